Context: an optimization exercise on an open-source flow, tuned for small area, a short achievable clock period and few clock cycles per item. The choices shown serve that exercise and are no tape-out recipe.
Where RTL was checked, it was by simulation tests only, not by an equivalence proof against the original.
Order is by start time. A run may have started before the one above it ended, and the first run may already hold edits.
The series may have gaps, and a smaller design here may also do less where the tests do not look.
No functional check of the RTL was part of runs 2 to 10, 12 to 15, 17, 21 to 23, 26 and 30.
Power and IR drop assume default switching activity.

<file path="flow/run.sh">
#!/bin/bash
# synth_recipe.tcl (not shown) runs the flow's synth.tcl, then flattens the netlist and writes it again
# the make line also repeats each setting of config.mk as NAME=value (left out here)
make -C /OpenROAD-flow-scripts/flow DESIGN_CONFIG=/design/flow/config.mk WORK_HOME=/design/flow/orfs CLKGATE_MAP_FILE= SYNTH_SCRIPT=/design/flow/synth_recipe.tcl finish
</file>
<file path="flow/config.mk">
export PLATFORM = sky130hd
export DESIGN_NAME = goldschmidt_ctrl
export DESIGN_NICKNAME = goldschmidt_ctrl
export VERILOG_FILES = /design/flow/design.v
export SDC_FILE = /design/flow/constraint.sdc
export NUM_CORES = 4
export LEC_CHECK = 0
export CAP_MARGIN = 20
export CORE_MARGIN = 2
export CORE_UTILIZATION = 40
export SLEW_MARGIN = 20
</file>
<file path="flow/constraint.sdc">
create_clock -name core_clock -period 11.5 [get_ports {clk}]
set_input_delay 2.3000 -clock core_clock [delete_from_list [all_inputs] [get_ports {clk}]]
set_output_delay 2.3000 -clock core_clock [all_outputs]
set_load 0.01 [all_outputs]
</file>
<file path="flow/design.v">
module goldschmidt_ctrl #(
    parameter int ITERS = 5
) (
    input  logic        clk,
    input  logic        rst_n,
    input  logic        start,
    input  logic [15:0] n,
    input  logic [15:0] d,
    output logic        busy,
    output logic        done,
    output logic [15:0] q,
    output logic        dbz
);
    typedef enum logic [2:0] {
        IDLE  = 3'd0,
        NORM  = 3'd1,
        MUL_D = 3'd2,
        MUL_N = 3'd3,
        OUT   = 3'd4
    } state_t;
    localparam logic [3:0] ITERS_L = 4'(ITERS);
    state_t      state;
    state_t      state_next;
    logic [15:0] n_lat;
    logic [15:0] d_lat;
    logic [31:0] d_acc;
    logic [47:0] n_acc;
    logic [31:0] f_reg;
    logic [3:0]  cnt;
    logic [3:0]  lead_p;
    logic [4:0]  norm_sh;
    logic [31:0] f_calc;
    logic [47:0] mul_a;
    logic [31:0] mul_b;
    logic [79:0] mul_p;
    logic [47:0] mul_sh;
    logic [3:0]  cnt_inc;
    logic        sat;
    logic [47:0] n_rnd;
    always_comb begin
        lead_p = 4'd0;
        for (int i = 0; i < 16; i++) begin
            if (d_lat[i]) lead_p = 4'(i);
        end
    end
    assign norm_sh = 5'd30 - {1'b0, lead_p};
    assign f_calc  = 32'd0 - d_acc;
    assign mul_a   = (state == MUL_D) ? {16'd0, d_acc} : n_acc;
    assign mul_b   = (state == MUL_D) ? f_calc : f_reg;
    assign mul_p   = {32'd0, mul_a} * {48'd0, mul_b};
    assign mul_sh  = 48'(mul_p >> 31);
    assign cnt_inc = cnt + 4'd1;
    assign n_rnd   = n_acc + (48'd1 << (norm_sh - 5'd10));
    assign sat     = |n_rnd[47:39];
    always_ff @(posedge clk) begin
        if (!rst_n) begin
            state <= IDLE;
        end else begin
            state <= state_next;
        end
    end
    always_comb begin
        state_next = state;
        busy       = 1'b1;
        case (state)
            IDLE: begin
                busy = 1'b0;
                if (start) state_next = (d == 16'd0) ? OUT : NORM;
            end
            NORM:    state_next = MUL_D;
            MUL_D:   state_next = MUL_N;
            MUL_N:   state_next = (cnt_inc < ITERS_L) ? MUL_D : OUT;
            OUT:     state_next = IDLE;
            default: state_next = IDLE;
        endcase
    end
    always_ff @(posedge clk) begin
        if (!rst_n) begin
            n_lat <= 16'd0;
            d_lat <= 16'd0;
            d_acc <= 32'd0;
            n_acc <= 48'd0;
            f_reg <= 32'd0;
            cnt   <= 4'd0;
            done  <= 1'b0;
            q     <= 16'h0000;
            dbz   <= 1'b0;
        end else begin
            done <= 1'b0;
            case (state)
                IDLE: begin
                    if (start) begin
                        n_lat <= n;
                        d_lat <= d;
                    end
                end
                NORM: begin
                    d_acc <= {16'd0, d_lat} << norm_sh;
                    n_acc <= {32'd0, n_lat} << norm_sh;
                    cnt   <= 4'd0;
                end
                MUL_D: begin
                    f_reg <= f_calc;
                    d_acc <= mul_sh[31:0];
                end
                MUL_N: begin
                    n_acc <= mul_sh;
                    cnt   <= cnt_inc;
                end
                OUT: begin
                    done <= 1'b1;
                    if (d_lat == 16'd0) begin
                        q   <= 16'hFFFF;
                        dbz <= 1'b1;
                    end else begin
                        q   <= sat ? 16'hFFFF : n_rnd[38:23];
                        dbz <= 1'b0;
                    end
                end
                default: ;
            endcase
        end
    end
endmodule
</file>
==> flow_metrics.py, run 1 <==
metrics = {
    "outcome": {
        "outcome": "timing/DRC/antenna clean",
    },
    "timing": {
        "setup-violations-final": 0,
        "fmax_ghz": 0.0903,
        "period_share_pct": 96.3,
        "hold_ws_ns": 0.483,
        "worst_pin_slew_ns": 1.22,
        "slew_violations": 0,
        "rsz0062_at_grt": "yes",
        "tns_ns": 0,
        "timing.slew.headroom_pct": 16.6,
        "finalHoldViolCount": 0,
        "finClkSkew_ns": 0.0225,
        "fin_crit_ns": 11.07,
    },
    "clocking": {
        "cts_resized": 0,
        "root_buffer": "clkbuf_16",
        "clk_pin_slew_ns": 0.08,
        "post_cts_buffers": 0,
        "cts_tree": "done",
        "cts_made_buffers": 17,
        "htree_num_levels": 4,
        "cts_sinks": 169,
        "postCtsHoldBufs": 0,
        "clock_latency_ns": 0.50,
        "cts.path.max_buffers": 2,
    },
    "synth": {
        "synth_ff_type": "dfxtp_1",
        "yosysTopAreaCellShare_pct": 47.2,
        "yosys-top-cells-count": "1575 x nand2_1, 1534 x inv_1, 1374 x fa_1",
        "ys_warn_count": 1,
        "synth_comb_area_leader": "adder cells",
        "async_flop_share_pct": 0,
        "syn_avg_cell_area_um2": 8.21,
        "synthMuxAreaShare_pct": 2.19,
        "synth_xor_xnor_area_share_pct": 1.38,
        "yosys.area_share.adder_pct": 53.8,
        "synth-compound-area-share_pct": 7.03,
        "yosys_register_bits": 169,
        "synthCells": 7107,
        "synth_area_mm2": 0.0583,
        "ys_types": 82,
        "synth.yosys.seq_area_share_pct": 5.80,
        "synthesis.nets": 8825,
        "yosys.area_share.simple_pct": 17.3,
        "synth-edff-count": 0,
        "synth_top_area_cell": "fa_1",
        "synth_area_leaders": "fa_1 47%, nand2_1 10%, inv_1 9.9%, ha_1 6.6%, dfxtp_1 5.8%",
        "post-synth-top-count-cell": "nand2_1",
    },
    "setup_path": {
        "crit_path_max_incr_delay_ns": 0.56,
        "cpMaxStageDelayCell": "or3_4",
        "worstSetupPathType": "flop to flop",
        "cp.arrival_ns": 11.48,
        "start_kind": "flop",
        "worstPathMaxFanout": 27,
        "critPathRequiredTime_ns": 11.91,
        "rr_worst_depth": 39,
        "endpoint_kind": "flop",
    },
    "route": {
        "drtPass1Iterations": 8,
        "drc": 0,
        "vias": 49100,
        "detail-route-antenna-nets": 0,
        "avgRoutedWirePerCell_um": 23.5,
        "vias_per_cell": 5.48,
        "drt_iter0_drc": 4491,
        "drt_wl_total_um": 210000,
    },
    "die": {
        "io_pins": 54,
        "dieWidth_um": 386,
        "core_area_mm2": 0.145,
        "fp.dieH_um": 386,
        "dieArea_mm2": 0.149,
        "initial_utilization_pct": 40.2,
        "rows": 140,
    },
    "power": {
        "p_switching_mw": 2.90,
        "power_frac_comb_pct": 71.9,
        "power_switching_share_pct": 59.3,
        "p_clk_share_pct": 13.0,
        "p_leak_nw": 29.5,
        "power_mw": 4.89,
        "p_per_area_mw_per_mm2": 77.8,
        "ir_drop_uv": 99.6,
        "pwr-share-seq_pct": 15.1,
        "p_int_mw": 1.99,
    },
    "grt": {
        "antenna_found_initial": 7,
        "grtUsageTotal_pct": 28.9,
        "grt_pass1_wl_um": 321000,
        "grt_pass1_vias": 51200,
        "grt_max_degree": 71,
        "grt_overflow": 0,
    },
    "placement": {
        "dp_cells": 8928,
        "dp_hpwl_um": 173000,
        "place.gp.congestion": 1.02,
        "io_buffer_count": 53,
        "place_area_mm2": 0.0621,
    },
    "hold_path": {
        "hold_class": "flop to flop",
        "holdPathStages": 2,
    },
    "layout": {
        "drive_above_1_share_pct": 5.25,
        "area_growth_pct": 7.67,
        "largest_reg_flops": 48,
        "layoutNonFillerInstCount": 8968,
        "num-fill-cells": 14700,
        "stdcell_area_mm2": 0.0628,
        "final_nets": 8750,
    },
    "job": {
        "maxCapViolations": 0,
    },
}
## critical path: cells and delay by family, from the launching register on
| family | cells | cell delay, ns |
|---|---|---|
| AO/OA/AOI/OAI | 7 | 1.62 |
| adder cells (fa/ha/maj) | 9 | 4.34 |
| buffers and inverters | 14 | 2.28 |
| flip-flops | 1 | 0.47 |
| AND/OR/NAND/NOR | 9 | 2.18 |
## layer usage
metal | vias up | part of all wire (%) | GRT usage (%)
met5 | - | 0.0033 | 0
met4 | 2 | 4.4 | 10.4
met3 | 399 | 8.4 | 4.58
met2 | 2122 | 46 | 46.2
met1 | 25500 | 41 | 39.7
li1 | 21100 | - | -
## power groups by stage
stage,Clock [mW],Sequential [mW],Combinational (mW)
global placement,0,0.745,3.39
floorplan,0,0.687,1.99
global route,0.663,0.741,3.71
detailed placement,0,0.746,3.40
finish,0.634,0.739,3.51
CTS,0.641,0.732,3.42
## area by class of cell
type	count	area (um^2)	share of cell area, %
Inverter	1537	5770	9.19
Tap cell	1917	2400	3.82
Clock buffer	19	453	0.721
Sequential cell	169	3380	5.39
Timing Repair Buffer	302	2650	4.21
Antenna cell	6	15.0	0.0239
Clock inverter	13	156	0.249
Multi-Input combinational cell	5005	48000	76.4
## logic make-up (layout without fill, tap and decap cells)
group                    after synthesis  in the layout
other                                  0              6
AO/OA/AOI/OAI                        635            635
flip-flops                           169            169
adder cells (fa/ha/maj)             1683           1683
multiplexers                         127            127
XOR/XNOR                              92             92
buffers and inverters               1934           1871
AND/OR/NAND/NOR                     2467           2468
## worst paths after layout
check,slack [ns],start,end
hold / removal,0.48,n_lat[1],n_lat[1]
setup reg to reg,0.43,state[1],n_acc[46]
setup / recovery,0.43,state[1],n_acc[46]
hold reg to reg,0.48,n_lat[1],n_lat[1]
## cell usage in the layout (no fill, tap or decap), types with 61 or more instances in the layout
cell type and count:
fa_1 1374, ha_1 309, a21oi_1 203, xnor2_1 61, and2_1 68, nand2_1 1566, nor2_1 521, mux2i_1 113
o21ai_0 92, dfxtp_1 169, inv_1 1534, buf_4 227
## per-stage QoR
| stage | worst slack [ns] | utilization, % |
|---|---|---|
| after floorplan | 1.59 | - |
| after global placement | 0.516 | 42.8 |
| after detailed placement | 0.452 | 42.8 |
| after CTS | 0.414 | 43.2 |
| after global routing | -0.00670 | 43.2 |
| final | 0.425 | 43.2 |
Testbench counts, summed over its fixed seeds: cycles 31,192, items 2,400.
==> run 2: changes to the inputs <==
==> flow/design.v (replaced) <==
module goldschmidt_ctrl #(
    parameter int ITERS = 5
) (
    input  logic        clk,
    input  logic        rst_n,
    input  logic        start,
    input  logic [15:0] n,
    input  logic [15:0] d,
    output logic        busy,
    output logic        done,
    output logic [15:0] q,
    output logic        dbz
);
    localparam int K = 2;
    logic [15:0] dr, rr, qr;
    logic [2:0] cnt;
    logic        sat;
    logic [2:0] cnt0;
    logic [31:0] ld;
    logic [15:0] rn, qn;
    assign sat = (n[15:8] >= d);
    always_comb begin
        ld   = 32'({n, 8'd0}) << 8 >> 8;
        ld   = 32'(n) << 8;
        cnt0 = 3'd7;
    end
    always_comb begin
        logic [16:0] t;
        rn = rr;
        qn = qr;
        for (int i = 0; i < K; i++) begin
            t = {rn, qn[15]} - {1'b0, dr};
            if (!t[16]) rn = t[15:0];
            else        rn = {rn[14:0], qn[15]};
            qn = {qn[14:0], ~t[16]};
        end
    end
    always_ff @(posedge clk) begin
        if (!rst_n) begin
            busy <= 1'b0;
            done <= 1'b0;
        end else begin
            done <= 1'b0;
            if (!busy) begin
                if (start) begin
                    if (sat) done <= 1'b1;
                    else     busy <= 1'b1;
                end
            end else if (cnt == '0) begin
                busy <= 1'b0;
                done <= 1'b1;
            end
        end
    end
    always_ff @(posedge clk) begin
        if (!busy) begin
            if (start) begin
                dr  <= d;
                dbz <= (d == 16'd0);
                cnt <= cnt0;
                if (sat) begin
                    qr <= 16'hFFFF;
                end else begin
                    rr <= ld[31:16];
                    qr <= ld[15:0];
                end
            end
        end else begin
            rr  <= rn;
            qr  <= qn;
            cnt <= cnt - 1'b1;
        end
    end
    assign q = qr;
endmodule
==> run 2 against run 1 <==
  * Cell count fell by 92%
  * Critical path depth shrank 17
  * Global-route usage decreased by 9.7 points
  * Non-clock buffer count is 247 lower
  * Final area shrank 91%
  * Wire length is 94% lower
  * Utilization is 4.9 points higher
  * Flip-flop and latch count is 115 lower
  * Synthesized cell count fell by 93%
  * Sequential share of layout area rose by 24 points
  * Clock skew fell by 0.015 ns
==> flow_metrics.py, run 2 <==
metrics = {
    "placement": {
        "dp_hpwl_um": 9200,
        "place.gp.congestion": 0.894,
        "pre_cts_slack_ns": 5.15,
        "io_buffer_count": 53,
    },
    "grt": {
        "grt_pass1_wl_um": 19600,
        "grt_max_degree": 54,
        "grt_overflow": 0,
        "grtUsageTotal_pct": 19.2,
        "grt_pass1_vias": 3797,
        "antenna_found_initial": 0,
    },
    "clocking": {
        "clock_latency_ns": 0.30,
        "cts_resized": 0,
        "clk_pin_slew_ns": 0.07,
        "cts_sinks": 54,
        "postCtsHoldBufs": 0,
        "cts_tree": "done",
        "cts_made_buffers": 5,
        "root_buffer": "clkbuf_16",
        "cts.path.max_buffers": 2,
        "htree_num_levels": 2,
        "post_cts_buffers": 0,
    },
    "die": {
        "dieWidth_um": 112,
        "rows": 39,
        "dieArea_mm2": 0.0127,
        "core_area_mm2": 0.0115,
        "initial_utilization_pct": 41.0,
        "fp.dieH_um": 112,
        "io_pins": 54,
    },
    "layout": {
        "final_nets": 623,
        "mostFrequentLayoutCells": "53 x clkdlybuf4s50_1, 52 x edfxtp_1, 46 x inv_1",
        "drive_above_1_share_pct": 8.07,
        "diodes": 0,
        "layout_commonest_cell": "clkdlybuf4s50_1",
        "area_growth_pct": 17.2,
        "num-fill-cells": 1085,
        "regArea_mm2": 0.00160,
        "multi_input_area_mm2": 0.00285,
    },
    "synth": {
        "synth_ff_type": "edfxtp_1",
        "synthesis.nets": 577,
        "synth.yosys.seq_area_share_pct": 34.0,
        "synth_top_area_cell": "edfxtp_1",
        "synth_area_leaders": "edfxtp_1 33%, ha_1 11%, mux2i_1 4.0%, inv_1 3.7%, xnor2_1 3.5%",
        "yosysTopAreaCellShare_pct": 33.2,
        "ys_warn_count": 1,
        "synth-edff-count": 52,
        "syn_avg_cell_area_um2": 9.45,
        "yosys_register_bits": 54,
        "ys_types": 79,
        "post-synth-top-count-cell": "edfxtp_1",
        "yosys-top-cells-count": "52 x edfxtp_1, 46 x inv_1, 44 x nand2_1",
        "async_flop_share_pct": 0,
        "synth_area_mm2": 0.00471,
        "synthCells": 498,
    },
    "route": {
        "vias_per_cell": 5.74,
        "avgRoutedWirePerCell_um": 17.3,
        "detail-route-antenna-nets": 0,
        "drt_iter0_drc": 253,
        "drtPass1Iterations": 5,
        "vias": 3946,
        "drc": 0,
        "drt_wl_total_um": 11900,
    },
    "setup_path": {
        "critPathRequiredTime_ns": 11.61,
        "worstPathMaxFanout": 25,
        "crit_path_max_incr_delay_ns": 0.61,
        "critical_path.top_delay_family": "compound AO/OA/AOI/OAI gates",
        "worstSetupPathType": "flop to flop",
        "path_buf_inv": 3,
        "endpoint_kind": "flop",
        "cp.arrival_ns": 6.50,
        "crit_chain": "inv_1 -> ha_1 -> inv_1 -> fa_1 -> a211oi_2 -> o21bai_1 -> o41ai_2 -> a21oi_2 -> a211o_1 -> o211ai_2 -> buf_4 -> mux2_1 -> ha_1 -> o21a_1 -> o21ai_0 -> and2_1 -> a311oi_1 -> o211a_1 -> or2_1 -> xnor2_1 -> a32o_1 -> a2111oi_2",
        "cpMaxStageDelayCell": "or2_1",
        "start_kind": "flop",
    },
    "timing": {
        "tns_ns": 0,
        "hold_ws_ns": 0.572,
        "setup-violations-final": 0,
        "timing.slew.headroom_pct": 34.6,
        "slew_violations": 0,
        "finClkSkew_ns": 0.00795,
        "post-route-worst-setup-slack_ns": 5.11,
        "fmax_ghz": 0.157,
        "fin_crit_ns": 6.39,
        "finalHoldViolCount": 0,
        "period_share_pct": 55.5,
        "worst_pin_slew_ns": 0.977,
        "rsz0062_at_grt": "no",
    },
    "outcome": {
        "outcome": "timing/DRC/antenna clean",
    },
    "hold_path": {
        "hold_class": "flop to flop",
    },
    "job": {
        "maxCapViolations": 0,
    },
}
[run 2: changes by cell type after synthesis, sizes merged, moves of 42 or more]
cell,previous run,this run
ha,309,42
o21ai,136,36
nand2,1575,44
nor3,49,7
fa,1374,2
inv,1537,46
mux2i,123,19
edfxtp,0,52
dfxtp,169,2
nor2,525,25
a21oi,214,27
clkbuf,366,9
and2,69,2
[run 2: per-layer routing]
metal,track usage (%),share of wire [%],up-vias
met3,2.86,5.7,13
met5,0,0,-
met4,5.28,1.7,0
met2,30.4,45,120
li1,-,-,1952
met1,27.6,48,1861
[run 2: final timing paths]
check	slack, ns	cells after the start	startpoint	endpoint
worst max register to register	5.11	22	qr[15]	rr[2]
worst min register to register	0.57	1	cnt[0]	cnt[0]
worst min-delay path	0.57	1	cnt[0]	cnt[0]
worst max-delay path	5.11	22	qr[15]	rr[2]
[run 2: logic make-up after synthesis]
family / after synthesis / synth area share [%]
AOI/OAI and AO/OA: 142 / 21.6
xor gates and xnor gates: 25 / 4.97
adders and majority gates: 44 / 12.0
buffers and inverters: 62 / 5.58
DFF: 54 / 34.0
muxes: 26 / 5.71
and+or+nand+nor: 145 / 16.1
[run 2: metrics by stage]
stage	instance area, um^2	util [%]	cells
after floorplan	4710	-	498
after global placement	5350	46.6	680
after detailed placement	5350	46.6	680
after CTS	5520	48.1	688
after global routing	5520	48.1	688
final	5520	48.1	688
[run 2: area by class of cell]
class / count / share of cell area, %
multi-input combinational: 382 / 51.7
sequential: 54 / 29.0
timing repair buffer: 55 / 9.89
tap: 143 / 3.24
inverter: 46 / 3.13
clock buffer: 6 / 2.34
clock inverter: 2 / 0.680
Power of run 2 is not shown: the default activity estimate is doubtful for this run.
==> run 3: changes to the inputs <==
--- a/flow/design.v
+++ b/flow/design.v
@@ -12,26 +12,35 @@
     output logic        dbz
 );
     localparam int K = 2;
-    logic [15:0] dr, rr, qr;
+    logic [15:0] dr;
+    logic [15:0] rr;
+    logic [15:0] qr;
     logic [2:0] cnt;
     logic        sat;
     logic [2:0] cnt0;
     logic [31:0] ld;
-    logic [15:0] rn, qn;
+    logic [15:0] rn;
+    logic [15:0] qn;
     assign sat = (n[15:8] >= d);
     always_comb begin
-        ld   = 32'({n, 8'd0}) << 8 >> 8;
         ld   = 32'(n) << 8;
         cnt0 = 3'd7;
+        if ((|d[15:12])) begin
+            ld   = 32'(n) << 12;
+            cnt0 = 3'd5;
+        end
+        if ((|d[15:14])) begin
+            ld   = 32'(n) << 14;
+            cnt0 = 3'd4;
+        end
     end
     always_comb begin
         logic [16:0] t;
         rn = rr;
         qn = qr;
         for (int i = 0; i < K; i++) begin
-            t = {rn, qn[15]} - {1'b0, dr};
-            if (!t[16]) rn = t[15:0];
-            else        rn = {rn[14:0], qn[15]};
+            t  = {rn, qn[15]} - {1'b0, dr};
+            rn = t[16] ? {rn[14:0], qn[15]} : t[15:0];
             qn = {qn[14:0], ~t[16]};
         end
     end
@@ -54,21 +63,16 @@
     end
     always_ff @(posedge clk) begin
         if (!busy) begin
-            if (start) begin
-                dr  <= d;
-                dbz <= (d == 16'd0);
-                cnt <= cnt0;
-                if (sat) begin
-                    qr <= 16'hFFFF;
-                end else begin
-                    rr <= ld[31:16];
-                    qr <= ld[15:0];
-                end
-            end
+            dr  <= d;
+            rr  <= ld[31:16];
+            qr  <= sat ? 16'hFFFF : ld[15:0];
+            cnt <= cnt0;
+            dbz <= (d == 16'd0);
         end else begin
             rr  <= rn;
             qr  <= qn;
             cnt <= cnt - 1'b1;
+            dbz <= 1'b0;
         end
     end
     assign q = qr;
==> run 3 against run 2 <==
  * Register-to-register slack improved by 0.76 ns
  * Count of clock-buffer cells in the layout decreased by 1
  * Synthesized cell count decreased by 2.8%
  * Wire length decreased by 6.7%
  * Critical endpoint is now rr[3]
  * Largest cell class unchanged
  * Highest routed layer unchanged
==> flow_metrics.py, run 3 <==
metrics = {
    "synth": {
        "ys_types": 67,
        "yosysTopAreaCellShare_pct": 18.3,
        "yosys-top-cells-count": "50 x nand2_1, 42 x ha_1, 38 x dfxtp_1",
        "synth_ff_type": "dfxtp_1",
        "synth_area_mm2": 0.00417,
        "async_flop_share_pct": 0,
        "synth-edff-count": 16,
        "yosys_register_bits": 54,
        "post-synth-top-count-cell": "nand2_1",
        "ys_warn_count": 1,
        "synth_top_area_cell": "dfxtp_1",
        "synth.yosys.seq_area_share_pct": 29.8,
        "synthesis.nets": 563,
        "synthCells": 484,
        "synth_area_leaders": "dfxtp_1 18%, ha_1 13%, edfxtp_1 12%, nand2_1 4.5%, a21oi_1 4.2%",
        "syn_avg_cell_area_um2": 8.61,
    },
    "setup_path": {
        "critPathRequiredTime_ns": 11.71,
        "cpMaxStageDelayCell": "a21oi_2",
        "start_kind": "flop",
        "cp.arrival_ns": 5.84,
        "cp-startpoint": "qr[15]",
        "r2r_start": "qr[15]",
        "endpoint_kind": "flop",
        "rr_worst_depth": 22,
        "rrSetupSlack_ns": 5.87,
        "r2r_end": "rr[3]",
        "worstPathMaxFanout": 23,
        "crit_path_max_incr_delay_ns": 0.46,
        "worstSetupPathType": "flop to flop",
        "cp-endpoint": "rr[3]",
        "crit_top_cell": "inv_1",
        "crit_chain": "inv_1 -> ha_1 -> inv_1 -> fa_1 -> a211oi_1 -> o21ai_2 -> nand4_1 -> a211oi_2 -> xor2_2 -> buf_4 -> inv_1 -> o41ai_2 -> ha_1 -> and3_1 -> and3_1 -> o211ai_1 -> nand2_1 -> a41o_1 -> a21o_1 -> a21oi_2 -> nor2_2 -> a311o_1",
    },
    "timing": {
        "finalHoldViolCount": 0,
        "worst_pin_slew_ns": 1.03,
        "fin_crit_ns": 5.63,
        "tns_ns": 0,
        "rsz0062_at_grt": "no",
        "fmax_ghz": 0.178,
        "period_share_pct": 48.9,
        "slew_violations": 0,
        "timing.slew.headroom_pct": 31.3,
        "finClkSkew_ns": 0.0101,
        "setup-violations-final": 0,
    },
    "grt": {
        "grt_overflow": 0,
        "antenna_found_initial": 0,
        "grt_max_degree": 50,
        "grt_pass1_wl_um": 18500,
        "grtUsageTotal_pct": 20.5,
        "grt_pass1_vias": 3759,
    },
    "die": {
        "fp.dieH_um": 106,
        "initial_utilization_pct": 40.7,
        "dieArea_mm2": 0.0112,
        "core_area_mm2": 0.0102,
        "dieWidth_um": 106,
        "rows": 37,
        "io_pins": 54,
    },
    "route": {
        "vias": 3804,
        "detail-route-antenna-nets": 0,
        "drt_wl_total_um": 11100,
        "drt_iter0_drc": 210,
        "drc": 0,
        "avgRoutedWirePerCell_um": 16.6,
        "vias_per_cell": 5.69,
        "drtPass1Iterations": 5,
    },
    "layout": {
        "layout_commonest_cell": "clkdlybuf4s50_1",
        "mostFrequentLayoutCells": "53 x clkdlybuf4s50_1, 50 x nand2_1, 42 x ha_1",
        "diodes": 0,
        "area_growth_pct": 18.4,
        "drive_above_1_share_pct": 8.07,
        "final_nets": 611,
    },
    "placement": {
        "dp_hpwl_um": 8700,
        "place.gp.congestion": 0.919,
        "io_buffer_count": 53,
    },
    "clocking": {
        "cts_resized": 0,
        "clk_pin_slew_ns": 0.10,
        "cts_made_buffers": 5,
        "clock_latency_ns": 0.32,
        "root_buffer": "clkbuf_8",
        "postCtsHoldBufs": 0,
        "post_cts_buffers": 0,
        "cts.path.max_buffers": 2,
        "cts_tree": "done",
        "cts_sinks": 54,
        "htree_num_levels": 2,
    },
    "outcome": {
        "outcome": "timing/DRC/antenna clean",
    },
    "job": {
        "maxCapViolations": 0,
    },
    "hold_path": {
        "holdPathStages": 1,
        "hold_class": "flop to flop",
    },
}
## run 3: cell count changes in the layout (fill, tap and decap cells not counted), moves of 5 or more
| cell | before | now |
|---|---|---|
| mux2_2 | 1 | 9 |
| dfxtp_1 | 1 | 38 |
| clkbuf_16 | 5 | 0 |
| clkbuf_8 | 0 | 5 |
| a21oi_1 | 23 | 35 |
| edfxtp_1 | 52 | 16 |
| inv_1 | 46 | 36 |
| o22ai_1 | 8 | 1 |
| mux2i_1 | 19 | 6 |
| mux2_1 | 6 | 0 |
| nand2_1 | 44 | 50 |
| o21ai_0 | 32 | 23 |
## run 3: layout make-up
| cell class | count | area [um^2] |
|---|---|---|
| Clock buffer | 5 | 68.8 |
| Clock inverter | 3 | 28.8 |
| Fill cell | 995 | 5300 |
| Inverter | 36 | 135 |
| Multi-Input combinational cell | 377 | 2720 |
| Sequential cell | 54 | 1240 |
| Tap cell | 136 | 170 |
| Timing Repair Buffer | 58 | 568 |
## run 3: kinds of logic (layout without fill, tap and decap cells)
family,count (synthesis),count (layout),synth area share (%)
compound gates,153,153,25.7
xor+xnor,24,24,5.23
fa+ha+maj,44,44,13.6
buf+inv,53,102,5.26
flops,54,54,29.8
mux,15,15,3.87
simple gates,141,141,16.5
## run 3: metal layers
| metal | share of wire, % | global-route usage [%] | wire, um | vias to the layer above |
|---|---|---|---|---|
| li1 | - | - | - | 1877 |
| met1 | 48 | 28.0 | 5380 | 1806 |
| met2 | 46 | 32.9 | 5080 | 107 |
| met3 | 4.4 | 3.56 | 486 | 14 |
| met4 | 1.5 | 6.30 | 166 | 0 |
| met5 | 0 | 0 | 0 | - |
## run 3: worst max-delay path, delay by kind of cell (launching register included)
kind / cells / cell delay (ns)
fa+ha+maj: 3 / 0.94
buf+inv: 4 / 0.56
simple gates: 5 / 0.89
flops: 1 / 0.36
compound gates: 9 / 2.61
xor+xnor: 1 / 0.14
## run 3: metrics by stage
stage / utilization (%) / area [um^2] / instances / setup slack, ns / hold slack, ns
floorplan: - / 4170 / 484 / 6.87 / 0.411
global placement: 47.2 / 4830 / 661 / 5.92 / 0.425
detailed placement: 47.2 / 4830 / 661 / 5.89 / 0.446
CTS: 48.1 / 4920 / 669 / 5.88 / 0.462
global route: 48.2 / 4930 / 669 / 5.51 / 0.473
finish: 48.2 / 4930 / 669 / 5.87 / 0.456
## run 3: worst min-delay path by stage
stage | endpoint | start | slack [ns]
CTS | cnt[0] | cnt[0] | 0.46
global route | cnt[0] | cnt[0] | 0.47
finish | cnt[0] | cnt[0] | 0.46
detailed placement | qr[6] | qr[4] | 0.45
floorplan | cnt[0] | cnt[0] | 0.41
global placement | cnt[0] | cnt[0] | 0.42
Power of run 3 is not shown: the default activity estimate is doubtful for this run.
==> run 4: changes to the inputs <==
--- a/flow/design.v
+++ b/flow/design.v
@@ -25,14 +25,6 @@
     always_comb begin
         ld   = 32'(n) << 8;
         cnt0 = 3'd7;
-        if ((|d[15:12])) begin
-            ld   = 32'(n) << 12;
-            cnt0 = 3'd5;
-        end
-        if ((|d[15:14])) begin
-            ld   = 32'(n) << 14;
-            cnt0 = 3'd4;
-        end
     end
     always_comb begin
         logic [16:0] t;
==> run 4 against run 3 <==
  * Still clean on timing, DRC and antenna
  * Die area down 7.1%
  * Flip-flop and latch count stayed put
  * Fmax increased by 2.4%
  * Register-to-register slack better by 0.13 ns
  * Worst setup slack gained 0.13 ns
  * Hold slack got worse by 0.068 ns
  * Global-route usage is 1.9 points lower
  * Non-clock buffer count decreased by 1
  * Cell count fell by 7.0%
  * Area after synthesis decreased by 7.4%
  * Highest routed layer unchanged
==> flow_metrics.py, run 4 <==
metrics = {
    "clocking": {
        "cts.path.max_buffers": 2,
        "root_buffer": "clkbuf_8",
        "htree_num_levels": 2,
        "cts_resized": 0,
        "cts_sinks": 54,
        "clk_pin_slew_ns": 0.11,
        "cts_made_buffers": 5,
        "post_cts_buffers": 0,
        "cts_tree": "done",
        "clock_latency_ns": 0.31,
        "postCtsHoldBufs": 0,
    },
    "die": {
        "dieArea_mm2": 0.0104,
        "fp.dieH_um": 102,
        "rows": 35,
        "dieWidth_um": 102,
        "io_pins": 54,
        "initial_utilization_pct": 41.5,
        "core_area_mm2": 0.00928,
    },
    "setup_path": {
        "critical_path.top_delay_family": "compound AO/OA/AOI/OAI gates",
        "path_buf_inv": 3,
        "crit_chain": "inv_1 -> ha_1 -> inv_1 -> fa_1 -> a211oi_1 -> o21ai_1 -> a31oi_1 -> o21ai_2 -> xor2_2 -> buf_6 -> mux2_2 -> ha_1 -> a211oi_1 -> o21ai_1 -> nand2_1 -> o31ai_1 -> a21o_1 -> a21o_1 -> xnor2_4 -> mux2i_1 -> a21oi_1",
        "crit_path_max_incr_delay_ns": 0.60,
        "critPathRequiredTime_ns": 11.68,
        "worstPathMaxFanout": 18,
        "r2r_end": "rr[7]",
        "cp-endpoint": "rr[7]",
        "cpMaxStageDelayCell": "xnor2_4",
        "rr_worst_depth": 21,
        "path_depth": 21,
        "r2r_start": "qr[15]",
        "rrSetupSlack_ns": 6.01,
        "endpoint_kind": "flop",
        "start_kind": "flop",
        "cp-startpoint": "qr[15]",
        "cp.arrival_ns": 5.67,
        "worstSetupPathType": "flop to flop",
    },
    "route": {
        "drt_iter0_drc": 105,
        "drc": 0,
        "drt_wl_total_um": 9170,
        "detail-route-antenna-nets": 0,
        "vias_per_cell": 5.17,
        "avgRoutedWirePerCell_um": 14.7,
        "vias": 3216,
        "drtPass1Iterations": 4,
    },
    "power": {
        "p_leak_nw": 2.02,
        "p_per_area_mw_per_mm2": 227,
        "ir_drop_uv": 99.9,
        "power_mw": 1.05,
    },
    "synth": {
        "yosysTopAreaCellShare_pct": 19.7,
        "synthesis.nets": 517,
        "synth_area_mm2": 0.00386,
        "yosys_register_bits": 54,
        "synth_top_area_cell": "dfxtp_1",
        "ys_types": 52,
        "synthCells": 438,
        "syn_avg_cell_area_um2": 8.81,
        "synth_ff_type": "dfxtp_1",
        "synth_area_leaders": "dfxtp_1 20%, ha_1 14%, edfxtp_1 12%, nand2_1 5.0%, mux2i_1 4.9%",
        "post-synth-top-count-cell": "nand2_1",
        "async_flop_share_pct": 0,
        "synth-edff-count": 16,
        "synth.yosys.seq_area_share_pct": 32.2,
        "yosys-top-cells-count": "51 x nand2_1, 42 x ha_1, 40 x inv_1",
        "ys_warn_count": 1,
    },
    "layout": {
        "diodes": 0,
        "drive_above_1_share_pct": 5.88,
        "final_nets": 571,
        "layout_commonest_cell": "clkdlybuf4s50_1",
        "area_growth_pct": 19.7,
        "mostFrequentLayoutCells": "53 x clkdlybuf4s50_1, 51 x nand2_1, 42 x ha_1",
        "fin_util_pct": 49.7,
    },
    "timing": {
        "fin_crit_ns": 5.49,
        "finalHoldViolCount": 0,
        "period_share_pct": 47.8,
        "timing.slew.headroom_pct": 53.8,
        "worst_pin_slew_ns": 0.693,
        "fmax_ghz": 0.182,
        "tns_ns": 0,
        "finClkSkew_ns": 0.0148,
        "slew_violations": 0,
        "rsz0062_at_grt": "no",
        "post-route-worst-setup-slack_ns": 6.01,
        "setup-violations-final": 0,
    },
    "grt": {
        "grt_max_degree": 38,
        "grt_pass1_wl_um": 15400,
        "grt_pass1_vias": 3224,
        "grt_overflow": 0,
        "grtUsageTotal_pct": 18.6,
        "antenna_found_initial": 0,
    },
    "placement": {
        "io_buffer_count": 53,
        "place.gp.congestion": 0.876,
        "pre_cts_slack_ns": 5.76,
        "dp_hpwl_um": 7320,
    },
    "outcome": {
        "outcome": "timing/DRC/antenna clean",
    },
    "hold_path": {
        "hold_class": "flop to flop",
    },
    "job": {
        "maxCapViolations": 0,
    },
}
==> run 4: cell types whose count changed after synthesis, sizes merged, moves of 5 or more <==
cell / previous run / this run
a21o: 19 / 10
a21oi: 39 / 30
a221oi: 5 / 0
a311o: 5 / 0
clkbuf: 12 / 6
mux2i: 6 / 20
nor2: 27 / 39
o21ai: 26 / 20
o21bai: 5 / 0
o311ai: 6 / 1
==> run 4: kinds of logic (layout without fill, tap and decap cells) <==
logic type,count (synthesis),in the layout,share of synthesized area [%]
simple gates,135,135,16.0
compound gates,100,100,17.1
flops,54,54,32.2
buf+inv,50,105,5.16
fa+ha+maj,44,44,14.7
mux,31,31,8.73
xor+xnor,24,24,6.13
==> run 4: final cells by class <==
| class | instances | area [um^2] |
|---|---|---|
| Clock buffer | 7 | 76.3 |
| Multi-Input combinational cell | 334 | 2420 |
| Tap cell | 129 | 161 |
| Sequential cell | 54 | 1240 |
| Fill cell | 947 | 4670 |
| Timing Repair Buffer | 57 | 564 |
| Clock inverter | 1 | 7.51 |
| Inverter | 40 | 150 |
==> run 4: worst min-delay path by stage <==
stage,end,depth (start not counted),from
2_1_floorplan,cnt[0],1,cnt[0]
3_3_place_gp,cnt[0],1,cnt[0]
3_5_place_dp,cnt[0],1,cnt[0]
4_1_cts,cnt[0],1,cnt[0]
5_1_grt,cnt[0],1,cnt[0]
6_report,cnt[0],1,cnt[0]
==> run 4: stage by stage <==
stage	cells	area (um^2)	hold slack (ns)
3_5_place_dp	613	4520	0.369
5_1_grt	622	4620	0.402
6_report	622	4620	0.388
4_1_cts	621	4610	0.392
3_3_place_gp	613	4520	0.366
2_1_floorplan	438	3860	0.358
==> run 4: report_power, final <==
group	switching, mW	internal [mW]	total, mW	leakage (nW)
sequential	0.0176	0.228	0.245	0.475
combinational	0.380	0.317	0.697	1.51
clock	0.0622	0.0433	0.105	0.0385
==> run 4: metal layers <==
layer	up-vias	GRT usage, %	wire length (um)
met3	6	3.15	391
met5	-	0	0
met1	1477	26.7	4570
li1	1668	-	-
met4	0	5.33	74
met2	65	28.8	4130
==> run 5: changes to the inputs <==
--- a/flow/design.v
+++ b/flow/design.v
@@ -11,7 +11,7 @@
     output logic [15:0] q,
     output logic        dbz
 );
-    localparam int K = 2;
+    localparam int K = 3;
     logic [15:0] dr;
     logic [15:0] rr;
     logic [15:0] qr;
@@ -23,8 +23,16 @@
     logic [15:0] qn;
     assign sat = (n[15:8] >= d);
     always_comb begin
-        ld   = 32'(n) << 8;
-        cnt0 = 3'd7;
+        ld   = 32'(n) << 6;
+        cnt0 = 3'd5;
+        if ((|d[15:12])) begin
+            ld   = 32'(n) << 12;
+            cnt0 = 3'd3;
+        end
+        if ((|d[15:15])) begin
+            ld   = 32'(n) << 15;
+            cnt0 = 3'd2;
+        end
     end
     always_comb begin
         logic [16:0] t;
==> run 5 against run 4 <==
  * Still clean
  * Die area grew 36%
  * Register-to-register slack lost 3.1 ns
  * Critical path depth grew 9
  * Largest cell class unchanged
==> flow_metrics.py, run 5 <==
metrics = {
    "placement": {
        "place.gp.congestion": 0.941,
        "place_area_mm2": 0.00603,
        "dp_cells": 877,
        "io_buffer_count": 53,
        "dp_hpwl_um": 12100,
    },
    "synth": {
        "synth_top_area_cell": "dfxtp_1",
        "synth-edff-count": 16,
        "yosys_register_bits": 54,
        "async_flop_share_pct": 0,
        "post-synth-top-count-cell": "nand2_1",
        "synth_ff_type": "dfxtp_1",
        "synthCells": 666,
        "synth.yosys.seq_area_share_pct": 23.3,
        "yosys-top-cells-count": "79 x nand2_1, 58 x ha_1, 46 x o21ai_0",
        "syn_avg_cell_area_um2": 7.99,
        "synthesis.nets": 762,
        "synth_area_mm2": 0.00532,
        "yosysTopAreaCellShare_pct": 14.3,
        "ys_types": 64,
        "synth_area_leaders": "dfxtp_1 14%, ha_1 14%, edfxtp_1 9.0%, nand2_1 5.6%, mux2i_1 4.3%",
        "ys_warn_count": 1,
    },
    "clocking": {
        "cts_made_buffers": 5,
        "cts_sinks": 54,
        "clk_pin_slew_ns": 0.07,
        "postCtsHoldBufs": 0,
        "post_cts_buffers": 0,
        "cts_tree": "done",
        "cts_resized": 0,
        "htree_num_levels": 2,
        "clock_latency_ns": 0.30,
        "cts.path.max_buffers": 2,
        "root_buffer": "clkbuf_16",
    },
    "timing": {
        "finClkSkew_ns": 0.00862,
        "fin_crit_ns": 8.63,
        "timing.slew.headroom_pct": 29.9,
        "slew_violations": 0,
        "period_share_pct": 75.1,
        "setup-violations-final": 0,
        "rsz0062_at_grt": "no",
        "tns_ns": 0,
        "finalHoldViolCount": 0,
        "worst_pin_slew_ns": 1.05,
        "fmax_ghz": 0.116,
    },
    "setup_path": {
        "cp.arrival_ns": 8.84,
        "worstSetupPathType": "flop to flop",
        "endpoint_kind": "flop",
        "crit_top_cell": "o21ai_0",
        "cpMaxStageDelayCell": "a21oi_1",
        "critPathRequiredTime_ns": 11.71,
        "worstPathMaxFanout": 29,
        "crit_path_max_incr_delay_ns": 0.81,
        "start_kind": "flop",
    },
    "grt": {
        "grtUsageTotal_pct": 21.9,
        "antenna_found_initial": 0,
        "grt_max_degree": 57,
        "grt_overflow": 0,
        "grt_pass1_wl_um": 25100,
        "grt_pass1_vias": 4870,
    },
    "route": {
        "drt_wl_total_um": 15300,
        "drc": 0,
        "vias": 5036,
        "avgRoutedWirePerCell_um": 17.2,
        "detail-route-antenna-nets": 0,
        "vias_per_cell": 5.69,
        "drt_iter0_drc": 345,
        "drtPass1Iterations": 5,
    },
    "job": {
        "maxCapViolations": 0,
    },
    "layout": {
        "layout_commonest_cell": "nand2_1",
        "area_growth_pct": 16.1,
        "final_nets": 804,
        "drive_above_1_share_pct": 5.36,
        "layoutNonFillerInstCount": 885,
        "diodes": 0,
        "num-fill-cells": 1327,
        "mostFrequentLayoutCells": "79 x nand2_1, 58 x ha_1, 53 x clkdlybuf4s50_1",
        "stdcell_area_mm2": 0.00618,
    },
    "hold_path": {
        "hold_class": "flop to flop",
    },
    "die": {
        "initial_utilization_pct": 40.5,
        "rows": 42,
        "dieWidth_um": 119,
        "dieArea_mm2": 0.0142,
        "io_pins": 54,
        "fp.dieH_um": 119,
        "core_area_mm2": 0.0131,
    },
    "outcome": {
        "outcome": "timing/DRC/antenna clean",
    },
}
## run 5: final timing paths
| check | slack [ns] | from | cells past startpoint | to |
|---|---|---|---|---|
| worst max register to register | 2.87 | dr[1] | 30 | rr[3] |
| worst min register to register | 0.45 | cnt[0] | 1 | cnt[0] |
| worst max-delay path | 2.87 | dr[1] | 30 | rr[3] |
| worst min-delay path | 0.45 | cnt[0] | 1 | cnt[0] |
## run 5: logic make-up after synthesis
family | after synthesis | share of synthesized area (%)
muxes | 30 | 5.88
and+or+nand+nor | 213 | 19.1
buffers and inverters | 70 | 5.22
adders and majority gates | 61 | 14.8
xor gates and xnor gates | 41 | 7.24
AOI/OAI and AO/OA | 197 | 24.5
DFF | 54 | 23.3
## run 5: stage by stage
stage / util [%] / hold WS (ns) / setup WS [ns]
global route: 47.0 / 0.461 / 2.08
global placement: 45.9 / 0.428 / 3.14
CTS: 47.0 / 0.449 / 2.92
finish: 47.0 / 0.450 / 2.87
detailed placement: 45.9 / 0.436 / 2.99
floorplan: - / 0.415 / 3.79
## run 5: critical path, delay by kind of cell (launching register included)
kind,cells,cell delay [ns]
buf+inv,4,0.77
xor+xnor,2,0.32
mux,2,0.64
flops,1,0.42
simple gates,2,0.35
compound gates,17,4.87
fa+ha+maj,3,1.16
## run 5: final cells by class
cell class | count | area, um^2 | area share [%]
repair buffers | 60 | 583 | 9.44
well taps | 176 | 220 | 3.56
inverters | 45 | 169 | 2.73
clock buffers | 7 | 143 | 2.31
flip-flops and latches | 54 | 1240 | 20.1
clock inverters | 1 | 5.00 | 0.0810
multi-input cells | 542 | 3820 | 61.8
## run 5: routing by layer
layer / GRT usage [%] / vias to the layer above / wire [um]
met5: 0 / - / 0
met4: 6.91 / 0 / 375
met3: 3.40 / 27 / 689
met2: 34.0 / 139 / 6720
met1: 31.2 / 2361 / 7470
li1: - / 2509 / -
Power of run 5 is left out: the tool's default activity adds up to more than one toggle a clock period on the data nets, which glitch-free logic cannot reach.
==> run 6: changes to the inputs <==
--- a/flow/design.v
+++ b/flow/design.v
@@ -11,27 +11,35 @@
     output logic [15:0] q,
     output logic        dbz
 );
-    localparam int K = 3;
+    localparam int K = 1;
     logic [15:0] dr;
     logic [15:0] rr;
     logic [15:0] qr;
-    logic [2:0] cnt;
+    logic [3:0] cnt;
     logic        sat;
-    logic [2:0] cnt0;
+    logic [3:0] cnt0;
     logic [31:0] ld;
     logic [15:0] rn;
     logic [15:0] qn;
     assign sat = (n[15:8] >= d);
     always_comb begin
-        ld   = 32'(n) << 6;
-        cnt0 = 3'd5;
+        ld   = 32'(n) << 8;
+        cnt0 = 4'd15;
         if ((|d[15:12])) begin
             ld   = 32'(n) << 12;
-            cnt0 = 3'd3;
+            cnt0 = 4'd11;
+        end
+        if ((|d[15:13])) begin
+            ld   = 32'(n) << 13;
+            cnt0 = 4'd10;
+        end
+        if ((|d[15:14])) begin
+            ld   = 32'(n) << 14;
+            cnt0 = 4'd9;
         end
         if ((|d[15:15])) begin
             ld   = 32'(n) << 15;
-            cnt0 = 3'd2;
+            cnt0 = 4'd8;
         end
     end
     always_comb begin
==> run 6 against run 5 <==
  * Register-to-register slack better by 5.6 ns
  * Clock skew is 0.00079 ns lower
  * Area after synthesis down 35%
  * Count of clock-buffer cells in the layout fell by 2
  * Fmax rose by 75%
  * Die area shrank 34%
  * Hold slack improved by 0.011 ns
  * Critical path depth fell by 22
  * Via count shrank 41%
  * Sequential share of layout area rose by 10 points
==> flow_metrics.py, run 6 <==
metrics = {
    "synth": {
        "yosys_register_bits": 55,
        "syn_avg_cell_area_um2": 8.54,
        "synth_area_mm2": 0.00348,
        "synth_area_leaders": "dfxtp_1 22%, edfxtp_1 14%, ha_1 9.0%, mux2i_1 7.5%, a21oi_1 6.3%",
        "synthCells": 407,
        "yosys-top-cells-count": "46 x nand2_1, 44 x a21oi_1, 42 x nor2_1",
        "ys_warn_count": 1,
        "synthesis.nets": 468,
        "synth-edff-count": 16,
        "synth_top_area_cell": "dfxtp_1",
        "synth_ff_type": "dfxtp_1",
        "yosysTopAreaCellShare_pct": 22.5,
        "async_flop_share_pct": 0,
        "ys_types": 48,
        "synth.yosys.seq_area_share_pct": 36.3,
        "post-synth-top-count-cell": "nand2_1",
    },
    "power": {
        "power_uw": 689,
        "pwr-share-seq_pct": 35.8,
        "p_switching_uw": 258,
        "p_clk_share_pct": 16.3,
        "ir_drop_uv": 78.5,
        "power_frac_comb_pct": 47.9,
        "p_per_area_mw_per_mm2": 165,
        "p_leak_nw": 1.79,
        "p_int_uw": 431,
        "power_switching_share_pct": 37.5,
    },
    "route": {
        "drt_wl_total_um": 8330,
        "detail-route-antenna-nets": 0,
        "drtPass1Iterations": 7,
        "avgRoutedWirePerCell_um": 14.9,
        "drc": 0,
        "vias": 2950,
        "drt_iter0_drc": 158,
        "vias_per_cell": 5.28,
    },
    "setup_path": {
        "critical_path.top_delay_family": "simple AND/OR/NAND/NOR gates",
        "path_buf_inv": 1,
        "crit_path_max_incr_delay_ns": 0.96,
        "rr_worst_depth": 11,
        "crit_chain": "clkdlybuf4s50_1 -> or3_1 -> nor3_2 -> nand2_1 -> nor2_1 -> o31ai_4 -> o21ai_0 -> and2_1",
        "worstPathMaxFanout": 31,
        "worstSetupPathType": "input port to flop",
        "start_kind": "input port",
        "critPathRequiredTime_ns": 11.76,
        "r2r_end": "rr[0]",
        "cp.arrival_ns": 5.19,
        "cpMaxStageDelayCell": "clkdlybuf4s50_1",
        "rrSetupSlack_ns": 8.48,
        "endpoint_kind": "flop",
        "r2r_start": "qr[15]",
    },
    "timing": {
        "rsz0062_at_grt": "no",
        "setup-violations-final": 0,
        "tns_ns": 0,
        "fmax_ghz": 0.203,
        "finClkSkew_ns": 0.00783,
        "post-route-worst-setup-slack_ns": 6.57,
        "period_share_pct": 42.9,
        "worst_pin_slew_ns": 1.06,
        "timing.slew.headroom_pct": 29.4,
        "slew_violations": 0,
        "fin_crit_ns": 4.93,
        "finalHoldViolCount": 0,
    },
    "clocking": {
        "cts_tree": "done",
        "clk_pin_slew_ns": 0.10,
        "cts_resized": 0,
        "cts.path.max_buffers": 2,
        "root_buffer": "clkbuf_8",
        "post_cts_buffers": 0,
        "cts_sinks": 55,
        "htree_num_levels": 2,
        "clock_latency_ns": 0.31,
        "postCtsHoldBufs": 0,
        "cts_made_buffers": 5,
    },
    "grt": {
        "grt_pass1_wl_um": 13700,
        "antenna_found_initial": 0,
        "grt_max_degree": 58,
        "grt_overflow": 0,
        "grtUsageTotal_pct": 17.7,
        "grt_pass1_vias": 2752,
    },
    "placement": {
        "dp_hpwl_um": 6240,
        "pre_cts_slack_ns": 6.26,
        "place_area_mm2": 0.00408,
        "io_buffer_count": 53,
        "place.gp.congestion": 0.870,
    },
    "layout": {
        "mostFrequentLayoutCells": "53 x clkdlybuf4s50_1, 46 x nand2_1, 44 x a21oi_1",
        "multi_input_area_mm2": 0.00201,
        "fin_util_pct": 48.6,
        "area_growth_pct": 20.1,
        "regArea_mm2": 0.00126,
        "layout_commonest_cell": "clkdlybuf4s50_1",
        "num-fill-cells": 845,
        "stdcell_area_mm2": 0.00418,
        "diodes": 0,
        "final_nets": 511,
        "drive_above_1_share_pct": 5.76,
    },
    "die": {
        "rows": 34,
        "dieWidth_um": 97.2,
        "core_area_mm2": 0.00859,
        "initial_utilization_pct": 40.5,
        "io_pins": 54,
        "dieArea_mm2": 0.00945,
        "fp.dieH_um": 97.2,
    },
    "hold_path": {
        "hold_class": "flop to flop",
        "min_to": "qr[4]",
        "hold_start": "qr[3]",
        "holdPathStages": 2,
    },
    "job": {
        "maxCapViolations": 0,
    },
    "outcome": {
        "outcome": "timing/DRC/antenna clean",
    },
}
==> run 6: per-stage QoR <==
step	hold WS, ns	cells
after floorplan	0.449	407
after global placement	0.446	551
after detailed placement	0.446	551
after CTS	0.461	559
after global routing	0.491	559
final	0.461	559
==> run 6: worst reg2reg max path: cells and delay by family, from the launching register on <==
kind	cells	cell delay, ns
compound gates	5	0.78
flops	1	0.35
mux	1	0.37
buf+inv	1	0.07
xor+xnor	1	0.59
fa+ha+maj	2	0.63
simple gates	1	0.19
==> run 6: how the worst max path moves through the flow <==
stage	startpoint	to	slack [ns]	cells after the start
3_5_place_dp	d[14]	done	6.26	8
4_1_cts	d[14]	done	6.60	8
5_1_grt	d[14]	done	6.30	8
3_3_place_gp	n[8]	qr[12]	6.10	10
2_1_floorplan	n[8]	qr[10]	7.34	10
6_report	d[14]	done	6.57	8
==> run 6: final cells by class <==
class / count / area share, %
multi-input combinational: 297 / 48.0
sequential: 55 / 30.2
timing repair buffer: 55 / 13.1
inverter: 36 / 3.24
tap: 108 / 3.24
clock buffer: 5 / 1.65
clock inverter: 3 / 0.539
==> run 6: power groups by stage <==
stage | combinational (mW) | sequential [mW] | clock [mW]
after detailed placement | 0.331 | 0.251 | 0
after global routing | 0.369 | 0.250 | 0.124
final | 0.330 | 0.246 | 0.113
after floorplan | 0.268 | 0.249 | 0
after global placement | 0.327 | 0.251 | 0
after CTS | 0.333 | 0.247 | 0.116
==> run 6: logic make-up (layout without fill, tap and decap cells) <==
logic type | after synthesis | count (layout) | share of synthesized area (%)
DFF | 55 | 55 | 36.3
buffers and inverters | 55 | 99 | 6.30
AOI/OAI and AO/OA | 107 | 107 | 19.7
adders and majority gates | 26 | 26 | 9.57
muxes | 28 | 28 | 8.35
xor gates and xnor gates | 16 | 16 | 4.57
and+or+nand+nor | 120 | 120 | 15.2
==> run 6: routing by layer <==
layer / share of wire (%) / routed length [um] / GRT usage, % / vias up
li1: - / - / - / 1517
met3: 4.0 / 334 / 2.30 / 8
met5: 0 / 0 / 0 / -
met2: 47 / 3910 / 28.6 / 71
met1: 47 / 3940 / 24.9 / 1354
met4: 1.8 / 152 / 5.34 / 0
==> run 7: changes to the inputs <==
--- a/flow/design.v
+++ b/flow/design.v
@@ -11,35 +11,27 @@
     output logic [15:0] q,
     output logic        dbz
 );
-    localparam int K = 1;
+    localparam int K = 2;
     logic [15:0] dr;
     logic [15:0] rr;
     logic [15:0] qr;
-    logic [3:0] cnt;
+    logic [2:0] cnt;
     logic        sat;
-    logic [3:0] cnt0;
+    logic [2:0] cnt0;
     logic [31:0] ld;
     logic [15:0] rn;
     logic [15:0] qn;
     assign sat = (n[15:8] >= d);
     always_comb begin
         ld   = 32'(n) << 8;
-        cnt0 = 4'd15;
+        cnt0 = 3'd7;
         if ((|d[15:12])) begin
             ld   = 32'(n) << 12;
-            cnt0 = 4'd11;
-        end
-        if ((|d[15:13])) begin
-            ld   = 32'(n) << 13;
-            cnt0 = 4'd10;
+            cnt0 = 3'd5;
         end
         if ((|d[15:14])) begin
             ld   = 32'(n) << 14;
-            cnt0 = 4'd9;
-        end
-        if ((|d[15:15])) begin
-            ld   = 32'(n) << 15;
-            cnt0 = 4'd8;
+            cnt0 = 3'd4;
         end
     end
     always_comb begin
==> flow/flow/run.sh (new file) <==
#!/bin/bash
set -e
cat standard.sh > standard_copy.log
echo "export SETUP_SLACK_MARGIN = 7.5" >> "$FLOW_CONFIG"
bash standard.sh > standard.log 2>&1
==> flow/standard.sh (new file) <==
#!/bin/bash
# synth_recipe.tcl (not shown) runs the flow's synth.tcl, then flattens the netlist and writes it again
# the make line also repeats each setting of config.mk as NAME=value (left out here)
make -C /OpenROAD-flow-scripts/flow DESIGN_CONFIG=/design/flow/config.mk WORK_HOME=/design/flow/orfs CLKGATE_MAP_FILE= SYNTH_SCRIPT=/design/flow/synth_recipe.tcl "${@:-finish}"
--- a/flow/config.mk
+++ b/flow/config.mk
@@ -9,3 +9,4 @@
 export CORE_MARGIN = 2
 export CORE_UTILIZATION = 40
 export SLEW_MARGIN = 20
+export SETUP_SLACK_MARGIN = 7.5
removed: flow/run.sh
==> run 7 against run 6 <==
  * Area after synthesis rose by 20%
  * Register-to-register slack got worse by 1.7 ns
  * Critical path depth rose by 12
  * Final area rose by 36%
  * Global-route usage rose by 4.7 points
  * Wire length rose by 54%
  * Worst setup slack improved by 0.24 ns
  * Count of clock-buffer cells in the layout rose by 1
  * Sequential share of layout area fell by 8.3 points
  * First-iteration DRC count rose by 90%
  * Die area rose by 19%
  * Critical path type is now flop to flop
==> flow_metrics.py, run 7 <==
metrics = {
    "outcome": {
        "outcome": "timing/DRC/antenna clean",
    },
    "layout": {
        "num-fill-cells": 933,
        "regArea_mm2": 0.00124,
        "area_growth_pct": 36.0,
        "mostFrequentLayoutCells": "50 x nand2_1, 42 x clkdlybuf4s50_1, 37 x dfxtp_1",
        "final_nets": 646,
        "drive_above_1_share_pct": 23.4,
        "multi_input_area_mm2": 0.00311,
        "diodes": 0,
        "layout_commonest_cell": "nand2_1",
    },
    "die": {
        "dieWidth_um": 106,
        "rows": 37,
        "initial_utilization_pct": 40.7,
        "dieArea_mm2": 0.0112,
        "io_pins": 54,
        "core_area_mm2": 0.0102,
        "fp.dieH_um": 106,
    },
    "timing": {
        "rsz0062_at_grt": "yes",
        "fmax_ghz": 0.213,
        "setup-violations-final": 0,
        "fin_crit_ns": 4.69,
        "finalHoldViolCount": 0,
        "tns_ns": 0,
        "finClkSkew_ns": 0.00992,
        "timing.slew.headroom_pct": 57.6,
        "worst_pin_slew_ns": 0.636,
        "slew_violations": 0,
        "period_share_pct": 40.8,
    },
    "placement": {
        "dp_hpwl_um": 9200,
        "place.gp.congestion": 0.955,
        "io_buffer_count": 53,
    },
    "synth": {
        "synth.yosys.seq_area_share_pct": 29.8,
        "async_flop_share_pct": 0,
        "synth_xor_xnor_area_share_pct": 5.23,
        "synthMuxAreaShare_pct": 3.87,
        "post-synth-top-count-cell": "nand2_1",
        "synth_area_leaders": "dfxtp_1 18%, ha_1 13%, edfxtp_1 12%, nand2_1 4.5%, a21oi_1 4.2%",
        "synth_comb_area_leader": "compound AO/OA/AOI/OAI gates",
        "synth_top_area_cell": "dfxtp_1",
        "yosys-top-cells-count": "50 x nand2_1, 42 x ha_1, 38 x dfxtp_1",
        "ys_warn_count": 1,
        "yosys.area_share.simple_pct": 16.5,
        "yosysTopAreaCellShare_pct": 18.3,
        "yosys_register_bits": 54,
        "syn_avg_cell_area_um2": 8.61,
        "synth-compound-area-share_pct": 25.7,
        "synthesis.nets": 563,
        "synthCells": 484,
        "synth_ff_type": "dfxtp_1",
        "yosys.area_share.adder_pct": 13.6,
        "synth_area_mm2": 0.00417,
        "synth-edff-count": 16,
        "ys_types": 67,
    },
    "setup_path": {
        "worstPathMaxFanout": 8,
        "start_kind": "flop",
        "critPathRequiredTime_ns": 11.70,
        "cp.arrival_ns": 4.89,
        "worstSetupPathType": "flop to flop",
        "endpoint_kind": "flop",
    },
    "grt": {
        "grt_max_degree": 51,
        "grt_pass1_wl_um": 20300,
        "grtUsageTotal_pct": 22.4,
        "grt_overflow": 0,
        "antenna_found_initial": 0,
        "grt_pass1_vias": 4007,
    },
    "route": {
        "avgRoutedWirePerCell_um": 18.3,
        "drt_iter0_drc": 300,
        "drc": 0,
        "drt_wl_total_um": 12900,
        "drtPass1Iterations": 5,
        "detail-route-antenna-nets": 0,
        "vias": 4072,
        "vias_per_cell": 5.78,
    },
    "job": {
        "maxCapViolations": 0,
    },
    "clocking": {
        "cts.path.max_buffers": 2,
        "postCtsHoldBufs": 0,
        "cts_sinks": 54,
        "root_buffer": "clkbuf_8",
        "cts_made_buffers": 5,
        "clk_pin_slew_ns": 0.11,
        "htree_num_levels": 2,
        "cts_tree": "done",
        "clock_latency_ns": 0.31,
    },
    "hold_path": {
        "hold_class": "flop to flop",
    },
}
[run 7: worst paths after layout]
path / startpoint / to / slack, ns / cells past startpoint
max: dr[14] / rr[3] / 6.81 / 20
min: cnt[0] / cnt[0] / 0.44 / 1
max reg2reg: dr[14] / rr[3] / 6.81 / 20
min reg2reg: cnt[0] / cnt[0] / 0.44 / 1
[run 7: metal layers]
metal / vias to the layer above / share of wire [%] / GRT usage (%)
li1: 1948 / - / -
met1: 1927 / 45 / 30.3
met2: 170 / 46 / 36.9
met3: 27 / 5.9 / 3.07
met4: 0 / 2.8 / 7.71
met5: - / 0 / 0
[run 7: timing repair]
item / 4_1_cts / 5_1_grt
pin swaps: 19 / 12
setup buffers: 26 / 9
setup endpoints to repair: 36 / 33
gates cloned: 2 / 0
gates resized for setup: 65 / 38
[run 7: metrics by stage]
stage          cell area, um^2  utilization (%)  std cells  worst slack, ns  hold WS (ns)
5_1_grt                   5670             55.4        704             6.64         0.473
4_1_cts                   5430             53.1        695             6.84         0.450
2_1_floorplan             4310                -        484             7.18         0.411
3_5_place_dp              4930             48.2        659             5.75         0.432
6_report                  5670             55.4        704             6.81         0.444
3_3_place_gp              4930             48.2        659             6.00         0.427
[run 7: cells by family (layout without fill, tap and decap cells)]
group	Yosys count	count (layout)
fa+ha+maj	44	44
xor+xnor	24	25
simple gates	141	141
compound gates	153	153
buf+inv	53	136
mux	15	15
flops	54	54
[run 7: layout make-up]
class                           instances  share of cell area, %
Tap cell                              136                   3.00
Sequential cell                        54                   21.9
Inverter                               36                   2.52
Clock buffer                            6                   1.66
Timing Repair Buffer                   92                   15.8
Clock inverter                          2                  0.243
Multi-Input combinational cell        378                   54.8
[run 7: critical path, cell delays in order, from the launching register on]
cell and delay, ns:
edfxtp_1 0.39, inv_1 0.11, ha_1 0.34, and3_1 0.24, a2111oi_2 0.48, a211oi_4 0.07, buf_6 0.15, xor2_4 0.18
buf_12 0.15, mux2_4 0.33, ha_4 0.23, nor2b_4 0.12, o31a_1 0.28, o211ai_1 0.26, nand2_1 0.09, a41o_1 0.23
a21o_4 0.25, a21oi_4 0.15, buf_6 0.15, nor2_4 0.06, a311o_1 0.31
Power of run 7 is not shown: the default activity estimate is doubtful for this run.
==> run 8: changes to the inputs <==
==> flow/flow/run.sh (replaced) <==
#!/bin/bash
set -euo pipefail
echo 'export BUFFER_PORTS_ARGS = -buffer_cell sky130_fd_sc_hd__buf_1' >> "$FLOW_CONFIG"
bash standard.sh > standard.log 2>&1
--- a/flow/config.mk
+++ b/flow/config.mk
@@ -9,4 +9,4 @@
 export CORE_MARGIN = 2
 export CORE_UTILIZATION = 40
 export SLEW_MARGIN = 20
-export SETUP_SLACK_MARGIN = 7.5
+export BUFFER_PORTS_ARGS = -buffer_cell sky130_fd_sc_hd__buf_1
==> run 8 against run 7 <==
  * Fmax down 14%
  * Cell count down 4.7%
  * First-iteration DRC count down 3.7%
  * Worst setup slack worse by 0.75 ns
  * Register-to-register slack worse by 0.75 ns
  * Die area unchanged
  * Via count down 5.6%
  * Still clean
  * Hold slack better by 0.014 ns
  * Global-route usage down 2.4 points
==> flow_metrics.py, run 8 <==
metrics = {
    "synth": {
        "async_flop_share_pct": 0,
        "synth.yosys.seq_area_share_pct": 29.8,
        "yosys_register_bits": 54,
        "ys_types": 67,
        "synth_top_area_cell": "dfxtp_1",
        "synth_ff_type": "dfxtp_1",
        "yosysTopAreaCellShare_pct": 18.3,
        "synth-edff-count": 16,
        "yosys-top-cells-count": "50 x nand2_1, 42 x ha_1, 38 x dfxtp_1",
        "syn_avg_cell_area_um2": 8.61,
        "synthCells": 484,
        "post-synth-top-count-cell": "nand2_1",
        "ys_warn_count": 1,
        "synth_area_mm2": 0.00417,
        "synthesis.nets": 563,
        "synth_area_leaders": "dfxtp_1 18%, ha_1 13%, edfxtp_1 12%, nand2_1 4.5%, a21oi_1 4.2%",
    },
    "clocking": {
        "postCtsHoldBufs": 0,
        "htree_num_levels": 2,
        "clk_pin_slew_ns": 0.09,
        "cts_resized": 0,
        "cts.path.max_buffers": 2,
        "cts_tree": "done",
        "cts_made_buffers": 5,
        "post_cts_buffers": 0,
        "root_buffer": "clkbuf_8",
        "cts_sinks": 54,
        "clock_latency_ns": 0.32,
    },
    "timing": {
        "worst_pin_slew_ns": 0.554,
        "setup-violations-final": 0,
        "timing.slew.headroom_pct": 62.8,
        "tns_ns": 0,
        "period_share_pct": 47.3,
        "fin_crit_ns": 5.44,
        "finClkSkew_ns": 0.0129,
        "rsz0062_at_grt": "no",
        "fmax_ghz": 0.184,
        "slew_violations": 0,
        "finalHoldViolCount": 0,
    },
    "route": {
        "drtPass1Iterations": 6,
        "drc": 0,
        "drt_wl_total_um": 10900,
        "avgRoutedWirePerCell_um": 16.2,
        "detail-route-antenna-nets": 0,
        "vias": 3846,
        "vias_per_cell": 5.73,
        "drt_iter0_drc": 289,
    },
    "grt": {
        "antenna_found_initial": 0,
        "grt_overflow": 0,
        "grtUsageTotal_pct": 20.0,
        "grt_max_degree": 51,
        "grt_pass1_wl_um": 18100,
        "grt_pass1_vias": 3744,
    },
    "placement": {
        "place.gp.congestion": 0.934,
        "io_buffer_count": 53,
        "dp_hpwl_um": 8680,
    },
    "setup_path": {
        "cp.arrival_ns": 5.65,
        "critPathRequiredTime_ns": 11.71,
        "start_kind": "flop",
        "worstSetupPathType": "flop to flop",
        "worstPathMaxFanout": 23,
        "endpoint_kind": "flop",
    },
    "layout": {
        "mostFrequentLayoutCells": "53 x buf_1, 50 x nand2_1, 42 x ha_1",
        "diodes": 0,
        "area_growth_pct": 10.2,
        "layout_commonest_cell": "buf_1",
        "drive_above_1_share_pct": 8.04,
        "final_nets": 613,
    },
    "die": {
        "rows": 37,
        "io_pins": 54,
        "dieArea_mm2": 0.0112,
        "dieWidth_um": 106,
        "initial_utilization_pct": 40.7,
        "core_area_mm2": 0.0102,
        "fp.dieH_um": 106,
    },
    "hold_path": {
        "hold_class": "flop to flop",
    },
    "job": {
        "maxCapViolations": 0,
    },
    "outcome": {
        "outcome": "timing/DRC/antenna clean",
    },
}
==> run 8: stage by stage <==
stage	worst slack (ns)	hold WS, ns	std cells	utilization, %	cell area [um^2]
2_1_floorplan	6.87	0.411	484	-	4170
3_3_place_gp	6.35	0.431	662	44.0	4500
3_5_place_dp	6.13	0.450	662	44.0	4500
4_1_cts	6.11	0.465	670	44.8	4590
5_1_grt	5.62	0.467	671	44.9	4590
6_report	6.06	0.457	671	44.9	4590
==> run 8: path summary, 6_finish.rpt <==
path	slack, ns	from	cells past startpoint	to
setup reg to reg	6.06	qr[15]	22	rr[3]
hold / removal	0.46	cnt[0]	1	cnt[0]
hold reg to reg	0.46	cnt[0]	1	cnt[0]
setup / recovery	6.06	qr[15]	22	rr[3]
==> run 8: final cells by class <==
class,count,area [um^2]
inverter,36,135
fill,1010,5640
multi-input combinational,377,2710
timing repair buffer,60,251
clock buffer,7,76.3
tap,136,170
clock inverter,1,7.51
sequential,54,1240
==> run 8: routing by layer <==
layer | global-route usage (%) | part of all wire (%) | up-vias
met5 | 0 | 0 | -
met4 | 7.61 | 2.3 | 0
met3 | 3.13 | 5.9 | 21
met2 | 32.5 | 45 | 155
met1 | 26.8 | 47 | 1788
li1 | - | - | 1882
==> run 8: critical path: stages (launching register included) <==
cell      delay [ns]
dfxtp_1         0.35
inv_1           0.07
ha_1            0.16
inv_1           0.05
fa_1            0.42
a211oi_1        0.40
o21ai_2         0.14
nand4_1         0.17
a211oi_2        0.12
xor2_2          0.14
buf_4           0.28
inv_1           0.14
o41ai_2         0.44
ha_1            0.35
and3_1          0.20
and3_1          0.19
o211ai_1        0.15
nand2_1         0.10
a41o_1          0.25
a21o_1          0.22
a21oi_2         0.42
nor2_2          0.19
a311o_1         0.39
==> run 8: cells by family after synthesis <==
| kind of cell | count (synthesis) | synth area share (%) |
|---|---|---|
| AOI/OAI and AO/OA | 153 | 25.7 |
| xor gates and xnor gates | 24 | 5.23 |
| adders and majority gates | 44 | 13.6 |
| buffers and inverters | 53 | 5.26 |
| DFF | 54 | 29.8 |
| muxes | 15 | 3.87 |
| and+or+nand+nor | 141 | 16.5 |
Power of run 8 is not shown: the default activity estimate is doubtful for this run.
==> run 9: changes to the inputs <==
==> flow/flow/run.sh (replaced) <==
#!/bin/bash
set -euo pipefail
echo 'export BUFFER_PORTS_ARGS = -buffer_cell sky130_fd_sc_hd__buf_2' >> "$FLOW_CONFIG"
bash standard.sh > standard.log 2>&1
--- a/flow/config.mk
+++ b/flow/config.mk
@@ -9,4 +9,4 @@
 export CORE_MARGIN = 2
 export CORE_UTILIZATION = 40
 export SLEW_MARGIN = 20
-export BUFFER_PORTS_ARGS = -buffer_cell sky130_fd_sc_hd__buf_1
+export BUFFER_PORTS_ARGS = -buffer_cell sky130_fd_sc_hd__buf_2
==> run 9 against run 8 <==
  * Clock skew is 0.0056 ns lower
  * Still clean on timing, DRC and antenna
  * Via count shrank 1.7%
  * Critical endpoint unchanged
  * Utilization grew 0.79 points
  * Count of clock-buffer cells in the layout decreased by 1
  * Die area stayed put
  * Non-clock buffer count shrank 1
  * Worst setup slack worse by 0.026 ns
  * Hold slack lost 0.012 ns
  * Fmax down 0.48%
==> flow_metrics.py, run 9 <==
metrics = {
    "synth": {
        "synth_top_area_cell": "dfxtp_1",
        "synth_ff_type": "dfxtp_1",
        "synthCells": 484,
        "synth_area_leaders": "dfxtp_1 18%, ha_1 13%, edfxtp_1 12%, nand2_1 4.5%, a21oi_1 4.2%",
        "yosys_register_bits": 54,
        "syn_avg_cell_area_um2": 8.61,
        "synthesis.nets": 563,
        "post-synth-top-count-cell": "nand2_1",
        "async_flop_share_pct": 0,
        "synth-edff-count": 16,
        "ys_types": 67,
        "synth_area_mm2": 0.00417,
        "yosysTopAreaCellShare_pct": 18.3,
        "yosys-top-cells-count": "50 x nand2_1, 42 x ha_1, 38 x dfxtp_1",
        "synth.yosys.seq_area_share_pct": 29.8,
        "ys_warn_count": 1,
    },
    "setup_path": {
        "crit_path_max_incr_delay_ns": 0.47,
        "start_kind": "flop",
        "cp.arrival_ns": 5.67,
        "endpoint_kind": "flop",
        "worstPathMaxFanout": 23,
        "cpMaxStageDelayCell": "o41ai_2",
        "crit_top_cell": "inv_1",
        "critPathRequiredTime_ns": 11.70,
        "crit_chain": "inv_1 -> ha_1 -> inv_1 -> fa_1 -> a211oi_1 -> o21ai_2 -> nand4_1 -> a211oi_2 -> xor2_2 -> buf_4 -> inv_1 -> o41ai_2 -> ha_1 -> and3_1 -> and3_1 -> o211ai_1 -> nand2_1 -> a41o_1 -> a21o_1 -> a21oi_2 -> nor2_2 -> a311o_1",
        "rrSetupSlack_ns": 6.03,
        "worstSetupPathType": "flop to flop",
    },
    "route": {
        "drt_iter0_drc": 311,
        "drtPass1Iterations": 5,
        "drt_wl_total_um": 11200,
        "avgRoutedWirePerCell_um": 16.7,
        "vias_per_cell": 5.64,
        "vias": 3779,
        "drc": 0,
        "detail-route-antenna-nets": 0,
    },
    "grt": {
        "grt_pass1_vias": 3666,
        "grt_max_degree": 50,
        "antenna_found_initial": 0,
        "grt_overflow": 0,
        "grtUsageTotal_pct": 20.2,
        "grt_pass1_wl_um": 18400,
    },
    "layout": {
        "area_growth_pct": 12.2,
        "drive_above_1_share_pct": 17.8,
        "stdcell_area_mm2": 0.00467,
        "mostFrequentLayoutCells": "53 x buf_2, 50 x nand2_1, 42 x ha_1",
        "layoutNonFillerInstCount": 670,
        "layout_commonest_cell": "buf_2",
        "diodes": 0,
        "final_nets": 612,
    },
    "clocking": {
        "htree_num_levels": 2,
        "postCtsHoldBufs": 0,
        "cts.path.max_buffers": 2,
        "clk_pin_slew_ns": 0.10,
        "post_cts_buffers": 0,
        "root_buffer": "clkbuf_8",
        "cts_resized": 0,
        "cts_tree": "done",
        "cts_sinks": 54,
        "clock_latency_ns": 0.30,
        "cts_made_buffers": 5,
    },
    "timing": {
        "timing.slew.headroom_pct": 30.5,
        "slew_violations": 0,
        "worst_pin_slew_ns": 1.04,
        "finalHoldViolCount": 0,
        "finClkSkew_ns": 0.00727,
        "fin_crit_ns": 5.47,
        "setup-violations-final": 0,
        "hold_ws_ns": 0.445,
        "period_share_pct": 47.6,
        "fmax_ghz": 0.183,
        "rsz0062_at_grt": "no",
        "tns_ns": 0,
    },
    "placement": {
        "dp_cells": 662,
        "place.gp.congestion": 0.912,
        "dp_hpwl_um": 8850,
        "io_buffer_count": 53,
        "place_area_mm2": 0.00457,
    },
    "die": {
        "fp.dieH_um": 106,
        "io_pins": 54,
        "dieWidth_um": 106,
        "rows": 37,
        "dieArea_mm2": 0.0112,
        "core_area_mm2": 0.0102,
        "initial_utilization_pct": 40.7,
    },
    "outcome": {
        "outcome": "timing/DRC/antenna clean",
    },
    "hold_path": {
        "hold_class": "flop to flop",
    },
    "job": {
        "maxCapViolations": 0,
    },
}
## run 9: changes by cell type in the layout (fill, tap and decap cells not counted)
cell        delta
buf_2         +53
clkbuf_1       -1
clkinvlp_4     -1
buf_4          -1
clkinv_1       +1
bufinv_16      +1
buf_1         -53
## run 9: worst paths after layout
check	startpoint	cells past startpoint	to
worst max-delay path	qr[15]	22	rr[3]
worst min-delay path	cnt[0]	1	cnt[0]
worst max register to register	qr[15]	22	rr[3]
worst min register to register	cnt[0]	1	cnt[0]
## run 9: logic make-up after synthesis
family / Yosys count / share of synthesized area (%)
compound gates: 153 / 25.7
simple gates: 141 / 16.5
flops: 54 / 29.8
buf+inv: 53 / 5.26
fa+ha+maj: 44 / 13.6
xor+xnor: 24 / 5.23
mux: 15 / 3.87
## run 9: metal layers
metal  up-vias  track usage (%)  part of all wire [%]
li1       1882                -                     -
met3        15             2.51                   4.2
met1      1773             28.5                    50
met5         -                0                     0
met4         0             5.17                   1.4
met2       109             32.7                    45
## run 9: final cells by class
class	instances	area, um^2
inverters	36	135
multi-input cells	377	2710
clock inverters	2	33.8
well taps	136	170
flip-flops and latches	54	1240
repair buffers	59	310
fillers	977	5560
clock buffers	6	72.6
## run 9: stage by stage
step	utilization, %	setup WS [ns]
after floorplan	-	6.87
after global placement	44.6	6.30
after detailed placement	44.6	6.10
after CTS	45.7	6.09
after global routing	45.7	5.75
final	45.7	6.03
## run 9: critical path: cells and delay by family, from the launching register on
kind / cells / cell delay [ns]
compound gates: 9 / 2.55
flops: 1 / 0.33
buf+inv: 4 / 0.57
xor+xnor: 1 / 0.15
simple gates: 5 / 0.83
fa+ha+maj: 3 / 0.93
Power of run 9 is not shown: the default activity estimate is doubtful for this run.
==> run 10: changes to the inputs <==
--- a/flow/design.v
+++ b/flow/design.v
@@ -21,17 +21,18 @@
     logic [31:0] ld;
     logic [15:0] rn;
     logic [15:0] qn;
+    logic        qlast;
     assign sat = (n[15:8] >= d);
     always_comb begin
-        ld   = 32'(n) << 8;
+        ld   = 32'(n) << 7;
         cnt0 = 3'd7;
-        if ((|d[15:12])) begin
-            ld   = 32'(n) << 12;
+        if (((n >> 5) < d)) begin
+            ld   = 32'(n) << 11;
             cnt0 = 3'd5;
         end
-        if ((|d[15:14])) begin
-            ld   = 32'(n) << 14;
-            cnt0 = 3'd4;
+        if (((n >> 1) < d)) begin
+            ld   = 32'(n) << 15;
+            cnt0 = 3'd3;
         end
     end
     always_comb begin
@@ -44,6 +45,8 @@
             qn = {qn[14:0], ~t[16]};
         end
     end
+    assign qlast = ({rr, qr[15]} >= {1'b0, dr});
+    assign q     = {qr[14:0], qlast};
     always_ff @(posedge clk) begin
         if (!rst_n) begin
             busy <= 1'b0;
@@ -64,7 +67,7 @@
     always_ff @(posedge clk) begin
         if (!busy) begin
             dr  <= d;
-            rr  <= ld[31:16];
+            rr  <= sat ? 16'hFFFF : ld[31:16];
             qr  <= sat ? 16'hFFFF : ld[15:0];
             cnt <= cnt0;
             dbz <= (d == 16'd0);
@@ -75,5 +78,4 @@
             dbz <= 1'b0;
         end
     end
-    assign q = qr;
 endmodule
==> flow/flow/run.sh (replaced) <==
#!/bin/bash
set -euo pipefail
echo 'export BUFFER_PORTS_ARGS = -buffer_cell sky130_fd_sc_hd__buf_1' >> "$FLOW_CONFIG"
bash standard.sh > standard.log 2>&1
--- a/flow/config.mk
+++ b/flow/config.mk
@@ -9,4 +9,4 @@
 export CORE_MARGIN = 2
 export CORE_UTILIZATION = 40
 export SLEW_MARGIN = 20
-export BUFFER_PORTS_ARGS = -buffer_cell sky130_fd_sc_hd__buf_2
+export BUFFER_PORTS_ARGS = -buffer_cell sky130_fd_sc_hd__buf_1
==> run 10 against run 9 <==
  * Fmax shrank 2.1%
  * First-iteration DRC count grew 46%
  * Global-route usage grew 0.60 points
  * Critical path depth shrank 5
  * Wire length grew 28%
  * Register-to-register slack lost 0.12 ns
  * Count of clock-buffer cells in the layout is the same
  * Area after synthesis grew 24%
  * Sequential share of layout area shrank 4.1 points
==> flow_metrics.py, run 10 <==
metrics = {
    "grt": {
        "grt_max_degree": 44,
        "grt_overflow": 0,
        "grt_pass1_wl_um": 23400,
        "grt_pass1_vias": 4546,
        "antenna_found_initial": 0,
        "grtUsageTotal_pct": 20.8,
    },
    "synth": {
        "yosys-top-cells-count": "66 x ha_1, 49 x inv_1, 41 x o21ai_0",
        "ys_types": 73,
        "synthCells": 601,
        "synthesis.nets": 704,
        "yosys_register_bits": 54,
        "synth-edff-count": 16,
        "syn_avg_cell_area_um2": 8.57,
        "synth_top_area_cell": "ha_1",
        "yosysTopAreaCellShare_pct": 16.0,
        "ys_warn_count": 1,
        "synth_area_mm2": 0.00515,
        "synth_ff_type": "dfxtp_1",
        "post-synth-top-count-cell": "ha_1",
        "async_flop_share_pct": 0,
        "synth_area_leaders": "ha_1 16%, dfxtp_1 15%, edfxtp_1 9.3%, o21ai_0 4.0%, a21oi_1 3.9%",
        "synth.yosys.seq_area_share_pct": 24.1,
    },
    "route": {
        "vias_per_cell": 5.77,
        "drc": 0,
        "avgRoutedWirePerCell_um": 17.9,
        "drtPass1Iterations": 5,
        "vias": 4639,
        "drt_iter0_drc": 453,
        "drt_wl_total_um": 14400,
        "detail-route-antenna-nets": 0,
    },
    "hold_path": {
        "holdPathStages": 1,
        "hold_start": "cnt[0]",
        "min_to": "cnt[0]",
        "hold_class": "flop to flop",
    },
    "die": {
        "rows": 41,
        "initial_utilization_pct": 40.8,
        "io_pins": 54,
        "fp.dieH_um": 117,
        "core_area_mm2": 0.0126,
        "dieArea_mm2": 0.0138,
        "dieWidth_um": 117,
    },
    "job": {
        "maxCapViolations": 0,
    },
    "clocking": {
        "cts.path.max_buffers": 2,
        "post_cts_buffers": 0,
        "htree_num_levels": 2,
        "cts_made_buffers": 5,
        "cts_resized": 0,
        "root_buffer": "clkbuf_16",
        "clk_pin_slew_ns": 0.07,
        "cts_tree": "done",
        "postCtsHoldBufs": 0,
        "clock_latency_ns": 0.30,
        "cts_sinks": 54,
    },
    "setup_path": {
        "endpoint_kind": "flop",
        "rr_worst_depth": 17,
        "cp.arrival_ns": 5.82,
        "crit_top_cell": "o211ai_1",
        "worstSetupPathType": "flop to flop",
        "start_kind": "flop",
        "rrSetupSlack_ns": 5.91,
        "cpMaxStageDelayCell": "nor2_1",
        "r2r_end": "rr[14]",
        "crit_chain": "inv_1 -> fa_1 -> a211oi_2 -> nor3_2 -> o21ai_1 -> a21oi_1 -> nor2_1 -> mux2_2 -> ha_1 -> a21o_1 -> or3_1 -> o211ai_1 -> a21bo_2 -> and2_1 -> o211ai_1 -> a32o_1 -> a31oi_1",
        "worstPathMaxFanout": 14,
        "r2r_start": "dr[1]",
        "critPathRequiredTime_ns": 11.73,
        "crit_path_max_incr_delay_ns": 0.79,
    },
    "placement": {
        "place.gp.congestion": 0.896,
        "dp_hpwl_um": 11500,
        "io_buffer_count": 53,
    },
    "layout": {
        "num-fill-cells": 1308,
        "final_nets": 734,
        "layout_commonest_cell": "ha_1",
        "mostFrequentLayoutCells": "66 x ha_1, 53 x buf_1, 49 x inv_1",
        "diodes": 0,
        "area_growth_pct": 7.56,
        "drive_above_1_share_pct": 7.59,
    },
    "timing": {
        "finalHoldViolCount": 0,
        "worst_pin_slew_ns": 1.01,
        "hold_ws_ns": 0.390,
        "finClkSkew_ns": 0.00248,
        "timing.slew.headroom_pct": 32.2,
        "fin_crit_ns": 5.59,
        "slew_violations": 0,
        "setup-violations-final": 0,
        "tns_ns": 0,
        "period_share_pct": 48.6,
        "fmax_ghz": 0.179,
        "rsz0062_at_grt": "no",
    },
    "outcome": {
        "outcome": "timing/DRC/antenna clean",
    },
}
run 10: cell count changes in the layout (fill, tap and decap cells not counted), moves of 12 or more:
| cell | change |
|---|---|
| nor3_1 | +12 |
| ha_1 | +24 |
| buf_2 | -53 |
| buf_1 | +53 |
| nand3_1 | +15 |
| inv_1 | +13 |
| nand2_1 | -22 |
| o21ai_0 | +17 |
run 10: logic make-up after synthesis:
logic type	after synthesis	synth area share, %
buffers and inverters	83	7.75
multiplexers	29	6.05
AND/OR/NAND/NOR	147	14.7
flip-flops	54	24.1
adder cells (fa/ha/maj)	68	16.8
AO/OA/AOI/OAI	195	26.4
XOR/XNOR	25	4.25
run 10: cell type report:
cell class	count	area, um^2	area share [%]
inverters	49	184	3.32
repair buffers	57	229	4.13
flip-flops and latches	54	1240	22.4
clock inverters	2	15.0	0.271
well taps	172	215	3.89
multi-input cells	464	3520	63.5
clock buffers	6	139	2.51
run 10: per-stage QoR:
| stage | std cells | util, % | setup WS, ns | cell area, um^2 |
|---|---|---|---|---|
| 2_1_floorplan | 601 | - | 6.94 | 5150 |
| 3_5_place_dp | 796 | 42.7 | 5.99 | 5390 |
| 5_1_grt | 804 | 43.9 | 5.49 | 5540 |
| 3_3_place_gp | 796 | 42.7 | 6.12 | 5390 |
| 4_1_cts | 804 | 43.9 | 5.96 | 5540 |
| 6_report | 804 | 43.9 | 5.91 | 5540 |
run 10: metal layers:
layer / vias up / wire length [um] / share of wire (%) / track usage (%)
met5: - / 0 / 0 / 0
li1: 2288 / - / - / -
met4: 0 / 299 / 2.1 / 6.48
met1: 2173 / 6560 / 46 / 27.5
met2: 156 / 6830 / 47 / 35.3
met3: 22 / 706 / 4.9 / 2.57
run 10: critical path: cells and delay by family (launching register included):
kind / cells / cell delay (ns)
adder cells (fa/ha/maj): 2 / 0.83
buffers and inverters: 1 / 0.12
AO/OA/AOI/OAI: 9 / 2.12
AND/OR/NAND/NOR: 4 / 1.58
flip-flops: 1 / 0.41
multiplexers: 1 / 0.46
run 10: how the worst max path moves through the flow:
| stage | start | end |
|---|---|---|
| floorplan | d[5] | rr[10] |
| global placement | dr[1] | rr[0] |
| detailed placement | dr[1] | rr[14] |
| CTS | dr[1] | rr[14] |
| global route | dr[0] | rr[13] |
| finish | dr[1] | rr[14] |
Power of run 10 is not shown: the default activity estimate is doubtful for this run.
==> run 11: changes to the inputs <==
--- a/flow/design.v
+++ b/flow/design.v
@@ -26,11 +26,15 @@
     always_comb begin
         ld   = 32'(n) << 7;
         cnt0 = 3'd7;
-        if (((n >> 5) < d)) begin
+        if ((|d[15:11])) begin
             ld   = 32'(n) << 11;
             cnt0 = 3'd5;
         end
-        if (((n >> 1) < d)) begin
+        if ((|d[15:13])) begin
+            ld   = 32'(n) << 13;
+            cnt0 = 3'd4;
+        end
+        if ((|d[15:15])) begin
             ld   = 32'(n) << 15;
             cnt0 = 3'd3;
         end
==> run 11 against run 10 <==
  * Highest routed layer unchanged
  * Via count shrank 18%
  * Critical path depth grew 4
  * Wire length shrank 22%
  * Critical path type unchanged
  * First-iteration DRC count shrank 33%
  * Flip-flop and latch count is the same
  * Final area shrank 17%
  * Hold slack gained 0.064 ns
  * Area after synthesis shrank 17%
  * Clock skew grew 0.011 ns
  * Non-clock buffer count grew 1
  * Fmax grew 3.7%
==> flow_metrics.py, run 11 <==
metrics = {
    "setup_path": {
        "rr_worst_depth": 21,
        "cpMaxStageDelayCell": "xor2_1",
        "crit_path_max_incr_delay_ns": 0.67,
        "rrSetupSlack_ns": 6.11,
        "crit_chain": "ha_1 -> inv_1 -> fa_1 -> a211oi_2 -> o211ai_2 -> nand3_2 -> o221ai_2 -> xor2_1 -> nand2_1 -> nand2_1 -> ha_1 -> nand2b_1 -> a21oi_1 -> o221a_1 -> o311a_1 -> a31o_2 -> and4_4 -> nor4_4 -> buf_4 -> mux2_1 -> a21oi_1",
        "worstPathMaxFanout": 27,
        "critPathRequiredTime_ns": 11.74,
        "start_kind": "flop",
        "path_buf_inv": 2,
        "critical_path.top_delay_family": "compound AO/OA/AOI/OAI gates",
        "endpoint_kind": "flop",
        "r2r_end": "rr[0]",
        "worstSetupPathType": "flop to flop",
        "r2r_start": "dr[0]",
        "cp.arrival_ns": 5.63,
    },
    "die": {
        "fp.dieH_um": 107,
        "dieWidth_um": 107,
        "rows": 37,
        "dieArea_mm2": 0.0116,
        "initial_utilization_pct": 41.3,
        "core_area_mm2": 0.0104,
        "io_pins": 54,
    },
    "synth": {
        "post-synth-top-count-cell": "ha_1",
        "synth_area_leaders": "dfxtp_1 18%, ha_1 12%, edfxtp_1 11%, a21oi_1 3.7%, nand2_1 3.6%",
        "syn_avg_cell_area_um2": 8.76,
        "yosysTopAreaCellShare_pct": 17.8,
        "yosys-top-cells-count": "42 x ha_1, 41 x nand2_1, 39 x inv_1",
        "async_flop_share_pct": 0,
        "synth_top_area_cell": "dfxtp_1",
        "ys_warn_count": 1,
        "synth_ff_type": "dfxtp_1",
        "ys_types": 59,
        "yosys_register_bits": 54,
        "synth.yosys.seq_area_share_pct": 29.0,
        "synthesis.nets": 568,
        "synth_area_mm2": 0.00428,
        "synth-edff-count": 16,
        "synthCells": 489,
    },
    "timing": {
        "setup-violations-final": 0,
        "finalHoldViolCount": 0,
        "slew_violations": 0,
        "rsz0062_at_grt": "no",
        "tns_ns": 0,
        "finClkSkew_ns": 0.0136,
        "worst_pin_slew_ns": 0.993,
        "period_share_pct": 46.8,
        "fin_crit_ns": 5.39,
        "timing.slew.headroom_pct": 33.6,
        "fmax_ghz": 0.186,
        "hold_ws_ns": 0.454,
    },
    "route": {
        "vias": 3815,
        "drtPass1Iterations": 8,
        "drt_wl_total_um": 11200,
        "vias_per_cell": 5.79,
        "drc": 0,
        "drt_iter0_drc": 305,
        "avgRoutedWirePerCell_um": 17.0,
        "detail-route-antenna-nets": 0,
    },
    "grt": {
        "grt_pass1_vias": 3727,
        "grtUsageTotal_pct": 20.3,
        "grt_overflow": 0,
        "grt_max_degree": 40,
        "antenna_found_initial": 0,
        "grt_pass1_wl_um": 18700,
    },
    "placement": {
        "place.gp.congestion": 0.872,
        "io_buffer_count": 53,
        "dp_hpwl_um": 8690,
    },
    "clocking": {
        "post_cts_buffers": 0,
        "root_buffer": "clkbuf_8",
        "cts_tree": "done",
        "htree_num_levels": 2,
        "cts.path.max_buffers": 2,
        "clock_latency_ns": 0.31,
        "clk_pin_slew_ns": 0.11,
        "cts_sinks": 54,
        "cts_made_buffers": 5,
        "postCtsHoldBufs": 0,
        "cts_resized": 0,
    },
    "layout": {
        "num-fill-cells": 1059,
        "area_growth_pct": 7.65,
        "diodes": 0,
        "layout_commonest_cell": "buf_1",
        "final_nets": 601,
        "mostFrequentLayoutCells": "53 x buf_1, 42 x ha_1, 41 x nand2_1",
        "multi_input_area_mm2": 0.00271,
        "drive_above_1_share_pct": 6.69,
        "regArea_mm2": 0.00124,
    },
    "hold_path": {
        "hold_class": "flop to flop",
        "holdPathStages": 1,
        "min_to": "cnt[0]",
        "hold_start": "cnt[0]",
    },
    "outcome": {
        "outcome": "timing/DRC/antenna clean",
    },
    "job": {
        "maxCapViolations": 0,
    },
}
[run 11: cell count changes in the layout (fill, tap and decap cells not counted), moves of 7 or more]
cell      change
o21ai_0      -12
nor3_1       -12
a222oi_1     +11
nand2_1      +13
a21oi_1       -8
o21a_1        -7
a211oi_1     -10
o31a_1        +7
nor2b_1       -7
ha_1         -24
inv_1        -10
mux2_2        -9
nor2_1        -9
nand3_1      -12
[run 11: layer usage]
metal	part of all wire (%)	track usage, %
met5	0	0
met4	1.9	6.32
met3	4.2	1.76
met2	45	32.7
met1	49	28.8
[run 11: layout make-up]
cell class / count / area share, %
Multi-Input combinational cell: 364 / 58.7
Sequential cell: 54 / 26.9
Timing Repair Buffer: 58 / 5.13
Tap cell: 136 / 3.69
Inverter: 39 / 3.18
Clock buffer: 6 / 1.57
Clock inverter: 2 / 0.814
[run 11: kinds of logic after synthesis]
kind of cell | count (synthesis) | share of synthesized area [%]
xor gates and xnor gates | 29 | 5.93
muxes | 15 | 3.77
buffers and inverters | 71 | 7.89
AOI/OAI and AO/OA | 163 | 27.3
and+or+nand+nor | 113 | 12.9
adders and majority gates | 44 | 13.2
DFF | 54 | 29.0
[run 11: through the flow]
stage	area (um^2)	setup slack, ns	cells	utilization (%)
floorplan	4280	6.45	489	-
global placement	4500	6.30	651	43.4
detailed placement	4500	6.20	651	43.4
CTS	4610	6.15	659	44.4
global route	4610	5.76	659	44.5
finish	4610	6.11	659	44.5
[run 11: worst max path at each step]
stage	cells after the start	start	slack (ns)	end
floorplan	19	dr[0]	6.45	rr[0]
global placement	7	d[11]	6.30	rr[14]
detailed placement	21	dr[0]	6.20	rr[0]
CTS	21	dr[0]	6.15	rr[0]
global route	21	dr[0]	5.76	rr[0]
finish	21	dr[0]	6.11	rr[0]
Testbench counts for the RTL of run 11, summed over its fixed seeds: cycles 12,799, items 2,400.
Power of run 11 is not shown: the default activity estimate is doubtful for this run.
==> run 12: changes to the inputs <==
==> flow/design.v (replaced) <==
module goldschmidt_ctrl #(
    parameter int ITERS = 5
) (
    input  logic        clk,
    input  logic        rst_n,
    input  logic        start,
    input  logic [15:0] n,
    input  logic [15:0] d,
    output logic        busy,
    output logic        done,
    output logic [15:0] q,
    output logic        dbz
);
    logic [15:0] dr;
    logic [15:0] rr;
    logic [15:0] qr;
    logic [2:0] cnt;
    logic        satr;
    logic        sat;
    logic [2:0] cnt0;
    logic [31:0] ld;
    assign sat = (n[15:8] >= d);
    always_comb begin
        ld   = 32'(n) << 8;
        cnt0 = 3'd7;
        if ((|d[15:12])) begin
            ld   = 32'(n) << 12;
            cnt0 = 3'd5;
        end
        if ((|d[15:14])) begin
            ld   = 32'(n) << 14;
            cnt0 = 3'd4;
        end
    end
    logic [17:0] wv;
    logic [18:0] t1, t2, t3;
    logic        s1, s2, s3;
    logic [15:0] rn;
    logic [1:0]  qd;
    assign wv = {rr, qr[15:14]};
    assign t1 = {1'b0, wv} - {3'b0, dr};
    assign t2 = {1'b0, wv} - {2'b0, dr, 1'b0};
    assign t3 = {1'b0, wv} - ({3'b0, dr} + {2'b0, dr, 1'b0});
    assign s1 = ~t1[18];
    assign s2 = ~t2[18];
    assign s3 = ~t3[18];
    assign qd = {s2, s3 | (s1 & ~s2)};
    always_comb begin
        if (s3)      rn = t3[15:0];
        else if (s2) rn = t2[15:0];
        else if (s1) rn = t1[15:0];
        else         rn = wv[15:0];
    end
    assign q = qr | {16{satr}};
    always_ff @(posedge clk) begin
        if (!rst_n) begin
            busy <= 1'b0;
            done <= 1'b0;
        end else begin
            done <= 1'b0;
            if (!busy) begin
                if (start) begin
                    if (sat) done <= 1'b1;
                    else     busy <= 1'b1;
                end
            end else if (cnt == '0) begin
                busy <= 1'b0;
                done <= 1'b1;
            end
        end
    end
    always_ff @(posedge clk) begin
        if (!busy) begin
            dr   <= d;
            rr   <= ld[31:16];
            qr   <= ld[15:0];
            cnt  <= cnt0;
            satr <= sat;
            dbz  <= (d == 16'd0);
        end else begin
            rr   <= rn;
            qr   <= {qr[13:0], qd};
            cnt  <= cnt - 1'b1;
            satr <= 1'b0;
            dbz  <= 1'b0;
        end
    end
endmodule
==> run 12 against run 11 <==
  * Critical path type is now input port to flop
  * Die area up 25%
  * Sequential share of layout area down 5.6 points
  * Register-to-register slack better by 1.6 ns
  * Worst setup slack better by 1.4 ns
  * Via count up 30%
  * Non-clock buffer count down 1
  * Clock skew down 0.0090 ns
  * Synthesized cell count up 29%
  * Area after synthesis up 26%
  * Count of clock-buffer cells in the layout unchanged
  * Wire length up 34%
  * Highest routed layer unchanged
==> flow_metrics.py, run 12 <==
metrics = {
    "setup_path": {
        "critPathRequiredTime_ns": 11.68,
        "endpoint_kind": "flop",
        "crit_top_cell": "a21o_1",
        "crit_path_max_incr_delay_ns": 0.28,
        "cpMaxStageDelayCell": "ha_1",
        "worstSetupPathType": "input port to flop",
        "path_buf_inv": 2,
        "worstPathMaxFanout": 4,
        "crit_chain": "buf_1 -> inv_1 -> ha_1 -> nand2b_1 -> a21o_1 -> a21o_1 -> a21o_1 -> a21o_1 -> a21oi_1 -> o21ai_0 -> a41o_1",
        "rrSetupSlack_ns": 7.73,
        "cp.arrival_ns": 4.13,
        "start_kind": "input port",
        "critical_path.top_delay_family": "compound AO/OA/AOI/OAI gates",
    },
    "job": {
        "maxCapViolations": 0,
    },
    "die": {
        "fp.dieH_um": 120,
        "rows": 42,
        "io_pins": 54,
        "dieArea_mm2": 0.0145,
        "initial_utilization_pct": 40.9,
        "core_area_mm2": 0.0132,
        "dieWidth_um": 120,
    },
    "synth": {
        "synth_area_leaders": "ha_1 15%, dfxtp_1 14%, edfxtp_1 8.9%, fa_1 6.3%, a21oi_1 5.2%",
        "yosys-top-cells-count": "64 x ha_1, 57 x inv_1, 56 x a21oi_1",
        "yosys_register_bits": 55,
        "synth_ff_type": "dfxtp_1",
        "post-synth-top-count-cell": "ha_1",
        "yosysTopAreaCellShare_pct": 14.8,
        "synth_area_mm2": 0.00542,
        "synth-edff-count": 16,
        "synth.yosys.seq_area_share_pct": 23.3,
        "ys_warn_count": 1,
        "synthCells": 633,
        "synthesis.nets": 749,
        "ys_types": 74,
        "synth_top_area_cell": "ha_1",
        "async_flop_share_pct": 0,
        "syn_avg_cell_area_um2": 8.56,
    },
    "layout": {
        "area_growth_pct": 9.21,
        "regArea_mm2": 0.00126,
        "diodes": 0,
        "final_nets": 794,
        "mostFrequentLayoutCells": "64 x ha_1, 57 x inv_1, 56 x a21oi_1",
        "fin_util_pct": 44.7,
        "num-fill-cells": 1370,
        "multi_input_area_mm2": 0.00385,
        "layout_commonest_cell": "ha_1",
        "drive_above_1_share_pct": 6.33,
    },
    "power": {
        "p_switching_uw": 843,
        "power_switching_share_pct": 50.4,
        "p_per_area_mw_per_mm2": 283,
        "p_clk_share_pct": 8.9,
        "p_leak_nw": 2.60,
        "p_int_uw": 830,
        "power_frac_comb_pct": 73.4,
        "pwr-share-seq_pct": 17.7,
        "ir_drop_uv": 192,
    },
    "clocking": {
        "cts_made_buffers": 5,
        "htree_num_levels": 2,
        "cts_resized": 0,
        "root_buffer": "clkbuf_16",
        "clock_latency_ns": 0.29,
        "post_cts_buffers": 0,
        "cts_tree": "done",
        "postCtsHoldBufs": 0,
        "clk_pin_slew_ns": 0.07,
        "cts.path.max_buffers": 2,
        "cts_sinks": 55,
    },
    "hold_path": {
        "hold_class": "flop to flop",
    },
    "grt": {
        "grt_max_degree": 41,
        "grt_pass1_wl_um": 24500,
        "antenna_found_initial": 0,
        "grt_pass1_vias": 4767,
        "grt-busiest-layer": "met2",
        "grt_use_met1_pct": 29.3,
        "met3_usage_pct": 3.92,
        "grt_overflow": 0,
        "grt_use_met2_pct": 33.9,
        "grtUsageTotal_pct": 21.1,
    },
    "timing": {
        "slew_violations": 0,
        "finClkSkew_ns": 0.00459,
        "fin_crit_ns": 3.95,
        "fmax_ghz": 0.253,
        "tns_ns": 0,
        "rsz0062_at_grt": "no",
        "worst_pin_slew_ns": 0.915,
        "finalHoldViolCount": 0,
        "period_share_pct": 34.3,
        "post-route-worst-setup-slack_ns": 7.55,
        "timing.slew.headroom_pct": 38.8,
        "setup-violations-final": 0,
    },
    "placement": {
        "dp_hpwl_um": 12100,
        "pre_cts_slack_ns": 7.26,
        "io_buffer_count": 53,
        "place.gp.congestion": 0.876,
    },
    "route": {
        "drt_wl_total_um": 15000,
        "drtPass1Iterations": 6,
        "vias_per_cell": 5.79,
        "drt_iter0_drc": 319,
        "avgRoutedWirePerCell_um": 17.5,
        "vias": 4949,
        "detail-route-antenna-nets": 0,
        "drc": 0,
    },
    "outcome": {
        "outcome": "timing/DRC/antenna clean",
    },
}
==> run 12: changes by cell type after synthesis, moves of 7 or more <==
cell	previous run	this run
inv_1	39	57
and2_1	3	10
a21oi_1	32	56
or2_2	3	18
nor2_1	22	37
a32oi_1	10	0
ha_1	42	64
o21ai_0	28	44
a222oi_1	11	0
xnor2_1	13	20
buf_4	17	0
fa_1	2	17
o31a_1	11	2
==> run 12: power groups by stage <==
stage	clock network [mW]	logic [mW]	registers [mW]
floorplan	0	0.956	0.273
global placement	0	1.19	0.298
detailed placement	0	1.20	0.299
CTS	0.154	1.21	0.294
global route	0.161	1.36	0.300
finish	0.148	1.23	0.296
==> run 12: worst reg2reg max path: cells and delay by family, from the launching register on <==
family | cells | cell delay (ns)
fa+ha+maj | 2 | 0.93
flops | 1 | 0.54
buf+inv | 1 | 0.04
simple gates | 3 | 0.64
compound gates | 5 | 1.50
==> run 12: kinds of logic (layout without fill, tap and decap cells) <==
kind of cell             count (synthesis)  after routing  synth area share [%]
AO/OA/AOI/OAI                          208            208                  26.7
AND/OR/NAND/NOR                        165            165                  15.2
flip-flops                              55             55                  23.3
adder cells (fa/ha/maj)                 81             81                  21.1
buffers and inverters                   76            122                  5.61
multiplexers                            14             14                  2.68
XOR/XNOR                                34             34                  5.50
==> run 12: layout make-up <==
cell class,instances,area share [%]
multi-input combinational,502,65.1
sequential,55,21.3
timing repair buffer,57,3.87
clock inverter,2,0.190
clock buffer,6,2.18
inverter,57,3.62
tap,176,3.72
==> run 12: through the flow <==
stage          cell area (um^2)  cells  hold slack, ns  total power, mW
6_report                   5920    855           0.453             1.67
3_3_place_gp               5780    847           0.435             1.48
5_1_grt                    5920    855           0.466             1.82
2_1_floorplan              5420    633           0.420             1.23
4_1_cts                    5920    855           0.460             1.66
3_5_place_dp               5780    847           0.443             1.50
==> run 12: path summary, 6_finish.rpt <==
check | cells past startpoint | startpoint | to
max | 11 | n[8] | done
min | 2 | qr[13] | qr[15]
max reg2reg | 11 | dr[1] | rr[13]
min reg2reg | 2 | qr[13] | qr[15]
==> run 12: routing by layer <==
layer  part of all wire (%)  vias to the layer above
met5                      0                        -
met4                    1.4                        0
met3                    7.0                       17
met2                     46                      173
met1                     46                     2352
li1                       -                     2407
==> run 13: changes to the inputs <==
--- a/flow/design.v
+++ b/flow/design.v
@@ -40,7 +40,13 @@
     assign wv = {rr, qr[15:14]};
     assign t1 = {1'b0, wv} - {3'b0, dr};
     assign t2 = {1'b0, wv} - {2'b0, dr, 1'b0};
-    assign t3 = {1'b0, wv} - ({3'b0, dr} + {2'b0, dr, 1'b0});
+    logic [18:0] ca, cb, cs, cm, cc;
+    assign ca = ~{3'b0, dr};
+    assign cb = ~{2'b0, dr, 1'b0};
+    assign cs = {1'b0, wv} ^ ca ^ cb;
+    assign cm = ({1'b0, wv} & ca) | ({1'b0, wv} & cb) | (ca & cb);
+    assign cc = {cm[17:0], 1'b0};
+    assign t3 = cs + cc + 19'd2;
     assign s1 = ~t1[18];
     assign s2 = ~t2[18];
     assign s3 = ~t3[18];
==> run 13 against run 12 <==
  * Still clean on timing, DRC and antenna
  * Synthesized cell count up 7.1%
  * Worst setup slack worse by 0.23 ns
  * Sequential share of layout area down 0.87 points
  * Area after synthesis up 4.3%
  * Via count up 1.2%
  * Flip-flop and latch count unchanged
  * Register-to-register slack worse by 0.41 ns
  * Critical path depth up 3
  * First-iteration DRC count down 28%
  * Count of clock-buffer cells in the layout unchanged
  * Critical path type is now flop to flop
  * Highest routed layer unchanged
==> flow_metrics.py, run 13 <==
metrics = {
    "outcome": {
        "outcome": "timing/DRC/antenna clean",
    },
    "timing": {
        "worst_pin_slew_ns": 0.905,
        "setup-violations-final": 0,
        "finClkSkew_ns": 0.00728,
        "period_share_pct": 36.3,
        "rsz0062_at_grt": "no",
        "tns_ns": 0,
        "fmax_ghz": 0.239,
        "slew_violations": 0,
        "post-route-worst-setup-slack_ns": 7.32,
        "finalHoldViolCount": 0,
        "fin_crit_ns": 4.18,
        "timing.slew.headroom_pct": 39.4,
    },
    "clocking": {
        "cts.path.max_buffers": 2,
        "clk_pin_slew_ns": 0.08,
        "cts_tree": "done",
        "cts_made_buffers": 5,
        "cts_sinks": 55,
        "postCtsHoldBufs": 0,
        "cts_resized": 0,
        "clock_latency_ns": 0.30,
        "post_cts_buffers": 0,
        "htree_num_levels": 2,
        "root_buffer": "clkbuf_16",
    },
    "layout": {
        "num-fill-cells": 1345,
        "layout_commonest_cell": "inv_1",
        "diodes": 0,
        "final_nets": 850,
        "area_growth_pct": 9.19,
        "regArea_mm2": 0.00126,
        "drive_above_1_share_pct": 5.69,
        "multi_input_area_mm2": 0.00396,
        "mostFrequentLayoutCells": "87 x inv_1, 78 x ha_1, 53 x buf_1",
        "stdcell_area_mm2": 0.00617,
    },
    "placement": {
        "place_area_mm2": 0.00600,
        "place.gp.congestion": 0.883,
        "dp_hpwl_um": 11700,
        "io_buffer_count": 53,
        "pre_cts_slack_ns": 7.15,
    },
    "grt": {
        "grt_pass1_wl_um": 23800,
        "grtUsageTotal_pct": 19.9,
        "grt_max_degree": 50,
        "grt_pass1_vias": 4898,
        "antenna_found_initial": 0,
        "grt_overflow": 0,
    },
    "setup_path": {
        "crit_chain": "fa_1 -> inv_1 -> ha_1 -> ha_1 -> fa_1 -> a211oi_1 -> nor4_2 -> o311ai_1 -> nand3b_1 -> xor2_2 -> buf_4 -> nand2b_1 -> a211oi_1 -> a311o_1",
        "critical_path.top_delay_family": "adder cells",
        "rr_worst_depth": 14,
        "critPathRequiredTime_ns": 11.68,
        "cpMaxStageDelayCell": "fa_1",
        "crit_path_max_incr_delay_ns": 0.56,
        "path_buf_inv": 2,
        "endpoint_kind": "flop",
        "worstPathMaxFanout": 27,
        "start_kind": "flop",
        "path_depth": 14,
        "cp.arrival_ns": 4.36,
        "worstSetupPathType": "flop to flop",
    },
    "route": {
        "avgRoutedWirePerCell_um": 16.0,
        "drtPass1Iterations": 5,
        "drt_wl_total_um": 14400,
        "detail-route-antenna-nets": 0,
        "drt_iter0_drc": 231,
        "vias_per_cell": 5.57,
        "drc": 0,
        "vias": 5009,
    },
    "synth": {
        "synth_area_leaders": "ha_1 17%, dfxtp_1 14%, edfxtp_1 8.5%, fa_1 6.4%, inv_1 5.8%",
        "synth-edff-count": 16,
        "syn_avg_cell_area_um2": 8.33,
        "synth.yosys.seq_area_share_pct": 22.3,
        "synth_ff_type": "dfxtp_1",
        "post-synth-top-count-cell": "inv_1",
        "synth_area_mm2": 0.00565,
        "synth_top_area_cell": "ha_1",
        "ys_warn_count": 1,
        "synthMuxAreaShare_pct": 2.35,
        "yosys.area_share.simple_pct": 15.1,
        "synth_xor_xnor_area_share_pct": 4.94,
        "ys_types": 62,
        "yosys_register_bits": 55,
        "yosys-top-cells-count": "87 x inv_1, 78 x ha_1, 43 x a21oi_1",
        "yosys.area_share.adder_pct": 23.7,
        "synth_comb_area_leader": "compound AO/OA/AOI/OAI gates",
        "synthesis.nets": 809,
        "async_flop_share_pct": 0,
        "synth-compound-area-share_pct": 24.0,
        "synthCells": 678,
        "yosysTopAreaCellShare_pct": 17.3,
    },
    "die": {
        "core_area_mm2": 0.0138,
        "dieWidth_um": 123,
        "rows": 43,
        "initial_utilization_pct": 40.9,
        "io_pins": 54,
        "dieArea_mm2": 0.0151,
        "fp.dieH_um": 123,
    },
    "job": {
        "maxCapViolations": 0,
    },
    "hold_path": {
        "hold_class": "flop to flop",
        "holdPathStages": 2,
    },
}
run 13: changes by cell type after synthesis, moves of 5 or more:
cell / before / now
and3_1: 3 / 12
nor2_1: 37 / 42
inv_1: 57 / 87
a211oi_1: 3 / 12
o21ai_0: 44 / 37
xnor2_1: 20 / 15
nor3_1: 10 / 17
ha_1: 64 / 78
buf_2: 2 / 7
a31oi_1: 6 / 12
o21a_1: 5 / 15
a21oi_1: 56 / 43
run 13: final timing paths:
kind	start	endpoint	slack (ns)
worst max register to register	dr[1]	rr[13]	7.32
worst max-delay path	dr[1]	rr[13]	7.32
worst min-delay path	qr[13]	qr[15]	0.46
worst min register to register	qr[13]	qr[15]	0.46
run 13: metal layers:
layer | routed length [um] | track usage (%) | part of all wire [%] | vias to the layer above
li1 | - | - | - | 2502
met1 | 6820 | 27.4 | 47 | 2357
met2 | 6730 | 32.6 | 47 | 130
met3 | 590 | 2.42 | 4.1 | 20
met4 | 276 | 6.11 | 1.9 | 0
met5 | 0 | 0 | 0 | -
run 13: kinds of logic after synthesis:
group	Yosys count
xor+xnor	31
simple gates	173
flops	55
fa+ha+maj	96
buf+inv	110
mux	13
compound gates	200
run 13: layout make-up:
class | count | share of cell area (%)
multi-input cells | 513 | 64.2
flip-flops and latches | 55 | 20.4
inverters | 87 | 5.29
repair buffers | 57 | 3.71
well taps | 180 | 3.65
clock buffers | 6 | 2.43
clock inverters | 2 | 0.284
run 13: worst reg2reg max path: stages (launching register included):
cell      delay [ns]
edfxtp_1        0.46
fa_1            0.56
inv_1           0.04
ha_1            0.28
ha_1            0.24
fa_1            0.43
a211oi_1        0.40
nor4_2          0.13
o311ai_1        0.30
nand3b_1        0.16
xor2_2          0.14
buf_4           0.31
nand2b_1        0.26
a211oi_1        0.08
a311o_1         0.29
run 13: through the flow:
step / hold slack (ns) / utilization [%] / instances
3_5_place_dp: 0.443 / 43.4 / 892
5_1_grt: 0.490 / 44.6 / 900
4_1_cts: 0.464 / 44.6 / 900
3_3_place_gp: 0.440 / 43.4 / 892
2_1_floorplan: 0.411 / - / 678
6_report: 0.463 / 44.6 / 900
Power of run 13 is not shown: the default activity estimate is doubtful for this run.
==> run 14: changes to the inputs <==
--- a/flow/design.v
+++ b/flow/design.v
@@ -32,24 +32,30 @@
             cnt0 = 3'd4;
         end
     end
+    function automatic logic [18:0] sub18(input logic [17:0] a, input logic [17:0] b);
+        logic [18:0] c;
+        logic [17:0] s;
+        c[0] = 1'b1;
+        for (int i = 0; i < 18; i++) begin
+            s[i]   = a[i] ^ ~b[i] ^ c[i];
+            c[i+1] = (a[i] & ~b[i]) | (c[i] & (a[i] | ~b[i]));
+        end
+        sub18 = {c[18], s};
+    endfunction
     logic [17:0] wv;
     logic [18:0] t1, t2, t3;
     logic        s1, s2, s3;
     logic [15:0] rn;
     logic [1:0]  qd;
     assign wv = {rr, qr[15:14]};
-    assign t1 = {1'b0, wv} - {3'b0, dr};
-    assign t2 = {1'b0, wv} - {2'b0, dr, 1'b0};
-    logic [18:0] ca, cb, cs, cm, cc;
-    assign ca = ~{3'b0, dr};
-    assign cb = ~{2'b0, dr, 1'b0};
-    assign cs = {1'b0, wv} ^ ca ^ cb;
-    assign cm = ({1'b0, wv} & ca) | ({1'b0, wv} & cb) | (ca & cb);
-    assign cc = {cm[17:0], 1'b0};
-    assign t3 = cs + cc + 19'd2;
-    assign s1 = ~t1[18];
-    assign s2 = ~t2[18];
-    assign s3 = ~t3[18];
+    logic [17:0] d3;
+    assign d3 = {2'b0, dr} + {1'b0, dr, 1'b0};
+    assign t1 = sub18(wv, {2'b0, dr});
+    assign t2 = sub18(wv, {1'b0, dr, 1'b0});
+    assign t3 = sub18(wv, d3);
+    assign s1 = t1[18];
+    assign s2 = t2[18];
+    assign s3 = t3[18];
     assign qd = {s2, s3 | (s1 & ~s2)};
     always_comb begin
         if (s3)      rn = t3[15:0];
==> run 14 against run 13 <==
  * Largest cell class unchanged
  * Wire length is 27% lower
  * Still clean on timing, DRC and antenna
  * Critical path depth is 10 higher
  * Clock skew is 0.0034 ns lower
  * Cell count is 27% lower
  * Critical endpoint is now rr[0]
  * Count of clock-buffer cells in the layout is 1 lower
  * Synthesized cell count is 31% lower
==> flow_metrics.py, run 14 <==
metrics = {
    "synth": {
        "synthCells": 469,
        "yosys-top-cells-count": "47 x nand2_1, 45 x fa_1, 39 x a21oi_1, 39 x dfxtp_1, 35 x inv_1",
        "post-synth-top-count-cell": "nand2_1",
        "synth_area_mm2": 0.00452,
        "syn_avg_cell_area_um2": 9.64,
        "yosys_register_bits": 55,
        "ys_warn_count": 1,
        "synth-edff-count": 16,
        "yosysTopAreaCellShare_pct": 19.9,
        "ys_types": 52,
        "synth_top_area_cell": "fa_1",
        "async_flop_share_pct": 0,
        "synthesis.nets": 578,
        "synth_area_leaders": "fa_1 20%, dfxtp_1 17%, edfxtp_1 11%, ha_1 8.0%, a21oi_1 4.3%",
        "synth_ff_type": "dfxtp_1",
        "synth.yosys.seq_area_share_pct": 27.9,
    },
    "die": {
        "rows": 38,
        "dieArea_mm2": 0.0122,
        "fp.dieH_um": 110,
        "io_pins": 54,
        "initial_utilization_pct": 41.4,
        "dieWidth_um": 110,
        "core_area_mm2": 0.0109,
    },
    "placement": {
        "place_area_mm2": 0.00486,
        "dp_cells": 646,
        "io_buffer_count": 53,
        "place.gp.congestion": 0.827,
        "dp_hpwl_um": 8320,
    },
    "timing": {
        "fin_crit_ns": 8.46,
        "fmax_ghz": 0.118,
        "worst_pin_slew_ns": 0.928,
        "slew_violations": 0,
        "finClkSkew_ns": 0.00386,
        "timing.slew.headroom_pct": 37.9,
        "finalHoldViolCount": 0,
        "period_share_pct": 73.5,
        "rsz0062_at_grt": "no",
        "setup-violations-final": 0,
        "hold_ws_ns": 0.435,
        "tns_ns": 0,
    },
    "setup_path": {
        "endpoint_kind": "flop",
        "start_kind": "flop",
        "cp.arrival_ns": 8.71,
        "critPathRequiredTime_ns": 11.75,
        "crit_path_max_incr_delay_ns": 0.52,
        "rrSetupSlack_ns": 3.04,
        "crit_chain": "ha_1 -> fa_1 -> inv_1 -> fa_1 -> fa_1 -> fa_1 -> fa_1 -> fa_1 -> fa_1 -> fa_1 -> fa_1 -> fa_1 -> fa_1 -> fa_1 -> fa_1 -> fa_1 -> fa_1 -> nand2b_1 -> a2111oi_4 -> a311oi_1 -> a221oi_4 -> buf_6 -> a2111oi_0 -> a211o_1",
        "cpMaxStageDelayCell": "edfxtp_1",
        "worstPathMaxFanout": 18,
        "worstSetupPathType": "flop to flop",
        "crit_top_cell": "fa_1",
    },
    "layout": {
        "final_nets": 622,
        "drive_above_1_share_pct": 7.59,
        "layout_commonest_cell": "buf_1",
        "num-fill-cells": 1105,
        "stdcell_area_mm2": 0.00503,
        "diodes": 0,
        "layoutNonFillerInstCount": 654,
        "mostFrequentLayoutCells": "53 x buf_1, 46 x nand2_1, 45 x fa_1",
        "area_growth_pct": 11.3,
    },
    "outcome": {
        "outcome": "timing/DRC/antenna clean",
    },
    "grt": {
        "grt_pass1_wl_um": 17300,
        "grt_max_degree": 53,
        "grt_use_met2_pct": 31.3,
        "met3_usage_pct": 2.76,
        "grtUsageTotal_pct": 18.7,
        "grt-busiest-layer": "met2",
        "grt_pass1_vias": 3447,
        "grt_overflow": 0,
        "grt_use_met1_pct": 24.9,
        "antenna_found_initial": 0,
    },
    "route": {
        "drt_wl_total_um": 10500,
        "avgRoutedWirePerCell_um": 16.1,
        "vias": 3481,
        "drc": 0,
        "detail-route-antenna-nets": 0,
        "vias_per_cell": 5.32,
        "drt_iter0_drc": 175,
        "drtPass1Iterations": 4,
    },
    "power": {
        "ir_drop_uv": 156,
        "p_per_area_mw_per_mm2": 203,
        "p_leak_nw": 2.06,
    },
    "clocking": {
        "cts_tree": "done",
        "cts_resized": 0,
        "htree_num_levels": 2,
        "cts_made_buffers": 5,
        "cts_sinks": 55,
        "clock_latency_ns": 0.30,
        "clk_pin_slew_ns": 0.08,
        "root_buffer": "clkbuf_16",
        "post_cts_buffers": 0,
        "cts.path.max_buffers": 2,
        "postCtsHoldBufs": 0,
    },
    "job": {
        "maxCapViolations": 0,
    },
    "hold_path": {
        "hold_class": "flop to flop",
    },
}
==> run 14: final timing paths <==
kind,depth (start not counted),to,from
min,1,cnt[0],cnt[0]
max,24,rr[0],dr[1]
min reg2reg,1,cnt[0],cnt[0]
max reg2reg,24,rr[0],dr[1]
==> run 14: cell type report <==
type / instances / area (um^2) / area share [%]
Tap cell: 140 / 175 / 3.48
Clock inverter: 3 / 50.0 / 0.994
Sequential cell: 55 / 1260 / 25.0
Inverter: 35 / 131 / 2.61
Multi-Input combinational cell: 357 / 3040 / 60.5
Clock buffer: 5 / 125 / 2.49
Timing Repair Buffer: 59 / 248 / 4.92
==> run 14: power breakdown <==
group          internal (mW)  switching [mW]  leakage (nW)  total (mW)
Sequential             0.237          0.0429         0.484       0.280
Clock                  0.105          0.0780        0.0863       0.183
Combinational          0.244           0.314          1.49       0.558
Total                  0.587           0.435          2.06        1.02
==> run 14: metrics by stage <==
| step | power [mW] | utilization [%] | worst slack, ns |
|---|---|---|---|
| final | 1.02 | 46.0 | 3.04 |
| after global routing | 1.13 | 46.0 | 2.84 |
| after CTS | 1.04 | 46.0 | 3.04 |
| after detailed placement | 0.847 | 44.4 | 3.02 |
| after global placement | 0.826 | 44.3 | 3.29 |
| after floorplan | 0.716 | - | 3.57 |
==> run 14: kinds of logic after synthesis <==
logic type               count (synthesis)  synth area share [%]
AO/OA/AOI/OAI                          135                  20.4
XOR/XNOR                                15                  2.91
adder cells (fa/ha/maj)                 74                  27.9
buffers and inverters                   57                  4.93
flip-flops                              55                  27.9
multiplexers                            15                  3.32
AND/OR/NAND/NOR                        118                  12.6
==> run 14: worst max-delay path: cells and delay by family, from the launching register on <==
kind	cells	cell delay, ns
compound gates	5	1.18
fa+ha+maj	16	6.26
buf+inv	2	0.28
flops	1	0.52
simple gates	1	0.15
==> run 14: layer usage <==
layer / vias to the layer above / part of all wire [%]
met5: - / 0
met3: 14 / 2.9
met2: 57 / 48
met1: 1678 / 46
met4: 0 / 2.4
li1: 1732 / -
==> run 15: changes to the inputs <==
--- a/flow/design.v
+++ b/flow/design.v
@@ -33,14 +33,28 @@
         end
     end
     function automatic logic [18:0] sub18(input logic [17:0] a, input logic [17:0] b);
-        logic [18:0] c;
+        logic [18:0] g, p, gn, pn;
         logic [17:0] s;
-        c[0] = 1'b1;
+        g[0] = 1'b1;
+        p[0] = 1'b0;
         for (int i = 0; i < 18; i++) begin
-            s[i]   = a[i] ^ ~b[i] ^ c[i];
-            c[i+1] = (a[i] & ~b[i]) | (c[i] & (a[i] | ~b[i]));
+            g[i+1] = a[i] & ~b[i];
+            p[i+1] = a[i] ^ ~b[i];
         end
-        sub18 = {c[18], s};
+        for (int l = 1; l <= 18; l = l * 2) begin
+            gn = g;
+            pn = p;
+            for (int i = 0; i <= 18; i++) begin
+                if ((i / l) % 2 == 1) begin
+                    gn[i] = g[i] | (p[i] & g[(i / l) * l - 1]);
+                    pn[i] = p[i] & p[(i / l) * l - 1];
+                end
+            end
+            g = gn;
+            p = pn;
+        end
+        for (int i = 0; i < 18; i++) s[i] = a[i] ^ ~b[i] ^ g[i];
+        sub18 = {g[18], s};
     endfunction
     logic [17:0] wv;
     logic [18:0] t1, t2, t3;
==> run 15 against run 14 <==
  * Utilization decreased by 1.8 points
  * Global-route usage increased by 1.0 points
  * Sequential share of layout area decreased by 3.5 points
  * Worst setup slack improved by 3.6 ns
  * Combinational power increased by 81%
  * Critical endpoint is now rr[9]
  * Final area increased by 16%
  * Highest routed layer unchanged
  * Critical path depth decreased by 5
  * Area after synthesis increased by 20%
==> flow_metrics.py, run 15 <==
metrics = {
    "setup_path": {
        "crit_path_max_incr_delay_ns": 0.48,
        "crit_chain": "ha_1 -> inv_1 -> fa_1 -> nor2b_1 -> o21ai_1 -> a21boi_0 -> o211ai_1 -> a21oi_1 -> a2111oi_0 -> xor2_1 -> ha_1 -> a21o_1 -> a21o_1 -> o21ai_0 -> o21ai_2 -> o41ai_4 -> nand2_1 -> a211oi_1 -> a311oi_1",
        "path_depth": 19,
        "cp.arrival_ns": 5.02,
        "rr_worst_depth": 19,
        "worstPathMaxFanout": 9,
        "cpMaxStageDelayCell": "a2111oi_0",
        "path_buf_inv": 1,
        "critPathRequiredTime_ns": 11.65,
        "worstSetupPathType": "flop to flop",
        "rrSetupSlack_ns": 6.63,
        "start_kind": "flop",
        "endpoint_kind": "flop",
        "critical_path.top_delay_family": "compound AO/OA/AOI/OAI gates",
    },
    "layout": {
        "mostFrequentLayoutCells": "77 x ha_1, 53 x buf_1, 48 x inv_1",
        "drive_above_1_share_pct": 8.40,
        "multi_input_area_mm2": 0.00383,
        "layout_commonest_cell": "ha_1",
        "layoutNonFillerInstCount": 843,
        "final_nets": 787,
        "num-fill-cells": 1328,
        "area_growth_pct": 8.47,
        "diodes": 0,
        "regArea_mm2": 0.00126,
    },
    "power": {
        "p_leak_nw": 2.56,
        "power_mw": 1.46,
        "p_per_area_mw_per_mm2": 248,
        "ir_drop_uv": 96.4,
    },
    "placement": {
        "io_buffer_count": 53,
        "place.gp.congestion": 0.862,
        "dp_hpwl_um": 11400,
        "pre_cts_slack_ns": 6.70,
        "dp_cells": 835,
    },
    "die": {
        "io_pins": 54,
        "fp.dieH_um": 120,
        "rows": 42,
        "initial_utilization_pct": 40.8,
        "dieArea_mm2": 0.0145,
        "core_area_mm2": 0.0132,
        "dieWidth_um": 120,
    },
    "synth": {
        "synthesis.nets": 742,
        "synth_ff_type": "dfxtp_1",
        "synth-edff-count": 16,
        "yosys_register_bits": 55,
        "yosys-top-cells-count": "77 x ha_1, 48 x inv_1, 44 x nor2_1",
        "synth_area_leaders": "ha_1 18%, dfxtp_1 14%, edfxtp_1 8.9%, a21oi_1 4.0%, xor2_1 3.7%",
        "syn_avg_cell_area_um2": 8.70,
        "synth_area_mm2": 0.00541,
        "post-synth-top-count-cell": "ha_1",
        "ys_types": 69,
        "async_flop_share_pct": 0,
        "yosysTopAreaCellShare_pct": 17.8,
        "synthCells": 621,
        "synth.yosys.seq_area_share_pct": 23.3,
        "synth_top_area_cell": "ha_1",
        "ys_warn_count": 1,
    },
    "timing": {
        "timing.slew.headroom_pct": 37.6,
        "worst_pin_slew_ns": 0.933,
        "tns_ns": 0,
        "setup-violations-final": 0,
        "post-route-worst-setup-slack_ns": 6.63,
        "rsz0062_at_grt": "no",
        "finClkSkew_ns": 0.00193,
        "fin_crit_ns": 4.87,
        "period_share_pct": 42.3,
        "fmax_ghz": 0.206,
        "finalHoldViolCount": 0,
        "slew_violations": 0,
    },
    "clocking": {
        "postCtsHoldBufs": 0,
        "clk_pin_slew_ns": 0.07,
        "root_buffer": "clkbuf_16",
        "cts.path.max_buffers": 2,
        "post_cts_buffers": 0,
        "cts_sinks": 55,
        "htree_num_levels": 2,
        "cts_resized": 0,
        "cts_tree": "done",
        "cts_made_buffers": 5,
        "clock_latency_ns": 0.30,
    },
    "job": {
        "maxCapViolations": 0,
    },
    "route": {
        "detail-route-antenna-nets": 0,
        "drc": 0,
        "avgRoutedWirePerCell_um": 16.8,
        "drtPass1Iterations": 4,
        "vias": 4671,
        "vias_per_cell": 5.54,
        "drt_wl_total_um": 14200,
        "drt_iter0_drc": 274,
    },
    "grt": {
        "grt_overflow": 0,
        "grtUsageTotal_pct": 19.8,
        "grt_pass1_vias": 4628,
        "grt_pass1_wl_um": 22900,
        "grt_max_degree": 48,
        "antenna_found_initial": 0,
    },
    "hold_path": {
        "hold_class": "flop to flop",
        "holdPathStages": 1,
    },
    "outcome": {
        "outcome": "timing/DRC/antenna clean",
    },
}
## run 15: changes by cell type after synthesis, sizes merged, moves of 12 or more
cell   delta
ha       +48
xor2     +17
fa       -36
o21ai    +13
nor3     +13
inv      +13
xnor2    +12
nor2     +29
## run 15: stage by stage
stage | util, % | instance area, um^2 | hold slack, ns
floorplan | - | 5410 | 0.420
global placement | 43.2 | 5720 | 0.435
detailed placement | 43.2 | 5720 | 0.446
CTS | 44.3 | 5860 | 0.460
global route | 44.3 | 5860 | 0.479
finish | 44.3 | 5860 | 0.467
## run 15: worst paths after layout
kind / from / end
worst min-delay path: cnt[0] / cnt[0]
worst max register to register: dr[1] / rr[9]
worst max-delay path: dr[1] / rr[9]
worst min register to register: cnt[0] / cnt[0]
## run 15: logic make-up (layout without fill, tap and decap cells)
group                      count (synthesis)  count (layout)  share of synthesized area, %
muxes                                     15              15                          2.92
and+or+nand+nor                          172             172                          16.4
adders and majority gates                 86              86                          21.2
buffers and inverters                     66             112                          5.76
xor gates and xnor gates                  44              44                          7.13
DFF                                       55              55                          23.3
AOI/OAI and AO/OA                        183             183                          23.3
## run 15: where the power goes
group	total, mW	switching, mW	internal [mW]
registers	0.293	0.0534	0.240
clock network	0.155	0.0724	0.0821
logic	1.01	0.574	0.435
total	1.46	0.699	0.757
## run 15: layout make-up
cell class                 count  area share [%]
inverter                      48            3.07
clock inverter                 3           0.384
multi-input combinational    500            65.4
sequential                    55            21.5
clock buffer                   5            2.13
timing repair buffer          56            3.78
tap                          176            3.76
## run 15: per-layer routing
layer	vias up	GRT usage (%)	share of wire, %
met2	111	34.4	48
met4	0	4.36	0.93
met3	9	1.65	3.9
met5	-	0	0
met1	2231	26.8	47
li1	2320	-	-
==> run 16: changes to the inputs <==
==> flow/design.v (replaced) <==
module goldschmidt_ctrl #(
    parameter int ITERS = 5
) (
    input  logic        clk,
    input  logic        rst_n,
    input  logic        start,
    input  logic [15:0] n,
    input  logic [15:0] d,
    output logic        busy,
    output logic        done,
    output logic [15:0] q,
    output logic        dbz
);
    localparam int K = 2;
    logic [15:0] dr;
    logic [15:0] rr;
    logic [15:0] qr;
    logic [2:0] cnt;
    logic        sat;
    logic [2:0] cnt0;
    logic [31:0] ld;
    logic [15:0] rn;
    logic [15:0] qn;
    logic        qlast;
    assign sat = (n[15:8] >= d);
    always_comb begin
        ld   = 32'(n) << 7;
        cnt0 = 3'd7;
        if ((|d[15:11])) begin
            ld   = 32'(n) << 11;
            cnt0 = 3'd5;
        end
        if ((|d[15:13])) begin
            ld   = 32'(n) << 13;
            cnt0 = 3'd4;
        end
        if ((|d[15:15])) begin
            ld   = 32'(n) << 15;
            cnt0 = 3'd3;
        end
    end
    always_comb begin
        logic [16:0] t;
        rn = rr;
        qn = qr;
        for (int i = 0; i < K; i++) begin
            t  = {rn, qn[15]} - {1'b0, dr};
            rn = t[16] ? {rn[14:0], qn[15]} : t[15:0];
            qn = {qn[14:0], ~t[16]};
        end
    end
    assign qlast = ({rr, qr[15]} >= {1'b0, dr});
    assign q     = {qr[14:0], qlast};
    always_ff @(posedge clk) begin
        if (!rst_n) begin
            busy <= 1'b0;
            done <= 1'b0;
        end else begin
            done <= 1'b0;
            if (!busy) begin
                if (start) begin
                    if (sat) done <= 1'b1;
                    else     busy <= 1'b1;
                end
            end else if (cnt == '0) begin
                busy <= 1'b0;
                done <= 1'b1;
            end
        end
    end
    always_ff @(posedge clk) begin
        if (!busy) begin
            dr  <= d;
            rr  <= sat ? 16'hFFFF : ld[31:16];
            qr  <= sat ? 16'hFFFF : ld[15:0];
            cnt <= cnt0;
            dbz <= (d == 16'd0);
        end else begin
            rr  <= rn;
            qr  <= qn;
            cnt <= cnt - 1'b1;
            dbz <= 1'b0;
        end
    end
endmodule
==> flow/flow/run.sh (replaced) <==
#!/bin/bash
set -euo pipefail
echo 'export BUFFER_PORTS_ARGS = -buffer_cell sky130_fd_sc_hd__buf_1' >> "$FLOW_CONFIG"
echo 'export SETUP_SLACK_MARGIN = 6.7' >> "$FLOW_CONFIG"
bash standard.sh > standard.log 2>&1
--- a/flow/config.mk
+++ b/flow/config.mk
@@ -10,3 +10,4 @@
 export CORE_UTILIZATION = 40
 export SLEW_MARGIN = 20
 export BUFFER_PORTS_ARGS = -buffer_cell sky130_fd_sc_hd__buf_1
+export SETUP_SLACK_MARGIN = 6.7
==> run 16 against run 15 <==
  * Sequential share of layout area increased by 1.3 points
  * Non-clock buffer count increased by 53
  * Largest cell class unchanged
  * Global-route usage increased by 2.6 points
  * Critical endpoint is now rr[6]
  * Cell count decreased by 16%
  * Hold slack got worse by 0.025 ns
  * Synthesized cell count decreased by 21%
  * First-iteration DRC count increased by 45%
  * Wire length decreased by 7.6%
==> flow_metrics.py, run 16 <==
metrics = {
    "layout": {
        "mostFrequentLayoutCells": "53 x buf_1, 43 x buf_4, 37 x dfxtp_1",
        "num-fill-cells": 955,
        "area_growth_pct": 27.1,
        "diodes": 0,
        "drive_above_1_share_pct": 23.3,
        "layout_commonest_cell": "buf_1",
        "final_nets": 653,
    },
    "route": {
        "detail-route-antenna-nets": 0,
        "vias_per_cell": 5.85,
        "avgRoutedWirePerCell_um": 18.5,
        "drc": 0,
        "vias": 4160,
        "drt_wl_total_um": 13100,
        "drt_iter0_drc": 398,
        "drtPass1Iterations": 11,
    },
    "synth": {
        "async_flop_share_pct": 0,
        "synthCells": 489,
        "synth_top_area_cell": "dfxtp_1",
        "synth_area_leaders": "dfxtp_1 18%, ha_1 12%, edfxtp_1 11%, a21oi_1 3.7%, nand2_1 3.6%",
        "synth-edff-count": 16,
        "synthesis.nets": 568,
        "yosysTopAreaCellShare_pct": 17.8,
        "ys_warn_count": 1,
        "post-synth-top-count-cell": "ha_1",
        "ys_types": 59,
        "yosys-top-cells-count": "42 x ha_1, 41 x nand2_1, 39 x inv_1",
        "yosys_register_bits": 54,
        "synth.yosys.seq_area_share_pct": 29.0,
        "syn_avg_cell_area_um2": 8.76,
        "synth_area_mm2": 0.00428,
        "synth_ff_type": "dfxtp_1",
    },
    "die": {
        "dieWidth_um": 107,
        "io_pins": 54,
        "initial_utilization_pct": 41.3,
        "dieArea_mm2": 0.0116,
        "core_area_mm2": 0.0104,
        "rows": 37,
        "fp.dieH_um": 107,
    },
    "clocking": {
        "cts_tree": "done",
        "cts.path.max_buffers": 2,
        "root_buffer": "clkbuf_8",
        "clock_latency_ns": 0.31,
        "htree_num_levels": 2,
        "clk_pin_slew_ns": 0.10,
        "cts_made_buffers": 5,
        "cts_sinks": 54,
    },
    "timing": {
        "fmax_ghz": 0.203,
        "slew_violations": 0,
        "tns_ns": 0,
        "rsz0062_at_grt": "yes",
        "worst_pin_slew_ns": 1.04,
        "fin_crit_ns": 4.92,
        "timing.slew.headroom_pct": 30.6,
        "finClkSkew_ns": 0.0196,
        "finalHoldViolCount": 0,
        "period_share_pct": 42.8,
        "setup-violations-final": 0,
    },
    "grt": {
        "antenna_found_initial": 0,
        "grt_max_degree": 40,
        "grtUsageTotal_pct": 22.3,
        "grt_pass1_vias": 4024,
        "grt_overflow": 0,
        "grt_pass1_wl_um": 20500,
    },
    "setup_path": {
        "cp.arrival_ns": 5.12,
        "worstSetupPathType": "flop to flop",
        "critPathRequiredTime_ns": 11.70,
        "rr_worst_depth": 21,
        "start_kind": "flop",
        "endpoint_kind": "flop",
        "worstPathMaxFanout": 6,
    },
    "hold_path": {
        "hold_class": "flop to flop",
        "holdPathStages": 1,
    },
    "placement": {
        "io_buffer_count": 53,
        "place.gp.congestion": 0.886,
        "dp_hpwl_um": 8680,
    },
    "outcome": {
        "outcome": "timing/DRC/antenna clean",
    },
    "job": {
        "maxCapViolations": 0,
    },
}
[run 16: worst paths after layout]
check        startpoint     end  slack [ns]
max reg2reg       dr[0]   rr[6]        6.58
min              cnt[0]  cnt[0]        0.44
min reg2reg      cnt[0]  cnt[0]        0.44
max               dr[0]   rr[6]        6.58
[run 16: area by class of cell]
type                    count  area (um^2)  area share (%)
multi-input cells         365         3030            55.7
flip-flops and latches     54         1240            22.8
repair buffers            109          744            13.7
well taps                 136          170            3.13
inverters                  39          146            2.69
clock buffers               6         72.6            1.33
clock inverters             2         37.5           0.689
[run 16: kinds of logic after synthesis]
family,share of synthesized area (%)
mux,3.77
simple gates,12.9
flops,29.0
xor+xnor,5.93
fa+ha+maj,13.2
buf+inv,7.89
compound gates,27.3
[run 16: metrics by stage]
step / area (um^2) / worst slack (ns) / util, % / instances / hold slack, ns
after floorplan: 4320 / 6.71 / - / 489 / 0.408
after global placement: 4530 / 5.96 / 43.7 / 651 / 0.422
after detailed placement: 4530 / 5.84 / 43.7 / 651 / 0.433
after CTS: 5140 / 6.62 / 49.6 / 691 / 0.448
after global routing: 5440 / 6.41 / 52.5 / 711 / 0.470
final: 5440 / 6.58 / 52.5 / 711 / 0.442
[run 16: repair_timing]
item                       CTS  global route
pin swaps                   21            36
hold endpoints to repair     0             0
setup endpoints to repair   20            18
gates resized for setup     43            31
hold buffers                 0             0
setup buffers               27            20
cloned                       5             0
[run 16: layer usage]
layer,up-vias,share of wire [%],GRT usage (%)
li1,1978,-,-
met1,1981,45,30.0
met2,168,48,37.6
met3,33,4.7,2.12
met4,0,2.6,7.42
met5,-,0,0
[run 16: critical path, cell delays in order (launching register included)]
cell and delay (ns):
edfxtp_1 0.42, ha_4 0.16, inv_2 0.04, fa_2 0.40
a211oi_4 0.29, o211ai_2 0.13, nand3_2 0.12, o221ai_4 0.16
xnor2_4 0.21, buf_12 0.16, buf_16 0.13, o21ai_0 0.27
ha_2 0.37, o221a_1 0.29, o311a_1 0.34, a31o_4 0.27
and3_4 0.19, nor4_4 0.28, buf_4 0.19, buf_6 0.13
a32oi_1 0.14, o31a_1 0.15
Testbench counts for the RTL of run 16, summed over its fixed seeds: cycles 12,799, items 2,400.
Power of run 16 is not shown: the default activity estimate is doubtful for this run.
==> run 17: changes to the inputs <==
==> flow/design.v (replaced) <==
module goldschmidt_ctrl #(
    parameter int ITERS = 5
) (
    input  logic        clk,
    input  logic        rst_n,
    input  logic        start,
    input  logic [15:0] n,
    input  logic [15:0] d,
    output logic        busy,
    output logic        done,
    output logic [15:0] q,
    output logic        dbz
);
    logic [15:0] dr;
    logic [15:0] rr;
    logic [15:0] qr;
    logic [2:0] cnt;
    logic        satr;
    logic        sat;
    logic [2:0] cnt0;
    logic [31:0] ld;
    assign sat = (n[15:8] >= d);
    always_comb begin
        ld   = 32'(n) << 8;
        cnt0 = 3'd7;
        if ((|d[15:12])) begin
            ld   = 32'(n) << 12;
            cnt0 = 3'd5;
        end
        if ((|d[15:14])) begin
            ld   = 32'(n) << 14;
            cnt0 = 3'd4;
        end
    end
    logic [17:0] wv;
    logic [18:0] t1, t2, t3;
    logic        s1, s2, s3;
    logic [15:0] rn;
    logic [1:0]  qd;
    assign wv = {rr, qr[15:14]};
    assign t1 = {1'b0, wv} - {3'b0, dr};
    assign t2 = {1'b0, wv} - {2'b0, dr, 1'b0};
    assign t3 = {1'b0, wv} - ({3'b0, dr} + {2'b0, dr, 1'b0});
    assign s1 = ~t1[18];
    assign s2 = ~t2[18];
    assign s3 = ~t3[18];
    assign qd = {s2, s3 | (s1 & ~s2)};
    always_comb begin
        if (s3)      rn = t3[15:0];
        else if (s2) rn = t2[15:0];
        else if (s1) rn = t1[15:0];
        else         rn = wv[15:0];
    end
    assign q = qr | {16{satr}};
    always_ff @(posedge clk) begin
        if (!rst_n) begin
            busy <= 1'b0;
            done <= 1'b0;
        end else begin
            done <= 1'b0;
            if (!busy) begin
                if (start) begin
                    if (sat) done <= 1'b1;
                    else     busy <= 1'b1;
                end
            end else if (cnt == '0) begin
                busy <= 1'b0;
                done <= 1'b1;
            end
        end
    end
    always_ff @(posedge clk) begin
        if (!busy) begin
            dr   <= d;
            rr   <= ld[31:16];
            qr   <= ld[15:0];
            cnt  <= cnt0;
            satr <= sat;
            dbz  <= (d == 16'd0);
        end else begin
            rr   <= rn;
            qr   <= {qr[13:0], qd};
            cnt  <= cnt - 1'b1;
            satr <= 1'b0;
            dbz  <= 1'b0;
        end
    end
endmodule
==> flow/flow/run.sh (replaced) <==
#!/bin/bash
set -euo pipefail
echo 'export BUFFER_PORTS_ARGS = -buffer_cell sky130_fd_sc_hd__buf_1' >> "$FLOW_CONFIG"
echo 'export SETUP_SLACK_MARGIN = 7.8' >> "$FLOW_CONFIG"
bash standard.sh > standard.log 2>&1
--- a/flow/config.mk
+++ b/flow/config.mk
@@ -10,4 +10,4 @@
 export CORE_UTILIZATION = 40
 export SLEW_MARGIN = 20
 export BUFFER_PORTS_ARGS = -buffer_cell sky130_fd_sc_hd__buf_1
-export SETUP_SLACK_MARGIN = 6.7
+export SETUP_SLACK_MARGIN = 7.8
==> run 17 against run 16 <==
  * Hold slack better by 0.011 ns
  * Area after synthesis up 26%
  * Via count up 18%
  * Fmax up 37%
  * Final area up 11%
  * Highest routed layer unchanged
  * First-iteration DRC count down 44%
  * Non-clock buffer count down 46
  * Register-to-register slack better by 1.5 ns
  * Count of clock-buffer cells in the layout down 1
==> flow_metrics.py, run 17 <==
metrics = {
    "outcome": {
        "outcome": "timing/DRC/antenna clean",
    },
    "die": {
        "initial_utilization_pct": 40.9,
        "io_pins": 54,
        "dieWidth_um": 120,
        "rows": 42,
        "fp.dieH_um": 120,
        "core_area_mm2": 0.0132,
        "dieArea_mm2": 0.0145,
    },
    "layout": {
        "layoutNonFillerInstCount": 861,
        "final_nets": 800,
        "area_growth_pct": 11.3,
        "layout_commonest_cell": "ha_1",
        "diodes": 0,
        "drive_above_1_share_pct": 8.91,
        "mostFrequentLayoutCells": "63 x ha_1, 56 x inv_1, 55 x a21oi_1",
        "num-fill-cells": 1325,
        "fin_util_pct": 45.5,
    },
    "clocking": {
        "clk_pin_slew_ns": 0.08,
        "cts.path.max_buffers": 2,
        "root_buffer": "clkbuf_16",
        "cts_tree": "done",
        "clock_latency_ns": 0.30,
        "cts_sinks": 55,
        "cts_made_buffers": 5,
        "postCtsHoldBufs": 0,
        "htree_num_levels": 2,
    },
    "synth": {
        "synthesis.nets": 749,
        "synth_top_area_cell": "ha_1",
        "synth.yosys.seq_area_share_pct": 23.3,
        "synth_area_leaders": "ha_1 15%, dfxtp_1 14%, edfxtp_1 8.9%, fa_1 6.3%, a21oi_1 5.2%",
        "yosys-top-cells-count": "64 x ha_1, 57 x inv_1, 56 x a21oi_1",
        "post-synth-top-count-cell": "ha_1",
        "ys_types": 74,
        "async_flop_share_pct": 0,
        "synthCells": 633,
        "syn_avg_cell_area_um2": 8.56,
        "synth_area_mm2": 0.00542,
        "yosysTopAreaCellShare_pct": 14.8,
        "synth_ff_type": "dfxtp_1",
        "yosys_register_bits": 55,
        "ys_warn_count": 1,
        "synth-edff-count": 16,
    },
    "route": {
        "avgRoutedWirePerCell_um": 17.7,
        "drt_iter0_drc": 224,
        "drtPass1Iterations": 5,
        "drt_wl_total_um": 15300,
        "vias": 4929,
        "detail-route-antenna-nets": 0,
        "vias_per_cell": 5.72,
        "drc": 0,
    },
    "grt": {
        "grt_pass1_vias": 4821,
        "antenna_found_initial": 0,
        "grt_pass1_wl_um": 24100,
        "grt_max_degree": 41,
        "grt_overflow": 0,
        "grtUsageTotal_pct": 20.8,
    },
    "timing": {
        "worst_pin_slew_ns": 0.715,
        "post-route-worst-setup-slack_ns": 7.91,
        "tns_ns": 0,
        "slew_violations": 0,
        "finalHoldViolCount": 0,
        "fmax_ghz": 0.279,
        "finClkSkew_ns": 0.00532,
        "hold_ws_ns": 0.453,
        "setup-violations-final": 0,
        "timing.slew.headroom_pct": 52.3,
        "period_share_pct": 31.2,
        "fin_crit_ns": 3.59,
        "rsz0062_at_grt": "no",
    },
    "setup_path": {
        "rr_worst_depth": 11,
        "r2r_start": "dr[4]",
        "critPathRequiredTime_ns": 11.69,
        "start_kind": "input port",
        "rrSetupSlack_ns": 8.03,
        "endpoint_kind": "flop",
        "r2r_end": "rr[8]",
        "worstSetupPathType": "input port to flop",
        "worstPathMaxFanout": 4,
        "cp.arrival_ns": 3.78,
    },
    "hold_path": {
        "hold_class": "flop to flop",
        "min_to": "qr[14]",
        "holdPathStages": 2,
        "hold_start": "qr[12]",
    },
    "power": {
        "pwr-share-seq_pct": 17.1,
        "p_switching_uw": 866,
        "p_int_uw": 858,
        "p_clk_share_pct": 9.2,
        "power_switching_share_pct": 50.2,
        "p_leak_nw": 2.66,
        "ir_drop_uv": 163,
        "p_per_area_mw_per_mm2": 286,
        "power_frac_comb_pct": 73.7,
    },
    "job": {
        "maxCapViolations": 0,
    },
    "placement": {
        "dp_hpwl_um": 12000,
        "place.gp.congestion": 0.904,
        "io_buffer_count": 53,
        "pre_cts_slack_ns": 7.47,
        "dp_cells": 847,
    },
}
==> run 17: cell types whose count changed in the layout (fill, tap and decap cells not counted), moves of 11 or more <==
cell,before,now
nor2_1,22,36
inv_1,35,56
or2_2,3,18
a21oi_1,26,55
buf_4,43,9
fa_1,0,17
o21ai_0,21,43
a222oi_1,11,0
ha_1,34,63
==> run 17: worst max path at each step <==
stage,from,to,slack (ns),cells after the start
6_report,n[8],done,7.91,11
5_1_grt,n[8],done,7.83,11
4_1_cts,d[15],done,7.81,7
3_5_place_dp,d[0],done,7.47,10
3_3_place_gp,d[0],done,7.48,10
2_1_floorplan,n[8],done,7.82,10
==> run 17: per-layer routing <==
layer,track usage (%),wire length (um),vias to the layer above
met1,28.4,7070,2311
met2,34.3,7010,170
met4,6.25,295,0
met3,2.83,873,26
li1,-,-,2422
met5,0,0,-
==> run 17: final cells by class <==
cell class,count,area (um^2),share of cell area (%)
Multi-Input combinational cell,502,3890,64.5
Sequential cell,55,1260,20.9
Timing Repair Buffer,63,290,4.81
Tap cell,176,220,3.65
Inverter,57,216,3.59
Clock buffer,5,125,2.07
Clock inverter,3,26.3,0.436
==> run 17: power groups by stage <==
stage | sequential [mW] | clock, mW | combinational (mW)
floorplan | 0.273 | 0 | 0.956
global placement | 0.297 | 0 | 1.19
detailed placement | 0.297 | 0 | 1.21
CTS | 0.292 | 0.163 | 1.22
global route | 0.297 | 0.169 | 1.39
finish | 0.294 | 0.158 | 1.27
==> run 17: worst max-delay path, cell delays in order <==
cell	delay, ns
clkbuf_2	0.14
inv_4	0.04
ha_4	0.19
nand2b_1	0.13
a21o_1	0.15
a21o_1	0.14
a21o_1	0.15
a21o_1	0.16
a21oi_2	0.13
o21ai_2	0.08
a41o_1	0.18
==> run 17: kinds of logic after synthesis <==
group | Yosys count | share of synthesized area (%)
buffers and inverters | 76 | 5.61
flip-flops | 55 | 23.3
adder cells (fa/ha/maj) | 81 | 21.1
AO/OA/AOI/OAI | 208 | 26.7
AND/OR/NAND/NOR | 165 | 15.2
XOR/XNOR | 34 | 5.50
multiplexers | 14 | 2.68
==> run 17: stage by stage <==
stage / total power [mW] / cell area [um^2]
3_3_place_gp: 1.49 / 5790
2_1_floorplan: 1.23 / 5430
6_report: 1.72 / 6030
3_5_place_dp: 1.50 / 5790
4_1_cts: 1.68 / 5960
5_1_grt: 1.86 / 6030
==> run 17: timing repair <==
action                                  4_1_cts  5_1_grt
endpoints found under the hold margin         0        0
endpoints found under the setup margin        4       12
gates resized for setup                       3        7
setup buffers                                 0        6
pin swaps                                     0        1
==> run 18: changes to the inputs <==
--- a/flow/design.v
+++ b/flow/design.v
@@ -19,7 +19,9 @@
     logic        sat;
     logic [2:0] cnt0;
     logic [31:0] ld;
-    assign sat = (n[15:8] >= d);
+    logic [8:0] st;
+    assign st  = {1'b0, n[15:8]} - {1'b0, d[7:0]};
+    assign sat = ~st[8] & ~|d[15:8];
     always_comb begin
         ld   = 32'(n) << 8;
         cnt0 = 3'd7;
==> run 18 against run 17 <==
  * Still clean
  * Sequential power decreased by 1%
  * Global-route usage is 0.58 points higher
  * Area after synthesis fell by 1.3%
  * Flip-flop and latch count did not move
  * Cell count down 1.6%
  * Non-clock buffer count shrank 8
  * Worst setup slack better by 0.033 ns
  * Utilization fell by 0.57 points
  * Clock skew is 0.00079 ns higher
  * Fmax rose by 0.94%
  * Die area down 1.3%
  * Clock power increased by 23%
  * Critical path type unchanged
==> flow_metrics.py, run 18 <==
metrics = {
    "job": {
        "maxCapViolations": 0,
    },
    "layout": {
        "diodes": 0,
        "mostFrequentLayoutCells": "61 x ha_1, 53 x buf_1, 52 x inv_1",
        "final_nets": 783,
        "area_growth_pct": 10.5,
        "num-fill-cells": 1313,
        "fin_util_pct": 45.0,
        "drive_above_1_share_pct": 6.71,
        "layout_commonest_cell": "ha_1",
    },
    "route": {
        "vias": 4880,
        "drtPass1Iterations": 6,
        "vias_per_cell": 5.76,
        "drt_wl_total_um": 15300,
        "detail-route-antenna-nets": 0,
        "avgRoutedWirePerCell_um": 18.1,
        "drt_iter0_drc": 273,
        "drc": 0,
    },
    "outcome": {
        "outcome": "timing/DRC/antenna clean",
    },
    "clocking": {
        "cts_tree": "done",
        "root_buffer": "clkbuf_16",
        "cts_made_buffers": 5,
        "htree_num_levels": 2,
        "cts_sinks": 55,
        "clk_pin_slew_ns": 0.07,
        "cts.path.max_buffers": 2,
        "clock_latency_ns": 0.29,
    },
    "power": {
        "p_per_area_mw_per_mm2": 281,
        "ir_drop_uv": 119,
        "p_leak_nw": 2.51,
    },
    "setup_path": {
        "worstSetupPathType": "input port to flop",
        "r2r_start": "dr[1]",
        "critPathRequiredTime_ns": 11.69,
        "rr_worst_depth": 10,
        "endpoint_kind": "flop",
        "start_kind": "input port",
        "worstPathMaxFanout": 4,
        "cp-startpoint": "n[12]",
        "cp.arrival_ns": 3.75,
    },
    "synth": {
        "synthCells": 624,
        "ys_types": 72,
        "yosys.area_share.adder_pct": 20.6,
        "async_flop_share_pct": 0,
        "synth.yosys.seq_area_share_pct": 23.6,
        "yosys-top-cells-count": "61 x ha_1, 52 x inv_1, 45 x a21oi_1",
        "yosys.area_share.simple_pct": 17.0,
        "synth-edff-count": 16,
        "ys_warn_count": 1,
        "post-synth-top-count-cell": "ha_1",
        "yosys_register_bits": 55,
        "synth_ff_type": "dfxtp_1",
        "synth-compound-area-share_pct": 26.9,
        "synth_xor_xnor_area_share_pct": 4.75,
        "synth_comb_area_leader": "compound AO/OA/AOI/OAI gates",
        "synth_top_area_cell": "dfxtp_1",
        "synthesis.nets": 737,
        "synthMuxAreaShare_pct": 2.08,
        "synth_area_leaders": "dfxtp_1 15%, ha_1 14%, edfxtp_1 9.0%, fa_1 6.4%, a21oi_1 4.2%",
        "syn_avg_cell_area_um2": 8.57,
        "synth_area_mm2": 0.00535,
        "yosysTopAreaCellShare_pct": 14.6,
    },
    "timing": {
        "fin_crit_ns": 3.55,
        "finalHoldViolCount": 0,
        "fmax_ghz": 0.281,
        "worst_pin_slew_ns": 0.722,
        "timing.slew.headroom_pct": 50.6,
        "post-route-worst-setup-slack_ns": 7.95,
        "rsz0062_at_grt": "no",
        "finClkSkew_ns": 0.00611,
        "period_share_pct": 30.9,
        "setup-violations-final": 0,
        "hold_ws_ns": 0.451,
        "tns_ns": 0,
        "slew_violations": 0,
    },
    "die": {
        "core_area_mm2": 0.0131,
        "dieWidth_um": 120,
        "initial_utilization_pct": 40.7,
        "fp.dieH_um": 120,
        "io_pins": 54,
        "dieArea_mm2": 0.0143,
        "rows": 42,
    },
    "grt": {
        "grt_pass1_wl_um": 24500,
        "grt_overflow": 0,
        "grtUsageTotal_pct": 21.4,
        "antenna_found_initial": 0,
        "grt_pass1_vias": 4748,
        "grt_max_degree": 45,
    },
    "hold_path": {
        "hold_start": "cnt[0]",
        "holdPathStages": 1,
        "hold_class": "flop to flop",
    },
    "placement": {
        "place.gp.congestion": 0.950,
        "io_buffer_count": 53,
        "pre_cts_slack_ns": 7.19,
        "dp_hpwl_um": 12200,
    },
}
==> run 18: cell count changes in the layout (fill, tap and decap cells not counted), sizes merged, moves of 6 or more <==
cell | previous run | this run
a21oi | 57 | 45
a211oi | 3 | 19
inv | 60 | 52
buf | 61 | 55
o21a | 5 | 13
==> run 18: worst max-delay path: stages <==
cell,delay [ns]
buf_1,0.21
ha_1,0.28
o21a_1,0.18
o21ai_0,0.15
a21oi_1,0.08
o21ai_0,0.17
a21oi_1,0.13
a31o_2,0.26
==> run 18: stage by stage <==
stage	cell area, um^2	total power [mW]	std cells
finish	5910	1.66	847
global route	5910	1.80	847
CTS	5900	1.63	846
detailed placement	5700	1.43	838
global placement	5700	1.41	838
floorplan	5350	1.18	624
==> run 18: final timing paths <==
| check | slack (ns) | endpoint |
|---|---|---|
| max | 7.95 | done |
| min | 0.45 | cnt[0] |
| max reg2reg | 8.07 | rr[12] |
| min reg2reg | 0.45 | cnt[0] |
==> run 18: kinds of logic (layout without fill, tap and decap cells) <==
kind of cell / Yosys count / in the layout
compound gates: 206 / 207
xor+xnor: 29 / 29
fa+ha+maj: 78 / 78
buf+inv: 69 / 115
flops: 55 / 55
mux: 11 / 11
simple gates: 176 / 176
==> run 18: area by class of cell <==
class | instances | area, um^2 | area share [%]
clock buffer | 6 | 129 | 2.18
tap | 176 | 220 | 3.73
inverter | 52 | 195 | 3.30
sequential | 55 | 1260 | 21.3
timing repair buffer | 55 | 214 | 3.62
multi-input combinational | 501 | 3830 | 64.8
clock inverter | 2 | 60.1 | 1.02
==> run 18: per-layer routing <==
metal	vias up	track usage [%]	part of all wire, %
li1	2376	-	-
met1	2288	28.5	45
met2	177	35.6	46
met3	39	2.85	5.9
met4	0	7.57	3.4
met5	-	0	0
==> run 18: where the power goes <==
part	leakage, nW	internal (mW)	switching (mW)	total (mW)
sequential	0.484	0.240	0.0503	0.290
combinational	1.93	0.488	0.690	1.18
clock	0.0911	0.125	0.0689	0.194
total	2.51	0.853	0.809	1.66
==> run 18: timing repair <==
item | CTS | global route
resized for setup | 2 | 1
cloned | 0 | 1
hold buffers | 0 | 0
setup buffers | 0 | 0
endpoints found under the setup margin | 11 | 12
pin swaps | 0 | 2
Testbench counts for the RTL of run 18, summed over its fixed seeds: cycles 13,880, items 2,400.
==> run 19: changes to the inputs <==
==> flow/flow/run.sh (replaced) <==
#!/bin/bash
set -euo pipefail
echo 'export BUFFER_PORTS_ARGS = -buffer_cell sky130_fd_sc_hd__buf_1' >> "$FLOW_CONFIG"
echo 'export SETUP_SLACK_MARGIN = 8.4' >> "$FLOW_CONFIG"
bash standard.sh > standard.log 2>&1
--- a/flow/config.mk
+++ b/flow/config.mk
@@ -7,7 +7,8 @@
 export LEC_CHECK = 0
 export CAP_MARGIN = 20
 export CORE_MARGIN = 2
-export CORE_UTILIZATION = 40
+export CORE_UTILIZATION = 65
+export CTS_BUF_LIST = sky130_fd_sc_hd__clkbuf_8
 export SLEW_MARGIN = 20
 export BUFFER_PORTS_ARGS = -buffer_cell sky130_fd_sc_hd__buf_1
-export SETUP_SLACK_MARGIN = 7.8
+export SETUP_SLACK_MARGIN = 8.4
==> run 19 against run 18 <==
  * Non-clock buffer count rose by 46
  * Worst setup slack improved by 0.075 ns
  * Sequential power rose by 1%
  * First-iteration DRC count rose by 100%
  * Area after synthesis did not move
  * Utilization rose by 39 points
  * Hold slack improved by 0.015 ns
  * Fmax rose by 2.1%
  * Sequential share of layout area fell by 2.7 points
==> flow_metrics.py, run 19 <==
metrics = {
    "outcome": {
        "outcome": "timing/DRC/antenna clean",
    },
    "clocking": {
        "cts.path.max_buffers": 2,
        "cts_made_buffers": 5,
        "cts_tree": "done",
        "cts_sinks": 55,
        "root_buffer": "clkbuf_8",
        "htree_num_levels": 2,
        "clock_latency_ns": 0.32,
        "clk_pin_slew_ns": 0.11,
        "postCtsHoldBufs": 0,
    },
    "setup_path": {
        "critPathRequiredTime_ns": 9.20,
        "cpMaxStageDelayCell": "dfxtp_4",
        "worstSetupPathType": "flop to output port",
        "worstPathMaxFanout": 16,
        "crit_chain": "or2_2 -> buf_1",
        "critical_path.top_delay_family": "flip-flops",
        "path_buf_inv": 1,
        "crit_path_max_incr_delay_ns": 0.41,
        "cp.arrival_ns": 1.18,
        "start_kind": "flop",
        "endpoint_kind": "output port",
    },
    "die": {
        "dieArea_mm2": 0.00897,
        "core_area_mm2": 0.00809,
        "initial_utilization_pct": 66.1,
        "io_pins": 54,
        "dieWidth_um": 94.7,
        "fp.dieH_um": 94.7,
        "rows": 33,
    },
    "route": {
        "drt_iter0_drc": 547,
        "vias_per_cell": 6.93,
        "detail-route-antenna-nets": 0,
        "drtPass1Iterations": 6,
        "avgRoutedWirePerCell_um": 22.4,
        "drc": 0,
        "drt_wl_total_um": 18500,
        "vias": 5717,
    },
    "layout": {
        "stdcell_area_mm2": 0.00683,
        "mostFrequentLayoutCells": "48 x ha_1, 42 x buf_4, 39 x nand2_1",
        "final_nets": 832,
        "layout_commonest_cell": "ha_1",
        "drive_above_1_share_pct": 28.3,
        "area_growth_pct": 27.7,
        "diodes": 0,
    },
    "synth": {
        "yosys_register_bits": 55,
        "async_flop_share_pct": 0,
        "synth-compound-area-share_pct": 26.9,
        "synth_comb_area_leader": "compound AO/OA/AOI/OAI gates",
        "synth_area_leaders": "dfxtp_1 15%, ha_1 14%, edfxtp_1 9.0%, fa_1 6.4%, a21oi_1 4.2%",
        "synth_ff_type": "dfxtp_1",
        "yosys.area_share.simple_pct": 17.0,
        "yosys.area_share.adder_pct": 20.6,
        "synthesis.nets": 737,
        "yosys-top-cells-count": "61 x ha_1, 52 x inv_1, 45 x a21oi_1",
        "syn_avg_cell_area_um2": 8.57,
        "synthCells": 624,
        "synth-edff-count": 16,
        "ys_warn_count": 1,
        "ys_types": 72,
        "synth_area_mm2": 0.00535,
        "post-synth-top-count-cell": "ha_1",
        "yosysTopAreaCellShare_pct": 14.6,
        "synth_top_area_cell": "dfxtp_1",
        "synthMuxAreaShare_pct": 2.08,
        "synth_xor_xnor_area_share_pct": 4.75,
        "synth.yosys.seq_area_share_pct": 23.6,
    },
    "power": {
        "power_switching_share_pct": 51.1,
        "ir_drop_uv": 117,
        "p_leak_nw": 2.85,
        "pwr-share-seq_pct": 15.2,
        "p_per_area_mw_per_mm2": 283,
        "power_frac_comb_pct": 78.5,
        "p_clk_share_pct": 6.3,
        "p_switching_uw": 985,
        "p_int_uw": 944,
    },
    "placement": {
        "dp_hpwl_um": 11200,
        "place_area_mm2": 0.00573,
        "io_buffer_count": 53,
        "place.gp.congestion": 1.01,
    },
    "timing": {
        "period_share_pct": 30.2,
        "rsz0062_at_grt": "yes",
        "tns_ns": 0,
        "fmax_ghz": 0.287,
        "setup-violations-final": 0,
        "worst_pin_slew_ns": 1.02,
        "hold_ws_ns": 0.465,
        "fin_crit_ns": 3.48,
        "finalHoldViolCount": 0,
        "slew_violations": 0,
        "timing.slew.headroom_pct": 31.7,
        "finClkSkew_ns": 0.0105,
    },
    "hold_path": {
        "hold_class": "flop to flop",
    },
    "grt": {
        "grt_pass1_vias": 5124,
        "grt_max_degree": 45,
        "antenna_found_initial": 0,
        "grt_overflow": 0,
        "grt_pass1_wl_um": 25300,
        "grtUsageTotal_pct": 36.3,
    },
    "job": {
        "maxCapViolations": 0,
    },
}
-- run 19: logic make-up (layout without fill, tap and decap cells) --
logic type	after synthesis	count (layout)
xor gates and xnor gates	29	29
adders and majority gates	78	78
and+or+nand+nor	176	178
AOI/OAI and AO/OA	206	208
DFF	55	55
muxes	11	11
buffers and inverters	69	161
-- run 19: per-layer routing --
layer	up-vias	global-route usage (%)	wire [um]
li1	2499	-	-
met1	2721	48.4	7220
met2	395	61.4	8840
met3	102	4.39	1520
met4	0	11.8	897
met5	-	0	0
-- run 19: worst register-to-register path, cell delays in order, from the launching register on --
cell and delay [ns]:
edfxtp_1 0.49, buf_4 0.19, ha_4 0.22, fa_2 0.38, nand2b_1 0.19, a21o_1 0.25, a211oi_4 0.29, o21bai_1 0.13
and2_4 0.19, buf_6 0.14, buf_4 0.13, o22a_1 0.16, o221a_2 0.27
-- run 19: final cells by class --
cell class                 count  area (um^2)
multi-input combinational    504         4390
sequential                    55         1270
fill                         437         1270
timing repair buffer         101          724
inverter                      52          215
tap                          105          131
clock buffer                   5         68.8
clock inverter                 3         27.5
-- run 19: worst paths after layout --
path	depth (start not counted)	endpoint	startpoint	slack, ns
max	2	q[15]	satr	8.02
min	2	qr[14]	qr[12]	0.47
max reg2reg	12	rr[10]	dr[1]	8.38
min reg2reg	2	qr[14]	qr[12]	0.47
-- run 19: metrics by stage --
stage                     worst slack, ns  cells  utilization [%]  total power [mW]
after detailed placement             7.62    766             70.8              1.42
after CTS                            8.04    799             78.2              1.65
final                                8.02    825             84.4              1.93
after global placement               7.67    766             70.8              1.39
after global routing                 8.00    825             84.4              2.03
after floorplan                      8.11    624                -              1.18
-- run 19: power by group through the flow --
stage	clock network, mW	logic (mW)	registers [mW]
floorplan	0	0.913	0.272
global placement	0	1.10	0.288
detailed placement	0	1.13	0.289
CTS	0.120	1.25	0.285
global route	0.127	1.61	0.296
finish	0.122	1.51	0.294
-- run 19: what timing repair did --
action,CTS,global route
pin swaps,24,36
gates cloned,4,1
setup buffers,21,25
setup endpoints to repair,44,38
gates resized for setup,79,71
==> run 20: changes to the inputs <==
==> flow/flow/run.sh (replaced) <==
#!/bin/bash
set -euo pipefail
echo 'export BUFFER_PORTS_ARGS = -buffer_cell sky130_fd_sc_hd__buf_1' >> "$FLOW_CONFIG"
echo 'export SETUP_SLACK_MARGIN = 8.1' >> "$FLOW_CONFIG"
bash standard.sh > standard.log 2>&1
--- a/flow/config.mk
+++ b/flow/config.mk
@@ -8,7 +8,6 @@
 export CAP_MARGIN = 20
 export CORE_MARGIN = 2
 export CORE_UTILIZATION = 65
-export CTS_BUF_LIST = sky130_fd_sc_hd__clkbuf_8
 export SLEW_MARGIN = 20
 export BUFFER_PORTS_ARGS = -buffer_cell sky130_fd_sc_hd__buf_1
-export SETUP_SLACK_MARGIN = 8.4
+export SETUP_SLACK_MARGIN = 8.1
==> run 20 against run 19 <==
  * Area after synthesis did not move
  * Final area fell by 12%
  * Hold slack got worse by 0.0065 ns
  * Register-to-register slack got worse by 0.19 ns
  * Synthesized cell count did not move
  * Clock power fell by 3%
  * Power fell by 15%
  * Worst setup slack improved by 0.019 ns
  * Flip-flop and latch count did not move
  * Global-route usage fell by 2.7 points
  * Critical path depth did not move
==> flow_metrics.py, run 20 <==
metrics = {
    "synth": {
        "ys_types": 72,
        "synth_top_area_cell": "dfxtp_1",
        "synthCells": 624,
        "synth-edff-count": 16,
        "yosys-top-cells-count": "61 x ha_1, 52 x inv_1, 45 x a21oi_1",
        "ys_warn_count": 1,
        "synth.yosys.seq_area_share_pct": 23.6,
        "synth_area_leaders": "dfxtp_1 15%, ha_1 14%, edfxtp_1 9.0%, fa_1 6.4%, a21oi_1 4.2%",
        "post-synth-top-count-cell": "ha_1",
        "async_flop_share_pct": 0,
        "syn_avg_cell_area_um2": 8.57,
        "yosysTopAreaCellShare_pct": 14.6,
        "synth_ff_type": "dfxtp_1",
        "synthesis.nets": 737,
        "yosys_register_bits": 55,
        "synth_area_mm2": 0.00535,
    },
    "timing": {
        "setup-violations-final": 0,
        "post-route-worst-setup-slack_ns": 8.04,
        "finClkSkew_ns": 0.00588,
        "rsz0062_at_grt": "yes",
        "slew_violations": 0,
        "finalHoldViolCount": 0,
        "worst_pin_slew_ns": 0.741,
        "tns_ns": 0,
        "period_share_pct": 30.1,
        "hold_ws_ns": 0.459,
        "timing.slew.headroom_pct": 49.4,
        "fmax_ghz": 0.289,
        "fin_crit_ns": 3.46,
    },
    "outcome": {
        "outcome": "timing/DRC/antenna clean",
    },
    "setup_path": {
        "cp.arrival_ns": 1.16,
        "worstSetupPathType": "flop to output port",
        "r2r_start": "dr[5]",
        "cp-endpoint": "q[1]",
        "start_kind": "flop",
        "rrSetupSlack_ns": 8.19,
        "cp-startpoint": "satr",
        "worstPathMaxFanout": 16,
        "rr_worst_depth": 10,
        "r2r_end": "rr[12]",
        "endpoint_kind": "output port",
        "crit_chain": "or2_2 -> buf_1",
        "cpMaxStageDelayCell": "dfxtp_4",
        "critPathRequiredTime_ns": 9.20,
        "crit_path_max_incr_delay_ns": 0.40,
    },
    "layout": {
        "stdcell_area_mm2": 0.00599,
        "layoutNonFillerInstCount": 786,
        "mostFrequentLayoutCells": "56 x ha_1, 45 x inv_1, 45 x buf_1",
        "final_nets": 793,
        "drive_above_1_share_pct": 13.2,
        "area_growth_pct": 12.0,
        "diodes": 0,
        "num-fill-cells": 637,
        "layout_commonest_cell": "ha_1",
    },
    "clocking": {
        "clock_latency_ns": 0.32,
        "cts_made_buffers": 5,
        "cts_sinks": 55,
        "root_buffer": "clkbuf_8",
        "htree_num_levels": 2,
        "cts.path.max_buffers": 2,
        "clk_pin_slew_ns": 0.11,
        "cts_tree": "done",
    },
    "placement": {
        "dp_hpwl_um": 11400,
        "place_area_mm2": 0.00563,
        "pre_cts_slack_ns": 7.26,
        "place.gp.congestion": 0.930,
        "dp_cells": 767,
        "io_buffer_count": 53,
    },
    "grt": {
        "grt_pass1_vias": 4669,
        "grt_max_degree": 45,
        "antenna_found_initial": 0,
        "grt_overflow": 0,
        "grt_pass1_wl_um": 23200,
        "grtUsageTotal_pct": 33.6,
    },
    "power": {
        "p_per_area_mw_per_mm2": 273,
        "power_frac_comb_pct": 75.2,
        "power_switching_share_pct": 50.9,
        "ir_drop_uv": 96.9,
        "p_int_uw": 803,
        "p_leak_nw": 2.56,
        "p_clk_share_pct": 7.2,
        "pwr-share-seq_pct": 17.6,
        "p_switching_uw": 831,
    },
    "die": {
        "core_area_mm2": 0.00809,
        "fp.dieH_um": 94.7,
        "rows": 33,
        "dieWidth_um": 94.7,
        "io_pins": 54,
        "dieArea_mm2": 0.00897,
        "initial_utilization_pct": 66.1,
    },
    "route": {
        "vias": 5038,
        "vias_per_cell": 6.41,
        "drt_iter0_drc": 340,
        "drt_wl_total_um": 14900,
        "avgRoutedWirePerCell_um": 19.0,
        "detail-route-antenna-nets": 0,
        "drtPass1Iterations": 5,
        "drc": 0,
    },
    "job": {
        "maxCapViolations": 0,
    },
    "hold_path": {
        "hold_class": "flop to flop",
    },
}
-- run 20: cell types whose count changed in the layout (fill, tap and decap cells not counted), sizes merged --
cell    previous run  this run
buf               98        62
clkinv             0         1
inv               54        53
o21ai             45        44
or2               19        17
-- run 20: power by group through the flow --
stage | clock, mW | sequential [mW] | combinational [mW]
after floorplan | 0 | 0.272 | 0.907
after global placement | 0 | 0.290 | 1.11
after detailed placement | 0 | 0.291 | 1.13
after CTS | 0.118 | 0.286 | 1.17
after global routing | 0.125 | 0.292 | 1.35
final | 0.118 | 0.288 | 1.23
-- run 20: area by class of cell --
class	instances	area, um^2	share of cell area, %
clock buffers	5	68.8	1.15
repair buffers	65	347	5.79
clock inverters	3	27.5	0.459
inverters	52	198	3.30
well taps	105	131	2.19
multi-input cells	501	3950	66.0
flip-flops and latches	55	1270	21.1
-- run 20: critical path, delay by kind of cell (launching register included) --
family | cells | cell delay (ns)
buffers and inverters | 1 | 0.13
flip-flops | 1 | 0.40
AND/OR/NAND/NOR | 1 | 0.30
-- run 20: logic make-up (layout without fill, tap and decap cells) --
kind of cell | count (synthesis) | after routing | share of synthesized area [%]
XOR/XNOR | 29 | 29 | 4.75
AO/OA/AOI/OAI | 206 | 207 | 26.9
AND/OR/NAND/NOR | 176 | 176 | 17.0
flip-flops | 55 | 55 | 23.6
multiplexers | 11 | 11 | 2.08
adder cells (fa/ha/maj) | 78 | 78 | 20.6
buffers and inverters | 69 | 125 | 5.12
-- run 20: stage by stage --
| step | util (%) | power [mW] |
|---|---|---|
| after CTS | 71.4 | 1.57 |
| after floorplan | - | 1.18 |
| after global placement | 69.6 | 1.40 |
| after detailed placement | 69.6 | 1.42 |
| final | 74.0 | 1.63 |
| after global routing | 74.0 | 1.76 |
-- run 20: routing by layer --
layer | track usage (%) | part of all wire, % | vias to the layer above
met3 | 5.03 | 7.2 | 33
li1 | - | - | 2407
met2 | 53.3 | 46 | 221
met4 | 10.9 | 2.9 | 0
met5 | 0 | 0 | -
met1 | 47.2 | 44 | 2377
-- run 20: worst min-delay path by stage --
stage / startpoint / cells past startpoint / slack, ns / endpoint
after floorplan: cnt[0] / 1 / 0.41 / cnt[0]
after global placement: cnt[0] / 1 / 0.43 / cnt[0]
after detailed placement: qr[12] / 2 / 0.44 / qr[14]
after CTS: cnt[0] / 1 / 0.46 / cnt[0]
after global routing: cnt[0] / 1 / 0.48 / cnt[0]
final: cnt[0] / 1 / 0.46 / cnt[0]
-- run 20: timing repair --
action | in CTS | in global routing
setup buffers | 3 | 7
pin swaps | 3 | 15
endpoints found under the setup margin | 45 | 34
gates cloned | 1 | 0
gates resized for setup | 11 | 46
hold buffers | 0 | 0
==> run 21: changes to the inputs <==
--- a/flow/design.v
+++ b/flow/design.v
@@ -25,6 +25,10 @@
     always_comb begin
         ld   = 32'(n) << 8;
         cnt0 = 3'd7;
+        if ((|d[15:10])) begin
+            ld   = 32'(n) << 10;
+            cnt0 = 3'd6;
+        end
         if ((|d[15:12])) begin
             ld   = 32'(n) << 12;
             cnt0 = 3'd5;
==> run 21 against run 20 <==
  * Final area rose by 3.5%
  * Combinational power is 5% lower
  * Still clean
  * Non-clock buffer count increased by 9
  * Fmax up 0.49%
  * Wire length grew 0.54%
==> flow_metrics.py, run 21 <==
metrics = {
    "route": {
        "detail-route-antenna-nets": 0,
        "vias_per_cell": 6.38,
        "drc": 0,
        "avgRoutedWirePerCell_um": 18.5,
        "drt_wl_total_um": 15000,
        "vias": 5188,
        "drt_iter0_drc": 374,
        "drtPass1Iterations": 5,
    },
    "power": {
        "power_switching_share_pct": 50.5,
        "p_leak_nw": 2.74,
        "pwr-share-seq_pct": 18.1,
        "p_clk_share_pct": 7.4,
        "p_int_uw": 777,
        "power_frac_comb_pct": 74.5,
        "ir_drop_uv": 100,
        "p_switching_uw": 792,
        "p_per_area_mw_per_mm2": 253,
    },
    "die": {
        "rows": 33,
        "dieArea_mm2": 0.00917,
        "initial_utilization_pct": 67.0,
        "dieWidth_um": 95.8,
        "core_area_mm2": 0.00818,
        "io_pins": 54,
        "fp.dieH_um": 95.8,
    },
    "synth": {
        "yosys.area_share.simple_pct": 16.8,
        "synth_area_mm2": 0.00547,
        "synth_ff_type": "dfxtp_1",
        "synthMuxAreaShare_pct": 2.61,
        "synth-compound-area-share_pct": 27.0,
        "post-synth-top-count-cell": "ha_1",
        "yosys_register_bits": 55,
        "synthCells": 643,
        "synth-edff-count": 16,
        "async_flop_share_pct": 0,
        "synth_area_leaders": "dfxtp_1 14%, ha_1 14%, edfxtp_1 8.8%, fa_1 6.2%, a21oi_1 4.0%",
        "yosys-top-cells-count": "61 x ha_1, 55 x nor2_1, 52 x inv_1",
        "synth_comb_area_leader": "compound AO/OA/AOI/OAI gates",
        "synth_top_area_cell": "dfxtp_1",
        "yosysTopAreaCellShare_pct": 14.3,
        "ys_warn_count": 1,
        "yosys.area_share.adder_pct": 20.2,
        "synthesis.nets": 756,
        "ys_types": 73,
        "synth_xor_xnor_area_share_pct": 4.80,
        "synth.yosys.seq_area_share_pct": 23.0,
        "syn_avg_cell_area_um2": 8.51,
    },
    "layout": {
        "stdcell_area_mm2": 0.00620,
        "layout_commonest_cell": "ha_1",
        "regArea_mm2": 0.00127,
        "num-fill-cells": 601,
        "diodes": 0,
        "drive_above_1_share_pct": 15.0,
        "multi_input_area_mm2": 0.00408,
        "mostFrequentLayoutCells": "60 x ha_1, 50 x nor2_1, 49 x inv_1",
        "layoutNonFillerInstCount": 813,
        "final_nets": 820,
        "area_growth_pct": 13.2,
    },
    "timing": {
        "post-route-worst-setup-slack_ns": 8.06,
        "tns_ns": 0,
        "timing.slew.headroom_pct": 33.8,
        "finClkSkew_ns": 0.0185,
        "period_share_pct": 29.9,
        "worst_pin_slew_ns": 0.992,
        "finalHoldViolCount": 0,
        "setup-violations-final": 0,
        "slew_violations": 0,
        "rsz0062_at_grt": "yes",
        "fin_crit_ns": 3.44,
        "fmax_ghz": 0.290,
    },
    "clocking": {
        "cts.path.max_buffers": 2,
        "cts_sinks": 55,
        "clock_latency_ns": 0.33,
        "root_buffer": "clkbuf_8",
        "htree_num_levels": 2,
        "cts_made_buffers": 5,
        "cts_tree": "done",
        "postCtsHoldBufs": 0,
        "clk_pin_slew_ns": 0.10,
    },
    "setup_path": {
        "start_kind": "input port",
        "critPathRequiredTime_ns": 11.76,
        "worstPathMaxFanout": 5,
        "cp.arrival_ns": 3.70,
        "worstSetupPathType": "input port to flop",
        "endpoint_kind": "flop",
    },
    "placement": {
        "dp_cells": 786,
        "io_buffer_count": 53,
        "dp_hpwl_um": 11400,
        "pre_cts_slack_ns": 7.13,
        "place.gp.congestion": 0.937,
        "place_area_mm2": 0.00576,
    },
    "grt": {
        "grtUsageTotal_pct": 32.9,
        "grt_max_degree": 42,
        "grt_pass1_wl_um": 23400,
        "grt_overflow": 0,
        "met3_usage_pct": 4.86,
        "antenna_found_initial": 0,
        "grt_pass1_vias": 4891,
        "grt_use_met1_pct": 42.2,
        "grt-busiest-layer": "met2",
        "grt_use_met2_pct": 56.6,
    },
    "outcome": {
        "outcome": "timing/DRC/antenna clean",
    },
    "hold_path": {
        "hold_class": "flop to flop",
    },
    "job": {
        "maxCapViolations": 0,
    },
}
==> run 21: repair_timing <==
action                                  4_1_cts  5_1_grt
setup buffers                                11        7
cloned                                        1        0
pin swaps                                     4       12
resized for setup                            20       40
endpoints found under the setup margin       39       38
==> run 21: path summary, 6_finish.rpt <==
path / start / end / slack, ns / depth (start not counted)
min: cnt[0] / cnt[0] / 0.46 / 1
max: d[15] / rr[5] / 8.06 / 8
max reg2reg: dr[12] / rr[5] / 8.20 / 12
min reg2reg: cnt[0] / cnt[0] / 0.46 / 1
==> run 21: stage by stage <==
step	total power [mW]	hold slack (ns)	utilization, %
after floorplan	1.18	0.411	-
after global placement	1.38	0.429	70.4
after detailed placement	1.41	0.436	70.4
after CTS	1.54	0.462	73.5
after global routing	1.69	0.493	75.8
final	1.57	0.463	75.8
==> run 21: area by class of cell <==
class	count	share of cell area, %
clock buffer	5	1.11
inverter	52	3.35
multi-input combinational	519	65.8
tap	105	2.12
clock inverter	3	0.424
timing repair buffer	74	6.74
sequential	55	20.5
==> run 21: kinds of logic (layout without fill, tap and decap cells) <==
family / after synthesis / after routing
AOI/OAI and AO/OA: 206 / 206
and+or+nand+nor: 190 / 191
adders and majority gates: 78 / 78
buffers and inverters: 70 / 134
DFF: 55 / 55
xor gates and xnor gates: 30 / 30
muxes: 14 / 14
==> run 21: power groups by stage <==
| stage | combinational, mW | clock, mW | sequential, mW |
|---|---|---|---|
| CTS | 1.14 | 0.117 | 0.283 |
| detailed placement | 1.12 | 0 | 0.288 |
| finish | 1.17 | 0.117 | 0.284 |
| global route | 1.27 | 0.126 | 0.289 |
| global placement | 1.09 | 0 | 0.288 |
| floorplan | 0.908 | 0 | 0.272 |
==> run 21: worst max-delay path, stage by stage <==
cell and delay [ns]:
buf_8 0.10, or2_4 0.26, nor3_4 0.24, buf_6 0.16, nand2_8 0.07, mux2i_1 0.14, a211oi_1 0.31, a211o_1 0.14
==> run 21: routing by layer <==
layer	share of wire, %	wire (um)
met1	43	6380
met2	49	7290
met3	6.6	989
met4	2.3	347
met5	0	0
==> run 22: changes to the inputs <==
--- a/flow/design.v
+++ b/flow/design.v
@@ -25,10 +25,6 @@
     always_comb begin
         ld   = 32'(n) << 8;
         cnt0 = 3'd7;
-        if ((|d[15:10])) begin
-            ld   = 32'(n) << 10;
-            cnt0 = 3'd6;
-        end
         if ((|d[15:12])) begin
             ld   = 32'(n) << 12;
             cnt0 = 3'd5;
@@ -36,6 +32,10 @@
         if ((|d[15:14])) begin
             ld   = 32'(n) << 14;
             cnt0 = 3'd4;
+        end
+        if (((n >> 0) < d)) begin
+            ld   = 32'(n) << 16;
+            cnt0 = 3'd3;
         end
     end
     logic [17:0] wv;
==> run 22 against run 21 <==
  * Global-route usage grew 3.5 points
  * Die area is 6.1% higher
  * Count of clock-buffer cells in the layout increased by 1
  * Fmax decreased by 16%
  * Flip-flop and latch count stayed put
  * Power increased by 14%
  * Synthesized cell count grew 7.2%
  * Cell count rose by 7.0%
  * Highest routed layer unchanged
==> flow_metrics.py, run 22 <==
metrics = {
    "outcome": {
        "outcome": "timing/DRC/antenna clean",
    },
    "synth": {
        "synth-compound-area-share_pct": 25.6,
        "synth_comb_area_leader": "compound AO/OA/AOI/OAI gates",
        "yosys_register_bits": 55,
        "syn_avg_cell_area_um2": 8.45,
        "synthCells": 689,
        "post-synth-top-count-cell": "ha_1",
        "ys_warn_count": 1,
        "synth_xor_xnor_area_share_pct": 5.26,
        "synthesis.nets": 819,
        "yosys-top-cells-count": "78 x ha_1, 72 x a21oi_1, 59 x inv_1",
        "synth_area_mm2": 0.00582,
        "yosysTopAreaCellShare_pct": 16.8,
        "synth_ff_type": "dfxtp_1",
        "synth_top_area_cell": "ha_1",
        "synth.yosys.seq_area_share_pct": 21.7,
        "synth_area_leaders": "ha_1 17%, dfxtp_1 13%, edfxtp_1 8.2%, a21oi_1 6.2%, fa_1 5.8%",
        "synthMuxAreaShare_pct": 4.15,
        "yosys.area_share.adder_pct": 22.6,
        "async_flop_share_pct": 0,
        "synth-edff-count": 16,
        "yosys.area_share.simple_pct": 15.4,
        "ys_types": 68,
    },
    "die": {
        "fp.dieH_um": 98.7,
        "dieArea_mm2": 0.00973,
        "dieWidth_um": 98.7,
        "initial_utilization_pct": 66.8,
        "core_area_mm2": 0.00872,
        "rows": 34,
        "io_pins": 54,
    },
    "setup_path": {
        "worstSetupPathType": "input port to flop",
        "worstPathMaxFanout": 6,
        "crit_top_cell": "buf_6",
        "cp.arrival_ns": 4.32,
        "start_kind": "input port",
        "crit_chain": "buf_1 -> ha_1 -> a211oi_4 -> o21ai_2 -> a31oi_4 -> o41a_1 -> buf_6 -> buf_6 -> nand2_4 -> mux2i_1 -> a211oi_1",
        "cpMaxStageDelayCell": "ha_1",
        "endpoint_kind": "flop",
        "critPathRequiredTime_ns": 11.72,
        "crit_path_max_incr_delay_ns": 0.32,
    },
    "layout": {
        "drive_above_1_share_pct": 20.6,
        "fin_util_pct": 82.8,
        "layout_commonest_cell": "a21oi_1",
        "diodes": 0,
        "regArea_mm2": 0.00127,
        "num-fill-cells": 516,
        "final_nets": 891,
        "mostFrequentLayoutCells": "68 x a21oi_1, 66 x ha_1, 51 x inv_1",
        "multi_input_area_mm2": 0.00465,
        "area_growth_pct": 23.9,
        "layoutNonFillerInstCount": 870,
    },
    "route": {
        "vias": 6057,
        "avgRoutedWirePerCell_um": 22.8,
        "vias_per_cell": 6.96,
        "drt_iter0_drc": 701,
        "drtPass1Iterations": 8,
        "drc": 0,
        "detail-route-antenna-nets": 0,
        "drt_wl_total_um": 19900,
    },
    "grt": {
        "antenna_found_initial": 0,
        "grtUsageTotal_pct": 36.3,
        "grt_max_degree": 43,
        "grt_overflow": 0,
        "grt_pass1_wl_um": 28600,
        "grt_pass1_vias": 5784,
    },
    "clocking": {
        "root_buffer": "clkbuf_8",
        "cts_sinks": 55,
        "htree_num_levels": 2,
        "cts.path.max_buffers": 2,
        "cts_made_buffers": 5,
        "cts_tree": "done",
        "postCtsHoldBufs": 0,
        "clk_pin_slew_ns": 0.11,
        "clock_latency_ns": 0.33,
    },
    "hold_path": {
        "hold_class": "flop to flop",
    },
    "timing": {
        "finalHoldViolCount": 0,
        "rsz0062_at_grt": "yes",
        "hold_ws_ns": 0.493,
        "slew_violations": 0,
        "fin_crit_ns": 4.10,
        "setup-violations-final": 0,
        "period_share_pct": 35.6,
        "timing.slew.headroom_pct": 43.6,
        "tns_ns": 0,
        "worst_pin_slew_ns": 0.841,
        "fmax_ghz": 0.244,
        "finClkSkew_ns": 0.0175,
    },
    "power": {
        "ir_drop_uv": 117,
        "p_leak_nw": 3.21,
        "p_per_area_mw_per_mm2": 247,
        "power_mw": 1.78,
    },
    "placement": {
        "place.gp.congestion": 0.983,
        "dp_cells": 836,
        "dp_hpwl_um": 12500,
        "io_buffer_count": 53,
    },
    "job": {
        "maxCapViolations": 0,
    },
}
-- run 22: metal layers --
| metal | vias to the layer above | part of all wire (%) | wire length (um) | track usage, % |
|---|---|---|---|---|
| li1 | 2672 | - | - | - |
| met1 | 2812 | 38 | 7640 | 48.6 |
| met2 | 462 | 45 | 8960 | 59.4 |
| met3 | 111 | 11 | 2260 | 6.60 |
| met4 | 0 | 5.1 | 1020 | 12.9 |
| met5 | - | 0 | 0 | 0 |
-- run 22: power by group --
| group | internal (mW) | switching (mW) |
|---|---|---|
| sequential | 0.243 | 0.0577 |
| clock | 0.0575 | 0.0721 |
| combinational | 0.557 | 0.797 |
| total | 0.857 | 0.927 |
-- run 22: worst max-delay path, delay by kind of cell --
kind                     cells  cell delay, ns
AO/OA/AOI/OAI                5            1.04
adder cells (fa/ha/maj)      1            0.32
buffers and inverters        3            0.43
multiplexers                 1            0.13
AND/OR/NAND/NOR              1            0.08
-- run 22: kinds of logic (layout without fill, tap and decap cells) --
group / after synthesis / in the layout
compound gates: 220 / 220
xor+xnor: 35 / 35
fa+ha+maj: 95 / 95
buf+inv: 78 / 150
flops: 55 / 55
mux: 24 / 24
simple gates: 182 / 183
-- run 22: through the flow --
step           setup WS, ns  area (um^2)
2_1_floorplan          7.51         5950
3_3_place_gp           6.82         6220
3_5_place_dp           6.75         6220
4_1_cts                7.54         6840
5_1_grt                7.30         7220
6_report               7.40         7220
-- run 22: path summary, 6_finish.rpt --
kind | slack (ns) | cells past startpoint | endpoint | start
worst max-delay path | 7.40 | 11 | rr[11] | n[7]
worst min-delay path | 0.49 | 1 | qr[5] | qr[3]
worst max register to register | 7.75 | 11 | rr[6] | dr[7]
worst min register to register | 0.49 | 1 | qr[5] | qr[3]
-- run 22: timing repair --
action	in CTS	in global routing
gates cloned	2	1
setup buffers	16	7
pin swaps	17	31
endpoints found under the setup margin	49	49
gates resized for setup	92	86
-- run 22: final cells by class --
type                       count  area share, %
clock buffer                   6           1.30
clock inverter                 2          0.243
inverter                      60           3.61
multi-input combinational    557           64.5
sequential                    55           17.6
tap                          108           1.87
timing repair buffer          82           10.9
==> run 23: changes to the inputs <==
--- a/flow/design.v
+++ b/flow/design.v
@@ -15,7 +15,6 @@
     logic [15:0] rr;
     logic [15:0] qr;
     logic [2:0] cnt;
-    logic        satr;
     logic        sat;
     logic [2:0] cnt0;
     logic [31:0] ld;
@@ -33,7 +32,7 @@
             ld   = 32'(n) << 14;
             cnt0 = 3'd4;
         end
-        if (((n >> 0) < d)) begin
+        if (d[15] && !n[15]) begin
             ld   = 32'(n) << 16;
             cnt0 = 3'd3;
         end
@@ -57,7 +56,7 @@
         else if (s1) rn = t1[15:0];
         else         rn = wv[15:0];
     end
-    assign q = qr | {16{satr}};
+    assign q = qr;
     always_ff @(posedge clk) begin
         if (!rst_n) begin
             busy <= 1'b0;
@@ -79,15 +78,13 @@
         if (!busy) begin
             dr   <= d;
             rr   <= ld[31:16];
-            qr   <= ld[15:0];
+            qr   <= ld[15:0] | {16{sat}};
             cnt  <= cnt0;
-            satr <= sat;
             dbz  <= (d == 16'd0);
         end else begin
             rr   <= rn;
             qr   <= {qr[13:0], qd};
             cnt  <= cnt - 1'b1;
-            satr <= 1'b0;
             dbz  <= 1'b0;
         end
     end
==> run 23 against run 22 <==
  * Sequential share of layout area grew 3.5 points
  * Global-route usage shrank 3.1 points
  * Utilization shrank 6.7 points
  * Clock skew shrank 0.011 ns
  * Wire length shrank 26%
  * Largest cell class unchanged
  * Largest power group unchanged
==> flow_metrics.py, run 23 <==
metrics = {
    "layout": {
        "multi_input_area_mm2": 0.00394,
        "final_nets": 786,
        "diodes": 0,
        "num-fill-cells": 543,
        "layout_commonest_cell": "nand2_1",
        "regArea_mm2": 0.00124,
        "mostFrequentLayoutCells": "67 x nand2_1, 59 x ha_1, 52 x a21oi_1",
        "drive_above_1_share_pct": 11.6,
        "fin_util_pct": 76.0,
        "area_growth_pct": 12.9,
    },
    "timing": {
        "setup-violations-final": 0,
        "timing.slew.headroom_pct": 47.8,
        "tns_ns": 0,
        "rsz0062_at_grt": "yes",
        "fmax_ghz": 0.282,
        "finClkSkew_ns": 0.00639,
        "worst_pin_slew_ns": 0.783,
        "finalHoldViolCount": 0,
        "post-route-worst-setup-slack_ns": 7.95,
        "fin_crit_ns": 3.55,
        "slew_violations": 0,
        "period_share_pct": 30.9,
    },
    "route": {
        "drc": 0,
        "avgRoutedWirePerCell_um": 18.9,
        "detail-route-antenna-nets": 0,
        "drt_iter0_drc": 409,
        "drt_wl_total_um": 14700,
        "vias_per_cell": 6.50,
        "drtPass1Iterations": 7,
        "vias": 5044,
    },
    "setup_path": {
        "cpMaxStageDelayCell": "o21a_2",
        "rrSetupSlack_ns": 8.24,
        "critPathRequiredTime_ns": 11.68,
        "crit_top_cell": "a21o_1",
        "crit_path_max_incr_delay_ns": 0.20,
        "endpoint_kind": "flop",
        "start_kind": "input port",
        "cp.arrival_ns": 3.73,
        "worstSetupPathType": "input port to flop",
        "worstPathMaxFanout": 5,
        "crit_chain": "buf_12 -> inv_12 -> ha_4 -> a21o_1 -> a21o_1 -> a21o_1 -> a211oi_2 -> o21a_2 -> or2_4 -> o211ai_1",
    },
    "clocking": {
        "root_buffer": "clkbuf_8",
        "clock_latency_ns": 0.31,
        "cts_made_buffers": 5,
        "cts.path.max_buffers": 2,
        "htree_num_levels": 2,
        "cts_sinks": 54,
        "postCtsHoldBufs": 0,
        "clk_pin_slew_ns": 0.11,
        "cts_tree": "done",
    },
    "power": {
        "p_per_area_mw_per_mm2": 267,
        "p_leak_nw": 2.59,
        "power_mw": 1.58,
        "ir_drop_uv": 96.6,
    },
    "placement": {
        "place.gp.congestion": 0.981,
        "io_buffer_count": 53,
        "dp_hpwl_um": 10900,
        "pre_cts_slack_ns": 7.06,
    },
    "outcome": {
        "outcome": "timing/DRC/antenna clean",
    },
    "synth": {
        "yosys.area_share.simple_pct": 16.4,
        "synth_comb_area_leader": "compound AO/OA/AOI/OAI gates",
        "post-synth-top-count-cell": "nand2_1",
        "synth_ff_type": "dfxtp_1",
        "async_flop_share_pct": 0,
        "synth_top_area_cell": "ha_1",
        "yosysTopAreaCellShare_pct": 14.6,
        "synth_xor_xnor_area_share_pct": 5.86,
        "synth-edff-count": 16,
        "ys_warn_count": 1,
        "yosys_register_bits": 54,
        "synth.yosys.seq_area_share_pct": 23.7,
        "yosys-top-cells-count": "72 x nand2_1, 61 x ha_1, 54 x a21oi_1",
        "synthCells": 618,
        "yosys.area_share.adder_pct": 21.1,
        "synth_area_mm2": 0.00523,
        "ys_types": 66,
        "syn_avg_cell_area_um2": 8.46,
        "synthMuxAreaShare_pct": 3.35,
        "synth-compound-area-share_pct": 24.9,
        "synthesis.nets": 731,
        "synth_area_leaders": "ha_1 15%, dfxtp_1 15%, edfxtp_1 9.2%, fa_1 6.5%, a21oi_1 5.2%",
    },
    "grt": {
        "grt_overflow": 0,
        "grtUsageTotal_pct": 33.2,
        "grt_pass1_wl_um": 23100,
        "grt_pass1_vias": 4766,
        "grt_max_degree": 45,
        "antenna_found_initial": 0,
    },
    "die": {
        "initial_utilization_pct": 67.3,
        "rows": 32,
        "dieArea_mm2": 0.00878,
        "fp.dieH_um": 93.7,
        "io_pins": 54,
        "dieWidth_um": 93.7,
        "core_area_mm2": 0.00777,
    },
    "hold_path": {
        "hold_class": "flop to flop",
    },
    "job": {
        "maxCapViolations": 0,
    },
}
## run 23: cell types whose count changed in the layout (fill, tap and decap cells not counted), sizes merged, moves of 9 or more
cell | previous run | this run
and3 | 11 | 2
clkbuf | 16 | 6
nand2 | 45 | 72
inv | 60 | 47
a21oi | 72 | 54
o21ai | 37 | 26
a211oi | 15 | 4
mux2i | 23 | 13
ha | 78 | 61
or2 | 18 | 6
buf | 72 | 63
## run 23: logic make-up (layout without fill, tap and decap cells)
logic type	count (synthesis)	after routing
adder cells (fa/ha/maj)	78	78
flip-flops	54	54
AO/OA/AOI/OAI	188	188
multiplexers	17	17
AND/OR/NAND/NOR	182	184
buffers and inverters	64	118
XOR/XNOR	35	35
## run 23: stage by stage
step                      hold WS [ns]  instance area [um^2]  instances
after floorplan                  0.412                  5360        618
after global placement           0.425                  5550        757
after detailed placement         0.426                  5550        757
after CTS                        0.446                  5820        774
after global routing             0.476                  5910        776
final                            0.460                  5910        776
## run 23: final cells by class
type	instances	area share, %
Multi-Input combinational cell	502	66.7
Clock inverter	3	0.487
Clock buffer	5	1.17
Sequential cell	54	21.0
Timing Repair Buffer	64	5.30
Inverter	46	3.14
Tap cell	102	2.16
## run 23: what timing repair did
item / in CTS / in global routing
gates resized for setup: 34 / 22
setup buffers: 7 / 2
pin swaps: 6 / 8
gates cloned: 2 / 0
setup endpoints to repair: 34 / 34
## run 23: layer usage
metal	global-route usage [%]	vias to the layer above	share of wire [%]
met5	0	-	0
met2	54.3	260	46
li1	-	2373	-
met1	45.8	2375	44
met3	3.85	36	7.2
met4	11.2	0	2.4
## run 23: power by group
part           leakage [nW]  internal [mW]  switching [mW]
registers             0.476          0.238          0.0481
clock network        0.0502         0.0454          0.0717
logic                  2.06          0.508           0.666
total                  2.59          0.791           0.786
## run 23: worst paths after layout
kind | end | depth (start not counted) | from
worst max register to register | rr[14] | 11 | dr[1]
worst min-delay path | cnt[0] | 1 | cnt[0]
worst max-delay path | qr[15] | 10 | d[1]
worst min register to register | cnt[0] | 1 | cnt[0]
## run 23: worst max-delay path, delay by kind of cell
family / cells / cell delay, ns
AND/OR/NAND/NOR: 1 / 0.17
adder cells (fa/ha/maj): 1 / 0.18
AO/OA/AOI/OAI: 6 / 0.93
buffers and inverters: 2 / 0.15
==> run 24: changes to the inputs <==
--- a/flow/design.v
+++ b/flow/design.v
@@ -15,6 +15,7 @@
     logic [15:0] rr;
     logic [15:0] qr;
     logic [2:0] cnt;
+    logic        satr;
     logic        sat;
     logic [2:0] cnt0;
     logic [31:0] ld;
@@ -56,7 +57,7 @@
         else if (s1) rn = t1[15:0];
         else         rn = wv[15:0];
     end
-    assign q = qr;
+    assign q = qr | {16{satr}};
     always_ff @(posedge clk) begin
         if (!rst_n) begin
             busy <= 1'b0;
@@ -78,13 +79,15 @@
         if (!busy) begin
             dr   <= d;
             rr   <= ld[31:16];
-            qr   <= ld[15:0] | {16{sat}};
+            qr   <= ld[15:0];
             cnt  <= cnt0;
+            satr <= sat;
             dbz  <= (d == 16'd0);
         end else begin
             rr   <= rn;
             qr   <= {qr[13:0], qd};
             cnt  <= cnt - 1'b1;
+            satr <= 1'b0;
             dbz  <= 1'b0;
         end
     end
==> run 24 against run 23 <==
  * Critical endpoint is now done
  * Highest routed layer unchanged
  * Wire length shrank 3.6%
  * Utilization shrank 2.6 points
  * Register-to-register slack is essentially flat
  * Sequential power grew 2%
  * Worst setup slack gained 0.070 ns
  * Synthesized cell count grew 2.6%
  * Area after synthesis grew 4.5%
  * Global-route usage shrank 1.4 points
  * Hold slack gained 0.013 ns
  * Largest power group unchanged
  * Critical path type unchanged
==> flow_metrics.py, run 24 <==
metrics = {
    "synth": {
        "ys_types": 72,
        "yosys_register_bits": 55,
        "synth_area_leaders": "dfxtp_1 14%, ha_1 14%, edfxtp_1 8.8%, fa_1 6.2%, a21oi_1 5.0%",
        "post-synth-top-count-cell": "ha_1",
        "syn_avg_cell_area_um2": 8.62,
        "synth.yosys.seq_area_share_pct": 23.1,
        "synthesis.nets": 747,
        "ys_warn_count": 1,
        "synth_area_mm2": 0.00546,
        "yosys-top-cells-count": "61 x ha_1, 57 x inv_1, 55 x a21oi_1",
        "yosysTopAreaCellShare_pct": 14.3,
        "synthCells": 634,
        "synth_ff_type": "dfxtp_1",
        "synth-edff-count": 16,
        "async_flop_share_pct": 0,
        "synth_top_area_cell": "dfxtp_1",
    },
    "power": {
        "power_frac_comb_pct": 75.5,
        "p_per_area_mw_per_mm2": 273,
        "p_leak_nw": 2.73,
        "power_switching_share_pct": 48.6,
        "p_int_uw": 844,
        "p_switching_uw": 798,
        "p_clk_share_pct": 6.8,
        "ir_drop_uv": 134,
        "pwr-share-seq_pct": 17.7,
    },
    "die": {
        "dieWidth_um": 95.7,
        "rows": 33,
        "io_pins": 54,
        "fp.dieH_um": 95.7,
        "core_area_mm2": 0.00818,
        "initial_utilization_pct": 66.8,
        "dieArea_mm2": 0.00916,
    },
    "setup_path": {
        "critPathRequiredTime_ns": 11.71,
        "crit_path_max_incr_delay_ns": 0.18,
        "cpMaxStageDelayCell": "ha_4",
        "critical_path.top_delay_family": "compound AO/OA/AOI/OAI gates",
        "cp.arrival_ns": 3.69,
        "start_kind": "input port",
        "crit_top_cell": "a21o_1",
        "endpoint_kind": "flop",
        "worstPathMaxFanout": 3,
        "crit_chain": "buf_12 -> inv_12 -> ha_4 -> a21o_1 -> a21o_1 -> a21o_1 -> a21o_1 -> a21oi_2 -> o21ai_2 -> a41o_1",
        "worstSetupPathType": "input port to flop",
        "path_buf_inv": 2,
    },
    "layout": {
        "layout_commonest_cell": "ha_1",
        "num-fill-cells": 655,
        "drive_above_1_share_pct": 12.1,
        "stdcell_area_mm2": 0.00600,
        "diodes": 0,
        "area_growth_pct": 9.87,
        "final_nets": 798,
        "mostFrequentLayoutCells": "59 x ha_1, 54 x a21oi_1, 54 x inv_1",
    },
    "clocking": {
        "cts.path.max_buffers": 2,
        "clock_latency_ns": 0.31,
        "cts_made_buffers": 5,
        "htree_num_levels": 2,
        "clk_pin_slew_ns": 0.11,
        "cts_sinks": 55,
        "root_buffer": "clkbuf_8",
        "cts_tree": "done",
    },
    "grt": {
        "grt_pass1_wl_um": 22700,
        "grtUsageTotal_pct": 31.8,
        "antenna_found_initial": 0,
        "grt_max_degree": 33,
        "grt_overflow": 0,
        "grt_pass1_vias": 4751,
    },
    "hold_path": {
        "hold_class": "flop to flop",
    },
    "timing": {
        "setup-violations-final": 0,
        "timing.slew.headroom_pct": 59.9,
        "rsz0062_at_grt": "yes",
        "tns_ns": 0,
        "finalHoldViolCount": 0,
        "finClkSkew_ns": 0.00687,
        "worst_pin_slew_ns": 0.602,
        "fmax_ghz": 0.287,
        "fin_crit_ns": 3.48,
        "hold_ws_ns": 0.473,
        "slew_violations": 0,
        "period_share_pct": 30.3,
    },
    "placement": {
        "place_area_mm2": 0.00574,
        "dp_hpwl_um": 11300,
        "io_buffer_count": 53,
        "place.gp.congestion": 0.916,
    },
    "route": {
        "vias_per_cell": 6.31,
        "drt_iter0_drc": 358,
        "drtPass1Iterations": 6,
        "avgRoutedWirePerCell_um": 17.9,
        "vias": 4989,
        "detail-route-antenna-nets": 0,
        "drc": 0,
        "drt_wl_total_um": 14200,
    },
    "job": {
        "maxCapViolations": 0,
    },
    "outcome": {
        "outcome": "timing/DRC/antenna clean",
    },
}
run 24: cell count changes after synthesis, sizes merged, moves of 5 or more:
cell	delta
nand2	-33
a22oi	-5
and2	+6
nor2b	-7
a21o	+10
o21ai	+7
xnor2	-11
a22o	+6
xor2	+5
inv	+11
o211ai	-6
or2	+15
run 24: cells by family (layout without fill, tap and decap cells):
logic type                 count (synthesis)  in the layout  synth area share, %
AOI/OAI and AO/OA                        204            204                 26.2
DFF                                       55             55                 23.1
xor gates and xnor gates                  29             29                 4.65
buffers and inverters                     76            128                 5.89
adders and majority gates                 78             78                 20.2
muxes                                     22             22                 4.21
and+or+nand+nor                          170            170                 15.7
run 24: metrics by stage:
step / total power, mW / setup WS (ns) / cells / util [%]
global route: 1.77 / 7.99 / 791 / 73.4
global placement: 1.39 / 7.43 / 776 / 70.2
floorplan: 1.22 / 7.91 / 634 / -
detailed placement: 1.43 / 7.39 / 776 / 70.2
finish: 1.64 / 8.02 / 791 / 73.4
CTS: 1.56 / 8.03 / 785 / 72.2
run 24: worst paths after layout:
| check | start | to | slack, ns | cells after the start |
|---|---|---|---|---|
| worst max register to register | dr[3] | rr[0] | 8.24 | 11 |
| worst min-delay path | qr[5] | qr[7] | 0.47 | 1 |
| worst max-delay path | d[1] | done | 8.02 | 10 |
| worst min register to register | qr[5] | qr[7] | 0.47 | 1 |
run 24: metal layers:
metal  wire length (um)  GRT usage (%)  vias up
li1                   -              -     2421
met3                810           3.95       14
met1               6420           44.1     2381
met4                178           6.90        0
met5                  0              0        -
met2               6750           53.2      173
run 24: timing repair:
item                       CTS  global route
setup endpoints to repair   32            35
hold buffers                 0             0
gates resized for setup     22             8
pin swaps                    3             2
setup buffers                1             6
hold endpoints to repair     0             0
run 24: cell type report:
class	count	area [um^2]	share of cell area, %
clock buffers	5	68.8	1.15
clock inverters	3	26.3	0.438
inverters	57	226	3.77
multi-input cells	503	3960	65.9
flip-flops and latches	55	1270	21.1
well taps	105	131	2.19
repair buffers	63	328	5.46
run 24: power by group through the flow:
stage	sequential, mW	combinational [mW]	clock [mW]
finish	0.291	1.24	0.112
CTS	0.288	1.15	0.114
global placement	0.292	1.10	0
floorplan	0.275	0.942	0
detailed placement	0.293	1.13	0
global route	0.295	1.36	0.122
run 24: worst reg2reg max path: cells and delay by family, from the launching register on:
kind                     cells  cell delay, ns
multiplexers                 1            0.36
AND/OR/NAND/NOR              2            0.52
buffers and inverters        1            0.21
adder cells (fa/ha/maj)      2            0.71
AO/OA/AOI/OAI                5            1.04
flip-flops                   1            0.37
Testbench counts for the RTL of run 24, summed over its fixed seeds: cycles 13,556, items 2,400.
==> run 25: changes to the inputs <==
==> flow/run.sh (new file) <==
#!/bin/bash
# synth_recipe.tcl (not shown) runs the flow's synth.tcl, then flattens the netlist and writes it again
# the make line also repeats each setting of config.mk as NAME=value (left out here)
make -C /OpenROAD-flow-scripts/flow DESIGN_CONFIG=/design/flow/config.mk WORK_HOME=/design/flow/orfs CLKGATE_MAP_FILE= SYNTH_SCRIPT=/design/flow/synth_recipe.tcl finish
--- a/flow/config.mk
+++ b/flow/config.mk
@@ -8,6 +8,5 @@
 export CAP_MARGIN = 20
 export CORE_MARGIN = 2
 export CORE_UTILIZATION = 65
+export SETUP_SLACK_MARGIN = 5
 export SLEW_MARGIN = 20
-export BUFFER_PORTS_ARGS = -buffer_cell sky130_fd_sc_hd__buf_1
-export SETUP_SLACK_MARGIN = 8.1
removed: flow/flow/run.sh
removed: flow/standard.sh
==> run 25 against run 24 <==
  * Die area stayed put
  * Largest cell class unchanged
  * Clock skew is 0.0069 ns higher
  * Register-to-register slack worse by 0.18 ns
  * Global-route usage is 0.055 points higher
  * Critical path type unchanged
  * Highest routed layer unchanged
==> flow_metrics.py, run 25 <==
metrics = {
    "synth": {
        "synthesis.nets": 747,
        "ys_warn_count": 1,
        "synth.yosys.seq_area_share_pct": 23.1,
        "syn_avg_cell_area_um2": 8.62,
        "yosys-top-cells-count": "61 x ha_1, 57 x inv_1, 55 x a21oi_1",
        "synthCells": 634,
        "synth_area_mm2": 0.00546,
        "async_flop_share_pct": 0,
        "post-synth-top-count-cell": "ha_1",
        "yosys_register_bits": 55,
        "yosysTopAreaCellShare_pct": 14.3,
        "ys_types": 72,
        "synth-edff-count": 16,
        "synth_top_area_cell": "dfxtp_1",
        "synth_area_leaders": "dfxtp_1 14%, ha_1 14%, edfxtp_1 8.8%, fa_1 6.2%, a21oi_1 5.0%",
        "synth_ff_type": "dfxtp_1",
    },
    "setup_path": {
        "endpoint_kind": "flop",
        "cpMaxStageDelayCell": "clkdlybuf4s50_1",
        "worstPathMaxFanout": 5,
        "crit_top_cell": "a21o_1",
        "start_kind": "input port",
        "critPathRequiredTime_ns": 11.70,
        "crit_chain": "clkdlybuf4s50_1 -> ha_1 -> a21o_1 -> a21o_1 -> a21o_1 -> a21o_1 -> a21oi_1 -> o21ai_0 -> a41o_1",
        "path_buf_inv": 1,
        "critical_path.top_delay_family": "compound AO/OA/AOI/OAI gates",
        "crit_path_max_incr_delay_ns": 0.59,
        "cp.arrival_ns": 4.42,
        "worstSetupPathType": "input port to flop",
    },
    "timing": {
        "worst_pin_slew_ns": 0.792,
        "timing.slew.headroom_pct": 47.0,
        "rsz0062_at_grt": "no",
        "period_share_pct": 36.7,
        "setup-violations-final": 0,
        "slew_violations": 0,
        "tns_ns": 0,
        "finClkSkew_ns": 0.0137,
        "fmax_ghz": 0.237,
        "finalHoldViolCount": 0,
        "hold_ws_ns": 0.458,
        "fin_crit_ns": 4.22,
    },
    "die": {
        "core_area_mm2": 0.00818,
        "fp.dieH_um": 95.7,
        "io_pins": 54,
        "initial_utilization_pct": 66.8,
        "rows": 33,
        "dieArea_mm2": 0.00916,
        "dieWidth_um": 95.7,
    },
    "layout": {
        "layoutNonFillerInstCount": 783,
        "regArea_mm2": 0.00126,
        "mostFrequentLayoutCells": "61 x ha_1, 57 x inv_1, 55 x a21oi_1",
        "layout_commonest_cell": "ha_1",
        "multi_input_area_mm2": 0.00388,
        "num-fill-cells": 644,
        "diodes": 0,
        "final_nets": 790,
        "drive_above_1_share_pct": 7.67,
        "area_growth_pct": 12.4,
        "fin_util_pct": 75.1,
    },
    "route": {
        "vias": 5043,
        "drc": 0,
        "detail-route-antenna-nets": 0,
        "drt_iter0_drc": 323,
        "avgRoutedWirePerCell_um": 18.3,
        "drt_wl_total_um": 14300,
        "drtPass1Iterations": 7,
        "vias_per_cell": 6.44,
    },
    "grt": {
        "grt_overflow": 0,
        "grtUsageTotal_pct": 31.9,
        "grt_max_degree": 33,
        "antenna_found_initial": 0,
        "grt_pass1_vias": 4739,
        "grt_pass1_wl_um": 22600,
    },
    "clocking": {
        "cts_sinks": 55,
        "cts.path.max_buffers": 2,
        "cts_tree": "done",
        "root_buffer": "clkbuf_8",
        "cts_made_buffers": 5,
        "cts_resized": 0,
        "htree_num_levels": 2,
        "post_cts_buffers": 0,
        "postCtsHoldBufs": 0,
        "clk_pin_slew_ns": 0.10,
        "clock_latency_ns": 0.31,
    },
    "power": {
        "p_switching_uw": 780,
        "power_switching_share_pct": 48.9,
        "ir_drop_uv": 129,
        "p_int_uw": 816,
        "p_clk_share_pct": 7.7,
        "p_leak_nw": 2.78,
        "p_per_area_mw_per_mm2": 260,
        "pwr-share-seq_pct": 18.3,
        "power_frac_comb_pct": 74.0,
    },
    "outcome": {
        "outcome": "timing/DRC/antenna clean",
    },
    "placement": {
        "place.gp.congestion": 0.943,
        "dp_hpwl_um": 11600,
        "io_buffer_count": 53,
        "dp_cells": 775,
    },
    "job": {
        "maxCapViolations": 0,
    },
    "hold_path": {
        "hold_class": "flop to flop",
    },
}
==> run 25: cell counts after synthesis <==
Identical to the previous run, type by type.
==> run 25: kinds of logic (layout without fill, tap and decap cells) <==
logic type / Yosys count / in the layout / synth area share [%]
fa+ha+maj: 78 / 78 / 20.2
simple gates: 170 / 170 / 15.7
buf+inv: 76 / 120 / 5.89
compound gates: 204 / 204 / 26.2
xor+xnor: 29 / 29 / 4.65
flops: 55 / 55 / 23.1
mux: 22 / 22 / 4.21
==> run 25: power groups by stage <==
| stage | clock, mW | combinational, mW | sequential (mW) |
|---|---|---|---|
| finish | 0.123 | 1.18 | 0.292 |
| global route | 0.133 | 1.30 | 0.296 |
| CTS | 0.125 | 1.16 | 0.290 |
| detailed placement | 0 | 1.15 | 0.294 |
| global placement | 0 | 1.12 | 0.293 |
| floorplan | 0 | 0.940 | 0.275 |
==> run 25: path summary, 6_finish.rpt <==
kind | start | to | slack [ns] | cells after the start
worst min register to register | cnt[0] | cnt[0] | 0.46 | 1
worst max-delay path | n[9] | done | 7.28 | 9
worst max register to register | dr[5] | rr[10] | 8.06 | 11
worst min-delay path | cnt[0] | cnt[0] | 0.46 | 1
==> run 25: layer usage <==
| layer | up-vias | part of all wire, % | GRT usage [%] |
|---|---|---|---|
| met5 | - | 0 | 0 |
| met4 | 0 | 2.4 | 11.1 |
| met3 | 38 | 6.9 | 4.66 |
| met2 | 215 | 47 | 52.2 |
| met1 | 2392 | 44 | 43.0 |
| li1 | 2398 | - | - |
==> run 25: layout make-up <==
class	count	share of cell area, %
flip-flops and latches	55	20.5
clock buffers	6	1.53
clock inverters	2	0.265
inverters	57	3.48
repair buffers	55	8.88
well taps	105	2.14
multi-input cells	503	63.2
==> run 25: metrics by stage <==
stage,instance area [um^2],worst slack [ns],total power [mW]
global route,6140,7.19,1.73
global placement,6030,7.05,1.41
finish,6140,7.28,1.60
CTS,6140,7.28,1.58
detailed placement,6030,6.96,1.45
floorplan,5460,7.71,1.21
==> run 26: changes to the inputs <==
--- a/flow/design.v
+++ b/flow/design.v
@@ -22,6 +22,14 @@
     logic [8:0] st;
     assign st  = {1'b0, n[15:8]} - {1'b0, d[7:0]};
     assign sat = ~st[8] & ~|d[15:8];
+    logic [15:0] nz;
+    logic        nbelow;
+    always_comb begin
+        nz[15] = ~n[15];
+        for (int i = 14; i >= 0; i--) nz[i] = nz[i+1] & ~n[i];
+        nbelow = 1'b0;
+        for (int i = 0; i < 16; i++) nbelow = nbelow | (d[i] & nz[i]);
+    end
     always_comb begin
         ld   = 32'(n) << 8;
         cnt0 = 3'd7;
@@ -33,7 +41,7 @@
             ld   = 32'(n) << 14;
             cnt0 = 3'd4;
         end
-        if (d[15] && !n[15]) begin
+        if (nbelow) begin
             ld   = 32'(n) << 16;
             cnt0 = 3'd3;
         end
==> flow/flow/run.sh (new file) <==
#!/bin/bash
set -euo pipefail
echo 'export BUFFER_PORTS_ARGS = -buffer_cell sky130_fd_sc_hd__buf_1' >> "$FLOW_CONFIG"
echo 'export SETUP_SLACK_MARGIN = 8.1' >> "$FLOW_CONFIG"
bash standard.sh > standard.log 2>&1
==> flow/standard.sh (new file) <==
#!/bin/bash
# synth_recipe.tcl (not shown) runs the flow's synth.tcl, then flattens the netlist and writes it again
# the make line also repeats each setting of config.mk as NAME=value (left out here)
make -C /OpenROAD-flow-scripts/flow DESIGN_CONFIG=/design/flow/config.mk WORK_HOME=/design/flow/orfs CLKGATE_MAP_FILE= SYNTH_SCRIPT=/design/flow/synth_recipe.tcl "${@:-finish}"
--- a/flow/config.mk
+++ b/flow/config.mk
@@ -8,5 +8,6 @@
 export CAP_MARGIN = 20
 export CORE_MARGIN = 2
 export CORE_UTILIZATION = 65
-export SETUP_SLACK_MARGIN = 5
 export SLEW_MARGIN = 20
+export BUFFER_PORTS_ARGS = -buffer_cell sky130_fd_sc_hd__buf_1
+export SETUP_SLACK_MARGIN = 8.1
removed: flow/run.sh
==> run 26 against run 25 <==
  * Still clean
  * Clock skew is 0.00077 ns higher
  * Sequential power is 1% higher
  * Critical path depth is 1 higher
  * Flip-flop and latch count stayed put
  * Count of clock-buffer cells in the layout is 1 lower
  * Fmax is 6.2% higher
  * Die area is 0.57% higher
  * Non-clock buffer count is 31 higher
  * Critical endpoint is now rr[1]
  * Largest cell class unchanged
==> flow_metrics.py, run 26 <==
metrics = {
    "outcome": {
        "outcome": "timing/DRC/antenna clean",
    },
    "grt": {
        "grt_max_degree": 40,
        "met3_usage_pct": 3.76,
        "grt_pass1_wl_um": 25000,
        "grt_pass1_vias": 5083,
        "grt-busiest-layer": "met2",
        "antenna_found_initial": 0,
        "grt_use_met2_pct": 61.1,
        "grtUsageTotal_pct": 35.7,
        "grt_use_met1_pct": 46.6,
        "grt_overflow": 0,
    },
    "setup_path": {
        "cp-startpoint": "d[13]",
        "crit_path_max_incr_delay_ns": 0.33,
        "worstSetupPathType": "input port to flop",
        "critical_path.top_delay_family": "compound AO/OA/AOI/OAI gates",
        "start_kind": "input port",
        "critPathRequiredTime_ns": 11.70,
        "worstPathMaxFanout": 12,
        "r2r_start": "dr[10]",
        "cpMaxStageDelayCell": "o311a_4",
        "crit_top_cell": "a21oi_2",
        "path_buf_inv": 3,
        "endpoint_kind": "flop",
        "crit_chain": "buf_2 -> inv_1 -> a21oi_2 -> o21ai_1 -> a21oi_2 -> o311a_4 -> buf_4 -> mux2_4 -> o22ai_4 -> a21oi_2",
        "cp.arrival_ns": 4.17,
    },
    "timing": {
        "worst_pin_slew_ns": 0.681,
        "finalHoldViolCount": 0,
        "slew_violations": 0,
        "period_share_pct": 34.5,
        "fin_crit_ns": 3.97,
        "timing.slew.headroom_pct": 53.4,
        "setup-violations-final": 0,
        "finClkSkew_ns": 0.0145,
        "rsz0062_at_grt": "yes",
        "tns_ns": 0,
        "fmax_ghz": 0.252,
    },
    "synth": {
        "yosysTopAreaCellShare_pct": 14.2,
        "yosys_register_bits": 55,
        "synth.yosys.seq_area_share_pct": 22.9,
        "synth_area_mm2": 0.00550,
        "synth_top_area_cell": "dfxtp_1",
        "post-synth-top-count-cell": "ha_1",
        "synth-compound-area-share_pct": 28.2,
        "synth_ff_type": "dfxtp_1",
        "ys_warn_count": 1,
        "synthesis.nets": 746,
        "synthMuxAreaShare_pct": 4.26,
        "synth_area_leaders": "dfxtp_1 14%, ha_1 14%, edfxtp_1 8.7%, fa_1 6.2%, a21oi_1 4.2%",
        "ys_types": 73,
        "synth-edff-count": 16,
        "syn_avg_cell_area_um2": 8.67,
        "synthCells": 634,
        "synth_xor_xnor_area_share_pct": 5.42,
        "synth_comb_area_leader": "compound AO/OA/AOI/OAI gates",
        "async_flop_share_pct": 0,
        "yosys.area_share.adder_pct": 19.8,
        "yosys-top-cells-count": "60 x ha_1, 49 x inv_1, 48 x nand2_1",
        "yosys.area_share.simple_pct": 14.5,
    },
    "route": {
        "vias": 5585,
        "drc": 0,
        "drt_wl_total_um": 17200,
        "avgRoutedWirePerCell_um": 21.1,
        "vias_per_cell": 6.84,
        "detail-route-antenna-nets": 0,
        "drt_iter0_drc": 480,
        "drtPass1Iterations": 5,
    },
    "die": {
        "io_pins": 54,
        "dieArea_mm2": 0.00921,
        "dieWidth_um": 96.0,
        "fp.dieH_um": 96.0,
        "initial_utilization_pct": 66.9,
        "core_area_mm2": 0.00822,
        "rows": 33,
    },
    "clocking": {
        "cts_sinks": 55,
        "cts_tree": "done",
        "clock_latency_ns": 0.33,
        "htree_num_levels": 2,
        "cts_made_buffers": 5,
        "clk_pin_slew_ns": 0.11,
        "cts.path.max_buffers": 2,
        "root_buffer": "clkbuf_8",
    },
    "power": {
        "p_int_uw": 852,
        "power_mw": 1.76,
        "p_leak_nw": 2.85,
        "pwr-share-seq_pct": 16.8,
        "ir_drop_uv": 131,
        "p_per_area_mw_per_mm2": 264,
        "power_switching_share_pct": 51.6,
        "p_clk_share_pct": 6.9,
        "p_switching_uw": 908,
        "power_frac_comb_pct": 76.2,
    },
    "layout": {
        "layout_commonest_cell": "ha_1",
        "area_growth_pct": 21.3,
        "diodes": 0,
        "drive_above_1_share_pct": 22.1,
        "final_nets": 822,
        "mostFrequentLayoutCells": "59 x ha_1, 48 x inv_1, 47 x nand2_1",
    },
    "placement": {
        "dp_hpwl_um": 12000,
        "place.gp.congestion": 0.950,
        "io_buffer_count": 53,
    },
    "job": {
        "maxCapViolations": 0,
    },
    "hold_path": {
        "hold_start": "cnt[0]",
        "hold_class": "flop to flop",
    },
}
run 26: changes by cell type in the layout (fill, tap and decap cells not counted), moves of 15 or more:
cell             before  now
buf_4                 2   19
buf_6                 0   25
a21o_1               23    8
buf_1                 0   24
a21oi_1              55   37
clkdlybuf4s50_1      53    0
run 26: metal layers:
metal  routed length, um  vias up
met5                   0        -
met4                 709        0
met3                1540       75
met2                8230      330
met1                6710     2663
li1                    -     2517
run 26: layout make-up:
class | instances | area, um^2
multi-input cells | 512 | 4310
fillers | 529 | 1550
flip-flops and latches | 55 | 1270
repair buffers | 86 | 654
inverters | 50 | 200
well taps | 105 | 131
clock buffers | 5 | 68.8
clock inverters | 3 | 33.8
run 26: power groups by stage:
stage	sequential (mW)	combinational [mW]	clock [mW]
CTS	0.293	1.27	0.121
floorplan	0.277	0.971	0
global placement	0.296	1.18	0
detailed placement	0.298	1.22	0
global route	0.299	1.46	0.127
finish	0.296	1.34	0.122
run 26: repair_timing:
item | 4_1_cts | 5_1_grt
setup buffers | 21 | 9
resized for setup | 74 | 70
cloned | 1 | 0
hold buffers | 0 | 0
setup endpoints to repair | 47 | 46
endpoints found under the hold margin | 0 | 0
pin swaps | 24 | 19
run 26: per-stage QoR:
step                      instances  utilization [%]  instance area [um^2]  setup WS [ns]  hold slack, ns
after detailed placement        777             71.2                  5850           6.84           0.425
after floorplan                 634                -                  5620           7.62           0.408
after global placement          776             71.1                  5840           6.98           0.423
after CTS                       807             77.4                  6360           7.72           0.441
after global routing            816             81.1                  6670           7.51           0.466
final                           816             81.1                  6670           7.53           0.448
run 26: final timing paths:
path              depth (start not counted)  slack, ns  endpoint
setup / recovery                         10       7.53     rr[1]
hold / removal                            1       0.45    cnt[0]
setup reg to reg                         10       8.00     rr[8]
hold reg to reg                           1       0.45    cnt[0]
run 26: kinds of logic after synthesis:
logic type,count (synthesis)
AO/OA/AOI/OAI,215
AND/OR/NAND/NOR,163
adder cells (fa/ha/maj),77
buffers and inverters,68
flip-flops,55
XOR/XNOR,34
multiplexers,22
run 26: worst reg2reg max path, cell delays in order, from the launching register on:
cell,delay (ns)
edfxtp_1,0.45
inv_1,0.21
ha_1,0.30
and2_1,0.21
a221o_1,0.41
nor3_1,0.21
a21boi_2,0.14
o21ai_4,0.55
mux2_2,0.43
a211oi_1,0.33
o211ai_1,0.14
==> run 27: changes to the inputs <==
--- a/flow/design.v
+++ b/flow/design.v
@@ -22,14 +22,6 @@
     logic [8:0] st;
     assign st  = {1'b0, n[15:8]} - {1'b0, d[7:0]};
     assign sat = ~st[8] & ~|d[15:8];
-    logic [15:0] nz;
-    logic        nbelow;
-    always_comb begin
-        nz[15] = ~n[15];
-        for (int i = 14; i >= 0; i--) nz[i] = nz[i+1] & ~n[i];
-        nbelow = 1'b0;
-        for (int i = 0; i < 16; i++) nbelow = nbelow | (d[i] & nz[i]);
-    end
     always_comb begin
         ld   = 32'(n) << 8;
         cnt0 = 3'd7;
@@ -41,7 +33,7 @@
             ld   = 32'(n) << 14;
             cnt0 = 3'd4;
         end
-        if (nbelow) begin
+        if (d[15] && !n[15]) begin
             ld   = 32'(n) << 16;
             cnt0 = 3'd3;
         end
==> flow/flow/run.sh (replaced) <==
#!/bin/bash
set -euo pipefail
echo 'export BUFFER_PORTS_ARGS = -buffer_cell sky130_fd_sc_hd__buf_1' >> "$FLOW_CONFIG"
echo 'export SETUP_SLACK_MARGIN = 7.9' >> "$FLOW_CONFIG"
bash standard.sh > standard.log 2>&1
--- a/flow/config.mk
+++ b/flow/config.mk
@@ -10,4 +10,4 @@
 export CORE_UTILIZATION = 65
 export SLEW_MARGIN = 20
 export BUFFER_PORTS_ARGS = -buffer_cell sky130_fd_sc_hd__buf_1
-export SETUP_SLACK_MARGIN = 8.1
+export SETUP_SLACK_MARGIN = 7.9
==> run 27 against run 26 <==
  * Worst setup slack gained 0.43 ns
  * Clock skew shrank 0.0059 ns
  * Flip-flop and latch count is the same
  * Utilization shrank 9.5 points
  * Critical path depth shrank 1
  * Synthesized cell count is the same
  * Combinational power shrank 13%
  * Sequential share of layout area grew 2.6 points
  * Via count shrank 12%
  * Largest cell class unchanged
  * Largest power group unchanged
==> flow_metrics.py, run 27 <==
metrics = {
    "setup_path": {
        "endpoint_kind": "flop",
        "r2r_start": "dr[0]",
        "start_kind": "input port",
        "rr_worst_depth": 10,
        "r2r_end": "rr[7]",
        "worstPathMaxFanout": 5,
        "cp.arrival_ns": 3.76,
        "worstSetupPathType": "input port to flop",
        "rrSetupSlack_ns": 8.08,
        "critPathRequiredTime_ns": 11.72,
    },
    "die": {
        "dieWidth_um": 95.7,
        "core_area_mm2": 0.00818,
        "fp.dieH_um": 95.7,
        "rows": 33,
        "dieArea_mm2": 0.00916,
        "initial_utilization_pct": 66.8,
        "io_pins": 54,
    },
    "hold_path": {
        "holdPathStages": 1,
        "min_to": "cnt[0]",
        "hold_class": "flop to flop",
        "hold_start": "cnt[0]",
    },
    "grt": {
        "antenna_found_initial": 0,
        "grtUsageTotal_pct": 31.6,
        "grt_pass1_wl_um": 22400,
        "grt_overflow": 0,
        "grt_max_degree": 33,
        "grt_pass1_vias": 4628,
    },
    "timing": {
        "setup-violations-final": 0,
        "finalHoldViolCount": 0,
        "worst_pin_slew_ns": 0.695,
        "period_share_pct": 30.8,
        "timing.slew.headroom_pct": 53.6,
        "fin_crit_ns": 3.54,
        "rsz0062_at_grt": "no",
        "fmax_ghz": 0.282,
        "slew_violations": 0,
        "tns_ns": 0,
        "finClkSkew_ns": 0.00859,
    },
    "synth": {
        "async_flop_share_pct": 0,
        "yosysTopAreaCellShare_pct": 14.3,
        "synth-edff-count": 16,
        "ys_types": 72,
        "post-synth-top-count-cell": "ha_1",
        "synthesis.nets": 747,
        "syn_avg_cell_area_um2": 8.62,
        "synthCells": 634,
        "synth_area_leaders": "dfxtp_1 14%, ha_1 14%, edfxtp_1 8.8%, fa_1 6.2%, a21oi_1 5.0%",
        "ys_warn_count": 1,
        "yosys_register_bits": 55,
        "synth.yosys.seq_area_share_pct": 23.1,
        "yosys-top-cells-count": "61 x ha_1, 57 x inv_1, 55 x a21oi_1",
        "synth_area_mm2": 0.00546,
        "synth_ff_type": "dfxtp_1",
        "synth_top_area_cell": "dfxtp_1",
    },
    "placement": {
        "dp_cells": 776,
        "place.gp.congestion": 0.911,
        "io_buffer_count": 53,
        "dp_hpwl_um": 11200,
    },
    "route": {
        "vias": 4911,
        "drtPass1Iterations": 5,
        "drt_iter0_drc": 330,
        "drc": 0,
        "drt_wl_total_um": 13800,
        "avgRoutedWirePerCell_um": 17.7,
        "detail-route-antenna-nets": 0,
        "vias_per_cell": 6.26,
    },
    "layout": {
        "diodes": 0,
        "multi_input_area_mm2": 0.00392,
        "mostFrequentLayoutCells": "60 x ha_1, 54 x a21oi_1, 54 x inv_1",
        "final_nets": 791,
        "regArea_mm2": 0.00126,
        "drive_above_1_share_pct": 10.2,
        "area_growth_pct": 7.12,
        "num-fill-cells": 656,
        "layoutNonFillerInstCount": 784,
        "layout_commonest_cell": "ha_1",
    },
    "clocking": {
        "cts.path.max_buffers": 2,
        "cts_sinks": 55,
        "clk_pin_slew_ns": 0.10,
        "root_buffer": "clkbuf_8",
        "cts_made_buffers": 5,
        "cts_tree": "done",
        "htree_num_levels": 2,
        "clock_latency_ns": 0.31,
    },
    "job": {
        "maxCapViolations": 0,
    },
    "outcome": {
        "outcome": "timing/DRC/antenna clean",
    },
    "power": {
        "p_leak_nw": 2.67,
        "ir_drop_uv": 123,
        "p_per_area_mw_per_mm2": 267,
    },
}
==> run 27: worst max-delay path, cell delays in order <==
cell and delay, ns:
buf_2 0.17, ha_4 0.22, a21o_1 0.17, a21o_1 0.15
a21o_1 0.15, a21o_1 0.16, a21oi_2 0.18, o21ai_2 0.10
a41o_1 0.18
==> run 27: metrics by stage <==
step	hold slack (ns)	worst slack (ns)	area, um^2	power (mW)	utilization (%)
2_1_floorplan	0.408	7.90	5480	1.22	-
3_3_place_gp	0.447	7.48	5720	1.39	70.0
3_5_place_dp	0.447	7.45	5720	1.42	70.0
4_1_cts	0.465	7.88	5830	1.54	71.3
5_1_grt	0.502	7.90	5850	1.71	71.6
6_report	0.463	7.96	5850	1.57	71.6
==> run 27: final cells by class <==
| cell class | instances | share of cell area (%) |
|---|---|---|
| clock inverter | 3 | 0.385 |
| clock buffer | 5 | 1.18 |
| sequential | 55 | 21.6 |
| timing repair buffer | 56 | 3.93 |
| inverter | 57 | 3.70 |
| multi-input combinational | 503 | 67.0 |
| tap | 105 | 2.24 |
==> run 27: per-layer routing <==
| metal | wire, um | up-vias | global-route usage [%] |
|---|---|---|---|
| li1 | - | 2406 | - |
| met1 | 6280 | 2298 | 44.6 |
| met2 | 6370 | 182 | 49.9 |
| met3 | 843 | 25 | 4.19 |
| met4 | 340 | 0 | 10.7 |
| met5 | 0 | - | 0 |
==> run 27: where the power goes <==
part           internal [mW]  switching [mW]
clock network         0.0443          0.0673
registers              0.241          0.0506
logic                  0.507           0.656
==> run 27: cell families after synthesis <==
group,synth area share (%)
xor+xnor,4.65
flops,23.1
buf+inv,5.89
mux,4.21
fa+ha+maj,20.2
simple gates,15.7
compound gates,26.2
==> run 27: repair_timing <==
item,CTS,global route
setup buffers,0,0
hold endpoints to repair,0,0
pin swaps,0,2
hold buffers,0,0
resized for setup,5,12
setup endpoints to repair,7,29
==> run 27: worst max path at each step <==
stage               slack (ns)    end   from
detailed placement        7.45   done   n[9]
CTS                       7.88   done   d[1]
global route              7.90  rr[9]  d[15]
global placement          7.48   done   n[9]
floorplan                 7.90   done   d[1]
finish                    7.96   done   n[9]
Testbench counts for the RTL of run 27, summed over its fixed seeds: cycles 13,556, items 2,400.
==> run 28: changes to the inputs <==
==> flow/flow/run.sh (replaced) <==
#!/bin/bash
set -euo pipefail
echo 'export BUFFER_PORTS_ARGS = -buffer_cell sky130_fd_sc_hd__buf_1' >> "$FLOW_CONFIG"
echo 'export SETUP_SLACK_MARGIN = 8.1' >> "$FLOW_CONFIG"
bash standard.sh > standard.log 2>&1
--- a/flow/config.mk
+++ b/flow/config.mk
@@ -8,6 +8,8 @@
 export CAP_MARGIN = 20
 export CORE_MARGIN = 2
 export CORE_UTILIZATION = 65
+export CTS_CLUSTER_DIAMETER = 300
+export CTS_CLUSTER_SIZE = 60
 export SLEW_MARGIN = 20
 export BUFFER_PORTS_ARGS = -buffer_cell sky130_fd_sc_hd__buf_1
-export SETUP_SLACK_MARGIN = 7.9
+export SETUP_SLACK_MARGIN = 8.1
==> run 28 against run 27 <==
  * First-iteration DRC count grew 8.5%
  * Global-route usage grew 0.23 points
  * Sequential share of layout area shrank 0.48 points
  * Synthesized cell count is the same
==> flow_metrics.py, run 28 <==
metrics = {
    "outcome": {
        "outcome": "timing/DRC/antenna clean",
    },
    "grt": {
        "grt_max_degree": 33,
        "antenna_found_initial": 0,
        "grt_pass1_vias": 4751,
        "grtUsageTotal_pct": 31.8,
        "grt_pass1_wl_um": 22700,
        "grt_overflow": 0,
    },
    "layout": {
        "diodes": 0,
        "layout_commonest_cell": "ha_1",
        "area_growth_pct": 9.87,
        "stdcell_area_mm2": 0.00600,
        "layoutNonFillerInstCount": 791,
        "drive_above_1_share_pct": 12.1,
        "final_nets": 798,
        "mostFrequentLayoutCells": "59 x ha_1, 54 x a21oi_1, 54 x inv_1",
        "num-fill-cells": 655,
        "fin_util_pct": 73.4,
    },
    "timing": {
        "tns_ns": 0,
        "timing.slew.headroom_pct": 59.9,
        "fmax_ghz": 0.287,
        "finClkSkew_ns": 0.00687,
        "fin_crit_ns": 3.48,
        "finalHoldViolCount": 0,
        "worst_pin_slew_ns": 0.602,
        "rsz0062_at_grt": "yes",
        "slew_violations": 0,
        "setup-violations-final": 0,
        "period_share_pct": 30.3,
    },
    "synth": {
        "ys_types": 72,
        "synthesis.nets": 747,
        "synth.yosys.seq_area_share_pct": 23.1,
        "synth_top_area_cell": "dfxtp_1",
        "ys_warn_count": 1,
        "post-synth-top-count-cell": "ha_1",
        "yosys-top-cells-count": "61 x ha_1, 57 x inv_1, 55 x a21oi_1",
        "synth_area_mm2": 0.00546,
        "synth_area_leaders": "dfxtp_1 14%, ha_1 14%, edfxtp_1 8.8%, fa_1 6.2%, a21oi_1 5.0%",
        "synth_ff_type": "dfxtp_1",
        "yosys_register_bits": 55,
        "syn_avg_cell_area_um2": 8.62,
        "synth-edff-count": 16,
        "yosysTopAreaCellShare_pct": 14.3,
        "synthCells": 634,
        "async_flop_share_pct": 0,
    },
    "clocking": {
        "cts_sinks": 55,
        "clock_latency_ns": 0.31,
        "cts.path.max_buffers": 2,
        "postCtsHoldBufs": 0,
        "clk_pin_slew_ns": 0.11,
        "root_buffer": "clkbuf_8",
        "cts_made_buffers": 5,
        "cts_tree": "done",
        "htree_num_levels": 2,
    },
    "die": {
        "core_area_mm2": 0.00818,
        "fp.dieH_um": 95.7,
        "dieWidth_um": 95.7,
        "dieArea_mm2": 0.00916,
        "io_pins": 54,
        "initial_utilization_pct": 66.8,
        "rows": 33,
    },
    "setup_path": {
        "cpMaxStageDelayCell": "ha_4",
        "cp.arrival_ns": 3.69,
        "rr_worst_depth": 11,
        "worstPathMaxFanout": 3,
        "r2r_end": "rr[0]",
        "start_kind": "input port",
        "crit_chain": "buf_12 -> inv_12 -> ha_4 -> a21o_1 -> a21o_1 -> a21o_1 -> a21o_1 -> a21oi_2 -> o21ai_2 -> a41o_1",
        "worstSetupPathType": "input port to flop",
        "rrSetupSlack_ns": 8.24,
        "critPathRequiredTime_ns": 11.71,
        "endpoint_kind": "flop",
        "crit_top_cell": "a21o_1",
        "r2r_start": "dr[3]",
        "crit_path_max_incr_delay_ns": 0.18,
    },
    "route": {
        "vias": 4989,
        "avgRoutedWirePerCell_um": 17.9,
        "drt_iter0_drc": 358,
        "drc": 0,
        "vias_per_cell": 6.31,
        "detail-route-antenna-nets": 0,
        "drtPass1Iterations": 6,
        "drt_wl_total_um": 14200,
    },
    "placement": {
        "place_area_mm2": 0.00574,
        "dp_cells": 776,
        "dp_hpwl_um": 11300,
        "place.gp.congestion": 0.916,
        "io_buffer_count": 53,
    },
    "power": {
        "p_leak_nw": 2.73,
        "p_per_area_mw_per_mm2": 273,
        "ir_drop_uv": 134,
    },
    "hold_path": {
        "holdPathStages": 1,
        "hold_start": "qr[5]",
        "hold_class": "flop to flop",
        "min_to": "qr[7]",
    },
    "job": {
        "maxCapViolations": 0,
    },
}
==> run 28: cell types whose count changed in the layout (fill, tap and decap cells not counted), sizes merged <==
cell / before / now
buf: 53 / 61
clkbuf: 8 / 7
==> run 28: layout make-up <==
cell class,count,area (um^2),share of cell area [%]
Tap cell,105,131,2.19
Sequential cell,55,1270,21.1
Inverter,57,226,3.77
Multi-Input combinational cell,503,3960,65.9
Clock buffer,5,68.8,1.15
Clock inverter,3,26.3,0.438
Timing Repair Buffer,63,328,5.46
==> run 28: power breakdown <==
group / leakage, nW / total [mW] / switching, mW / internal, mW
sequential: 0.485 / 0.291 / 0.0501 / 0.241
combinational: 2.20 / 1.24 / 0.681 / 0.558
clock: 0.0491 / 0.112 / 0.0672 / 0.0450
==> run 28: logic make-up (layout without fill, tap and decap cells) <==
group	Yosys count	count (layout)	synth area share (%)
buffers and inverters	76	128	5.89
adder cells (fa/ha/maj)	78	78	20.2
AND/OR/NAND/NOR	170	170	15.7
XOR/XNOR	29	29	4.65
multiplexers	22	22	4.21
flip-flops	55	55	23.1
AO/OA/AOI/OAI	204	204	26.2
==> run 28: routing by layer <==
| metal | part of all wire [%] | wire length (um) | track usage (%) |
|---|---|---|---|
| met1 | 45 | 6420 | 44.1 |
| met3 | 5.7 | 810 | 3.95 |
| met4 | 1.3 | 178 | 6.90 |
| met2 | 48 | 6750 | 53.2 |
| met5 | 0 | 0 | 0 |
==> run 28: worst max-delay path by stage <==
stage               start     to  slack [ns]  cells past startpoint
global placement     d[1]   done        7.43                     10
finish               d[1]   done        8.02                     10
floorplan            d[1]   done        7.91                      9
global route         satr  q[13]        7.99                      2
detailed placement   d[1]   done        7.39                     10
CTS                  d[1]   done        8.03                     10
==> run 28: through the flow <==
stage,setup WS [ns],hold WS (ns),total power [mW]
after global placement,7.43,0.443,1.39
after floorplan,7.91,0.408,1.22
after detailed placement,7.39,0.441,1.43
final,8.02,0.473,1.64
after CTS,8.03,0.472,1.56
after global routing,7.99,0.486,1.77
==> run 28: critical path: cells and delay by family <==
kind                       cells  cell delay (ns)
adders and majority gates      1             0.18
buffers and inverters          2             0.15
AOI/OAI and AO/OA              7             1.07
==> run 28: repair_timing <==
| action | 4_1_cts | 5_1_grt |
|---|---|---|
| pin swaps | 3 | 2 |
| setup buffers | 1 | 6 |
| resized for setup | 22 | 8 |
| setup endpoints to repair | 32 | 35 |
==> run 29: changes to the inputs <==
==> flow/flow/run.sh (replaced) <==
#!/bin/bash
set -euo pipefail
echo 'export BUFFER_PORTS_ARGS = -buffer_cell sky130_fd_sc_hd__buf_1' >> "$FLOW_CONFIG"
echo 'export SETUP_SLACK_MARGIN = 8.1' >> "$FLOW_CONFIG"
for stage in synth floorplan place cts grt route finish; do
    bash standard.sh "$stage" > "log_$stage.txt" 2>&1
done
--- a/flow/config.mk
+++ b/flow/config.mk
@@ -8,8 +8,6 @@
 export CAP_MARGIN = 20
 export CORE_MARGIN = 2
 export CORE_UTILIZATION = 65
-export CTS_CLUSTER_DIAMETER = 300
-export CTS_CLUSTER_SIZE = 60
 export SLEW_MARGIN = 20
 export BUFFER_PORTS_ARGS = -buffer_cell sky130_fd_sc_hd__buf_1
 export SETUP_SLACK_MARGIN = 8.1
==> run 29 against run 28 <==
  * Count of clock-buffer cells in the layout unchanged
  * Fmax unchanged
  * Highest routed layer unchanged
  * Cell count unchanged
==> flow_metrics.py, run 29 <==
metrics = {
    "timing": {
        "slew_violations": 0,
        "rsz0062_at_grt": "yes",
        "setup-violations-final": 0,
        "worst_pin_slew_ns": 0.602,
        "timing.slew.headroom_pct": 59.9,
        "fin_crit_ns": 3.48,
        "finClkSkew_ns": 0.00687,
        "fmax_ghz": 0.287,
        "finalHoldViolCount": 0,
        "tns_ns": 0,
        "period_share_pct": 30.3,
    },
    "grt": {
        "grtUsageTotal_pct": 31.8,
        "grt_pass1_vias": 4751,
        "grt_pass1_wl_um": 22700,
        "grt_overflow": 0,
        "antenna_found_initial": 0,
        "grt_max_degree": 33,
    },
    "setup_path": {
        "critical_path.top_delay_family": "compound AO/OA/AOI/OAI gates",
        "path_depth": 10,
        "cpMaxStageDelayCell": "ha_4",
        "endpoint_kind": "flop",
        "worstPathMaxFanout": 3,
        "crit_path_max_incr_delay_ns": 0.18,
        "worstSetupPathType": "input port to flop",
        "rrSetupSlack_ns": 8.24,
        "crit_chain": "buf_12 -> inv_12 -> ha_4 -> a21o_1 -> a21o_1 -> a21o_1 -> a21o_1 -> a21oi_2 -> o21ai_2 -> a41o_1",
        "critPathRequiredTime_ns": 11.71,
        "path_buf_inv": 2,
        "rr_worst_depth": 11,
        "start_kind": "input port",
        "crit_top_cell": "a21o_1",
        "cp.arrival_ns": 3.69,
    },
    "placement": {
        "place.gp.congestion": 0.916,
        "dp_hpwl_um": 11300,
        "io_buffer_count": 53,
        "place_area_mm2": 0.00574,
    },
    "route": {
        "vias_per_cell": 6.31,
        "avgRoutedWirePerCell_um": 17.9,
        "drtPass1Iterations": 6,
        "detail-route-antenna-nets": 0,
        "vias": 4989,
        "drt_wl_total_um": 14200,
        "drt_iter0_drc": 358,
        "drc": 0,
    },
    "synth": {
        "synth_area_mm2": 0.00546,
        "synth.yosys.seq_area_share_pct": 23.1,
        "synth-compound-area-share_pct": 26.2,
        "synth_comb_area_leader": "compound AO/OA/AOI/OAI gates",
        "post-synth-top-count-cell": "ha_1",
        "synthesis.nets": 747,
        "synth_ff_type": "dfxtp_1",
        "yosys-top-cells-count": "61 x ha_1, 57 x inv_1, 55 x a21oi_1",
        "yosys.area_share.adder_pct": 20.2,
        "synthCells": 634,
        "yosysTopAreaCellShare_pct": 14.3,
        "ys_warn_count": 1,
        "async_flop_share_pct": 0,
        "yosys.area_share.simple_pct": 15.7,
        "syn_avg_cell_area_um2": 8.62,
        "ys_types": 72,
        "yosys_register_bits": 55,
        "synth-edff-count": 16,
        "synthMuxAreaShare_pct": 4.21,
        "synth_xor_xnor_area_share_pct": 4.65,
        "synth_top_area_cell": "dfxtp_1",
        "synth_area_leaders": "dfxtp_1 14%, ha_1 14%, edfxtp_1 8.8%, fa_1 6.2%, a21oi_1 5.0%",
    },
    "clocking": {
        "root_buffer": "clkbuf_8",
        "cts.path.max_buffers": 2,
        "cts_made_buffers": 5,
        "cts_tree": "done",
        "clock_latency_ns": 0.31,
        "htree_num_levels": 2,
        "cts_sinks": 55,
        "clk_pin_slew_ns": 0.11,
    },
    "power": {
        "p_per_area_mw_per_mm2": 273,
        "power_mw": 1.64,
        "p_leak_nw": 2.73,
        "ir_drop_uv": 134,
    },
    "layout": {
        "diodes": 0,
        "mostFrequentLayoutCells": "59 x ha_1, 54 x a21oi_1, 54 x inv_1",
        "layout_commonest_cell": "ha_1",
        "final_nets": 798,
        "drive_above_1_share_pct": 12.1,
        "stdcell_area_mm2": 0.00600,
        "area_growth_pct": 9.87,
    },
    "die": {
        "core_area_mm2": 0.00818,
        "initial_utilization_pct": 66.8,
        "fp.dieH_um": 95.7,
        "dieWidth_um": 95.7,
        "rows": 33,
        "dieArea_mm2": 0.00916,
        "io_pins": 54,
    },
    "hold_path": {
        "hold_class": "flop to flop",
        "holdPathStages": 1,
    },
    "job": {
        "maxCapViolations": 0,
    },
    "outcome": {
        "outcome": "timing/DRC/antenna clean",
    },
}
run 29: cell counts in the layout (fill, tap and decap cells not counted):
Identical to the previous run, type by type.
run 29: timing repair:
action / CTS / global route
setup endpoints to repair: 32 / 35
pin swaps: 3 / 2
gates cloned: 0 / 0
hold buffers: 0 / 0
setup buffers: 1 / 6
resized for setup: 22 / 8
run 29: metrics by stage:
stage | util [%] | worst slack, ns | hold WS (ns) | instances
floorplan | - | 7.91 | 0.408 | 634
global placement | 70.2 | 7.43 | 0.443 | 776
detailed placement | 70.2 | 7.39 | 0.441 | 776
CTS | 72.2 | 8.03 | 0.472 | 785
global route | 73.4 | 7.99 | 0.486 | 791
finish | 73.4 | 8.02 | 0.473 | 791
run 29: final cells by class:
type                       instances  area [um^2]
clock buffer                       5         68.8
sequential                        55         1270
clock inverter                     3         26.3
multi-input combinational        503         3960
timing repair buffer              63          328
fill                             655         2170
inverter                          57          226
tap                              105          131
run 29: power breakdown:
group / total (mW) / leakage [nW] / internal [mW] / switching (mW)
sequential: 0.291 / 0.485 / 0.241 / 0.0501
clock: 0.112 / 0.0491 / 0.0450 / 0.0672
combinational: 1.24 / 2.20 / 0.558 / 0.681
run 29: cell families (layout without fill, tap and decap cells):
| kind of cell | after synthesis | after routing |
|---|---|---|
| compound gates | 204 | 204 |
| simple gates | 170 | 170 |
| fa+ha+maj | 78 | 78 |
| buf+inv | 76 | 128 |
| flops | 55 | 55 |
| xor+xnor | 29 | 29 |
| mux | 22 | 22 |
run 29: layer usage:
layer	vias up	part of all wire, %	track usage, %
li1	2421	-	-
met4	0	1.3	6.90
met5	-	0	0
met3	14	5.7	3.95
met2	173	48	53.2
met1	2381	45	44.1
run 29: worst paths after layout:
check,start,endpoint
worst max-delay path,d[1],done
worst max register to register,dr[3],rr[0]
worst min-delay path,qr[5],qr[7]
worst min register to register,qr[5],qr[7]
==> run 30: changes to the inputs <==
--- a/flow/design.v
+++ b/flow/design.v
@@ -29,11 +29,11 @@
             ld   = 32'(n) << 12;
             cnt0 = 3'd5;
         end
-        if ((|d[15:14])) begin
+        if ((|d[15:14]) || (d[13] && !n[15])) begin
             ld   = 32'(n) << 14;
             cnt0 = 3'd4;
         end
-        if (d[15] && !n[15]) begin
+        if ((d[15] && !n[15]) || (d[14] && n[15:14] == 2'b00)) begin
             ld   = 32'(n) << 16;
             cnt0 = 3'd3;
         end
==> flow/flow/run.sh (replaced) <==
#!/bin/bash
set -euo pipefail
echo 'export BUFFER_PORTS_ARGS = -buffer_cell sky130_fd_sc_hd__buf_1' >> "$FLOW_CONFIG"
echo 'export SETUP_SLACK_MARGIN = 8.1' >> "$FLOW_CONFIG"
bash standard.sh > standard.log 2>&1
==> run 30 against run 29 <==
  * Wire length fell by 0.28%
  * Sequential power barely moved
  * Die area fell by 2.2%
  * First-iteration DRC count rose by 1.4%
  * Global-route usage rose by 0.099 points
  * Utilization rose by 3.4 points
  * Area after synthesis fell by 2.3%
  * Flip-flop and latch count did not move
  * Largest cell class unchanged
==> flow_metrics.py, run 30 <==
metrics = {
    "setup_path": {
        "cp-startpoint": "d[1]",
        "endpoint_kind": "flop",
        "r2r_start": "dr[1]",
        "cp.arrival_ns": 3.72,
        "critPathRequiredTime_ns": 11.72,
        "worstSetupPathType": "input port to flop",
        "start_kind": "input port",
        "worstPathMaxFanout": 3,
    },
    "clocking": {
        "clock_latency_ns": 0.31,
        "root_buffer": "clkbuf_8",
        "cts_made_buffers": 5,
        "cts.path.max_buffers": 2,
        "clk_pin_slew_ns": 0.11,
        "postCtsHoldBufs": 0,
        "cts_tree": "done",
        "htree_num_levels": 2,
        "cts_sinks": 55,
    },
    "timing": {
        "post-route-worst-setup-slack_ns": 7.99,
        "finClkSkew_ns": 0.0101,
        "setup-violations-final": 0,
        "finalHoldViolCount": 0,
        "timing.slew.headroom_pct": 44.4,
        "tns_ns": 0,
        "fin_crit_ns": 3.51,
        "period_share_pct": 30.5,
        "worst_pin_slew_ns": 0.833,
        "fmax_ghz": 0.285,
        "hold_ws_ns": 0.463,
        "rsz0062_at_grt": "yes",
        "slew_violations": 0,
    },
    "hold_path": {
        "hold_start": "cnt[0]",
        "hold_class": "flop to flop",
    },
    "placement": {
        "io_buffer_count": 53,
        "dp_hpwl_um": 10400,
        "pre_cts_slack_ns": 7.03,
        "place_area_mm2": 0.00570,
        "place.gp.congestion": 0.911,
    },
    "synth": {
        "yosys_register_bits": 55,
        "synthCells": 630,
        "synth.yosys.seq_area_share_pct": 23.6,
        "synth_area_leaders": "dfxtp_1 15%, ha_1 14%, edfxtp_1 9.0%, fa_1 6.4%, nand2_1 4.0%",
        "ys_warn_count": 1,
        "yosysTopAreaCellShare_pct": 14.6,
        "synth-edff-count": 16,
        "async_flop_share_pct": 0,
        "synth_ff_type": "dfxtp_1",
        "synth_area_mm2": 0.00534,
        "ys_types": 70,
        "syn_avg_cell_area_um2": 8.47,
        "synthesis.nets": 743,
        "synth_top_area_cell": "dfxtp_1",
        "yosys-top-cells-count": "61 x ha_1, 57 x nand2_1, 56 x inv_1",
        "post-synth-top-count-cell": "ha_1",
    },
    "layout": {
        "area_growth_pct": 16.5,
        "final_nets": 816,
        "drive_above_1_share_pct": 16.3,
        "mostFrequentLayoutCells": "60 x ha_1, 54 x inv_1, 53 x nand2_1",
        "num-fill-cells": 615,
        "diodes": 0,
        "layout_commonest_cell": "ha_1",
        "stdcell_area_mm2": 0.00622,
    },
    "route": {
        "vias": 5072,
        "drtPass1Iterations": 7,
        "drc": 0,
        "detail-route-antenna-nets": 0,
        "avgRoutedWirePerCell_um": 17.5,
        "drt_wl_total_um": 14100,
        "vias_per_cell": 6.27,
        "drt_iter0_drc": 363,
    },
    "die": {
        "rows": 33,
        "dieArea_mm2": 0.00895,
        "io_pins": 54,
        "fp.dieH_um": 94.6,
        "dieWidth_um": 94.6,
        "core_area_mm2": 0.00809,
        "initial_utilization_pct": 66.0,
    },
    "grt": {
        "grt_max_degree": 41,
        "antenna_found_initial": 0,
        "grt_pass1_wl_um": 22500,
        "grt_overflow": 0,
        "grt_pass1_vias": 4582,
        "grtUsageTotal_pct": 31.9,
    },
    "job": {
        "maxCapViolations": 0,
    },
    "power": {
        "p_leak_nw": 2.79,
        "p_per_area_mw_per_mm2": 264,
        "power_mw": 1.64,
        "ir_drop_uv": 114,
    },
    "outcome": {
        "outcome": "timing/DRC/antenna clean",
    },
}
-- run 30: cell types whose count changed after synthesis, moves of 8 or more --
cell / change
a211oi_1: +9
a21o_1: -9
a21oi_1: -13
nand2_1: +18
nor2b_1: +8
o21ai_1: +8
-- run 30: cell families after synthesis --
group | share of synthesized area (%)
fa+ha+maj | 20.7
xor+xnor | 5.58
simple gates | 16.5
mux | 4.62
buf+inv | 5.39
flops | 23.6
compound gates | 23.6
-- run 30: worst paths after layout --
path / end / slack (ns) / depth (start not counted)
worst max-delay path: done / 7.99 / 11
worst min-delay path: cnt[0] / 0.46 / 1
worst max register to register: rr[3] / 8.23 / 12
worst min register to register: cnt[0] / 0.46 / 1
-- run 30: what timing repair did --
action	CTS	global route
cloned	2	0
setup endpoints to repair	43	37
setup buffers	15	9
resized for setup	29	44
pin swaps	10	18
-- run 30: critical path: stages --
cell and delay, ns:
buf_12 0.11, inv_12 0.04, ha_4 0.18, a21o_1 0.14, a21o_1 0.17, a21o_1 0.16, a21oi_2 0.11, nor2b_1 0.05
o21ai_1 0.18, a2111oi_2 0.09, o21a_1 0.17
-- run 30: per-layer routing --
layer / wire length (um) / vias up / track usage, %
li1: - / 2414 / -
met1: 6450 / 2373 / 47.5
met2: 6330 / 252 / 49.5
met3: 1070 / 33 / 3.27
met4: 275 / 0 / 8.45
met5: 0 / - / 0
-- run 30: report_power, final --
part	switching, mW	internal [mW]
Sequential	0.0489	0.242
Clock	0.0688	0.0439
Combinational	0.699	0.539
Total	0.817	0.825
-- run 30: cell type report --
| class | count | area [um^2] | area share, % |
|---|---|---|---|
| multi-input combinational | 504 | 4020 | 64.6 |
| sequential | 55 | 1260 | 20.3 |
| timing repair buffer | 80 | 487 | 7.82 |
| inverter | 57 | 226 | 3.64 |
| tap | 105 | 131 | 2.11 |
| clock buffer | 5 | 68.8 | 1.11 |
| clock inverter | 3 | 22.5 | 0.362 |
-- run 30: through the flow --
step	utilization, %	instances
4_1_cts	74.2	800
6_report	76.9	809
3_5_place_dp	70.4	775
3_3_place_gp	70.4	775
5_1_grt	76.9	809
2_1_floorplan	-	630

separate check: timing with driven ports:
In the flow no input, the clock included, has a driving cell. The finished layouts below were timed again as built, in two steps. Step 1 sets driving cells, clkbuf_16 on the clock port and buf_2 on the other inputs (assumed; they add their load-dependent delay and slew). Step 2 moves the port delays by t, midway between the first and last clock arrival at a register: inputs arrive t later, outputs are due t later. That takes back most of the time a late clock gives input paths. Three values: ideal ports, drivers, drivers and shift; two values: the first two.
run | t, ns | slack for setup (ns) | clock arrival spread, ns | worst data-port slew with drivers (ns) | cell pins on the clock port's net
run 1 | 0.544 | 0.425 / 0.425 / 0.425 | 0.022 / 0.023 | 0.07 | 1
run 2 | 0.331 | 5.112 / 5.112 / 5.112 | 0.008 / 0.008 | 0.04 | 1
run 3 | 0.349 | 5.874 / 5.874 / 5.874 | 0.011 / 0.011 | 0.04 | 1
run 4 | 0.336 | 6.008 / 6.008 / 6.008 | 0.015 / 0.015 | 0.04 | 1
run 5 | 0.328 | 2.868 / 2.868 / 2.868 | 0.009 / 0.008 | 0.04 | 1
run 6 | 0.337 | 6.572 / 6.570 / 6.233 | 0.009 / 0.008 | 0.04 | 1
run 7 | 0.337 | 6.811 / 6.811 / 6.811 | 0.010 / 0.010 | 0.05 | 1
run 8 | 0.340 | 6.057 / 6.057 / 6.057 | 0.013 / 0.013 | 0.03 | 1
run 9 | 0.328 | 6.030 / 6.030 / 6.030 | 0.008 / 0.008 | 0.04 | 1
run 10 | 0.339 | 5.912 / 5.912 / 5.912 | 0.003 / 0.003 | 0.03 | 1
run 11 | 0.340 | 6.113 / 6.113 / 6.113 | 0.014 / 0.014 | 0.04 | 1
run 12 | 0.322 | 7.551 / 7.552 / 7.231 | 0.005 / 0.005 | 0.04 | 1
run 13 | 0.330 | 7.321 / 7.321 / 7.164 | 0.008 / 0.007 | 0.04 | 1
run 14 | 0.336 | 3.043 / 3.043 / 3.043 | 0.005 / 0.005 | 0.04 | 1
run 15 | 0.330 | 6.634 / 6.634 / 6.634 | 0.001 / 0.002 | 0.04 | 1
run 16 | 0.335 | 6.579 / 6.579 / 6.519 | 0.019 / 0.020 | 0.04 | 1
run 17 | 0.329 | 7.913 / 7.903 / 7.585 | 0.007 / 0.006 | 0.04 | 1
run 18 | 0.325 | 7.947 / 7.947 / 7.622 | 0.006 / 0.006 | 0.04 | 1
run 19 | 0.344 | 8.021 / 7.998 / 7.716 | 0.011 / 0.011 | 0.07 | 1
run 20 | 0.349 | 8.041 / 8.011 / 7.766 | 0.006 / 0.006 | 0.05 | 1
run 21 | 0.350 | 8.057 / 8.031 / 7.685 | 0.019 / 0.019 | 0.07 | 1
run 22 | 0.352 | 7.404 / 7.379 / 7.028 | 0.018 / 0.017 | 0.07 | 1
run 23 | 0.339 | 7.948 / 7.908 / 7.569 | 0.006 / 0.006 | 0.07 | 1
run 24 | 0.336 | 8.018 / 7.963 / 7.627 | 0.007 / 0.007 | 0.08 | 1
run 25 | 0.338 | 7.281 / 7.288 / 6.950 | 0.014 / 0.014 | 0.04 | 1
run 26 | 0.351 | 7.528 / 7.539 / 7.187 | 0.015 / 0.015 | 0.07 | 1
run 27 | 0.341 | 7.956 / 7.955 / 7.615 | 0.009 / 0.009 | 0.04 | 1
run 28 | 0.336 | 8.018 / 7.963 / 7.627 | 0.007 / 0.007 | 0.08 | 1
run 29 | 0.336 | 8.018 / 7.963 / 7.627 | 0.007 / 0.007 | 0.08 | 1
run 30 | 0.340 | 7.991 / 7.953 / 7.613 | 0.010 / 0.010 | 0.07 | 1
After both steps setup and hold are still met in every run listed.
